This design comes from an exercise in tuning for small area and a short achievable clock period on the open sky130 flow, not from production work.
In this exercise RTL edits were held to simulation tests only and were not proved equivalent to the original.
Order is by start time. A run may have started before the one above it ended, and the first run may already hold edits.
Not every run is shown, and edits may drop behaviour that the tests do not exercise.
Power figures rest on the tool's default switching activity, not on a simulated workload.

==> flow/design.v <==
module axis_frame_capture #(
  parameter int unsigned DATA_W = 32,
  parameter int unsigned DEPTH  = 64,
  parameter int unsigned ADDR_W = $clog2(DEPTH)
) (
  input  logic                       s_aclk,
  input  logic                       src_rst,
  input  logic [DATA_W-1:0]          s_axis_tdata,
  input  logic                       s_axis_tvalid,
  output logic                       s_axis_tready,
  input  logic                       s_axis_tlast,
  input  logic                       arm,
  output logic                       busy,
  output logic                       frame_done,
  output logic [ADDR_W:0]            frame_len,
  output logic                       overflow,
  output logic [DATA_W-1:0]          peak_abs,
  output logic [DATA_W+ADDR_W:0]     sum,
  input  logic [ADDR_W-1:0]          rd_addr,
  output logic [DATA_W-1:0]          rd_data
);
  localparam int unsigned SumW = DATA_W + ADDR_W + 1;
  typedef enum logic [1:0] {StIdle, StCapture, StDone} state_e;
  state_e              state_q, state_d;
  logic [ADDR_W:0]     frame_len_q, frame_len_d;
  logic                overflow_q, overflow_d;
  logic [DATA_W-1:0]   peak_abs_q, peak_abs_d;
  logic [SumW-1:0]     sum_q, sum_d;
  logic [DATA_W-1:0]   rd_data_q;
  logic                wr_en;
  logic                beat;
  logic [DATA_W-1:0]   sample_abs;
  logic [SumW-1:0]     sample_ext;
  logic [DATA_W-1:0]   mem [DEPTH];
  assign s_axis_tready = 1'b1;
  assign beat       = s_axis_tvalid && s_axis_tready;
  assign sample_abs = s_axis_tdata[DATA_W-1] ? -s_axis_tdata : s_axis_tdata;
  assign sample_ext = {{(ADDR_W+1){s_axis_tdata[DATA_W-1]}}, s_axis_tdata};
  always_comb begin
    state_d     = state_q;
    frame_len_d = frame_len_q;
    overflow_d  = overflow_q;
    peak_abs_d  = peak_abs_q;
    sum_d       = sum_q;
    wr_en       = 1'b0;
    unique case (state_q)
      StIdle, StDone: begin
        if (arm) begin
          state_d     = StCapture;
          frame_len_d = '0;
          overflow_d  = 1'b0;
          peak_abs_d  = '0;
          sum_d       = '0;
        end
      end
      StCapture: begin
        if (beat) begin
          if (!frame_len_q[ADDR_W]) begin
            wr_en       = 1'b1;
            frame_len_d = frame_len_q + (ADDR_W+1)'(1);
            sum_d       = sum_q + sample_ext;
            if (sample_abs > peak_abs_q) peak_abs_d = sample_abs;
          end else begin
            overflow_d = 1'b1;
          end
          if (s_axis_tlast) state_d = StDone;
        end
      end
      default: state_d = StIdle;
    endcase
  end
  always_ff @(posedge s_aclk) begin
    if (src_rst) begin
      state_q     <= StIdle;
      frame_len_q <= '0;
      overflow_q  <= 1'b0;
      peak_abs_q  <= '0;
      sum_q       <= '0;
    end else begin
      state_q     <= state_d;
      frame_len_q <= frame_len_d;
      overflow_q  <= overflow_d;
      peak_abs_q  <= peak_abs_d;
      sum_q       <= sum_d;
    end
  end
  always_ff @(posedge s_aclk) begin
    if (wr_en) mem[frame_len_q[ADDR_W-1:0]] <= s_axis_tdata;
  end
  always_ff @(posedge s_aclk) begin
    if (src_rst) rd_data_q <= '0;
    else         rd_data_q <= mem[rd_addr];
  end
  assign busy       = (state_q == StCapture);
  assign frame_done = (state_q == StDone);
  assign frame_len  = frame_len_q;
  assign overflow   = overflow_q;
  assign peak_abs   = peak_abs_q;
  assign sum        = sum_q;
  assign rd_data    = rd_data_q;
endmodule
==> flow/run.sh <==
#!/bin/bash
# synth_recipe.tcl (not shown) runs the flow's synth.tcl, then flattens the netlist and writes it again
# the make line also repeats each setting of config.mk as NAME=value (left out here)
make -C /OpenROAD-flow-scripts/flow DESIGN_CONFIG=/design/flow/config.mk WORK_HOME=/design/flow/orfs CLKGATE_MAP_FILE= SYNTH_SCRIPT=/design/flow/synth_recipe.tcl finish
==> flow/config.mk <==
export PLATFORM = sky130hd
export DESIGN_NAME = axis_frame_capture
export DESIGN_NICKNAME = axis_frame_capture
export VERILOG_FILES = /design/flow/design.v
export SDC_FILE = /design/flow/constraint.sdc
export NUM_CORES = 4
export LEC_CHECK = 0
export CAP_MARGIN = 20
export CORE_MARGIN = 2
export CORE_UTILIZATION = 40
export SLEW_MARGIN = 20
==> flow/constraint.sdc <==
create_clock -name core_clock -period 5.0 [get_ports {s_aclk}]
set_input_delay 1.0000 -clock core_clock [delete_from_list [all_inputs] [get_ports {s_aclk}]]
set_output_delay 1.0000 -clock core_clock [all_outputs]
set_load 0.01 [all_outputs]
==> results of run 1 <==
critical path, cell delays in order:
cell	delay [ns]
buf_2	0.24
nor4_2	0.33
buf_4	0.26
nand3_1	0.16
or4_1	0.52
or2_2	0.33
o41ai_1	0.31
xnor2_1	0.20
ha_1	0.29
a21o_1	0.16
a21o_1	0.16
a21oi_1	0.15
nor2_1	0.07
a211oi_1	0.24
nor2_1	0.06
nor4bb_1	0.25
buf_4	0.16
a21oi_4	0.07
buf_12	0.17
mux2i_1	0.13
cell families (layout without fill, tap and decap cells):
| kind of cell | Yosys count | after routing | synth area share (%) |
|---|---|---|---|
| XOR/XNOR | 63 | 63 | 0.649 |
| AND/OR/NAND/NOR | 393 | 393 | 2.16 |
| AO/OA/AOI/OAI | 267 | 267 | 2.06 |
| multiplexers | 705 | 705 | 17.9 |
| other | 1 | 10 | 0.00441 |
| flip-flops | 2161 | 2161 | 74.9 |
| buffers and inverters | 247 | 842 | 1.17 |
| adder cells (fa/ha/maj) | 73 | 73 | 1.08 |
state kept, by name (all words and copies together), names as in the netlist:
signal	cells
mem	2048
rd_data_q	32
peak_abs_q	32
frame_len_q	7
state_q	2
sum_q	39
overflow_q	1
cell type report:
| type | instances | share of cell area, % |
|---|---|---|
| Multi-Input combinational cell | 1502 | 21.0 |
| Tap cell | 2821 | 3.55 |
| Inverter | 44 | 0.166 |
| Antenna cell | 9 | 0.0227 |
| Timing Repair Buffer | 399 | 4.25 |
| Sequential cell | 2161 | 64.1 |
| Clock inverter | 123 | 1.12 |
| Clock buffer | 276 | 5.81 |
report_power, final:
group          internal (mW)  switching (mW)
Combinational          0.954            1.29
Sequential              19.8          0.0436
Clock                   8.95            6.89
Total                   29.8            8.22
placed cells by master, fill, tap and decap left out, types with 46 or more instances in the layout:
cell type / instances
a21oi_1: 61
buf_12: 79
buf_4: 168
clkbuf_1: 47
clkbuf_16: 220
clkdlybuf4s50_1: 116
dfxtp_1: 113
edfxtp_1: 2048
ha_1: 72
mux2i_1: 50
mux4_2: 655
nand2_1: 129
nor2_1: 62
nor2_4: 65
o21ai_0: 57
xnor2_1: 46
per-stage QoR:
step | setup WS [ns] | utilization [%] | TNS (ns)
final | 0.389 | 47.0 | 0
after global routing | 0.164 | 47.0 | 0
after detailed placement | -0.472 | 43.7 | -14.83
after CTS | 0.414 | 47.0 | 0
after global placement | -0.473 | 43.7 | -14.98
after floorplan | 0.151 | - | 0
worst paths after layout:
kind | start | to | slack (ns)
worst max register to register | sum_q[0] | sum_q[38] | 1.53
worst max-delay path | s_axis_tdata[8] | peak_abs_q[30] | 0.39
worst min register to register | peak_abs_q[31] | peak_abs_q[31] | 0.48
worst min-delay path | src_rst | state_q[1] | 0.44
per-layer routing:
metal  part of all wire [%]  wire length, um  vias to the layer above
li1                       -                -                    17337
met5                  0.020               46                        -
met1                     42            95700                    22821
met2                     48           110000                     1649
met4                    2.5             5670                        8
met3                    6.9            15600                      294
==> summary.md, run 1 <==
| Metric | Value |
|---|---|
| Run status | complete, no violations |
| Async S/R FF share, synth | 0% |
| CTS Sinks | 2161 |
| Final Hold Viols | 0 |
| Top_reg_cell synth | edfxtp_1 |
| Site row count | 169 |
| Post-synth EDFFs | 2048 |
| Post-synth top area cell | edfxtp_1 |
| Pwr Total | 38.0 mW |
| Placed Cells | 6927 |
| Clock Latency Late Sink | 0.86 ns |
| Die width | 465 um |
| Final number of setup-violating endpoints | 0 |
| Worst-Margin Slew | 1.00 ns |
| Initial core utilization | 40.2% |
| Max VDD drop | 0.315 mV |
| Number of stages on the worst hold path | 2 |
| CTS Root Buffer Type | clkbuf_16 |
| Vias in the first global route | 42722 |
| Largest net degree at the start of global routing | 69 |
| Minimum clock period | 4.61 ns |
| Synth Warn # | 1 |
| Largest cells by area after synthesis | edfxtp_1 (72%), mux4_2 (17%), dfxtp_1 (2.7%), ha_1 (1.1%), mux2i_1 (0.59%) |
| Post-CTS Resized | 0 |
| HPWL after detailed placement | 135000 um |
| CP Launch Type | input port |
| WP data required | 5.74 ns |
| Lkg Pwr | 31.1 nW |
| Syn avg cell area | 21.8 um^2 |
| ANT nets after route | 0 |
| Worst EP arrival | 5.35 ns |
| Via Count | 42109 |
| DIE AREA | 216000 um^2 |
| Max FO, Critical Path | 17 |
| #FFs+latches synth | 2161 |
| Io pins | 157 |
| Antenna violations before repair | 25 |
| DP Area | 92500 um^2 |
| Pre-Repair DR Iteration Count | 5 |
| Final Cell Area | 99400 um^2 |
| Clock skew | 0.0344 ns |
| Number of H-tree levels | 4 |
| Max frequency | 0.217 GHz |
| Share of cells above drive strength 1 | 29.5% |
| Placeable Area | 212000 um^2 |
| Mapped Area | 85100 um^2 |
| Synth Instances | 3910 |
| Die Ht | 465 um |
| Initial DRC count | 4821 |
| Routed vias/inst | 5.74 |
| Met2 Usage GRT | 33.9% |
| CP endpoint kind | register |
| Max-cap violations | 0 |
| CTS tree | built |
| Cell with the most instances after synthesis | edfxtp_1 |
| Routed len/inst | 30.9 um |
| Fin cells | 7335 |
| Gp weighted congestion | 0.842 |
| Final Max Tran Viols | 0 |
| Clock-pin transition on the worst setup and hold timing paths | 0.06 ns |
| Total congestion overflow | 0 |
| Number of I/O port buffers | 155 |
| Tightest Hold Check Type | in2reg |
| Hold Buf Count CTS | 0 |
| Hold Slack | 0.444 ns |
| Total wire length | 227000 um |
| Met3 usage | 3.34% |
| Final worst path period share | 92.2% |
| Fillers | 17226 |
| CTS Buf Count | 216 |
| Post-synthesis sequential area ratio | 74.9% |
| Area grow syn2layout | 16.9% |
| Layer with the highest usage | met2 |
| Reg area | 63800 um^2 |
| GRT Resource Usage Total | 20.9% |
| Final nets | 4440 |
| Bufs on Longest Clock Path | 3 |
| # DRC | 0 |
| Slew headroom | 33.2% |
| First-pass GRT wire length | 323000 um |
| Met1 Usage GRT | 29.6% |
| Worst Reg-to-Reg Cells | 11 |
| Postcts setup bufs | 0 |
| Synth cell count leaders | edfxtp_1 (2048), mux4_2 (655), nand2_1 (129) |
| Post-synthesis cell type count | 64 |
| Pwr/cell area | 382 nW/um^2 |
| Post-synth top area share | 72.3% |
| RSZ-0062 raised after global routing | false |
| Critical path type | in2reg |
| Area of the multi-input gates | 20800 um^2 |
==> inputs of run 2 (changes only) <==
==> flow/design.v (replaced) <==
module axis_frame_capture #(
  parameter int unsigned DATA_W = 32,
  parameter int unsigned DEPTH  = 64,
  parameter int unsigned ADDR_W = $clog2(DEPTH)
) (
  input  logic                       s_aclk,
  input  logic                       src_rst,
  input  logic [DATA_W-1:0]          s_axis_tdata,
  input  logic                       s_axis_tvalid,
  output logic                       s_axis_tready,
  input  logic                       s_axis_tlast,
  input  logic                       arm,
  output logic                       busy,
  output logic                       frame_done,
  output logic [ADDR_W:0]            frame_len,
  output logic                       overflow,
  output logic [DATA_W-1:0]          peak_abs,
  output logic [DATA_W+ADDR_W:0]     sum,
  input  logic [ADDR_W-1:0]          rd_addr,
  output logic [DATA_W-1:0]          rd_data
);
  localparam int unsigned SumW = DATA_W + ADDR_W + 1;
  logic                busy_q, done_q;
  logic [ADDR_W:0]     frame_len_q;
  logic                overflow_q;
  logic [DATA_W-1:0]   peak_abs_q;
  logic [SumW-1:0]     sum_q;
  logic [DATA_W-1:0]   rd_data_q;
  logic                start, beat, store;
  logic                sgn;
  logic [DATA_W-1:0]   mag_m;      
  logic [DATA_W-1:0]   sample_abs;
  logic                abs_gt;
  logic [DATA_W:0]     cmp_sum;
  logic [DATA_W-1:0]   mem [DEPTH];
  assign s_axis_tready = 1'b1;
  assign start = !busy_q && arm;
  assign beat  = busy_q && s_axis_tvalid;
  assign store = beat && !frame_len_q[ADDR_W];
  assign sgn        = s_axis_tdata[DATA_W-1];
  assign mag_m      = s_axis_tdata ^ {DATA_W{sgn}};
  assign sample_abs = mag_m + DATA_W'(sgn);
  assign cmp_sum    = {1'b0, mag_m} + {1'b0, ~peak_abs_q} + (DATA_W+1)'(sgn);
  assign abs_gt     = cmp_sum[DATA_W];
  always_ff @(posedge s_aclk) begin
    if (src_rst) begin
      busy_q      <= 1'b0;
      done_q      <= 1'b0;
      frame_len_q <= '0;
      overflow_q  <= 1'b0;
      peak_abs_q  <= '0;
      sum_q       <= '0;
    end else if (start) begin
      busy_q      <= 1'b1;
      done_q      <= 1'b0;
      frame_len_q <= '0;
      overflow_q  <= 1'b0;
      peak_abs_q  <= '0;
      sum_q       <= '0;
    end else if (beat) begin
      if (s_axis_tlast) begin
        busy_q <= 1'b0;
        done_q <= 1'b1;
      end
      if (store) begin
        frame_len_q <= frame_len_q + (ADDR_W+1)'(1);
        sum_q       <= sum_q + {{(ADDR_W+1){sgn}}, s_axis_tdata};
        if (abs_gt) peak_abs_q <= sample_abs;
      end else begin
        overflow_q <= 1'b1;
      end
    end
  end
  always_ff @(posedge s_aclk) begin
    if (store) mem[frame_len_q[ADDR_W-1:0]] <= s_axis_tdata;
  end
  logic [DEPTH-1:0]  rd_sel;
  logic [DATA_W-1:0] rd_mux;
  always_comb begin
    rd_mux = '0;
    for (int i = 0; i < DEPTH; i++) begin
      rd_sel[i] = (rd_addr == ADDR_W'(i));
      rd_mux = rd_mux | (mem[i] & {DATA_W{rd_sel[i]}});
    end
  end
  always_ff @(posedge s_aclk) begin
    if (src_rst) rd_data_q <= '0;
    else         rd_data_q <= rd_mux;
  end
  assign busy       = busy_q;
  assign frame_done = done_q;
  assign frame_len  = frame_len_q;
  assign overflow   = overflow_q;
  assign peak_abs   = peak_abs_q;
  assign sum        = sum_q;
  assign rd_data    = rd_data_q;
endmodule
==> run 2 against run 1 <==
Final area decreased by 3.6%. Wire length up 52%. Critical path depth fell by 10. Sequential share of layout area grew 2.4 points. Clock skew is 0.026 ns higher. Worst hold slack improved by 0.038 ns. Global-route usage increased by 12 points. Non-clock buffer count up 94. Clock power hardly changed. Largest cell class unchanged. Largest power group unchanged.
==> summary.md, run 2 <==
| Metric | Value |
|---|---|
| Final worst path period share | 78.2% (was 92.2%) |
| Crit path from | rd_addr[3] (was s_axis_tdata[8]) |
| Site row count | 164 (was 169) |
| Met1 Usage GRT | 42.9% (was 29.6%) |
| Routed len/inst | 43.5 um (was 30.9 um) |
| CP Launch Type | input port (unchanged) |
| Run status | complete, no violations (unchanged) |
| Max VDD drop | 0.343 mV (was 0.315 mV) |
| R2R Path Start | sum_q[0] (unchanged) |
| Final nets | 5216 (was 4440) |
| Clock-pin transition on the worst setup and hold timing paths | 0.06 ns (about the same) |
| GRT Resource Usage Total | 33.1% (was 20.9%) |
| Post-synth top area cell | edfxtp_1 (unchanged) |
| ANT nets after route | 0 (unchanged) |
| Syn avg cell area | 17.3 um^2 (was 21.8 um^2) |
| CTS Root Buffer Type | clkbuf_16 (unchanged) |
| Vias in the first global route | 50421 (was 42722) |
| DIE AREA | 205000 um^2 (was 216000 um^2) |
| Final Max Tran Viols | 0 (unchanged) |
| Die Ht | 452 um (was 465 um) |
| Max frequency | 0.256 GHz (was 0.217 GHz) |
| Clock skew | 0.0605 ns (was 0.0344 ns) |
| Async S/R FF share, synth | 0% (unchanged) |
| Post-synthesis cell type count | 73 (was 64) |
| Clock Latency Late Sink | 0.86 ns (about the same) |
| Synth cell count leaders | edfxtp_1 (2048), a22oi_1 (505), a221oi_1 (260), a22o_1 (260), nor2_1 (199) (was edfxtp_1 (2048), mux4_2 (655), nand2_1 (129)) |
| Hold Buf Count CTS | 0 (unchanged) |
| Gp weighted congestion | 0.893 (was 0.842) |
| Lkg Pwr | 30.2 nW (was 31.1 nW) |
| DP Area | 88900 um^2 (was 92500 um^2) |
| Synth Warn # | 1 (unchanged) |
| Largest net degree at the start of global routing | 74 (was 69) |
| Critical path type | in2reg (unchanged) |
| Pwr/cell area | 390 nW/um^2 (was 382 nW/um^2) |
| RSZ-0062 raised after global routing | false (unchanged) |
| Tightest Hold Check Type | reg2reg (was in2reg) |
| HPWL after detailed placement | 197000 um (was 135000 um) |
| Initial core utilization | 40.2% (about the same) |
| Total congestion overflow | 0 (unchanged) |
| Max reg flops | 2048 (unchanged) |
| Share of cells above drive strength 1 | 15.7% (was 29.5%) |
| Post-synthesis sequential area ratio | 79.3% (was 74.9%) |
| Routed vias/inst | 6.85 (was 5.74) |
| Post-synth EDFFs | 2048 (unchanged) |
| Pwr Total | 37.4 mW (was 38.0 mW) |
| CTS tree | built (unchanged) |
| Cell with the most instances after synthesis | edfxtp_1 (unchanged) |
| Io pins | 157 (unchanged) |
| First-pass GRT wire length | 455000 um (was 323000 um) |
| Worst-Margin Slew | 1.18 ns (was 1.00 ns) |
| Largest cells by area after synthesis | edfxtp_1 (76%), a22oi_1 (4.7%), a221oi_1 (2.8%), a22o_1 (2.8%), dfxtp_1 (2.8%) (was edfxtp_1 (72%), mux4_2 (17%), dfxtp_1 (2.7%), ha_1 (1.1%), mux2i_1 (0.59%)) |
| CP endpoint kind | register (unchanged) |
| Met3 usage | 10.0% (was 3.34%) |
| Bufs on Longest Clock Path | 3 (unchanged) |
| Top_reg_cell synth | edfxtp_1 (unchanged) |
| Final number of setup-violating endpoints | 0 (unchanged) |
| CTS Sinks | 2161 (unchanged) |
| Commonest non-fill, non-tap cell in the layout | edfxtp_1 (unchanged) |
| R2R Setup Slk | 1.58 ns (was 1.53 ns) |
| Max FO, Critical Path | 16 (was 17) |
| Placeable Area | 200000 um^2 (was 212000 um^2) |
| Post-CTS Resized | 0 (unchanged) |
| Number of I/O port buffers | 155 (unchanged) |
| Total wire length | 346000 um (was 227000 um) |
| Final Hold Viols | 0 (unchanged) |
| Area grow syn2layout | 19.2% (was 16.9%) |
| Initial DRC count | 11718 (was 4821) |
| Met2 Usage GRT | 49.5% (was 33.9%) |
| Antenna violations before repair | 11 (was 25) |
| Via Count | 54455 (was 42109) |
| Slew headroom | 21.1% (was 33.2%) |
| Max-cap violations | 0 (unchanged) |
| CTS Buf Count | 208 (was 216) |
| Pre-Repair DR Iteration Count | 6 (was 5) |
| Layer with the highest usage | met2 (unchanged) |
| #FFs+latches synth | 2161 (unchanged) |
| # DRC | 0 (unchanged) |
| HP Start | sum_q[29] (was src_rst) |
| Synth Instances | 4649 (was 3910) |
| Worst EP arrival | 4.57 ns (was 5.35 ns) |
| Post-synth top area share | 76.5% (was 72.3%) |
| Mapped Area | 80400 um^2 (was 85100 um^2) |
| Final Util | 47.9% (was 47.0%) |
| Minimum clock period | 3.91 ns (was 4.61 ns) |
| Number of H-tree levels | 4 (unchanged) |
| Setup TNS Final | 0 ns (unchanged) |
| Final Cell Area | 95800 um^2 (was 99400 um^2) |
| Commonest non-fill, non-tap cells in the layout | edfxtp_1 (2048), a22oi_1 (505), a22o_1 (260), a221oi_1 (260), buf_4 (241) (was edfxtp_1 (2048), mux4_2 (655), clkbuf_16 (220), buf_4 (168), nand2_1 (129)) |
| WP data required | 5.67 ns (was 5.74 ns) |
| Postcts setup bufs | 0 (unchanged) |
| Die width | 452 um (was 465 um) |
[run 2: path summary, 6_finish.rpt]
check                                      to  depth (start not counted)
worst max-delay path            rd_data_q[28]                         10
worst min-delay path                sum_q[29]                          2
worst max register to register      sum_q[32]                         13
worst min register to register      sum_q[29]                          2
[run 2: through the flow]
stage,hold slack [ns],std cells,setup slack (ns)
after CTS,0.444,7943,1.23
after floorplan,0.487,4649,0.623
final,0.482,7947,1.09
after detailed placement,0.468,7547,0.376
after global routing,0.471,7944,1.00
after global placement,0.465,7545,0.258
[run 2: worst max-delay path: stages]
cell and delay, ns:
clkdlybuf4s50_1 0.65, nor2b_1 0.30, nand3_1 0.43, nor2_4 0.55, buf_4 0.58, a22o_1 0.24
a221oi_1 0.06, nand4_1 0.16, nor3_1 0.08, a21oi_1 0.48
[run 2: report_power, final]
| group | internal (mW) | switching (mW) |
|---|---|---|
| Combinational | 0.417 | 1.01 |
| Clock | 9.03 | 7.03 |
| Sequential | 19.8 | 0.0688 |
| Total | 29.3 | 8.10 |
[run 2: final cells by class]
type	instances	area (um^2)
multi-input combinational	2183	16500
clock inverter	109	1220
fill	16719	104000
antenna	4	10.0
timing repair buffer	493	5160
clock buffer	287	5680
sequential	2161	63800
tap	2656	3320
inverter	54	203
[run 2: cell families (layout without fill, tap and decap cells)]
group / after synthesis / count (layout) / synth area share, %
multiplexers: 12 / 12 / 0.149
flip-flops: 2161 / 2161 / 79.3
other: 1 / 5 / 0.00466
adder cells (fa/ha/maj): 72 / 72 / 1.13
buffers and inverters: 305 / 943 / 1.47
AO/OA/AOI/OAI: 1295 / 1295 / 12.6
AND/OR/NAND/NOR: 713 / 713 / 4.40
XOR/XNOR: 90 / 90 / 0.980
[run 2: metal layers]
layer,vias to the layer above,part of all wire [%],routed length [um]
li1,20283,-,-
met1,27535,34,116000
met2,5463,43,150000
met3,1156,16,53800
met4,18,7.3,25200
met5,-,0.13,434
==> inputs of run 3 (changes only) <==
--- a/flow/design.v
+++ b/flow/design.v
@@ -75,17 +75,36 @@
     if (store) mem[frame_len_q[ADDR_W-1:0]] <= s_axis_tdata;
   end
+  logic [7:0]        rd_hi, rd_lo;
   logic [DEPTH-1:0]  rd_sel;
   logic [DATA_W-1:0] rd_mux;
+  logic [DATA_W-1:0] rd_g  [22];
+  logic [DATA_W-1:0] rd_n4 [6];
   always_comb begin
-    rd_mux = '0;
-    for (int i = 0; i < DEPTH; i++) begin
-      rd_sel[i] = (rd_addr == ADDR_W'(i));
-      rd_mux = rd_mux | (mem[i] & {DATA_W{rd_sel[i]}});
+    for (int i = 0; i < 8; i++) begin
+      rd_hi[i] = !src_rst && (rd_addr[5:3] == 3'(i));
+      rd_lo[i] = (rd_addr[2:0] == 3'(i));
+    end
+    for (int i = 0; i < DEPTH; i++) rd_sel[i] = rd_hi[i/8] && rd_lo[i%8];
+  end
+  for (genvar g = 0; g < 21; g++) begin : g_aoi
+    for (genvar b = 0; b < DATA_W; b++) begin : g_bit
+      axis_capture_aoi222 u_aoi (
+        .a0(mem[3*g][b]),   .s0(rd_sel[3*g]),
+        .a1(mem[3*g+1][b]), .s1(rd_sel[3*g+1]),
+        .a2(mem[3*g+2][b]), .s2(rd_sel[3*g+2]),
+        .y (rd_g[g][b])
+      );
     end
   end
-  always_ff @(posedge s_aclk) begin
-    if (src_rst) rd_data_q <= '0;
-    else         rd_data_q <= rd_mux;
+  assign rd_g[21] = ~(mem[63] & {DATA_W{rd_sel[63]}});
+  always_comb begin
+    for (int n = 0; n < 6; n++) begin
+      rd_n4[n] = '1;
+      for (int k = 0; k < 4; k++)
+        if (4*n + k < 22) rd_n4[n] = rd_n4[n] & rd_g[4*n+k];
+    end
+    rd_mux = ~(rd_n4[0] & rd_n4[1] & rd_n4[2]) | ~(rd_n4[3] & rd_n4[4] & rd_n4[5]);
   end
+  always_ff @(posedge s_aclk) rd_data_q <= rd_mux;
   assign busy       = busy_q;
   assign frame_done = done_q;
@@ -96,2 +115,8 @@
   assign rd_data    = rd_data_q;
 endmodule
+module axis_capture_aoi222 (
+  input  logic a0, s0, a1, s1, a2, s2,
+  output logic y
+);
+  assign y = ~((a0 & s0) | (a1 & s1) | (a2 & s2));
+endmodule
==> flow/flow/run.sh (new file) <==
#!/bin/bash
# Standard layout, but ports get a plain buffer instead of the slow default port buffer.
set -euo pipefail
export BUFFER_PORTS_ARGS="-buffer_cell sky130_fd_sc_hd__buf_2"
bash standard.sh > standard.log 2>&1
==> flow/standard.sh (new file) <==
#!/bin/bash
# synth_recipe.tcl (not shown) runs the flow's synth.tcl, then flattens the netlist and writes it again
# the make line also repeats each setting of config.mk as NAME=value (left out here)
make -C /OpenROAD-flow-scripts/flow DESIGN_CONFIG=/design/flow/config.mk WORK_HOME=/design/flow/orfs CLKGATE_MAP_FILE= SYNTH_SCRIPT=/design/flow/synth_recipe.tcl "${@:-finish}"
--- a/flow/config.mk
+++ b/flow/config.mk
@@ -8,4 +8,9 @@
 export CAP_MARGIN = 20
 export CORE_MARGIN = 2
-export CORE_UTILIZATION = 40
+export CORE_UTILIZATION = 55
+export CTS_CLUSTER_DIAMETER = 60
+export CTS_CLUSTER_SIZE = 20
+export SETUP_SLACK_MARGIN = 2.5
 export SLEW_MARGIN = 20
+export SYNTH_HIERARCHICAL = 1
+export SYNTH_MINIMUM_KEEP_SIZE = 0
removed: flow/run.sh
==> run 3 against run 2 <==
Wire length shrank 23%. Power fell by 9.0%. Critical path depth up 1. Sequential share of layout area rose by 0.060 points. Flip-flop and latch count unchanged. Combinational power increased by 22%. Still clean. Largest cell class unchanged. Non-clock buffer count is 305 higher.
==> summary.md, run 3 <==
| Metric | Value |
|---|---|
| Final number of setup-violating endpoints | 0 (unchanged) |
| Met3 usage | 9.22% (was 10.0%) |
| CTS tree | built (unchanged) |
| Final Max Tran Viols | 0 (unchanged) |
| DP Area | 84800 um^2 (was 88900 um^2) |
| Max VDD drop | 0.317 mV (was 0.343 mV) |
| Top_reg_cell synth | edfxtp_1 (unchanged) |
| Crit path from | rd_addr[5] (was rd_addr[3]) |
| Post-synth top area share | 78.7% (was 76.5%) |
| Setup TNS Final | 0 ns (unchanged) |
| Worst EP arrival | 3.78 ns (was 4.57 ns) |
| Reg area | 63800 um^2 (about the same) |
| Async S/R FF share, synth | 0% (unchanged) |
| Final nets | 5164 (was 5216) |
| RSZ-0062 raised after global routing | true (was false) |
| Commonest non-fill, non-tap cell in the layout | edfxtp_1 (unchanged) |
| Site row count | 138 (was 164) |
| Commonest non-fill, non-tap cells in the layout | edfxtp_1 (2048), a222oi_1 (672), buf_4 (439), nand2_1 (160) (was edfxtp_1 (2048), a22oi_1 (505), a22o_1 (260), a221oi_1 (260), buf_4 (241)) |
| WP data required | 5.68 ns (was 5.67 ns) |
| Bufs on Longest Clock Path | 3 (unchanged) |
| Hold Buf Count CTS | 0 (unchanged) |
| Largest net degree at the start of global routing | 69 (was 74) |
| Fillers | 9426 (was 16719) |
| Tightest Hold Check Type | in2reg (was reg2reg) |
| Worst R2R End | sum_q[34] (was sum_q[32]) |
| CTS Root Buffer Type | clkbuf_16 (unchanged) |
| Cell with the most instances after synthesis | edfxtp_1 (unchanged) |
| Pre-CTS setup slack | 0.509 ns (was 0.376 ns) |
| Vias in the first global route | 45805 (was 50421) |
| # DRC | 0 (unchanged) |
| Gp weighted congestion | 0.901 (was 0.893) |
| Initial DRC count | 9782 (was 11718) |
| Pwr/cell area | 355 nW/um^2 (was 390 nW/um^2) |
| ANT nets after route | 0 (unchanged) |
| CP endpoint kind | register (unchanged) |
| Clock skew | 0.0247 ns (was 0.0605 ns) |
| HPWL after detailed placement | 154000 um (was 197000 um) |
| Met1 Usage GRT | 50.8% (was 42.9%) |
| Post-synth EDFFs | 2048 (unchanged) |
| Layer with the highest usage | met2 (unchanged) |
| Worst Reg-to-Reg Cells | 15 (was 13) |
| Antenna violations before repair | 7 (was 11) |
| Max frequency | 0.322 GHz (was 0.256 GHz) |
| Post-synthesis sequential area ratio | 81.6% (was 79.3%) |
| Max reg flops | 2048 (unchanged) |
| Clock-pin transition on the worst setup and hold timing paths | 0.08 ns (was 0.06 ns) |
| Final Hold Viols | 0 (unchanged) |
| Largest cells by area after synthesis | edfxtp_1 (79%), a222oi_1 (8.6%), dfxtp_1 (2.9%), nand4_1 (1.3%), ha_1 (1.1%) (was edfxtp_1 (76%), a22oi_1 (4.7%), a221oi_1 (2.8%), a22o_1 (2.8%), dfxtp_1 (2.8%)) |
| DIE AREA | 145000 um^2 (was 205000 um^2) |
| Post-synth top area cell | edfxtp_1 (unchanged) |
| R2R Path Start | sum_q[0] (unchanged) |
| First-pass GRT wire length | 362000 um (was 455000 um) |
| Share of cells above drive strength 1 | 28.2% (was 15.7%) |
| CTS Buf Count | 146 (was 208) |
| Final Cell Area | 95800 um^2 (about the same) |
| Total congestion overflow | 0 (unchanged) |
| Via Count | 49441 (was 54455) |
| Clock Latency Late Sink | 0.82 ns (was 0.86 ns) |
| Number of H-tree levels | 4 (unchanged) |
| CTS Sinks | 2161 (unchanged) |
| GRT Resource Usage Total | 35.8% (was 33.1%) |
| Critical path type | in2reg (unchanged) |
| Routed len/inst | 37.7 um (was 43.5 um) |
| Initial core utilization | 55.3% (was 40.2%) |
| Lkg Pwr | 31.5 nW (was 30.2 nW) |
| #FFs+latches synth | 2161 (unchanged) |
| R2R Setup Slk | 2.06 ns (was 1.58 ns) |
| Pre-Repair DR Iteration Count | 13 (was 6) |
| Max-cap violations | 0 (unchanged) |
| Io pins | 157 (unchanged) |
| Post-synthesis cell type count | 70 (was 73) |
| Syn avg cell area | 18.9 um^2 (was 17.3 um^2) |
| Placeable Area | 141000 um^2 (was 200000 um^2) |
| Setup WS post-layout | 1.90 ns (was 1.09 ns) |
| Hold Slack | 0.394 ns (was 0.482 ns) |
| Max FO, Critical Path | 7 (was 16) |
| Routed vias/inst | 7.02 (was 6.85) |
| Mapped Area | 78100 um^2 (was 80400 um^2) |
| Die Ht | 381 um (was 452 um) |
| Final worst path period share | 62.0% (was 78.2%) |
| Area grow syn2layout | 22.7% (was 19.2%) |
| Synth cell count leaders | edfxtp_1 (2048), a222oi_1 (672), nor2_1 (210) (was edfxtp_1 (2048), a22oi_1 (505), a221oi_1 (260), a22o_1 (260), nor2_1 (199)) |
| Crit path to | rd_data_q[4] (was rd_data_q[28]) |
| Worst-Margin Slew | 1.03 ns (was 1.18 ns) |
| Synth Warn # | 11 (was 1) |
| Number of I/O port buffers | 155 (unchanged) |
| Minimum clock period | 3.10 ns (was 3.91 ns) |
| Run status | complete, no violations (unchanged) |
| Slew headroom | 31.6% (was 21.1%) |
| CP Launch Type | input port (unchanged) |
| Area of the multi-input gates | 17100 um^2 (was 16500 um^2) |
| Die width | 381 um (was 452 um) |
| Total wire length | 265000 um (was 346000 um) |
| Synth Instances | 4128 (was 4649) |
| Met2 Usage GRT | 53.5% (was 49.5%) |
run 3: cell count changes in the layout (fill, tap and decap cells not counted), moves of 53 or more:
cell             change
nand2_1             +58
buf_2               +85
a221oi_1           -260
buf_4              +198
clkbuf_16           -53
a22o_1             -260
clkdlybuf4s50_1    -122
buf_6              +113
a222oi_1           +672
a22oi_1            -505
nor3_1              -58
run 3: worst min path at each step:
stage | startpoint | endpoint | slack [ns] | cells past startpoint
floorplan | mem[63][0] | rd_data_q[0] | 0.43 | 2
global placement | mem[63][19] | rd_data_q[19] | 0.44 | 2
detailed placement | mem[63][12] | rd_data_q[12] | 0.44 | 2
CTS | s_axis_tlast | busy_q | 0.35 | 2
global route | s_axis_tlast | busy_q | 0.38 | 2
finish | s_axis_tlast | busy_q | 0.39 | 2
run 3: layout make-up:
cell class	instances	share of cell area (%)
repair buffers	798	8.04
diodes	1	0.00261
inverters	47	0.184
clock inverters	64	0.714
clock buffers	184	4.19
flip-flops and latches	2161	66.6
multi-input cells	1895	17.8
well taps	1890	2.47
run 3: cells by family after synthesis:
kind of cell,count (synthesis),share of synthesized area [%]
buffers and inverters,107,0.537
other,1,0.00480
AO/OA/AOI/OAI,919,10.7
multiplexers,5,0.0641
flip-flops,2161,81.6
XOR/XNOR,87,0.976
AND/OR/NAND/NOR,776,4.88
adder cells (fa/ha/maj),72,1.16
run 3: report_power, final:
| group | internal [mW] | total, mW | switching, mW |
|---|---|---|---|
| registers | 19.8 | 19.9 | 0.0779 |
| clock network | 6.22 | 12.4 | 6.15 |
| logic | 0.571 | 1.75 | 1.18 |
run 3: stage by stage:
stage / total power [mW] / util (%) / std cells
2_1_floorplan: 20.8 / - / 4128
3_3_place_gp: 21.6 / 60.0 / 6384
3_5_place_dp: 21.6 / 60.0 / 6384
4_1_cts: 34.0 / 66.8 / 6946
5_1_grt: 34.8 / 67.8 / 7039
6_report: 34.0 / 67.8 / 7040
run 3: modules after synthesis (local to each module, per instance):
module               cells  area [um^2]  flops+latches  times used
axis_capture_aoi222      1         10.0              0         672
axis_frame_capture    3456        71400           2161           1
run 3: worst max-delay path: stages:
cell and delay, ns:
buf_8 0.10, nor2b_4 0.15, nand2_2 0.10, buf_12 0.12, buf_6 0.11, nor2_4 0.05, buf_12 0.15, a222oi_1 0.43
nand4_1 0.76, nor4_4 0.61, nand3_1 0.17
run 3: timing repair:
action	CTS	global route
pin swaps	237	158
cloned	39	6
setup endpoints to repair	1916	131
gates resized for setup	455	130
setup buffers	275	87
run 3: layer usage:
layer  vias up  share of wire, %
met5         -             0.011
met4         6               4.6
met3       490                13
met2      3429                45
met1     25367                37
li1      20149                 -
==> inputs of run 4 (changes only) <==
==> flow/flow/run.sh (replaced) <==
#!/bin/bash
# Standard layout, but ports get a plain buffer instead of the slow default port buffer.
set -euo pipefail
export BUFFER_PORTS_ARGS="-buffer_cell sky130_fd_sc_hd__buf_4"
bash standard.sh > standard.log 2>&1
==> run 4 against run 3 <==
Via count grew 0.11%. Worst hold slack improved by 0.0058 ns. Maximum frequency increased by 1.7%. Power fell by 0.57%. Synthesized cell count is the same. Cell count down 1.4%. Highest routed layer unchanged. Sequential power barely moved. Largest power group unchanged. Critical path depth rose by 4.
==> summary.md, run 4 <==
| Metric | Value |
|---|---|
| Psw | 7.38 mW (was 7.41 mW) |
| Clock Latency Late Sink | 0.81 ns (was 0.82 ns) |
| Number of H-tree levels | 4 (unchanged) |
| Power Internal | 26.5 mW (was 26.6 mW) |
| Worst R2R End | sum_q[38] (was sum_q[34]) |
| Number of I/O port buffers | 155 (unchanged) |
| Final Util | 67.4% (was 67.8%) |
| Post-synth top area share | 78.7% (unchanged) |
| R2R Path Start | sum_q[0] (unchanged) |
| Post-synth top area cell | edfxtp_1 (unchanged) |
| Clock share of power | 36.1% (was 36.4%) |
| ANT nets after route | 0 (unchanged) |
| Share of cells above drive strength 1 | 26.4% (was 28.2%) |
| CTS tree | built (unchanged) |
| Initial DRC count | 10465 (was 9782) |
| Pwr Total | 33.8 mW (was 34.0 mW) |
| Placeable Area | 141000 um^2 (unchanged) |
| Synth Warn # | 11 (unchanged) |
| Max-cap violations | 0 (unchanged) |
| Worst path max stage delay | 0.36 ns (was 0.76 ns) |
| Cell with the most instances after synthesis | edfxtp_1 (unchanged) |
| Worst-Margin Slew | 1.03 ns (about the same) |
| Minimum clock period | 3.05 ns (was 3.10 ns) |
| Crit path cell chain | buf_8 > ha_4 > inv_2 > fa_2 > nor2b_4 > o31ai_4 > a21oi_4 > a31oi_4 > o41ai_4 > a311oi_4 > buf_6 > o41ai_4 > nand4b_1 > o211ai_1 > mux2i_1 (was buf_8 > nor2b_4 > nand2_2 > buf_12 > buf_6 > nor2_4 > buf_12 > a222oi_1 > nand4_1 > nor4_4 > nand3_1) |
| Pre-CTS setup slack | 0.278 ns (was 0.509 ns) |
| RSZ-0062 raised after global routing | true (unchanged) |
| Family with the most delay on the worst path | compound AO/OA/AOI/OAI gates (was simple AND/OR/NAND/NOR gates) |
| Clock-pin transition on the worst setup and hold timing paths | 0.07 ns (was 0.08 ns) |
| Post-synth EDFFs | 2048 (unchanged) |
| Critical path depth | 15 (was 11) |
| Worst Reg-to-Reg Cells | 14 (was 15) |
| Switching share of power | 21.8% (about the same) |
| Fillers | 9563 (was 9426) |
| CTS Buf Count | 146 (unchanged) |
| Antenna violations before repair | 23 (was 7) |
| Routed len/inst | 38.6 um (was 37.7 um) |
| CTS Sinks | 2161 (unchanged) |
| Crit path to | sum_q[38] (was rd_data_q[4]) |
| Vias in the first global route | 46277 (was 45805) |
| Final worst path period share | 61.0% (was 62.0%) |
| Slew headroom | 31.0% (was 31.6%) |
| HPWL after detailed placement | 154000 um (about the same) |
| Final number of setup-violating endpoints | 0 (unchanged) |
| Commonest non-fill, non-tap cells in the layout | edfxtp_1 (2048), a222oi_1 (672), buf_4 (513), nand2_1 (160), nand4_1 (157) (was edfxtp_1 (2048), a222oi_1 (672), buf_4 (439), nand2_1 (160)) |
| Total congestion overflow | 0 (unchanged) |
| Synth cell count leaders | edfxtp_1 (2048), a222oi_1 (672), nor2_1 (210) (unchanged) |
| Bufs on Longest Clock Path | 3 (unchanged) |
| R2R Setup Slk | 1.97 ns (was 2.06 ns) |
| Lkg Pwr | 31.1 nW (was 31.5 nW) |
| CTS Root Buffer Type | clkbuf_16 (unchanged) |
| Max reg flops | 2048 (unchanged) |
| Max frequency | 0.328 GHz (was 0.322 GHz) |
| Reg power frac | 58.8% (was 58.5%) |
| GRT Resource Usage Total | 36.4% (was 35.8%) |
| Setup TNS Final | 0 ns (unchanged) |
| Worst EP arrival | 3.75 ns (was 3.78 ns) |
| Most frequent CP cell | o41ai_4 (was buf_12) |
| Final Max Tran Viols | 0 (unchanged) |
| # DRC | 0 (unchanged) |
| Synth Instances | 4128 (unchanged) |
| Commonest non-fill, non-tap cell in the layout | edfxtp_1 (unchanged) |
| Final Hold Viols | 0 (unchanged) |
| Routed vias/inst | 7.13 (was 7.02) |
| CP Launch Type | input port (unchanged) |
| DIE AREA | 145000 um^2 (unchanged) |
| Pwr/cell area | 355 nW/um^2 (about the same) |
| Crit path from | s_axis_tdata[0] (was rd_addr[5]) |
| Setup WS post-layout | 1.95 ns (was 1.90 ns) |
| Fin cells | 6944 (was 7040) |
| Total wire length | 268000 um (was 265000 um) |
| Critical path type | in2reg (unchanged) |
| Post-synthesis cell type count | 70 (unchanged) |
| Tightest Hold Check Type | in2reg (unchanged) |
| Die Ht | 381 um (unchanged) |
| Run status | complete, no violations (unchanged) |
| First-pass GRT wire length | 366000 um (was 362000 um) |
| Gp weighted congestion | 0.879 (was 0.901) |
| Syn avg cell area | 18.9 um^2 (unchanged) |
| CP endpoint kind | register (unchanged) |
| Site row count | 138 (unchanged) |
| WP data required | 5.70 ns (was 5.68 ns) |
| Top_reg_cell synth | edfxtp_1 (unchanged) |
| CP max stage cell | fa_2 (was nand4_1) |
| Initial core utilization | 55.3% (unchanged) |
| Combinational fraction of design power | 5.0% (was 5.2%) |
| Clock skew | 0.0432 ns (was 0.0247 ns) |
| WP buf/inv | 3 (was 4) |
| Hold Slack | 0.400 ns (was 0.394 ns) |
| Final Cell Area | 95200 um^2 (was 95800 um^2) |
| Async S/R FF share, synth | 0% (unchanged) |
| Largest cells by area after synthesis | edfxtp_1 (79%), a222oi_1 (8.6%), dfxtp_1 (2.9%), nand4_1 (1.3%), ha_1 (1.1%) (unchanged) |
| Final nets | 5069 (was 5164) |
| Area grow syn2layout | 21.9% (was 22.7%) |
| DP Area | 85000 um^2 (was 84800 um^2) |
| #FFs+latches synth | 2161 (unchanged) |
| Mapped Area | 78100 um^2 (unchanged) |
| Via Count | 49493 (was 49441) |
| Io pins | 157 (unchanged) |
| Largest net degree at the start of global routing | 69 (unchanged) |
| Post-synthesis sequential area ratio | 81.6% (unchanged) |
| Die width | 381 um (unchanged) |
| Max FO, Critical Path | 5 (was 7) |
| Max VDD drop | 0.346 mV (was 0.317 mV) |
| Placed Cells | 6369 (was 6384) |
| Pre-Repair DR Iteration Count | 13 (unchanged) |
| Hold Buf Count CTS | 0 (unchanged) |
-- run 4: per-module statistics from Yosys, one instance, submodules excluded --
| module | cells | cell area (um^2) |
|---|---|---|
| axis_frame_capture | 3456 | 71400 |
| axis_capture_aoi222 | 1 | 10.0 |
-- run 4: power by group through the flow --
stage / Clock (mW) / Combinational (mW) / Sequential [mW]
floorplan: 0 / 0.509 / 20.3
global placement: 0 / 1.34 / 20.3
detailed placement: 0 / 1.36 / 20.3
CTS: 12.3 / 1.61 / 19.9
global route: 12.9 / 1.76 / 19.9
finish: 12.2 / 1.70 / 19.9
-- run 4: logic make-up after synthesis --
group / after synthesis / synth area share [%]
AOI/OAI and AO/OA: 919 / 10.7
xor gates and xnor gates: 87 / 0.976
adders and majority gates: 72 / 1.16
buffers and inverters: 107 / 0.537
DFF: 2161 / 81.6
muxes: 5 / 0.0641
other: 1 / 0.00480
and+or+nand+nor: 776 / 4.88
-- run 4: how the worst min path moves through the flow --
stage / start / end / slack, ns / cells past startpoint
finish: src_rst / busy_q / 0.40 / 2
global route: src_rst / busy_q / 0.39 / 2
CTS: src_rst / busy_q / 0.35 / 2
detailed placement: mem[63][20] / rd_data_q[20] / 0.44 / 2
global placement: mem[63][24] / rd_data_q[24] / 0.44 / 2
floorplan: mem[63][0] / rd_data_q[0] / 0.43 / 2
-- run 4: area by class of cell --
class / count / area (um^2) / area share [%]
inverters: 47 / 176 / 0.185
flip-flops and latches: 2161 / 63800 / 67.0
repair buffers: 711 / 7420 / 7.79
clock buffers: 185 / 4010 / 4.21
clock inverters: 57 / 578 / 0.607
well taps: 1890 / 2360 / 2.48
diodes: 6 / 15.0 / 0.0158
multi-input cells: 1887 / 16900 / 17.7
-- run 4: routing by layer --
layer	share of wire [%]	GRT usage, %
met2	44	53.2
met4	4.1	13.2
met3	14	10.1
met5	0.021	0
met1	37	52.7
-- run 4: timing repair --
action,4_1_cts,5_1_grt
pin swaps,241,93
setup buffers,212,60
cloned,51,4
endpoints found under the setup margin,1862,220
resized for setup,389,97
-- run 4: worst register-to-register path, delay by kind of cell, from the launching register on --
family	cells	cell delay, ns
compound gates	7	1.41
fa+ha+maj	2	0.48
flops	1	0.35
simple gates	2	0.28
mux	1	0.23
buf+inv	2	0.19
==> inputs of run 5 (changes only) <==
==> flow/flow/run.sh (replaced) <==
#!/bin/bash
# Standard layout, but ports get a plain buffer instead of the slow default port buffer.
set -euo pipefail
export BUFFER_PORTS_ARGS="-buffer_cell sky130_fd_sc_hd__buf_2"
bash standard.sh > standard.log 2>&1
--- a/flow/config.mk
+++ b/flow/config.mk
@@ -8,8 +8,10 @@
 export CAP_MARGIN = 20
 export CORE_MARGIN = 2
-export CORE_UTILIZATION = 55
-export CTS_CLUSTER_DIAMETER = 60
-export CTS_CLUSTER_SIZE = 20
-export SETUP_SLACK_MARGIN = 2.5
+export CORE_UTILIZATION = 65
+export CTS_BUF_LIST = sky130_fd_sc_hd__clkbuf_16
+export CTS_CLUSTER_DIAMETER = 100
+export CTS_CLUSTER_SIZE = 30
+export PLACE_DENSITY = 0.75
+export SETUP_SLACK_MARGIN = 2.0
 export SLEW_MARGIN = 20
 export SYNTH_HIERARCHICAL = 1
==> run 5 against run 4 <==
Still clean. Combinational power shrank 16%. Clock skew shrank 0.0028 ns. Critical path depth shrank 6. Flip-flop and latch count is the same. Power shrank 12%. Clock-buffer cell count shrank 101. Sequential power is essentially flat. Area after synthesis is the same. Synthesized cell count is the same. Cell count shrank 9.4%. Maximum frequency shrank 3.8%. Worst setup slack lost 0.12 ns. Critical path type unchanged. Critical endpoint is now rd_data_q[6]. Largest cell class unchanged. Largest power group unchanged.
==> summary.md, run 5 <==
| Metric | Value |
|---|---|
| Run status | complete, no violations (unchanged) |
| Max VDD drop | 0.252 mV (was 0.346 mV) |
| #FFs+latches synth | 2161 (unchanged) |
| Routed len/inst | 37.7 um (was 38.6 um) |
| Worst path max stage delay | 0.56 ns (was 0.36 ns) |
| Family with the most delay on the worst path | simple AND/OR/NAND/NOR gates (was compound AO/OA/AOI/OAI gates) |
| Synth cell count leaders | edfxtp_1 (2048), a222oi_1 (672), nor2_1 (210) (unchanged) |
| Via Count | 47538 (was 49493) |
| Worst-Margin Slew | 1.14 ns (was 1.03 ns) |
| GRT Resource Usage Total | 38.1% (was 36.4%) |
| Synth Instances | 4128 (unchanged) |
| Fillers | 7089 (was 9563) |
| CP max stage cell | nand4_1 (was fa_2) |
| Worst EP arrival | 3.73 ns (was 3.75 ns) |
| Initial core utilization | 65.4% (was 55.3%) |
| CP endpoint kind | register (unchanged) |
| Syn avg cell area | 18.9 um^2 (unchanged) |
| Gp weighted congestion | 0.936 (was 0.879) |
| Post-synthesis cell type count | 70 (unchanged) |
| CTS tree | built (unchanged) |
| Commonest non-fill, non-tap cells in the layout | edfxtp_1 (2048), a222oi_1 (672), buf_4 (267), nand2_1 (161), nand4_1 (157) (was edfxtp_1 (2048), a222oi_1 (672), buf_4 (513), nand2_1 (160), nand4_1 (157)) |
| HPWL after detailed placement | 145000 um (was 154000 um) |
| Share of cells above drive strength 1 | 17.8% (was 26.4%) |
| WP buf/inv | 2 (was 3) |
| WP data required | 5.56 ns (was 5.70 ns) |
| # DRC | 0 (unchanged) |
| Total congestion overflow | 0 (unchanged) |
| Placed Cells | 6056 (was 6369) |
| Clock-pin transition on the worst setup and hold timing paths | 0.11 ns (was 0.07 ns) |
| Total wire length | 237000 um (was 268000 um) |
| Number of I/O port buffers | 155 (unchanged) |
| Final Max Tran Viols | 0 (unchanged) |
| ANT nets after route | 0 (unchanged) |
| Max frequency | 0.315 GHz (was 0.328 GHz) |
| Crit path cell chain | clkbuf_4 > nor2b_2 > nand2_4 > nor2_4 > buf_4 > a222oi_1 > nand4_1 > nor4_2 > nand3_1 (was buf_8 > ha_4 > inv_2 > fa_2 > nor2b_4 > o31ai_4 > a21oi_4 > a31oi_4 > o41ai_4 > a311oi_4 > buf_6 > o41ai_4 > nand4b_1 > o211ai_1 > mux2i_1) |
| CP Launch Type | input port (unchanged) |
| Initial DRC count | 11317 (was 10465) |
| First-pass GRT wire length | 326000 um (was 366000 um) |
| Final worst path period share | 63.4% (was 61.0%) |
| Cell with the most instances after synthesis | edfxtp_1 (unchanged) |
| Worst Reg-to-Reg Cells | 3 (was 14) |
| Synth Warn # | 11 (unchanged) |
| Clock skew | 0.0404 ns (was 0.0432 ns) |
| Antenna violations before repair | 24 (was 23) |
| Max reg flops | 2048 (unchanged) |
| Commonest non-fill, non-tap cell in the layout | edfxtp_1 (unchanged) |
| Pre-Repair DR Iteration Count | 14 (was 13) |
| Slew headroom | 23.9% (was 31.0%) |
| Setup TNS Final | 0 ns (unchanged) |
| Minimum clock period | 3.17 ns (was 3.05 ns) |
| Die Ht | 351 um (was 381 um) |
| Lkg Pwr | 27.9 nW (was 31.1 nW) |
| Async S/R FF share, synth | 0% (unchanged) |
| Post-synth EDFFs | 2048 (unchanged) |
| RSZ-0062 raised after global routing | true (unchanged) |
| Site row count | 127 (was 138) |
| CTS Buf Count | 83 (was 146) |
| CTS Sinks | 2161 (unchanged) |
| Area grow syn2layout | 12.2% (was 21.9%) |
| Placeable Area | 119000 um^2 (was 141000 um^2) |
| Clock Latency Late Sink | 0.73 ns (was 0.81 ns) |
| Routed vias/inst | 7.56 (was 7.13) |
| Post-synth top area share | 78.7% (unchanged) |
| Vias in the first global route | 43965 (was 46277) |
| Post-synth top area cell | edfxtp_1 (unchanged) |
| Io pins | 157 (unchanged) |
| Mapped Area | 78100 um^2 (unchanged) |
| Top_reg_cell synth | edfxtp_1 (unchanged) |
| Final nets | 4743 (was 5069) |
| Tightest Hold Check Type | reg2reg (was in2reg) |
| Max-cap violations | 0 (unchanged) |
| DIE AREA | 123000 um^2 (was 145000 um^2) |
| Pwr/cell area | 338 nW/um^2 (was 355 nW/um^2) |
| Max FO, Critical Path | 26 (was 5) |
| Critical path depth | 9 (was 15) |
| Largest net degree at the start of global routing | 69 (unchanged) |
| Bufs on Longest Clock Path | 3 (unchanged) |
| Number of stages on the worst hold path | 2 (unchanged) |
| Critical path type | in2reg (unchanged) |
| Fin cells | 6289 (was 6944) |
| Final number of setup-violating endpoints | 0 (unchanged) |
| Final Hold Viols | 0 (unchanged) |
| Largest cells by area after synthesis | edfxtp_1 (79%), a222oi_1 (8.6%), dfxtp_1 (2.9%), nand4_1 (1.3%), ha_1 (1.1%) (unchanged) |
| Post-synthesis sequential area ratio | 81.6% (unchanged) |
| CTS Root Buffer Type | clkbuf_16 (unchanged) |
| Number of H-tree levels | 3 (was 4) |
| Die width | 351 um (was 381 um) |
run 5: cell count changes in the layout (fill, tap and decap cells not counted), sizes merged:
cell,delta
buf,-244
clkbuf,-93
clkinv,-22
inv,+22
bufbuf,-14
nor2,-13
bufinv,-6
clkinvlp,-6
diode,-1
run 5: logic make-up (layout without fill, tap and decap cells):
family          count (synthesis)  after routing  synth area share (%)
xor+xnor                       87             87                 0.976
simple gates                  776            790                  4.88
fa+ha+maj                      72             72                  1.16
other cells                     1              6               0.00480
flops                        2161           2161                  81.6
mux                             5              5                0.0641
buf+inv                       107            637                 0.537
compound gates                919            919                  10.7
run 5: modules after synthesis (local to each module, per instance):
module	cells	times used	area, um^2	flip-flops and latches
axis_capture_aoi222	1	672	10.0	0
axis_frame_capture	3456	1	71400	2161
run 5: final timing paths:
path / from / end / slack, ns
setup / recovery: rd_addr[5] / rd_data_q[6] / 1.83
hold / removal: mem[63][31] / rd_data_q[31] / 0.47
hold reg to reg: mem[63][31] / rd_data_q[31] / 0.47
setup reg to reg: frame_len_q[2] / mem[21][1] / 1.87
run 5: worst min-delay path: cells and delay by family (launching register included):
family | cells | cell delay (ns)
flops | 1 | 0.34
simple gates | 2 | 0.12
run 5: where the power goes:
part | internal (mW) | total [mW] | switching (mW)
registers | 19.8 | 19.9 | 0.0900
clock network | 3.12 | 8.27 | 5.15
logic | 0.388 | 1.42 | 1.04
total | 23.3 | 29.6 | 6.28
run 5: what timing repair did:
action / CTS / global route
setup endpoints to repair: 754 / 396
endpoints found under the hold margin: 0 / 0
pin swaps: 25 / 61
setup buffers: 25 / 54
hold buffers: 0 / 0
gates cloned: 9 / 6
gates resized for setup: 95 / 112
run 5: metal layers:
layer	track usage, %	up-vias	routed length, um	share of wire (%)
li1	-	19151	-	-
met1	52.9	23677	77600	33
met2	56.1	4217	106000	45
met3	12.1	481	41800	18
met4	16.8	12	12100	5.1
met5	0	-	73	0.031
run 5: metrics by stage:
stage	power, mW	hold WS [ns]	util [%]	setup slack (ns)	area (um^2)
floorplan	20.8	0.431	-	1.40	79200
global placement	21.5	0.434	69.8	0.381	83400
detailed placement	21.6	0.445	69.9	0.427	83500
CTS	29.5	0.469	72.4	1.85	86500
global route	30.2	0.490	73.3	1.91	87600
finish	29.6	0.470	73.3	1.83	87600
run 5: final cells by class:
type	count	area, um^2	area share [%]
Clock inverter	45	241	0.276
Multi-Input combinational cell	1874	15600	17.9
Tap cell	1612	2020	2.30
Clock buffer	84	2100	2.40
Timing Repair Buffer	461	3650	4.16
Antenna cell	5	12.5	0.0143
Inverter	47	176	0.201
Sequential cell	2161	63800	72.8
==> inputs of run 6 (changes only) <==
--- a/flow/design.v
+++ b/flow/design.v
@@ -27,47 +27,55 @@
   logic [SumW-1:0]     sum_q;
   logic [DATA_W-1:0]   rd_data_q;
-  logic                start, beat, store;
+  logic                start, beat, store, clr;
   logic                sgn;
-  logic [DATA_W-1:0]   mag_m;      
   logic [DATA_W-1:0]   sample_abs;
-  logic                abs_gt;
-  logic [DATA_W:0]     cmp_sum;
+  logic                gt_pos, gt_neg, abs_gt;
+  logic [DATA_W:0]     lo_sum;
+  logic [ADDR_W:0]     hi_q, hi_inc, hi_dec, hi_d;
   logic [DATA_W-1:0]   mem [DEPTH];
   assign s_axis_tready = 1'b1;
   assign start = !busy_q && arm;
+  assign clr   = src_rst || start;
   assign beat  = busy_q && s_axis_tvalid;
   assign store = beat && !frame_len_q[ADDR_W];
   assign sgn        = s_axis_tdata[DATA_W-1];
-  assign mag_m      = s_axis_tdata ^ {DATA_W{sgn}};
-  assign sample_abs = mag_m + DATA_W'(sgn);
-  assign cmp_sum    = {1'b0, mag_m} + {1'b0, ~peak_abs_q} + (DATA_W+1)'(sgn);
-  assign abs_gt     = cmp_sum[DATA_W];
+  assign gt_pos     = s_axis_tdata > peak_abs_q;
+  assign gt_neg     = ~s_axis_tdata >= peak_abs_q;
+  assign abs_gt     = sgn ? gt_neg : gt_pos;
+  assign sample_abs = sgn ? (~s_axis_tdata + DATA_W'(1)) : s_axis_tdata;
+  assign lo_sum = {1'b0, sum_q[DATA_W-1:0]} + {1'b0, s_axis_tdata};
+  assign hi_q   = sum_q[SumW-1:DATA_W];
+  assign hi_inc = hi_q + (ADDR_W+1)'(1);
+  assign hi_dec = hi_q - (ADDR_W+1)'(1);
+  logic sel_inc, sel_dec, sel_keep;
+  assign sel_inc  = lo_sum[DATA_W] && !sgn;
+  assign sel_dec  = !lo_sum[DATA_W] && sgn;
+  assign sel_keep = lo_sum[DATA_W] == sgn;
+  assign hi_d = ({(ADDR_W+1){sel_inc}} & hi_inc) | ({(ADDR_W+1){sel_dec}} & hi_dec) |
+                ({(ADDR_W+1){sel_keep}} & hi_q);
   always_ff @(posedge s_aclk) begin
-    if (src_rst) begin
-      busy_q      <= 1'b0;
-      done_q      <= 1'b0;
+    if (clr) begin
       frame_len_q <= '0;
       overflow_q  <= 1'b0;
       peak_abs_q  <= '0;
       sum_q       <= '0;
+    end else if (store) begin
+      frame_len_q <= frame_len_q + (ADDR_W+1)'(1);
+      sum_q       <= {hi_d, lo_sum[DATA_W-1:0]};
+      if (abs_gt) peak_abs_q <= sample_abs;
+    end else if (beat) begin
+      overflow_q <= 1'b1;
+    end
+  end
+  always_ff @(posedge s_aclk) begin
+    if (src_rst) begin
+      busy_q <= 1'b0;
+      done_q <= 1'b0;
     end else if (start) begin
-      busy_q      <= 1'b1;
-      done_q      <= 1'b0;
-      frame_len_q <= '0;
-      overflow_q  <= 1'b0;
-      peak_abs_q  <= '0;
-      sum_q       <= '0;
-    end else if (beat) begin
-      if (s_axis_tlast) begin
-        busy_q <= 1'b0;
-        done_q <= 1'b1;
-      end
-      if (store) begin
-        frame_len_q <= frame_len_q + (ADDR_W+1)'(1);
-        sum_q       <= sum_q + {{(ADDR_W+1){sgn}}, s_axis_tdata};
-        if (abs_gt) peak_abs_q <= sample_abs;
-      end else begin
-        overflow_q <= 1'b1;
-      end
+      busy_q <= 1'b1;
+      done_q <= 1'b0;
+    end else if (beat && s_axis_tlast) begin
+      busy_q <= 1'b0;
+      done_q <= 1'b1;
     end
   end
==> flow/flow/run.sh (replaced) <==
#!/bin/bash
# Standard layout, but ports get a plain buffer instead of the slow default port buffer,
# and synthesis leaves adders to ABC instead of extracting half/full-adder cells.
set -euo pipefail
export BUFFER_PORTS_ARGS="-buffer_cell sky130_fd_sc_hd__buf_2"
bash standard.sh ADDER_MAP_FILE= finish > standard.log 2>&1
==> run 6 against run 5 <==
Critical path type unchanged. Wire length fell by 3.1%. Cell count fell by 0.30%. First-iteration DRC count fell by 0.65%. Sequential share of layout area rose by 0.11 points. Maximum frequency fell by 5.0%. Die area fell by 0.28%. Sequential power barely moved. Worst hold slack improved by 0.0026 ns. Synthesized cell count rose by 0.31%. Final area fell by 0.13%.
==> summary.md, run 6 <==
| Metric | Value |
|---|---|
| Run status | complete, no violations (unchanged) |
| Max VDD drop | 0.290 mV (was 0.252 mV) |
| Placeable Area | 118000 um^2 (was 119000 um^2) |
| Total congestion overflow | 0 (unchanged) |
| Commonest non-fill, non-tap cells in the layout | edfxtp_1 (2048), a222oi_1 (672), buf_4 (248), nand2_1 (140), nand4_1 (138) (was edfxtp_1 (2048), a222oi_1 (672), buf_4 (267), nand2_1 (161), nand4_1 (157)) |
| HP Start | mem[63][7] (was mem[63][31]) |
| Tightest Hold Check Type | reg2reg (unchanged) |
| Worst R2R End | sum_q[33] (was mem[21][1]) |
| CTS Sinks | 2161 (unchanged) |
| Via Count | 47146 (was 47538) |
| Minimum clock period | 3.34 ns (was 3.17 ns) |
| Number of I/O port buffers | 155 (unchanged) |
| Worst EP arrival | 3.99 ns (was 3.73 ns) |
| CP Launch Type | input port (unchanged) |
| Final Max Tran Viols | 0 (unchanged) |
| Final number of setup-violating endpoints | 0 (unchanged) |
| Cell with the most instances after synthesis | edfxtp_1 (unchanged) |
| DIE AREA | 123000 um^2 (about the same) |
| Lkg Pwr | 27.7 nW (was 27.9 nW) |
| Fin cells | 6270 (was 6289) |
| Final nets | 4661 (was 4743) |
| Largest cells by area after synthesis | edfxtp_1 (79%), a222oi_1 (8.6%), dfxtp_1 (2.9%), nor2_1 (1.2%), nand4_1 (1.1%) (was edfxtp_1 (79%), a222oi_1 (8.6%), dfxtp_1 (2.9%), nand4_1 (1.3%), ha_1 (1.1%)) |
| Area of the multi-input gates | 15200 um^2 (was 15600 um^2) |
| Max frequency | 0.300 GHz (was 0.315 GHz) |
| Routed len/inst | 36.6 um (was 37.7 um) |
| Initial core utilization | 65.8% (was 65.4%) |
| Share of cells above drive strength 1 | 18.2% (was 17.8%) |
| Commonest non-fill, non-tap cell in the layout | edfxtp_1 (unchanged) |
| Initial DRC count | 11243 (was 11317) |
| Vias in the first global route | 43196 (was 43965) |
| Critical path type | in2reg (unchanged) |
| Die Ht | 350 um (was 351 um) |
| Post-synth top area cell | edfxtp_1 (unchanged) |
| Post-synthesis cell type count | 80 (was 70) |
| # DRC | 0 (unchanged) |
| Site row count | 126 (was 127) |
| CTS Root Buffer Type | clkbuf_16 (unchanged) |
| Reg power frac | 67.4% (was 67.3%) |
| Synth Warn # | 11 (unchanged) |
| Async S/R FF share, synth | 0% (unchanged) |
| Crit path cell chain | buf_2 > buf_4 > or4_1 > nor4_4 > nand3b_4 > or3_4 > or3_4 > or4b_4 > nor3b_4 > a21oi_2 > nor2_1 (was clkbuf_4 > nor2b_2 > nand2_4 > nor2_4 > buf_4 > a222oi_1 > nand4_1 > nor4_2 > nand3_1) |
| Gp weighted congestion | 0.879 (was 0.936) |
| Final worst path period share | 66.8% (was 63.4%) |
| Io pins | 157 (unchanged) |
| Largest net degree at the start of global routing | 76 (was 69) |
| WP data required | 5.65 ns (was 5.56 ns) |
| Syn avg cell area | 18.8 um^2 (was 18.9 um^2) |
| CP endpoint kind | register (unchanged) |
| Max FO, Critical Path | 25 (was 26) |
| Reg area | 63800 um^2 (about the same) |
| RSZ-0062 raised after global routing | true (unchanged) |
| Max-cap violations | 0 (unchanged) |
| Top_reg_cell synth | edfxtp_1 (unchanged) |
| Synth Instances | 4141 (was 4128) |
| Mapped Area | 77900 um^2 (was 78100 um^2) |
| CP max stage cell | or4_1 (was nand4_1) |
| Hold Path End | rd_data_q[7] (was rd_data_q[31]) |
| Clock Latency Late Sink | 0.73 ns (about the same) |
| Slew headroom | 23.6% (was 23.9%) |
| Combinational fraction of design power | 4.3% (was 4.8%) |
| Fillers | 6845 (was 7089) |
| Routed vias/inst | 7.52 (was 7.56) |
| Family with the most delay on the worst path | simple AND/OR/NAND/NOR gates (unchanged) |
| Clock skew | 0.0286 ns (was 0.0404 ns) |
| Setup TNS Final | 0 ns (unchanged) |
| Post-synth top area share | 79.0% (was 78.7%) |
| #FFs+latches synth | 2161 (unchanged) |
| Power Internal | 23.3 mW (about the same) |
| Switching share of power | 21.0% (was 21.2%) |
| Clock-pin transition on the worst setup and hold timing paths | 0.11 ns (about the same) |
| Antenna violations before repair | 16 (was 24) |
| Worst-Margin Slew | 1.15 ns (was 1.14 ns) |
| Synth cell count leaders | edfxtp_1 (2048), a222oi_1 (672), nor2_1 (258) (was edfxtp_1 (2048), a222oi_1 (672), nor2_1 (210)) |
| Most frequent CP cell | or3_4 |
| Worst path max stage delay | 0.53 ns (was 0.56 ns) |
| First-pass GRT wire length | 316000 um (was 326000 um) |
| Psw | 6.20 mW (was 6.28 mW) |
| CTS tree | built (unchanged) |
| HPWL after detailed placement | 137000 um (was 145000 um) |
| Number of stages on the worst hold path | 2 (unchanged) |
| Area grow syn2layout | 12.3% (was 12.2%) |
| GRT Resource Usage Total | 37.0% (was 38.1%) |
| Pwr/cell area | 338 nW/um^2 (about the same) |
| Die width | 350 um (was 351 um) |
| Pre-Repair DR Iteration Count | 14 (unchanged) |
| R2R Setup Slk | 1.91 ns (was 1.87 ns) |
| Bufs on Longest Clock Path | 3 (unchanged) |
| CTS Buf Count | 83 (unchanged) |
| ANT nets after route | 0 (unchanged) |
| Final Hold Viols | 0 (unchanged) |
| R2R Path Start | sum_q[9] (was frame_len_q[2]) |
| Clock share of power | 28.3% (was 27.9%) |
| Total wire length | 230000 um (was 237000 um) |
| Worst Reg-to-Reg Cells | 10 (was 3) |
| Number of H-tree levels | 3 (unchanged) |
| Post-synth EDFFs | 2048 (unchanged) |
| Max reg flops | 2048 (unchanged) |
| Placed Cells | 6021 (was 6056) |
| Post-synthesis sequential area ratio | 81.9% (was 81.6%) |
| WP buf/inv | 2 (unchanged) |
[run 6: cell types whose count changed after synthesis, moves of 26 or more]
cell,change
ha_1,-71
a21oi_1,-51
nor2_1,+48
maj3_1,+33
o21ai_0,+33
xor2_1,+30
nand3_1,-26
[run 6: metal layers]
layer	vias up	GRT usage (%)	routed length [um]
li1	19162	-	-
met3	408	10.9	39300
met5	-	0	78
met2	4058	53.9	101000
met4	12	15.5	10900
met1	23506	52.9	78200
[run 6: what timing repair did]
item,CTS,global route
pin swaps,44,75
gates resized for setup,99,113
gates cloned,14,6
hold buffers,0,0
setup buffers,33,56
setup endpoints to repair,323,201
[run 6: power groups by stage]
stage	Combinational (mW)	Sequential, mW	Clock (mW)
final	1.28	19.9	8.35
after global routing	1.33	19.9	8.86
after CTS	1.17	19.9	8.31
after detailed placement	1.11	20.3	0
after global placement	1.08	20.3	0
after floorplan	0.420	20.3	0
[run 6: per-module statistics from Yosys, one instance, submodules excluded]
module / flops+latches / cell area [um^2] / times used
axis_capture_aoi222: 0 / 10.0 / 672
axis_frame_capture: 2161 / 71200 / 1
[run 6: cells by family (layout without fill, tap and decap cells)]
logic type      count (synthesis)  in the layout  synth area share [%]
flops                        2161           2161                  81.9
compound gates                910            911                  10.7
simple gates                  796            808                  5.07
xor+xnor                      120            120                  1.35
buf+inv                       118            629                 0.607
fa+ha+maj                      33             33                 0.424
mux                             2              2                0.0257
other cells                     1              6               0.00481
[run 6: metrics by stage]
stage / instance area (um^2) / hold WS [ns] / power, mW / setup WS [ns] / util, %
after floorplan: 78900 / 0.431 / 20.7 / 1.13 / -
after global placement: 83100 / 0.438 / 21.4 / 0.684 / 70.2
after detailed placement: 83200 / 0.443 / 21.4 / 0.668 / 70.2
after CTS: 86400 / 0.462 / 29.4 / 1.68 / 72.9
after global routing: 87500 / 0.491 / 30.1 / 1.56 / 73.9
final: 87500 / 0.473 / 29.5 / 1.66 / 73.9
[run 6: area by class of cell]
cell class	count	area share [%]
sequential	2161	72.9
tap	1600	2.29
multi-input combinational	1875	17.4
timing repair buffer	463	4.54
inverter	34	0.146
antenna	5	0.0143
clock buffer	85	2.43
clock inverter	47	0.305
[run 6: worst reg2reg max path: cells and delay by family (launching register included)]
family | cells | cell delay [ns]
compound gates | 5 | 1.25
xor+xnor | 1 | 0.19
flops | 1 | 0.53
mux | 1 | 0.12
simple gates | 3 | 0.94
[run 6: worst max path at each step]
| stage | from | endpoint | slack (ns) | cells past startpoint |
|---|---|---|---|---|
| after floorplan | s_axis_tdata[0] | peak_abs_q[30] | 1.13 | 11 |
| final | s_axis_tdata[10] | peak_abs_q[31] | 1.66 | 11 |
| after detailed placement | s_axis_tdata[6] | peak_abs_q[2] | 0.67 | 12 |
| after global routing | s_axis_tdata[10] | peak_abs_q[31] | 1.56 | 11 |
| after global placement | s_axis_tdata[0] | peak_abs_q[31] | 0.68 | 11 |
| after CTS | s_axis_tdata[0] | peak_abs_q[30] | 1.68 | 11 |
==> inputs of run 7 (changes only) <==
--- a/flow/design.v
+++ b/flow/design.v
@@ -23,4 +23,5 @@
   logic                busy_q, done_q;
   logic [ADDR_W:0]     frame_len_q;
+  logic [ADDR_W-1:0]   wr_ptr_q;      
   logic                overflow_q;
   logic [DATA_W-1:0]   peak_abs_q;
@@ -46,15 +47,13 @@
   assign lo_sum = {1'b0, sum_q[DATA_W-1:0]} + {1'b0, s_axis_tdata};
   assign hi_q   = sum_q[SumW-1:DATA_W];
-  assign hi_inc = hi_q + (ADDR_W+1)'(1);
-  assign hi_dec = hi_q - (ADDR_W+1)'(1);
-  logic sel_inc, sel_dec, sel_keep;
-  assign sel_inc  = lo_sum[DATA_W] && !sgn;
-  assign sel_dec  = !lo_sum[DATA_W] && sgn;
-  assign sel_keep = lo_sum[DATA_W] == sgn;
-  assign hi_d = ({(ADDR_W+1){sel_inc}} & hi_inc) | ({(ADDR_W+1){sel_dec}} & hi_dec) |
-                ({(ADDR_W+1){sel_keep}} & hi_q);
+  axis_capture_incdec #(.W(ADDR_W+1)) u_incdec (.x(hi_q), .inc(hi_inc), .dec(hi_dec));
+  logic [ADDR_W:0] hi_c1, hi_c0;
+  assign hi_c1 = sgn ? hi_q : hi_inc;
+  assign hi_c0 = sgn ? hi_dec : hi_q;
+  assign hi_d  = lo_sum[DATA_W] ? hi_c1 : hi_c0;
   always_ff @(posedge s_aclk) begin
     if (clr) begin
       frame_len_q <= '0;
+      wr_ptr_q    <= '0;
       overflow_q  <= 1'b0;
       peak_abs_q  <= '0;
@@ -62,4 +61,5 @@
     end else if (store) begin
       frame_len_q <= frame_len_q + (ADDR_W+1)'(1);
+      wr_ptr_q    <= wr_ptr_q + ADDR_W'(1);
       sum_q       <= {hi_d, lo_sum[DATA_W-1:0]};
       if (abs_gt) peak_abs_q <= sample_abs;
@@ -81,5 +81,5 @@
   end
   always_ff @(posedge s_aclk) begin
-    if (store) mem[frame_len_q[ADDR_W-1:0]] <= s_axis_tdata;
+    if (store) mem[wr_ptr_q] <= s_axis_tdata;
   end
   logic [7:0]        rd_hi, rd_lo;
@@ -129,2 +129,12 @@
   assign y = ~((a0 & s0) | (a1 & s1) | (a2 & s2));
 endmodule
+module axis_capture_incdec #(
+  parameter int unsigned W = 7
+) (
+  input  logic [W-1:0] x,
+  output logic [W-1:0] inc,
+  output logic [W-1:0] dec
+);
+  assign inc = x + W'(1);
+  assign dec = x - W'(1);
+endmodule
==> flow/flow/run.sh (replaced) <==
#!/bin/bash
# Standard layout, but ports get a plain buffer instead of the slow default port buffer.
set -euo pipefail
export BUFFER_PORTS_ARGS="-buffer_cell sky130_fd_sc_hd__buf_2"
bash standard.sh > standard.log 2>&1
==> run 7 against run 6 <==
Largest power group unchanged. Highest routed layer unchanged. Sequential power hardly changed. Critical path depth is 1 lower. Worst setup slack better by 0.23 ns. Still clean on timing, DRC and antenna. Global-route usage is 0.97 points higher. Clock-buffer cell count is 2 higher. Largest cell class unchanged.
==> summary.md, run 7 <==
| Metric | Value |
|---|---|
| Hold Slack | 0.473 ns (about the same) |
| Critical path type | in2reg (unchanged) |
| HP Start | mem[63][16] (was mem[63][7]) |
| Syn avg cell area | 18.7 um^2 (was 18.8 um^2) |
| Final Max Tran Viols | 0 (unchanged) |
| Commonest non-fill, non-tap cell in the layout | edfxtp_1 (unchanged) |
| Final Util | 74.4% (was 73.9%) |
| Crit path cell chain | buf_8 > nor2_2 > nand3_2 > buf_4 > nor2_2 > buf_4 > a222oi_1 > nand2_1 > nor4_1 > nand3_1 (was buf_2 > buf_4 > or4_1 > nor4_4 > nand3b_4 > or3_4 > or3_4 > or4b_4 > nor3b_4 > a21oi_2 > nor2_1) |
| Final Hold Viols | 0 (unchanged) |
| Final nets | 4928 (was 4661) |
| Top_reg_cell synth | edfxtp_1 (unchanged) |
| Pwr/cell area | 335 nW/um^2 (was 338 nW/um^2) |
| CTS tree | built (unchanged) |
| Commonest non-fill, non-tap cells in the layout | edfxtp_1 (2048), a222oi_1 (672), buf_4 (318), nand2_1 (168), nand4_1 (145) (was edfxtp_1 (2048), a222oi_1 (672), buf_4 (248), nand2_1 (140), nand4_1 (138)) |
| GRT Resource Usage Total | 37.9% (was 37.0%) |
| Worst Reg-to-Reg Cells | 5 (was 10) |
| Routed len/inst | 37.3 um (was 36.6 um) |
| Antenna violations before repair | 17 (was 16) |
| Largest cells by area after synthesis | edfxtp_1 (78%), a222oi_1 (8.5%), dfxtp_1 (3.0%), ha_1 (1.6%), nor2_1 (1.2%) (was edfxtp_1 (79%), a222oi_1 (8.6%), dfxtp_1 (2.9%), nor2_1 (1.2%), nand4_1 (1.1%)) |
| Max FO, Critical Path | 25 (unchanged) |
| CP max stage cell | a222oi_1 (was or4_1) |
| Die width | 352 um (was 350 um) |
| Synth Instances | 4202 (was 4141) |
| CP Launch Type | input port (unchanged) |
| Clock-pin transition on the worst setup and hold timing paths | 0.11 ns (about the same) |
| Die Ht | 352 um (was 350 um) |
| Largest net degree at the start of global routing | 66 (was 76) |
| Mapped Area | 78700 um^2 (was 77900 um^2) |
| WP buf/inv | 3 (was 2) |
| Setup TNS Final | 0 ns (unchanged) |
| Crit path to | rd_data_q[6] (was peak_abs_q[31]) |
| Synth Warn # | 11 (unchanged) |
| Routed vias/inst | 7.52 (about the same) |
| Initial core utilization | 65.6% (was 65.8%) |
| Total congestion overflow | 0 (unchanged) |
| Tightest Hold Check Type | reg2reg (unchanged) |
| Post-synthesis cell type count | 71 (was 80) |
| Vias in the first global route | 45456 (was 43196) |
| Hold Buf Count CTS | 0 (unchanged) |
| # DRC | 0 (unchanged) |
| Clock skew | 0.0456 ns (was 0.0286 ns) |
| Max-cap violations | 0 (unchanged) |
| Placeable Area | 120000 um^2 (was 118000 um^2) |
| Post-synth top area share | 78.2% (was 79.0%) |
| Pre-CTS setup slack | 0.509 ns (was 0.668 ns) |
| CP endpoint kind | register (unchanged) |
| Run status | complete, no violations (unchanged) |
| Io pins | 157 (unchanged) |
| ANT nets after route | 0 (unchanged) |
| HPWL after detailed placement | 150000 um (was 137000 um) |
| Post-synth EDFFs | 2048 (unchanged) |
| Initial DRC count | 11654 (was 11243) |
| Fillers | 6838 (was 6845) |
| DIE AREA | 124000 um^2 (was 123000 um^2) |
| Final worst path period share | 62.3% (was 66.8%) |
| Clock Latency Late Sink | 0.73 ns (about the same) |
| Bufs on Longest Clock Path | 3 (unchanged) |
| Gp weighted congestion | 0.943 (was 0.879) |
| R2R Setup Slk | 1.95 ns (was 1.91 ns) |
| Share of cells above drive strength 1 | 19.4% (was 18.2%) |
| CTS Root Buffer Type | clkbuf_16 (unchanged) |
| Max frequency | 0.321 GHz (was 0.300 GHz) |
| Crit path from | src_rst (was s_axis_tdata[10]) |
| Site row count | 127 (was 126) |
| Post-synth top area cell | edfxtp_1 (unchanged) |
| Post-synthesis sequential area ratio | 81.2% (was 81.9%) |
| WP data required | 5.57 ns (was 5.65 ns) |
| Critical path depth | 10 (was 11) |
| Worst EP arrival | 3.68 ns (was 3.99 ns) |
| Worst path max stage delay | 0.66 ns (was 0.53 ns) |
| CTS Sinks | 2167 (was 2161) |
| CTS Buf Count | 84 (was 83) |
| Final number of setup-violating endpoints | 0 (unchanged) |
| Number of H-tree levels | 3 (unchanged) |
| Setup WS post-layout | 1.89 ns (was 1.66 ns) |
| Synth cell count leaders | edfxtp_1 (2048), a222oi_1 (672), nor2_1 (253) (was edfxtp_1 (2048), a222oi_1 (672), nor2_1 (258)) |
| Family with the most delay on the worst path | simple AND/OR/NAND/NOR gates (unchanged) |
| Async S/R FF share, synth | 0% (unchanged) |
| First-pass GRT wire length | 332000 um (was 316000 um) |
| Pre-Repair DR Iteration Count | 14 (unchanged) |
| Worst-Margin Slew | 1.16 ns (was 1.15 ns) |
| Max reg flops | 2048 (unchanged) |
| Area grow syn2layout | 13.5% (was 12.3%) |
| #FFs+latches synth | 2167 (was 2161) |
| RSZ-0062 raised after global routing | true (unchanged) |
| Max VDD drop | 0.266 mV (was 0.290 mV) |
| R2R Path Start | busy_q (was sum_q[9]) |
| Via Count | 48584 (was 47146) |
| Worst R2R End | mem[21][22] (was sum_q[33]) |
| Cell with the most instances after synthesis | edfxtp_1 (unchanged) |
| Number of I/O port buffers | 155 (unchanged) |
| Minimum clock period | 3.11 ns (was 3.34 ns) |
| Total wire length | 241000 um (was 230000 um) |
| Lkg Pwr | 28.8 nW (was 27.7 nW) |
| Slew headroom | 22.2% (was 23.6%) |
[run 7: power breakdown]
group	leakage [nW]	switching, mW	internal [mW]
clock	1.38	5.22	3.24
sequential	19.4	0.0726	19.9
combinational	8.03	1.08	0.414
total	28.8	6.37	23.5
[run 7: tightest hold or removal path: cells and delay by family, from the launching register on]
family	cells	cell delay, ns
simple gates	2	0.11
flops	1	0.34
[run 7: kinds of logic (layout without fill, tap and decap cells)]
kind of cell	Yosys count	count (layout)	synth area share [%]
DFF	2167	2167	81.2
AOI/OAI and AO/OA	914	915	10.7
and+or+nand+nor	813	822	5.01
buffers and inverters	137	765	0.684
adders and majority gates	102	102	1.63
xor gates and xnor gates	65	65	0.723
muxes	3	3	0.0382
other	1	11	0.00477
[run 7: per-stage QoR]
step	total power, mW	cell area [um^2]	std cells
5_1_grt	30.5	89300	6455
6_report	29.9	89300	6462
2_1_floorplan	20.8	79800	4202
3_3_place_gp	21.6	84600	6189
4_1_cts	29.7	88300	6391
3_5_place_dp	21.7	84700	6196
[run 7: worst min-delay path by stage]
stage	to	slack (ns)	cells after the start
final	rd_data_q[16]	0.47	2
after detailed placement	rd_data_q[16]	0.44	2
after global placement	rd_data_q[14]	0.44	2
after floorplan	rd_data_q[0]	0.43	2
after CTS	rd_data_q[16]	0.47	2
after global routing	rd_data_q[1]	0.50	2
[run 7: cell type report]
| class | count | area [um^2] | share of cell area (%) |
|---|---|---|---|
| Antenna cell | 10 | 25.0 | 0.0280 |
| Timing Repair Buffer | 538 | 4440 | 4.97 |
| Inverter | 84 | 333 | 0.373 |
| Sequential cell | 2167 | 63900 | 71.5 |
| Clock buffer | 87 | 2180 | 2.44 |
| Tap cell | 1612 | 2020 | 2.26 |
| Clock inverter | 56 | 284 | 0.318 |
| Multi-Input combinational cell | 1908 | 16100 | 18.1 |
[run 7: repair_timing]
item                                    CTS  global route
pin swaps                                37            65
setup buffers                            45            50
gates cloned                              7            10
gates resized for setup                 117           105
endpoints found under the setup margin  242           203
hold endpoints to repair                  0             0
[run 7: routing by layer]
metal | up-vias | routed length [um] | track usage (%)
met2 | 4310 | 106000 | 55.5
met1 | 24070 | 78500 | 51.6
met4 | 6 | 16700 | 22.4
met5 | - | 36 | 0.0385
li1 | 19580 | - | -
met3 | 618 | 39700 | 10.8
[run 7: per-module statistics from Yosys, one instance, submodules excluded, excerpt]
module,copies in the design,flip-flops and latches,area [um^2],cells inside
axis_frame_capture,1,2167,71800,3501
axis_capture_aoi222,672,0,10.0,1
==> inputs of run 8 (changes only) <==
==> flow/flow/run.sh (replaced) <==
#!/bin/bash
# Standard layout, but ports get a plain buffer instead of the slow default port buffer,
# and synthesis leaves adders to ABC instead of extracting half/full-adder cells.
set -euo pipefail
export BUFFER_PORTS_ARGS="-buffer_cell sky130_fd_sc_hd__buf_2"
bash standard.sh ADDER_MAP_FILE= finish > standard.log 2>&1
==> run 8 against run 7 <==
Still clean on timing, DRC and antenna. Maximum frequency down 10%. Critical path depth up 1. Wire length down 1.7%. Sequential power about the same. Global-route usage down 0.078 points. Flip-flop and latch count unchanged. Area after synthesis down 0.64%. Utilization down 0.67 points. First-iteration DRC count up 0.86%. Largest power group unchanged.
==> summary.md, run 8 <==
| Metric | Value |
|---|---|
| Post-synth EDFFs | 2048 (unchanged) |
| Clock skew | 0.0457 ns (was 0.0456 ns) |
| Power Internal | 23.5 mW (about the same) |
| Clock Latency Late Sink | 0.73 ns (about the same) |
| #FFs+latches synth | 2167 (unchanged) |
| Site row count | 127 (unchanged) |
| Max frequency | 0.288 GHz (was 0.321 GHz) |
| First-pass GRT wire length | 326000 um (was 332000 um) |
| Antenna violations before repair | 20 (was 17) |
| Initial core utilization | 65.3% (was 65.6%) |
| Switching share of power | 21.1% (was 21.3%) |
| Lkg Pwr | 27.9 nW (was 28.8 nW) |
| CTS Sinks | 2167 (unchanged) |
| Final Util | 73.8% (was 74.4%) |
| Final Max Tran Viols | 0 (unchanged) |
| Critical path type | in2reg (unchanged) |
| Worst Reg-to-Reg Cells | 11 (was 5) |
| Total wire length | 237000 um (was 241000 um) |
| Vias in the first global route | 44736 (was 45456) |
| Max-cap violations | 0 (unchanged) |
| Fillers | 6851 (was 6838) |
| HPWL after detailed placement | 140000 um (was 150000 um) |
| Bufs on Longest Clock Path | 3 (unchanged) |
| Share of cells above drive strength 1 | 19.0% (was 19.4%) |
| HP Start | mem[63][12] (was mem[63][16]) |
| Post-synthesis simple-gate area fraction | 5.24% (was 5.01%) |
| Psw | 6.31 mW (was 6.37 mW) |
| Reg power frac | 67.0% (was 66.7%) |
| ANT nets after route | 0 (unchanged) |
| Fin cells | 6388 (was 6462) |
| Setup TNS Final | 0 ns (unchanged) |
| Gp weighted congestion | 0.922 (was 0.943) |
| RSZ-0062 raised after global routing | true (unchanged) |
| Synth Instances | 4192 (was 4202) |
| Hold Slack | 0.468 ns (was 0.473 ns) |
| Post-synth top area cell | edfxtp_1 (unchanged) |
| Worst-Margin Slew | 1.15 ns (was 1.16 ns) |
| Final number of setup-violating endpoints | 0 (unchanged) |
| Crit path to | peak_abs_q[30] (was rd_data_q[6]) |
| Routed len/inst | 37.1 um (was 37.3 um) |
| Syn avg cell area | 18.7 um^2 (about the same) |
| # DRC | 0 (unchanged) |
| CP endpoint kind | register (unchanged) |
| Max VDD drop | 0.320 mV (was 0.266 mV) |
| GRT Resource Usage Total | 37.9% (about the same) |
| DP Area | 83400 um^2 (was 84700 um^2) |
| Largest cells by area after synthesis | edfxtp_1 (79%), a222oi_1 (8.6%), dfxtp_1 (3.0%), nor2_1 (1.2%), nand4_1 (1.1%) (was edfxtp_1 (78%), a222oi_1 (8.5%), dfxtp_1 (3.0%), ha_1 (1.6%), nor2_1 (1.2%)) |
| Combinational fraction of design power | 4.3% (was 5.0%) |
| Total congestion overflow | 0 (unchanged) |
| Synth Warn # | 11 (unchanged) |
| Largest net degree at the start of global routing | 81 (was 66) |
| Worst R2R End | sum_q[37] (was mem[21][22]) |
| CTS Root Buffer Type | clkbuf_16 (unchanged) |
| Final worst path period share | 69.5% (was 62.3%) |
| Slew headroom | 23.1% (was 22.2%) |
| Post-synthesis sequential area ratio | 81.7% (was 81.2%) |
| R2R Path Start | sum_q[7] (was busy_q) |
| Post-synthesis cell type count | 68 (was 71) |
| Minimum clock period | 3.48 ns (was 3.11 ns) |
| Via Count | 48524 (was 48584) |
| Pwr/cell area | 338 nW/um^2 (was 335 nW/um^2) |
| Run status | complete, no violations (unchanged) |
| Commonest non-fill, non-tap cells in the layout | edfxtp_1 (2048), a222oi_1 (673), buf_4 (314), nand2_1 (143), nand4_1 (138) (was edfxtp_1 (2048), a222oi_1 (672), buf_4 (318), nand2_1 (168), nand4_1 (145)) |
| Post-synth top area share | 78.7% (was 78.2%) |
| Pwr Total | 29.8 mW (was 29.9 mW) |
| Clock share of power | 28.7% (was 28.3%) |
| Multiplexer share of the synthesized area | 0.0256% (was 0.0382%) |
| Largest family of logic cells by synthesized area | compound AO/OA/AOI/OAI gates (unchanged) |
| Max FO, Critical Path | 5 (was 25) |
| Area share of xor/xnor cells in the synthesized design | 1.45% (was 0.723%) |
| Die Ht | 351 um (was 352 um) |
| Placeable Area | 120000 um^2 (about the same) |
| Number of H-tree levels | 3 (unchanged) |
| Final Hold Viols | 0 (unchanged) |
| Io pins | 157 (unchanged) |
| Synthesized-area fraction occupied by adder cells | 0.358% (was 1.63%) |
| Routed vias/inst | 7.60 (was 7.52) |
| WP data required | 5.55 ns (was 5.57 ns) |
| Final nets | 4758 (was 4928) |
| Number of I/O port buffers | 155 (unchanged) |
| CP Launch Type | input port (unchanged) |
| Top_reg_cell synth | edfxtp_1 (unchanged) |
| Mapped Area | 78200 um^2 (was 78700 um^2) |
| Initial DRC count | 11754 (was 11654) |
| Clock-pin transition on the worst setup and hold timing paths | 0.10 ns (was 0.11 ns) |
| Max reg flops | 2048 (unchanged) |
| Crit path from | s_axis_tdata[0] (was src_rst) |
| Die width | 351 um (was 352 um) |
| Hold Buf Count CTS | 0 (unchanged) |
| Async S/R FF share, synth | 0% (unchanged) |
| DIE AREA | 123000 um^2 (was 124000 um^2) |
| Area grow syn2layout | 12.9% (was 13.5%) |
| Setup WS post-layout | 1.52 ns (was 1.89 ns) |
| Compound-Gate Fraction of Synth Area | 10.5% (was 10.7%) |
| Synth cell count leaders | edfxtp_1 (2048), a222oi_1 (673), nor2_1 (252) (was edfxtp_1 (2048), a222oi_1 (672), nor2_1 (253)) |
| Tightest Hold Check Type | reg2reg (unchanged) |
| Final Cell Area | 88300 um^2 (was 89300 um^2) |
| Pre-Repair DR Iteration Count | 14 (unchanged) |
| Worst EP arrival | 4.03 ns (was 3.68 ns) |
| Pre-CTS setup slack | 0.535 ns (was 0.509 ns) |
| CTS tree | built (unchanged) |
| Commonest non-fill, non-tap cell in the layout | edfxtp_1 (unchanged) |
| R2R Setup Slk | 1.71 ns (was 1.95 ns) |
| Placed Cells | 6097 (was 6196) |
| Cell with the most instances after synthesis | edfxtp_1 (unchanged) |
| CTS Buf Count | 84 (unchanged) |
## run 8: changes by cell type after synthesis, sizes merged, moves of 12 or more
cell,change
a211oi,-23
a21o,-12
a21oi,-40
clkbuf,+35
ha,-101
inv,-33
maj3,+28
nand2,-22
nor3,+23
o21ai,+21
o31ai,+18
xnor2,+23
xor2,+41
## run 8: cell families after synthesis
| family | Yosys count |
|---|---|
| compound gates | 897 |
| xor+xnor | 129 |
| fa+ha+maj | 28 |
| buf+inv | 137 |
| flops | 2167 |
| mux | 2 |
| other cells | 1 |
| simple gates | 831 |
## run 8: cell type report
type | count | area [um^2] | area share [%]
antenna | 12 | 30.0 | 0.0340
clock buffer | 88 | 2200 | 2.49
clock inverter | 47 | 313 | 0.354
inverter | 51 | 191 | 0.217
multi-input combinational | 1903 | 15600 | 17.6
sequential | 2167 | 63900 | 72.4
tap | 1612 | 2020 | 2.29
timing repair buffer | 508 | 4060 | 4.60
## run 8: what timing repair did
action                                  in CTS  in global routing
endpoints found under the setup margin     240                165
cloned                                      13                  7
gates resized for setup                    145                 74
pin swaps                                   47                 44
setup buffers                               65                 56
## run 8: worst max-delay path: stages
cell and delay [ns]:
buf_12 0.12, or4_4 0.55, or4_4 0.46, nor4_4 0.20, nand2_2 0.10, or4_4 0.54
or4_4 0.49, nand2b_4 0.19, o21ai_2 0.14, xnor2_1 0.15, o31ai_2 0.07
## run 8: power by group through the flow
stage          clock network [mW]  registers, mW  logic [mW]
2_1_floorplan                   0           20.4       0.420
3_3_place_gp                    0           20.4        1.08
3_5_place_dp                    0           20.4        1.11
4_1_cts                      8.53           20.0        1.20
5_1_grt                      9.09           20.0        1.33
6_report                     8.56           20.0        1.30
## run 8: worst min path at each step
stage | end | slack [ns] | depth (start not counted)
6_report | rd_data_q[12] | 0.47 | 2
5_1_grt | rd_data_q[12] | 0.50 | 2
4_1_cts | rd_data_q[18] | 0.47 | 2
3_5_place_dp | rd_data_q[12] | 0.44 | 2
3_3_place_gp | rd_data_q[5] | 0.43 | 2
2_1_floorplan | rd_data_q[0] | 0.43 | 2
## run 8: layer usage
metal | global-route usage [%] | routed length, um
met5 | 0 | 16
met2 | 55.1 | 104000
met4 | 16.5 | 12400
met1 | 52.9 | 77700
met3 | 12.7 | 43100
## run 8: per-module statistics from Yosys, one instance, submodules excluded, a selection
module | area, um^2 | copies in the design
axis_capture_aoi222 | 10.0 | 672
axis_frame_capture | 71300 | 1
==> inputs of run 9 (changes only) <==
--- a/flow/design.v
+++ b/flow/design.v
@@ -23,5 +23,5 @@
   logic                busy_q, done_q;
   logic [ADDR_W:0]     frame_len_q;
-  logic [ADDR_W-1:0]   wr_ptr_q;      
+  logic [7:0]          wr_hi_q, wr_lo_q;
   logic                overflow_q;
   logic [DATA_W-1:0]   peak_abs_q;
@@ -45,5 +45,10 @@
   assign abs_gt     = sgn ? gt_neg : gt_pos;
   assign sample_abs = sgn ? (~s_axis_tdata + DATA_W'(1)) : s_axis_tdata;
-  assign lo_sum = {1'b0, sum_q[DATA_W-1:0]} + {1'b0, s_axis_tdata};
+  logic lo_carry;
+  assign lo_sum[DATA_W-1:0] = sum_q[DATA_W-1:0] + s_axis_tdata;
+  axis_capture_cmp #(.W(DATA_W)) u_carry (
+    .a(sum_q[DATA_W-1:0]), .b(~s_axis_tdata), .gt(lo_carry), .ge()
+  );
+  assign lo_sum[DATA_W] = lo_carry;
   assign hi_q   = sum_q[SumW-1:DATA_W];
   axis_capture_incdec #(.W(ADDR_W+1)) u_incdec (.x(hi_q), .inc(hi_inc), .dec(hi_dec));
@@ -55,5 +60,6 @@
     if (clr) begin
       frame_len_q <= '0;
-      wr_ptr_q    <= '0;
+      wr_hi_q     <= 8'd1;
+      wr_lo_q     <= 8'd1;
       overflow_q  <= 1'b0;
       peak_abs_q  <= '0;
@@ -61,5 +67,6 @@
     end else if (store) begin
       frame_len_q <= frame_len_q + (ADDR_W+1)'(1);
-      wr_ptr_q    <= wr_ptr_q + ADDR_W'(1);
+      wr_lo_q     <= {wr_lo_q[6:0], wr_lo_q[7]};
+      if (wr_lo_q[7]) wr_hi_q <= {wr_hi_q[6:0], wr_hi_q[7]};
       sum_q       <= {hi_d, lo_sum[DATA_W-1:0]};
       if (abs_gt) peak_abs_q <= sample_abs;
@@ -81,5 +88,6 @@
   end
   always_ff @(posedge s_aclk) begin
-    if (store) mem[wr_ptr_q] <= s_axis_tdata;
+    for (int i = 0; i < DEPTH; i++)
+      if (store && wr_hi_q[i/8] && wr_lo_q[i%8]) mem[i] <= s_axis_tdata;
   end
   logic [7:0]        rd_hi, rd_lo;
@@ -139,2 +147,28 @@
   assign dec = x - W'(1);
 endmodule
+module axis_capture_cmp #(
+  parameter int unsigned W = 32
+) (
+  input  logic [W-1:0] a,
+  input  logic [W-1:0] b,
+  output logic         gt,
+  output logic         ge
+);
+  localparam int unsigned L = $clog2(W);
+  logic [W-1:0] g [L+1];    
+  logic [W-1:0] e [L+1];    
+  always_comb begin
+    g[0] = a & ~b;
+    e[0] = a | ~b;
+    for (int l = 0; l < L; l++) begin
+      g[l+1] = '0;
+      e[l+1] = '0;
+      for (int i = 0; i < (W >> (l + 1)); i++) begin
+        g[l+1][i] = g[l][2*i+1] | (e[l][2*i+1] & g[l][2*i]);
+        e[l+1][i] = g[l][2*i+1] | (e[l][2*i+1] & e[l][2*i]);
+      end
+    end
+    gt = g[L][0];
+    ge = e[L][0];
+  end
+endmodule
==> flow/flow/run.sh (replaced) <==
#!/bin/bash
# Standard layout, but ports get a plain buffer instead of the slow default port buffer.
set -euo pipefail
export BUFFER_PORTS_ARGS="-buffer_cell sky130_fd_sc_hd__buf_2"
bash standard.sh > standard.log 2>&1
==> run 9 against run 8 <==
Via count down 0.11%. Final area down 0.48%. Flip-flop and latch count up 10. Die area up 1.7%. Largest cell class unchanged. Maximum frequency up 11%. Worst hold slack better by 0.0011 ns. Wire length up 0.48%. Synthesized cell count up 2.1%. Sequential power about the same. Still clean. Area after synthesis up 1.8%. Register-to-register slack better by 0.30 ns. Critical path type unchanged.
==> summary.md, run 9 <==
| Metric | Value |
|---|---|
| CP Launch Type | input port (unchanged) |
| Area of the multi-input gates | 15900 um^2 (was 15600 um^2) |
| Area grow syn2layout | 10.4% (was 12.9%) |
| Routed len/inst | 37.4 um (was 37.1 um) |
| Initial core utilization | 65.4% (was 65.3%) |
| Psw | 6.39 mW (was 6.31 mW) |
| Mapped Area | 79600 um^2 (was 78200 um^2) |
| Final nets | 4818 (was 4758) |
| Clock share of power | 28.1% (was 28.7%) |
| RSZ-0062 raised after global routing | true (unchanged) |
| Reg area | 64100 um^2 (was 63900 um^2) |
| Share of cells above drive strength 1 | 15.0% (was 19.0%) |
| Final Cell Area | 87800 um^2 (was 88300 um^2) |
| Pre-Repair DR Iteration Count | 13 (was 14) |
| Switching share of power | 21.4% (was 21.1%) |
| CTS tree | built (unchanged) |
| Die width | 354 um (was 351 um) |
| Final Hold Viols | 0 (unchanged) |
| Fillers | 7193 (was 6851) |
| Total congestion overflow | 0 (unchanged) |
| Hold Buf Count CTS | 0 (unchanged) |
| DP Area | 84000 um^2 (was 83400 um^2) |
| Reg power frac | 67.1% (was 67.0%) |
| First-pass GRT wire length | 330000 um (was 326000 um) |
| Synth Instances | 4279 (was 4192) |
| Clock skew | 0.0399 ns (was 0.0457 ns) |
| Slew headroom | 25.1% (was 23.1%) |
| Largest net degree at the start of global routing | 71 (was 81) |
| Commonest non-fill, non-tap cells in the layout | edfxtp_1 (2048), a222oi_1 (672), nand2_1 (167), buf_4 (151), inv_1 (143) (was edfxtp_1 (2048), a222oi_1 (673), buf_4 (314), nand2_1 (143), nand4_1 (138)) |
| Power Internal | 23.5 mW (about the same) |
| Max-cap violations | 0 (unchanged) |
| CP max stage cell | a222oi_1 (was or4_4) |
| Final number of setup-violating endpoints | 0 (unchanged) |
| CTS Root Buffer Type | clkbuf_16 (unchanged) |
| Gp weighted congestion | 0.946 (was 0.922) |
| Die Ht | 354 um (was 351 um) |
| Crit path cell chain | buf_2 > nor2b_1 > nand2_4 > nor2_4 > a222oi_1 > nand4_1 > nor4_1 > nand3_1 (was buf_12 > or4_4 > or4_4 > nor4_4 > nand2_2 > or4_4 > or4_4 > nand2b_4 > o21ai_2 > xnor2_1 > o31ai_2) |
| DIE AREA | 125000 um^2 (was 123000 um^2) |
| Number of H-tree levels | 3 (unchanged) |
| Commonest non-fill, non-tap cell in the layout | edfxtp_1 (unchanged) |
| Tightest Hold Check Type | reg2reg (unchanged) |
| Placed Cells | 6151 (was 6097) |
| Clock Latency Late Sink | 0.74 ns (was 0.73 ns) |
| Clock-pin transition on the worst setup and hold timing paths | 0.11 ns (was 0.10 ns) |
| GRT Resource Usage Total | 37.3% (was 37.9%) |
| Worst path max stage delay | 0.73 ns (was 0.55 ns) |
| Critical path type | in2reg (unchanged) |
| ANT nets after route | 0 (unchanged) |
| Run status | complete, no violations (unchanged) |
| Final worst path period share | 62.5% (was 69.5%) |
| Max FO, Critical Path | 16 (was 5) |
| Routed vias/inst | 7.60 (about the same) |
| Syn avg cell area | 18.6 um^2 (was 18.7 um^2) |
| Minimum clock period | 3.13 ns (was 3.48 ns) |
| Io pins | 157 (unchanged) |
| Final Max Tran Viols | 0 (unchanged) |
| Vias in the first global route | 44626 (was 44736) |
| Number of I/O port buffers | 155 (unchanged) |
| Worst Reg-to-Reg Cells | 12 (was 11) |
| # DRC | 0 (unchanged) |
| Max frequency | 0.320 GHz (was 0.288 GHz) |
| Worst EP arrival | 3.69 ns (was 4.03 ns) |
| CP endpoint kind | register (unchanged) |
| CTS Sinks | 2177 (was 2167) |
| Worst-Margin Slew | 1.12 ns (was 1.15 ns) |
| Bufs on Longest Clock Path | 3 (unchanged) |
| Max VDD drop | 0.297 mV (was 0.320 mV) |
| WP data required | 5.56 ns (was 5.55 ns) |
| HPWL after detailed placement | 141000 um (was 140000 um) |
| Number of stages on the worst hold path | 2 (unchanged) |
| Total wire length | 238000 um (was 237000 um) |
| CTS Buf Count | 83 (was 84) |
| Site row count | 128 (was 127) |
| Max reg flops | 2048 (unchanged) |
| Synth Warn # | 16 (was 11) |
| Lkg Pwr | 28.4 nW (was 27.9 nW) |
| Pwr/cell area | 341 nW/um^2 (was 338 nW/um^2) |
| Setup TNS Final | 0 ns (unchanged) |
| Final Util | 72.3% (was 73.8%) |
| Via Count | 48472 (was 48524) |
| Pwr Total | 29.9 mW (was 29.8 mW) |
| Placeable Area | 122000 um^2 (was 120000 um^2) |
| Initial DRC count | 11387 (was 11754) |
| Fin cells | 6376 (was 6388) |
| Antenna violations before repair | 17 (was 20) |
| Combinational fraction of design power | 4.8% (was 4.3%) |
[run 9: metal layers]
layer  vias to the layer above  wire (um)  part of all wire, %  track usage, %
met1                     24253      80100                   34            52.1
li1                      19542          -                    -               -
met4                        10      12500                  5.2            16.0
met2                      4129     108000                   45            56.7
met3                       538      38200                   16            9.55
met5                         -         66                0.028               0
[run 9: stage by stage]
| stage | hold slack (ns) | setup WS [ns] |
|---|---|---|
| global placement | 0.435 | 0.145 |
| floorplan | 0.431 | 1.77 |
| finish | 0.469 | 1.87 |
| detailed placement | 0.443 | 0.510 |
| CTS | 0.459 | 1.91 |
| global route | 0.482 | 1.82 |
[run 9: final cells by class]
type                    count  share of cell area (%)
clock inverters            63                   0.358
multi-input cells        1941                    18.1
inverters                 111                   0.517
flip-flops and latches   2177                    73.0
clock buffers              85                    2.42
repair buffers            361                    3.34
diodes                     13                  0.0370
well taps                1625                    2.31
[run 9: path summary, 6_finish.rpt]
check                              startpoint             end  slack (ns)
worst max-delay path               rd_addr[4]    rd_data_q[0]        1.87
worst min-delay path               mem[63][2]    rd_data_q[2]        0.47
worst max register to register  peak_abs_q[1]  peak_abs_q[22]        2.01
worst min register to register     mem[63][2]    rd_data_q[2]        0.47
[run 9: critical path: cells and delay by family]
kind | cells | cell delay, ns
buffers and inverters | 1 | 0.15
AND/OR/NAND/NOR | 6 | 1.80
AO/OA/AOI/OAI | 1 | 0.73
[run 9: timing repair]
item,in CTS,in global routing
endpoints found under the setup margin,86,71
resized for setup,76,99
gates cloned,7,6
pin swaps,27,32
setup buffers,26,24
[run 9: power groups by stage]
stage               registers [mW]  clock network (mW)  logic, mW
floorplan                     20.4                   0      0.482
CTS                           20.1                8.35       1.34
detailed placement            20.5                   0       1.28
global placement              20.5                   0       1.26
finish                        20.1                8.40       1.45
global route                  20.1                8.95       1.50
==> inputs of run 10 (changes only) <==
--- a/flow/design.v
+++ b/flow/design.v
@@ -31,5 +31,5 @@
   logic                sgn;
   logic [DATA_W-1:0]   sample_abs;
-  logic                gt_pos, gt_neg, abs_gt;
+  logic                gt_pos, gt_neg;
   logic [DATA_W:0]     lo_sum;
   logic [ADDR_W:0]     hi_q, hi_inc, hi_dec, hi_d;
@@ -41,8 +41,25 @@
   assign store = beat && !frame_len_q[ADDR_W];
   assign sgn        = s_axis_tdata[DATA_W-1];
-  assign gt_pos     = s_axis_tdata > peak_abs_q;
-  assign gt_neg     = ~s_axis_tdata >= peak_abs_q;
-  assign abs_gt     = sgn ? gt_neg : gt_pos;
-  assign sample_abs = sgn ? (~s_axis_tdata + DATA_W'(1)) : s_axis_tdata;
+  axis_capture_cmp #(.W(DATA_W)) u_cmp_pos (
+    .a(s_axis_tdata), .b(peak_abs_q), .gt(gt_pos), .ge()
+  );
+  axis_capture_cmp #(.W(DATA_W)) u_cmp_neg (
+    .a(~s_axis_tdata), .b(peak_abs_q), .gt(), .ge(gt_neg)
+  );
+  logic [DATA_W-1:0] pk_keep, pk_new, peak_d;
+  assign pk_keep = clr ? '0 : peak_abs_q;
+  assign pk_new  = clr ? '0 : sample_abs;
+  for (genvar q = 0; q < 4; q++) begin : g_pk
+    logic sel;
+    axis_capture_pksel u_sel (
+      .store(store), .sgn(sgn), .gt_pos(gt_pos), .ge_neg(gt_neg), .sel(sel)
+    );
+    for (genvar b = 0; b < 8; b++) begin : g_bit
+      axis_capture_mux2 u_mux (
+        .s(sel), .a0(pk_keep[8*q+b]), .a1(pk_new[8*q+b]), .y(peak_d[8*q+b])
+      );
+    end
+  end
+  axis_capture_abs #(.W(DATA_W)) u_abs (.x(s_axis_tdata), .y(sample_abs));
   logic lo_carry;
   assign lo_sum[DATA_W-1:0] = sum_q[DATA_W-1:0] + s_axis_tdata;
@@ -56,5 +73,14 @@
   assign hi_c1 = sgn ? hi_q : hi_inc;
   assign hi_c0 = sgn ? hi_dec : hi_q;
-  assign hi_d  = lo_sum[DATA_W] ? hi_c1 : hi_c0;
+  logic [ADDR_W:0] hi_k1, hi_k0;
+  assign hi_k1 = clr ? '0 : store ? hi_c1 : hi_q;
+  assign hi_k0 = clr ? '0 : store ? hi_c0 : hi_q;
+  for (genvar b = 0; b <= ADDR_W; b++) begin : g_hi
+    axis_capture_mux2 u_mux (.s(lo_sum[DATA_W]), .a0(hi_k0[b]), .a1(hi_k1[b]), .y(hi_d[b]));
+  end
+  always_ff @(posedge s_aclk) begin
+    peak_abs_q         <= peak_d;
+    sum_q[SumW-1:DATA_W] <= hi_d;
+  end
   always_ff @(posedge s_aclk) begin
     if (clr) begin
@@ -63,12 +89,10 @@
       wr_lo_q     <= 8'd1;
       overflow_q  <= 1'b0;
-      peak_abs_q  <= '0;
-      sum_q       <= '0;
+      sum_q[DATA_W-1:0] <= '0;
     end else if (store) begin
       frame_len_q <= frame_len_q + (ADDR_W+1)'(1);
       wr_lo_q     <= {wr_lo_q[6:0], wr_lo_q[7]};
       if (wr_lo_q[7]) wr_hi_q <= {wr_hi_q[6:0], wr_hi_q[7]};
-      sum_q       <= {hi_d, lo_sum[DATA_W-1:0]};
-      if (abs_gt) peak_abs_q <= sample_abs;
+      sum_q[DATA_W-1:0] <= lo_sum[DATA_W-1:0];
     end else if (beat) begin
       overflow_q <= 1'b1;
@@ -95,5 +119,4 @@
   logic [DATA_W-1:0] rd_mux;
   logic [DATA_W-1:0] rd_g  [22];
-  logic [DATA_W-1:0] rd_n4 [6];
   always_comb begin
     for (int i = 0; i < 8; i++) begin
@@ -114,11 +137,15 @@
   end
   assign rd_g[21] = ~(mem[63] & {DATA_W{rd_sel[63]}});
-  always_comb begin
-    for (int n = 0; n < 6; n++) begin
-      rd_n4[n] = '1;
-      for (int k = 0; k < 4; k++)
-        if (4*n + k < 22) rd_n4[n] = rd_n4[n] & rd_g[4*n+k];
-    end
-    rd_mux = ~(rd_n4[0] & rd_n4[1] & rd_n4[2]) | ~(rd_n4[3] & rd_n4[4] & rd_n4[5]);
+  logic [DATA_W-1:0] rd_p [11];
+  logic [DATA_W-1:0] rd_q [4];
+  for (genvar b = 0; b < DATA_W; b++) begin : g_comb
+    for (genvar k = 0; k < 11; k++) begin : g_n2
+      axis_capture_nand2 u_n2 (.a(rd_g[2*k][b]), .b(rd_g[2*k+1][b]), .y(rd_p[k][b]));
+    end
+    for (genvar k = 0; k < 3; k++) begin : g_r3
+      axis_capture_nor3 u_r3 (.a(rd_p[3*k][b]), .b(rd_p[3*k+1][b]), .c(rd_p[3*k+2][b]), .y(rd_q[k][b]));
+    end
+    axis_capture_nor3 u_r3l (.a(rd_p[9][b]), .b(rd_p[10][b]), .c(1'b0), .y(rd_q[3][b]));
+    axis_capture_nand4 u_n4 (.a(rd_q[0][b]), .b(rd_q[1][b]), .c(rd_q[2][b]), .d(rd_q[3][b]), .y(rd_mux[b]));
   end
   always_ff @(posedge s_aclk) rd_data_q <= rd_mux;
@@ -156,19 +183,61 @@
 );
   localparam int unsigned L = $clog2(W);
-  logic [W-1:0] g [L+1];    
-  logic [W-1:0] e [L+1];    
+  logic [W-1:0] g [L+1];
+  logic [W-1:0] e [L+1];
+  assign g[0] = a & ~b;
+  assign e[0] = a | ~b;
+  for (genvar l = 0; l < L; l++) begin : g_lvl
+    for (genvar i = 0; i < (W >> (l + 1)); i++) begin : g_node
+      if (l % 2 == 0) begin : g_aoi
+        axis_capture_aoi21 u_g (.a(e[l][2*i+1]), .b(g[l][2*i]), .c(g[l][2*i+1]), .y(g[l+1][i]));
+        axis_capture_aoi21 u_e (.a(e[l][2*i+1]), .b(e[l][2*i]), .c(g[l][2*i+1]), .y(e[l+1][i]));
+      end else begin : g_oai
+        axis_capture_oai21 u_g (.a(e[l][2*i+1]), .b(g[l][2*i]), .c(g[l][2*i+1]), .y(g[l+1][i]));
+        axis_capture_oai21 u_e (.a(e[l][2*i+1]), .b(e[l][2*i]), .c(g[l][2*i+1]), .y(e[l+1][i]));
+      end
+    end
+    for (genvar i = (W >> (l + 1)); i < W; i++) begin : g_pad
+      assign g[l+1][i] = 1'b0;
+      assign e[l+1][i] = 1'b0;
+    end
+  end
+  assign gt = (L % 2 == 1) ? ~g[L][0] : g[L][0];
+  assign ge = (L % 2 == 1) ? ~e[L][0] : e[L][0];
+endmodule
+module axis_capture_aoi21 (input logic a, b, c, output logic y);
+  assign y = ~((a & b) | c);
+endmodule
+module axis_capture_oai21 (input logic a, b, c, output logic y);
+  assign y = ~((a | b) & c);
+endmodule
+module axis_capture_mux2 (input logic s, a0, a1, output logic y);
+  assign y = s ? a1 : a0;
+endmodule
+module axis_capture_pksel (input logic store, sgn, gt_pos, ge_neg, output logic sel);
+  assign sel = store && (sgn ? ge_neg : gt_pos);
+endmodule
+module axis_capture_abs #(
+  parameter int unsigned W = 32
+) (
+  input  logic [W-1:0] x,
+  output logic [W-1:0] y
+);
+  localparam int unsigned L = $clog2(W);
+  logic [W-1:0] o [L+1];
   always_comb begin
-    g[0] = a & ~b;
-    e[0] = a | ~b;
-    for (int l = 0; l < L; l++) begin
-      g[l+1] = '0;
-      e[l+1] = '0;
-      for (int i = 0; i < (W >> (l + 1)); i++) begin
-        g[l+1][i] = g[l][2*i+1] | (e[l][2*i+1] & g[l][2*i]);
-        e[l+1][i] = g[l][2*i+1] | (e[l][2*i+1] & e[l][2*i]);
-      end
-    end
-    gt = g[L][0];
-    ge = e[L][0];
-  end
-endmodule
+    o[0] = {x[W-2:0], 1'b0};
+    for (int l = 0; l < L; l++)
+      for (int i = 0; i < W; i++)
+        o[l+1][i] = (i >= (1 << l)) ? (o[l][i] | o[l][i - (1 << l)]) : o[l][i];
+    y = x ^ ({W{x[W-1]}} & o[L]);
+  end
+endmodule
+module axis_capture_nand2 (input logic a, b, output logic y);
+  assign y = ~(a & b);
+endmodule
+module axis_capture_nor3 (input logic a, b, c, output logic y);
+  assign y = ~(a | b | c);
+endmodule
+module axis_capture_nand4 (input logic a, b, c, d, output logic y);
+  assign y = ~(a & b & c & d);
+endmodule
--- a/flow/config.mk
+++ b/flow/config.mk
@@ -11,8 +11,8 @@
 export CTS_BUF_LIST = sky130_fd_sc_hd__clkbuf_16
 export CTS_CLUSTER_DIAMETER = 100
-export CTS_CLUSTER_SIZE = 30
+export CTS_CLUSTER_SIZE = 24
 export PLACE_DENSITY = 0.75
-export SETUP_SLACK_MARGIN = 2.0
-export SLEW_MARGIN = 20
+export SETUP_SLACK_MARGIN = 2.6
+export SLEW_MARGIN = 60
 export SYNTH_HIERARCHICAL = 1
 export SYNTH_MINIMUM_KEEP_SIZE = 0
==> run 10 against run 9 <==
Maximum frequency rose by 19%. Final area rose by 9.3%. Sequential share of layout area fell by 6.0 points. Flip-flop and latch count did not move. Global-route usage rose by 0.37 points. Synthesized cell count rose by 8.6%. Critical path type unchanged.
==> summary.md, run 10 <==
| Metric | Value |
|---|---|
| Routed len/inst | 36.5 um (was 37.4 um) |
| Clock skew | 0.0444 ns (was 0.0399 ns) |
| Clock-pin transition on the worst setup and hold timing paths | 0.10 ns (was 0.11 ns) |
| Final nets | 5369 (was 4818) |
| Die Ht | 360 um (was 354 um) |
| Power Internal | 24.3 mW (was 23.5 mW) |
| CP max stage cell | nor3_2 (was a222oi_1) |
| Vias in the first global route | 47437 (was 44626) |
| Share of cells above drive strength 1 | 27.6% (was 15.0%) |
| Max VDD drop | 0.270 mV (was 0.297 mV) |
| # DRC | 0 (unchanged) |
| Initial DRC count | 11465 (was 11387) |
| Commonest non-fill, non-tap cell in the layout | edfxtp_1 (unchanged) |
| GRT Resource Usage Total | 37.7% (was 37.3%) |
| Most frequent CP cell | buf_4 |
| First-pass GRT wire length | 346000 um (was 330000 um) |
| Antenna violations before repair | 18 (was 17) |
| Total congestion overflow | 0 (unchanged) |
| Area grow syn2layout | 16.7% (was 10.4%) |
| Max frequency | 0.380 GHz (was 0.320 GHz) |
| CTS Root Buffer Type | clkbuf_16 (unchanged) |
| Pwr/cell area | 323 nW/um^2 (was 341 nW/um^2) |
| Pwr Total | 31.0 mW (was 29.9 mW) |
| CP endpoint kind | register (unchanged) |
| Combinational fraction of design power | 5.4% (was 4.8%) |
| Final Max Tran Viols | 0 (unchanged) |
| CTS Sinks | 2177 (unchanged) |
| Worst EP arrival | 3.24 ns (was 3.69 ns) |
| ANT nets after route | 0 (unchanged) |
| Via Count | 51804 (was 48472) |
| Tightest Hold Check Type | reg2reg (unchanged) |
| Max-cap violations | 0 (unchanged) |
| DIE AREA | 129000 um^2 (was 125000 um^2) |
| Syn avg cell area | 17.7 um^2 (was 18.6 um^2) |
| Final number of setup-violating endpoints | 0 (unchanged) |
| Number of I/O port buffers | 155 (unchanged) |
| Setup TNS Final | 0 ns (unchanged) |
| Placeable Area | 126000 um^2 (was 122000 um^2) |
| Switching share of power | 21.6% (was 21.4%) |
| Final Hold Viols | 0 (unchanged) |
| Psw | 6.70 mW (was 6.39 mW) |
| Bufs on Longest Clock Path | 3 (unchanged) |
| Final worst path period share | 52.6% (was 62.5%) |
| Crit path cell chain | buf_12 > or3b_4 > buf_4 > buf_6 > buf_4 > nor2_4 > buf_8 > a222oi_1 > nand2_1 > nor3_2 > nand4_1 (was buf_2 > nor2b_1 > nand2_4 > nor2_4 > a222oi_1 > nand4_1 > nor4_1 > nand3_1) |
| WP data required | 5.61 ns (was 5.56 ns) |
| CP Launch Type | input port (unchanged) |
| Clock share of power | 29.8% (was 28.1%) |
| Site row count | 130 (was 128) |
| Synth Warn # | 20 (was 16) |
| Number of H-tree levels | 3 (unchanged) |
| Routed vias/inst | 7.38 (was 7.60) |
| Clock Latency Late Sink | 0.76 ns (was 0.74 ns) |
| Largest net degree at the start of global routing | 105 (was 71) |
| Commonest non-fill, non-tap cells in the layout | edfxtp_1 (2048), a222oi_1 (672), nand2_1 (460), buf_4 (186), a21oi_2 (123) (was edfxtp_1 (2048), a222oi_1 (672), nand2_1 (167), buf_4 (151), inv_1 (143)) |
| Io pins | 157 (unchanged) |
| Gp weighted congestion | 0.913 (was 0.946) |
| Max FO, Critical Path | 15 (was 16) |
| Critical path type | in2reg (unchanged) |
| RSZ-0062 raised after global routing | true (unchanged) |
| CTS Buf Count | 101 (was 83) |
| Mapped Area | 82200 um^2 (was 79600 um^2) |
| Run status | complete, no violations (unchanged) |
| Reg power frac | 64.8% (was 67.1%) |
| Lkg Pwr | 32.4 nW (was 28.4 nW) |
| Pre-Repair DR Iteration Count | 13 (unchanged) |
| Worst-Margin Slew | 0.951 ns (was 1.12 ns) |
| HPWL after detailed placement | 155000 um (was 141000 um) |
| Worst path max stage delay | 0.52 ns (was 0.73 ns) |
| Initial core utilization | 65.5% (was 65.4%) |
| Total wire length | 256000 um (was 238000 um) |
| Slew headroom | 36.5% (was 25.1%) |
| Max reg flops | 2048 (unchanged) |
| Minimum clock period | 2.63 ns (was 3.13 ns) |
| Synth Instances | 4646 (was 4279) |
| Die width | 360 um (was 354 um) |
| CTS tree | built (unchanged) |
==> run 10: metal layers <==
layer  vias to the layer above  track usage (%)  part of all wire, %
met3                       700             10.8                   16
met1                     25673             50.7                   33
li1                      20917                -                    -
met2                      4498             55.7                   44
met5                         -            0.296                0.055
met4                        16             21.5                  6.9
==> run 10: final timing paths <==
path / to / slack (ns) / depth (start not counted) / from
worst max register to register: mem[19][0] / 2.44 / 6 / busy_q
worst max-delay path: rd_data_q[8] / 2.37 / 11 / rd_addr[1]
worst min register to register: done_q / 0.49 / 2 / done_q
worst min-delay path: done_q / 0.49 / 2 / done_q
==> run 10: what timing repair did <==
item                                     CTS  global route
cloned                                     9            14
hold endpoints to repair                   0             0
endpoints found under the setup margin  2011          1785
resized for setup                        339           194
hold buffers                               0             0
setup buffers                            107            76
pin swaps                                119           138
==> run 10: critical path, delay by kind of cell <==
family	cells	cell delay, ns
AND/OR/NAND/NOR	5	1.35
buffers and inverters	5	0.62
AO/OA/AOI/OAI	1	0.24
==> run 10: area by class of cell <==
class / instances / area, um^2
multi-input combinational: 2385 / 19900
sequential: 2177 / 64300
fill: 6884 / 29600
clock buffer: 103 / 2580
tap: 1650 / 2060
antenna: 7 / 17.5
clock inverter: 73 / 343
timing repair buffer: 570 / 6500
inverter: 56 / 253
==> run 10: per-stage QoR <==
step                std cells  area (um^2)  hold WS [ns]  setup WS, ns  util [%]
floorplan                4677        83700         0.459          2.20         -
global placement         6517        86800         0.445         0.702      69.1
detailed placement       6610        88200         0.458          1.03      70.2
CTS                      6902        93700         0.483          2.49      74.6
global route             7017        96000         0.488          2.42      76.4
finish                   7021        96000         0.490          2.37      76.4
==> run 10: power by group through the flow <==
stage / clock, mW / sequential [mW] / combinational [mW]
4_1_cts: 9.17 / 20.1 / 1.51
6_report: 9.24 / 20.1 / 1.67
2_1_floorplan: 0 / 20.4 / 0.587
3_3_place_gp: 0 / 20.5 / 1.31
5_1_grt: 9.78 / 20.1 / 1.72
3_5_place_dp: 0 / 20.5 / 1.38
==> inputs of run 11 (changes only) <==
--- a/flow/design.v
+++ b/flow/design.v
@@ -137,14 +137,14 @@
   end
   assign rd_g[21] = ~(mem[63] & {DATA_W{rd_sel[63]}});
-  logic [DATA_W-1:0] rd_p [11];
+  logic [DATA_W-1:0] rd_p [8];
   logic [DATA_W-1:0] rd_q [4];
   for (genvar b = 0; b < DATA_W; b++) begin : g_comb
-    for (genvar k = 0; k < 11; k++) begin : g_n2
-      axis_capture_nand2 u_n2 (.a(rd_g[2*k][b]), .b(rd_g[2*k+1][b]), .y(rd_p[k][b]));
-    end
-    for (genvar k = 0; k < 3; k++) begin : g_r3
-      axis_capture_nor3 u_r3 (.a(rd_p[3*k][b]), .b(rd_p[3*k+1][b]), .c(rd_p[3*k+2][b]), .y(rd_q[k][b]));
-    end
-    axis_capture_nor3 u_r3l (.a(rd_p[9][b]), .b(rd_p[10][b]), .c(1'b0), .y(rd_q[3][b]));
+    for (genvar k = 0; k < 7; k++) begin : g_n3
+      axis_capture_nand3 u_n3 (.a(rd_g[3*k][b]), .b(rd_g[3*k+1][b]), .c(rd_g[3*k+2][b]), .y(rd_p[k][b]));
+    end
+    assign rd_p[7][b] = ~rd_g[21][b];
+    for (genvar k = 0; k < 4; k++) begin : g_r2
+      axis_capture_nor2 u_r2 (.a(rd_p[2*k][b]), .b(rd_p[2*k+1][b]), .y(rd_q[k][b]));
+    end
     axis_capture_nand4 u_n4 (.a(rd_q[0][b]), .b(rd_q[1][b]), .c(rd_q[2][b]), .d(rd_q[3][b]), .y(rd_mux[b]));
   end
@@ -233,9 +233,9 @@
   end
 endmodule
-module axis_capture_nand2 (input logic a, b, output logic y);
-  assign y = ~(a & b);
-endmodule
-module axis_capture_nor3 (input logic a, b, c, output logic y);
-  assign y = ~(a | b | c);
+module axis_capture_nand3 (input logic a, b, c, output logic y);
+  assign y = ~(a & b & c);
+endmodule
+module axis_capture_nor2 (input logic a, b, output logic y);
+  assign y = ~(a | b);
 endmodule
 module axis_capture_nand4 (input logic a, b, c, d, output logic y);
==> run 11 against run 10 <==
Register-to-register slack improved by 0.15 ns. Maximum frequency increased by 1.5%. Utilization up 0.48 points.
==> summary.md, run 11 <==
| Metric | Value |
|---|---|
| Max FO, Critical Path | 13 (was 15) |
| Clock skew | 0.0558 ns (was 0.0444 ns) |
| HPWL after detailed placement | 151000 um (was 155000 um) |
| Share of cells above drive strength 1 | 27.3% (was 27.6%) |
| Initial core utilization | 65.6% (was 65.5%) |
| Met3 usage | 10.0% (was 10.8%) |
| Run status | complete, no violations (unchanged) |
| Slew headroom | 55.9% (was 36.5%) |
| Site row count | 129 (was 130) |
| Pre-CTS setup slack | 0.937 ns (was 1.03 ns) |
| CTS Sinks | 2177 (unchanged) |
| Clock Latency Late Sink | 0.78 ns (was 0.76 ns) |
| Crit path cell chain | buf_12 > or3b_4 > buf_4 > buf_12 > nor2_4 > buf_6 > a222oi_1 > nand3_1 > nor2_1 > nand4_1 (was buf_12 > or3b_4 > buf_4 > buf_6 > buf_4 > nor2_4 > buf_8 > a222oi_1 > nand2_1 > nor3_2 > nand4_1) |
| Via Count | 50947 (was 51804) |
| Antenna violations before repair | 15 (was 18) |
| Max reg flops | 2048 (unchanged) |
| Met2 Usage GRT | 55.8% (was 55.7%) |
| Setup TNS Final | 0 ns (unchanged) |
| ANT nets after route | 0 (unchanged) |
| Hold Buf Count CTS | 0 (unchanged) |
| Die Ht | 358 um (was 360 um) |
| Final Max Tran Viols | 0 (unchanged) |
| CTS tree | built (unchanged) |
| Fillers | 6661 (was 6884) |
| CTS Buf Count | 101 (unchanged) |
| Max VDD drop | 0.260 mV (was 0.270 mV) |
| CP Launch Type | input port (unchanged) |
| Commonest non-fill, non-tap cell in the layout | edfxtp_1 (unchanged) |
| Met1 Usage GRT | 52.0% (was 50.7%) |
| Initial DRC count | 11813 (was 11465) |
| Final number of setup-violating endpoints | 0 (unchanged) |
| Tightest Hold Check Type | in2reg (was reg2reg) |
| Total wire length | 252000 um (was 256000 um) |
| Most frequent CP cell | buf_12 (was buf_4) |
| Final worst path period share | 51.9% (was 52.6%) |
| Lkg Pwr | 31.3 nW (was 32.4 nW) |
| CP max stage cell | nand3_1 (was nor3_2) |
| Clock-pin transition on the worst setup and hold timing paths | 0.09 ns (was 0.10 ns) |
| Max-cap violations | 0 (unchanged) |
| # DRC | 0 (unchanged) |
| Largest net degree at the start of global routing | 69 (was 105) |
| Routed len/inst | 36.7 um (was 36.5 um) |
| Worst-Margin Slew | 0.660 ns (was 0.951 ns) |
| Die width | 358 um (was 360 um) |
| Worst path max stage delay | 0.45 ns (was 0.52 ns) |
| Final nets | 5228 (was 5369) |
| Total congestion overflow | 0 (unchanged) |
| Critical path type | in2reg (unchanged) |
| Layer with the highest usage | met2 (unchanged) |
| Setup WS post-layout | 2.41 ns (was 2.37 ns) |
| Io pins | 157 (unchanged) |
| CTS Root Buffer Type | clkbuf_16 (unchanged) |
| Final Hold Viols | 0 (unchanged) |
| Number of H-tree levels | 3 (unchanged) |
| Worst EP arrival | 3.19 ns (was 3.24 ns) |
| Syn avg cell area | 18.0 um^2 (was 17.7 um^2) |
| WP data required | 5.60 ns (was 5.61 ns) |
| First-pass GRT wire length | 340000 um (was 346000 um) |
| Max frequency | 0.386 GHz (was 0.380 GHz) |
| Pwr/cell area | 324 nW/um^2 (was 323 nW/um^2) |
| RSZ-0062 raised after global routing | true (unchanged) |
| Synth Instances | 4520 (was 4646) |
| Number of I/O port buffers | 155 (unchanged) |
| Minimum clock period | 2.59 ns (was 2.63 ns) |
| CP endpoint kind | register (unchanged) |
| Synth Warn # | 21 (was 20) |
| Mapped Area | 81400 um^2 (was 82200 um^2) |
| Bufs on Longest Clock Path | 3 (unchanged) |
| Area grow syn2layout | 17.2% (was 16.7%) |
| Gp weighted congestion | 0.899 (was 0.913) |
| Routed vias/inst | 7.42 (was 7.38) |
| Vias in the first global route | 47667 (was 47437) |
| Commonest non-fill, non-tap cells in the layout | edfxtp_1 (2048), a222oi_1 (672), nand3_1 (223), buf_4 (172), a21oi_2 (122) (was edfxtp_1 (2048), a222oi_1 (672), nand2_1 (460), buf_4 (186), a21oi_2 (123)) |
| Pre-Repair DR Iteration Count | 13 (unchanged) |
| DIE AREA | 128000 um^2 (was 129000 um^2) |
| Placeable Area | 124000 um^2 (was 126000 um^2) |
| GRT Resource Usage Total | 37.6% (was 37.7%) |
## run 11: cell count changes in the layout (fill, tap and decap cells not counted), moves of 15 or more
cell,delta
nand2_2,-26
nor2_2,+37
nor2_1,+42
nand2_1,-358
nand3_2,+15
nor2_4,+51
nor3_2,-55
nand3_1,+209
nor3_4,-72
buf_12,+19
dfxtp_1,+32
dfxtp_2,-25
and2_1,+32
conb_1,-32
## run 11: layout make-up
cell class	instances	area, um^2	share of cell area (%)
clock inverter	72	329	0.345
antenna	4	10.0	0.0105
sequential	2177	64200	67.4
inverter	57	253	0.265
multi-input combinational	2226	19000	19.9
timing repair buffer	587	6910	7.25
clock buffer	102	2550	2.68
tap	1637	2050	2.15
## run 11: timing repair
item | 4_1_cts | 5_1_grt
gates resized for setup | 293 | 231
gates cloned | 5 | 10
setup buffers | 77 | 97
pin swaps | 95 | 109
setup endpoints to repair | 1505 | 173
## run 11: power by group
part | internal [mW] | total (mW) | switching [mW]
combinational | 0.532 | 1.58 | 1.05
clock | 3.75 | 9.25 | 5.50
sequential | 20.0 | 20.1 | 0.123
## run 11: worst max-delay path, delay by kind of cell
| family | cells | cell delay, ns |
|---|---|---|
| AO/OA/AOI/OAI | 1 | 0.33 |
| buffers and inverters | 4 | 0.58 |
| AND/OR/NAND/NOR | 5 | 1.27 |
## run 11: per-stage QoR
step	utilization, %	area, um^2	hold slack [ns]	std cells	power [mW]
4_1_cts	74.8	92800	0.440	6729	30.6
3_3_place_gp	69.2	85700	0.450	6342	21.7
2_1_floorplan	-	82700	0.464	4520	21.0
6_report	76.9	95300	0.468	6862	30.9
5_1_grt	76.9	95300	0.453	6858	31.5
3_5_place_dp	71.0	88000	0.464	6473	21.8
## run 11: metal layers
metal  share of wire (%)  vias to the layer above
met1                  33                    25158
met3                  16                      662
met5               0.046                        -
met2                  45                     4478
met4                 6.1                       18
li1                    -                    20631
## run 11: final timing paths
kind | endpoint | slack, ns | depth (start not counted) | from
setup / recovery | rd_data_q[30] | 2.41 | 10 | rd_addr[0]
hold / removal | busy_q | 0.47 | 2 | s_axis_tlast
setup reg to reg | sum_q[26] | 2.59 | 12 | sum_q[0]
hold reg to reg | overflow_q | 0.49 | 2 | overflow_q
==> inputs of run 12 (changes only) <==
==> flow/flow/run.sh (replaced) <==
#!/bin/bash
# Standard layout in two parts: ports get a plain buffer instead of the slow default port
# buffer; the repair after global routing aims at a smaller setup margin than the earlier
# steps, so it only fixes what routing made worse.
set -euo pipefail
export BUFFER_PORTS_ARGS="-buffer_cell sky130_fd_sc_hd__buf_2"
bash standard.sh cts > standard_cts.log 2>&1
bash standard.sh SETUP_SLACK_MARGIN=2.2 finish > standard_finish.log 2>&1
--- a/flow/config.mk
+++ b/flow/config.mk
@@ -14,5 +14,5 @@
 export PLACE_DENSITY = 0.75
 export SETUP_SLACK_MARGIN = 2.6
-export SLEW_MARGIN = 60
+export SLEW_MARGIN = 45
 export SYNTH_HIERARCHICAL = 1
 export SYNTH_MINIMUM_KEEP_SIZE = 0
==> run 12 against run 11 <==
Maximum frequency decreased by 0.47%. Register-to-register slack lost 0.06 ns. First-iteration DRC count decreased by 10%. Sequential share of layout area rose by 2.2 points. Combinational power is 8% lower. Critical path type unchanged. Utilization down 2.4 points. Global-route usage hardly changed. Power about the same. Critical path depth is the same. Cell count is 2.3% lower. Wire length down 4.8%. Highest routed layer unchanged.
==> summary.md, run 12 <==
| Metric | Value |
|---|---|
| Pwr/cell area | 335 nW/um^2 (was 324 nW/um^2) |
| Max-cap violations | 0 (unchanged) |
| Total congestion overflow | 0 (unchanged) |
| Worst path max stage delay | 0.55 ns (was 0.45 ns) |
| Fillers | 7079 (was 6661) |
| Largest net degree at the start of global routing | 105 (was 69) |
| Slew headroom | 41.8% (was 55.9%) |
| Initial core utilization | 65.6% (unchanged) |
| Mapped Area | 81400 um^2 (unchanged) |
| Hold Buf Count CTS | 0 (unchanged) |
| Die Ht | 358 um (unchanged) |
| CTS tree | built (unchanged) |
| CTS Sinks | 2177 (unchanged) |
| CP max stage cell | a222oi_1 (was nand3_1) |
| Final nets | 5062 (was 5228) |
| Max reg flops | 2048 (unchanged) |
| Clock skew | 0.0412 ns (was 0.0558 ns) |
| Final Hold Viols | 0 (unchanged) |
| Number of H-tree levels | 3 (unchanged) |
| WP data required | 5.61 ns (was 5.60 ns) |
| Pre-CTS setup slack | 0.705 ns (was 0.937 ns) |
| Area of the multi-input gates | 18500 um^2 (was 19000 um^2) |
| CP endpoint kind | register (unchanged) |
| Clock Latency Late Sink | 0.77 ns (was 0.78 ns) |
| Worst R2R End | mem[37][4] (was sum_q[26]) |
| Antenna violations before repair | 29 (was 15) |
| Total wire length | 240000 um (was 252000 um) |
| Routed len/inst | 35.8 um (was 36.7 um) |
| Max VDD drop | 0.295 mV (was 0.260 mV) |
| Commonest non-fill, non-tap cells in the layout | edfxtp_1 (2048), a222oi_1 (672), nand3_1 (230), buf_4 (157), buf_2 (124) (was edfxtp_1 (2048), a222oi_1 (672), nand3_1 (223), buf_4 (172), a21oi_2 (122)) |
| CP Launch Type | input port (unchanged) |
| Commonest non-fill, non-tap cell in the layout | edfxtp_1 (unchanged) |
| Synth Instances | 4520 (unchanged) |
| Gp weighted congestion | 0.899 (unchanged) |
| Share of cells above drive strength 1 | 23.2% (was 27.3%) |
| DIE AREA | 128000 um^2 (unchanged) |
| # DRC | 0 (unchanged) |
| Syn avg cell area | 18.0 um^2 (unchanged) |
| ANT nets after route | 0 (unchanged) |
| Final Max Tran Viols | 0 (unchanged) |
| Worst EP arrival | 3.22 ns (was 3.19 ns) |
| Final number of setup-violating endpoints | 0 (unchanged) |
| RSZ-0062 raised after global routing | false (was true) |
| Final worst path period share | 52.1% (was 51.9%) |
| Reg area | 64200 um^2 (about the same) |
| HPWL after detailed placement | 143000 um (was 151000 um) |
| Area grow syn2layout | 13.5% (was 17.2%) |
| Run status | complete, no violations (unchanged) |
| First-pass GRT wire length | 339000 um (was 340000 um) |
| Routed vias/inst | 7.38 (was 7.42) |
| Io pins | 157 (unchanged) |
| Minimum clock period | 2.61 ns (was 2.59 ns) |
| R2R Setup Slk | 2.53 ns (was 2.59 ns) |
| Die width | 358 um (unchanged) |
| Max FO, Critical Path | 32 (was 13) |
| Placeable Area | 124000 um^2 (unchanged) |
| Synth Warn # | 21 (unchanged) |
| CTS Root Buffer Type | clkbuf_16 (unchanged) |
| Pre-Repair DR Iteration Count | 15 (was 13) |
| Setup WS post-layout | 2.39 ns (was 2.41 ns) |
| Setup TNS Final | 0 ns (unchanged) |
| Number of stages on the worst hold path | 2 (unchanged) |
| Lkg Pwr | 29.9 nW (was 31.3 nW) |
| Vias in the first global route | 47349 (was 47667) |
| Site row count | 129 (unchanged) |
| Worst-Margin Slew | 0.873 ns (was 0.660 ns) |
| CTS Buf Count | 103 (was 101) |
| Most frequent CP cell | nor2_4 (was buf_12) |
| Via Count | 49464 (was 50947) |
| Max frequency | 0.384 GHz (was 0.386 GHz) |
| Bufs on Longest Clock Path | 3 (unchanged) |
| Initial DRC count | 10627 (was 11813) |
| Number of I/O port buffers | 155 (unchanged) |
| GRT Resource Usage Total | 37.6% (about the same) |
| Clock-pin transition on the worst setup and hold timing paths | 0.10 ns (was 0.09 ns) |
| Hold Path End | busy_q (unchanged) |
| Worst Reg-to-Reg Cells | 5 (was 12) |
| HP Start | s_axis_tlast (unchanged) |
| R2R Path Start | busy_q (was sum_q[0]) |
| Critical path type | in2reg (unchanged) |
| Crit path cell chain | buf_2 > nor2b_4 > nand3_4 > buf_12 > nor2_4 > buf_6 > a222oi_1 > nand3_1 > nor2_4 > nand4_1 (was buf_12 > or3b_4 > buf_4 > buf_12 > nor2_4 > buf_6 > a222oi_1 > nand3_1 > nor2_1 > nand4_1) |
| Tightest Hold Check Type | in2reg (unchanged) |
[run 12: cell count changes in the layout (fill, tap and decap cells not counted), moves of 14 or more]
cell and delta:
nor2_1 +29, nor2_4 -19, inv_1 +17, buf_4 -15
inv_2 -15, dfxtp_2 -14, buf_12 -44, buf_6 -79
[run 12: per-stage QoR]
step | area [um^2] | hold slack [ns] | power (mW) | cells | utilization (%)
6_report | 92400 | 0.447 | 30.9 | 6701 | 74.5
5_1_grt | 92400 | 0.421 | 31.6 | 6696 | 74.5
4_1_cts | 92300 | 0.405 | 30.8 | 6694 | 74.5
3_5_place_dp | 87100 | 0.454 | 21.8 | 6405 | 70.2
3_3_place_gp | 85700 | 0.450 | 21.7 | 6342 | 69.2
2_1_floorplan | 82700 | 0.464 | 21.0 | 4520 | -
[run 12: final cells by class]
class / count / area share (%)
inverters: 57 / 0.270
well taps: 1637 / 2.22
repair buffers: 416 / 4.68
diodes: 5 / 0.0135
clock buffers: 105 / 2.84
clock inverters: 75 / 0.447
multi-input cells: 2229 / 20.0
flip-flops and latches: 2177 / 69.5
[run 12: worst max path at each step]
stage,startpoint,endpoint,slack (ns)
6_report,rd_addr[5],rd_data_q[10],2.39
5_1_grt,rd_addr[3],rd_data_q[18],2.40
4_1_cts,sum_q[9],sum[9],2.56
3_5_place_dp,src_rst,rd_data_q[7],0.70
3_3_place_gp,src_rst,rd_data_q[12],0.47
2_1_floorplan,s_axis_tdata[0],sum_q[30],2.19
[run 12: power by group]
part | internal (mW) | switching, mW | total (mW)
registers | 20.0 | 0.117 | 20.1
logic | 0.446 | 1.01 | 1.46
clock network | 3.88 | 5.51 | 9.39
total | 24.3 | 6.64 | 30.9
[run 12: critical path, delay by kind of cell]
family,cells,cell delay (ns)
AOI/OAI and AO/OA,1,0.55
buffers and inverters,3,0.56
and+or+nand+nor,6,1.06
[run 12: timing repair]
item | CTS | global route
gates resized for setup | 319 | 0
setup buffers | 103 | 0
endpoints found under the setup margin | 1943 | 0
[run 12: per-layer routing]
metal	vias up	part of all wire (%)	GRT usage, %
li1	20300	-	-
met1	24561	34	50.5
met2	3968	45	56.3
met4	20	6.0	18.2
met3	615	15	12.1
met5	-	0.060	0
==> inputs of run 13 (changes only) <==
--- a/flow/design.v
+++ b/flow/design.v
@@ -111,7 +111,14 @@
     end
   end
-  always_ff @(posedge s_aclk) begin
-    for (int i = 0; i < DEPTH; i++)
-      if (store && wr_hi_q[i/8] && wr_lo_q[i%8]) mem[i] <= s_axis_tdata;
+  logic [DEPTH-1:0] wen_l, wen_h;
+  for (genvar i = 0; i < DEPTH; i++) begin : g_wen
+    axis_capture_and3 u_l (.a(store), .b(wr_hi_q[i/8]), .c(wr_lo_q[i%8]), .y(wen_l[i]));
+    axis_capture_and3 u_h (.a(store), .b(wr_hi_q[i/8]), .c(wr_lo_q[i%8]), .y(wen_h[i]));
+  end
+  always_ff @(posedge s_aclk) begin
+    for (int i = 0; i < DEPTH; i++) begin
+      if (wen_l[i]) mem[i][DATA_W/2-1:0]      <= s_axis_tdata[DATA_W/2-1:0];
+      if (wen_h[i]) mem[i][DATA_W-1:DATA_W/2] <= s_axis_tdata[DATA_W-1:DATA_W/2];
+    end
   end
   logic [7:0]        rd_hi, rd_lo;
@@ -242,2 +249,5 @@
   assign y = ~(a & b & c & d);
 endmodule
+module axis_capture_and3 (input logic a, b, c, output logic y);
+  assign y = a & b & c;
+endmodule
==> flow/flow/run.sh (replaced) <==
#!/bin/bash
# Standard layout, but ports get a plain buffer instead of the slow default port buffer.
set -euo pipefail
export BUFFER_PORTS_ARGS="-buffer_cell sky130_fd_sc_hd__buf_2"
bash standard.sh > standard.log 2>&1
--- a/flow/config.mk
+++ b/flow/config.mk
@@ -14,5 +14,5 @@
 export PLACE_DENSITY = 0.75
 export SETUP_SLACK_MARGIN = 2.6
-export SLEW_MARGIN = 45
+export SLEW_MARGIN = 60
 export SYNTH_HIERARCHICAL = 1
 export SYNTH_MINIMUM_KEEP_SIZE = 0
==> run 13 against run 12 <==
Still clean. Non-clock buffer count increased by 143. Sequential power about the same. Die area increased by 0.43%. Largest cell class unchanged.
==> summary.md, run 13 <==
| Metric | Value |
|---|---|
| Pre-Repair DR Iteration Count | 14 (was 15) |
| CTS Buf Count | 103 (unchanged) |
| RSZ-0062 raised after global routing | true (was false) |
| Lkg Pwr | 31.2 nW (was 29.9 nW) |
| Commonest non-fill, non-tap cells in the layout | edfxtp_1 (2048), a222oi_1 (672), nand3_1 (252), buf_4 (198), a21oi_2 (130) (was edfxtp_1 (2048), a222oi_1 (672), nand3_1 (230), buf_4 (157), buf_2 (124)) |
| Die width | 359 um (was 358 um) |
| Combinational fraction of design power | 5.1% (was 4.7%) |
| Most frequent CP cell | buf_12 (was nor2_4) |
| Final number of setup-violating endpoints | 0 (unchanged) |
| Psw | 6.58 mW (was 6.64 mW) |
| Max-cap violations | 0 (unchanged) |
| Setup WS post-layout | 2.49 ns (was 2.39 ns) |
| Io pins | 157 (unchanged) |
| Total congestion overflow | 0 (unchanged) |
| Placed Cells | 6544 (was 6405) |
| ANT nets after route | 0 (unchanged) |
| Clock-pin transition on the worst setup and hold timing paths | 0.09 ns (was 0.10 ns) |
| Placeable Area | 125000 um^2 (was 124000 um^2) |
| Run status | complete, no violations (unchanged) |
| WP buf/inv | 4 (was 3) |
| Area grow syn2layout | 16.6% (was 13.5%) |
| Crit path cell chain | buf_8 > buf_12 > nor2b_4 > nand2_4 > buf_4 > nor2_4 > buf_12 > a222oi_1 > nand3_1 > nor2_1 > nand4_1 (was buf_2 > nor2b_4 > nand3_4 > buf_12 > nor2_4 > buf_6 > a222oi_1 > nand3_1 > nor2_4 > nand4_1) |
| Max FO, Critical Path | 16 (was 32) |
| Routed vias/inst | 7.39 (was 7.38) |
| WP data required | 5.63 ns (was 5.61 ns) |
| CTS Root Buffer Type | clkbuf_16 (unchanged) |
| Initial DRC count | 11504 (was 10627) |
| Critical path type | in2reg (unchanged) |
| Fin cells | 6961 (was 6701) |
| Hold Buf Count CTS | 0 (unchanged) |
| Via Count | 51419 (was 49464) |
| Vias in the first global route | 47612 (was 47349) |
| Site row count | 130 (was 129) |
| Commonest non-fill, non-tap cell in the layout | edfxtp_1 (unchanged) |
| Initial core utilization | 65.2% (was 65.6%) |
| Tightest Hold Check Type | in2reg (unchanged) |
| CP max stage cell | a222oi_1 (unchanged) |
| Routed len/inst | 34.8 um (was 35.8 um) |
| Worst EP arrival | 3.14 ns (was 3.22 ns) |
| Final Max Tran Viols | 0 (unchanged) |
| Final Cell Area | 95300 um^2 (was 92400 um^2) |
| Final nets | 5316 (was 5062) |
| CP endpoint kind | register (unchanged) |
| Synth Warn # | 21 (unchanged) |
| Fillers | 6936 (was 7079) |
| Max reg flops | 2048 (unchanged) |
| DP Area | 87700 um^2 (was 87100 um^2) |
| Slew headroom | 54.8% (was 41.8%) |
| CTS tree | built (unchanged) |
| Synth Instances | 4615 (was 4520) |
| Die Ht | 359 um (was 358 um) |
| Final worst path period share | 50.2% (was 52.1%) |
| Mapped Area | 81700 um^2 (was 81400 um^2) |
| Power Internal | 24.4 mW (was 24.3 mW) |
| Family with the most delay on the worst path | simple AND/OR/NAND/NOR gates (unchanged) |
| # DRC | 0 (unchanged) |
| Share of cells above drive strength 1 | 27.0% (was 23.2%) |
| GRT Resource Usage Total | 36.4% (was 37.6%) |
| Number of H-tree levels | 3 (unchanged) |
| CP Launch Type | input port (unchanged) |
| DIE AREA | 129000 um^2 (was 128000 um^2) |
| Clock Latency Late Sink | 0.77 ns (about the same) |
| Setup TNS Final | 0 ns (unchanged) |
| Gp weighted congestion | 0.936 (was 0.899) |
| Max frequency | 0.398 GHz (was 0.384 GHz) |
| Clock skew | 0.0341 ns (was 0.0412 ns) |
| CTS Sinks | 2177 (unchanged) |
| Max VDD drop | 0.405 mV (was 0.295 mV) |
| Minimum clock period | 2.51 ns (was 2.61 ns) |
| Switching share of power | 21.3% (was 21.5%) |
| Pre-CTS setup slack | 1.05 ns (was 0.705 ns) |
| Antenna violations before repair | 13 (was 29) |
| First-pass GRT wire length | 333000 um (was 339000 um) |
| Total wire length | 242000 um (was 240000 um) |
| Final Hold Viols | 0 (unchanged) |
| Bufs on Longest Clock Path | 3 (unchanged) |
| Clock share of power | 30.2% (was 30.4%) |
| Largest net degree at the start of global routing | 70 (was 105) |
| Worst-Margin Slew | 0.677 ns (was 0.873 ns) |
| Pwr/cell area | 325 nW/um^2 (was 335 nW/um^2) |
| Number of I/O port buffers | 155 (unchanged) |
| HPWL after detailed placement | 145000 um (was 143000 um) |
| Worst path max stage delay | 0.58 ns (was 0.55 ns) |
| Syn avg cell area | 17.7 um^2 (was 18.0 um^2) |
| Reg power frac | 64.7% (was 64.9%) |
-- run 13: routing by layer --
| layer | wire length, um | global-route usage [%] |
|---|---|---|
| met5 | 52 | 0 |
| met4 | 12200 | 16.2 |
| met3 | 35400 | 9.13 |
| met2 | 110000 | 55.2 |
| met1 | 84200 | 50.9 |
-- run 13: timing repair --
item	CTS	global route
resized for setup	269	211
pin swaps	71	108
setup buffers	110	85
cloned	20	12
setup endpoints to repair	1768	313
endpoints found under the hold margin	0	0
-- run 13: area by class of cell --
cell class,instances,area [um^2],share of cell area [%]
antenna,9,22.5,0.0236
clock buffer,106,2650,2.78
clock inverter,63,343,0.360
inverter,47,223,0.234
multi-input combinational,2349,19700,20.7
sequential,2177,64200,67.4
tap,1650,2060,2.17
timing repair buffer,559,6070,6.36
timing repair inverter,1,8.76,0.00919
-- run 13: power groups by stage --
stage	Clock [mW]	Combinational, mW	Sequential, mW
after detailed placement	0	1.29	20.5
after global placement	0	1.22	20.5
after floorplan	0	0.559	20.4
after CTS	9.31	1.42	20.0
final	9.33	1.58	20.0
after global routing	9.91	1.64	20.0
-- run 13: path summary, 6_finish.rpt --
path | to | cells after the start | from | slack, ns
min reg2reg | overflow_q | 2 | overflow_q | 0.49
max reg2reg | sum_q[30] | 8 | sum_q[7] | 2.58
max | rd_data_q[21] | 11 | src_rst | 2.49
min | busy_q | 2 | s_axis_tlast | 0.43
-- run 13: through the flow --
step	hold WS [ns]	util, %	total power, mW
floorplan	0.500	-	21.0
global placement	0.459	69.1	21.7
detailed placement	0.471	70.0	21.7
CTS	0.407	74.4	30.8
global route	0.439	76.1	31.6
finish	0.434	76.1	31.0
==> inputs of run 14 (changes only) <==
==> flow/flow/run.sh (replaced) <==
#!/bin/bash
# Standard layout in two parts: ports get a plain buffer instead of the slow default port
# buffer; the repair after global routing aims at a smaller setup margin than the earlier
# steps, so it only fixes what routing made worse.
set -euo pipefail
export BUFFER_PORTS_ARGS="-buffer_cell sky130_fd_sc_hd__buf_2"
bash standard.sh cts > standard_cts.log 2>&1
bash standard.sh SETUP_SLACK_MARGIN=2.2 finish > standard_finish.log 2>&1
==> run 14 against run 13 <==
Sequential share of layout area rose by 1.4 points. Synthesized cell count unchanged. Worst hold slack is essentially flat. Wire length down 3.1%. First-iteration DRC count is 3.5% lower. Critical endpoint is now rd_data_q[19]. Highest routed layer unchanged.
==> summary.md, run 14 <==
| Metric | Value |
|---|---|
| Worst-Margin Slew | 0.665 ns (was 0.677 ns) |
| Hold Path End | busy_q (unchanged) |
| Fillers | 7203 (was 6936) |
| Routed vias/inst | 7.37 (was 7.39) |
| Total congestion overflow | 0 (unchanged) |
| Synth Warn # | 21 (unchanged) |
| Pwr/cell area | 330 nW/um^2 (was 325 nW/um^2) |
| Syn avg cell area | 17.7 um^2 (unchanged) |
| Critical path type | in2reg (unchanged) |
| Largest net degree at the start of global routing | 70 (unchanged) |
| Tightest Hold Check Type | in2reg (unchanged) |
| Bufs on Longest Clock Path | 3 (unchanged) |
| Max reg flops | 2048 (unchanged) |
| CP Launch Type | input port (unchanged) |
| DP Area | 87700 um^2 (unchanged) |
| Setup TNS Final | 0 ns (unchanged) |
| Final worst path period share | 51.3% (was 50.2%) |
| Clock skew | 0.0337 ns (was 0.0341 ns) |
| Via Count | 50573 (was 51419) |
| Number of H-tree levels | 3 (unchanged) |
| CP endpoint kind | register (unchanged) |
| Die width | 359 um (unchanged) |
| Final number of setup-violating endpoints | 0 (unchanged) |
| Initial core utilization | 65.2% (unchanged) |
| Synth Instances | 4615 (unchanged) |
| GRT Resource Usage Total | 36.4% (unchanged) |
| Clock Latency Late Sink | 0.77 ns (about the same) |
| First-pass GRT wire length | 333000 um (unchanged) |
| Placeable Area | 125000 um^2 (unchanged) |
| Pre-Repair DR Iteration Count | 14 (unchanged) |
| CTS Root Buffer Type | clkbuf_16 (unchanged) |
| R2R Path Start | busy_q (was sum_q[7]) |
| Final Max Tran Viols | 0 (unchanged) |
| Max FO, Critical Path | 13 (was 16) |
| Max frequency | 0.390 GHz (was 0.398 GHz) |
| HP Start | s_axis_tlast (unchanged) |
| Site row count | 130 (unchanged) |
| Antenna violations before repair | 16 (was 13) |
| Routed len/inst | 34.2 um (was 34.8 um) |
| Run status | complete, no violations (unchanged) |
| Commonest non-fill, non-tap cells in the layout | edfxtp_1 (2048), a222oi_1 (672), nand3_1 (255), buf_4 (147), nor2_1 (133) (was edfxtp_1 (2048), a222oi_1 (672), nand3_1 (252), buf_4 (198), a21oi_2 (130)) |
| DIE AREA | 129000 um^2 (unchanged) |
| Pre-CTS setup slack | 1.05 ns (unchanged) |
| Gp weighted congestion | 0.936 (unchanged) |
| Minimum clock period | 2.56 ns (was 2.51 ns) |
| Setup WS post-layout | 2.44 ns (was 2.49 ns) |
| Final nets | 5219 (was 5316) |
| Hold Buf Count CTS | 0 (unchanged) |
| Total wire length | 235000 um (was 242000 um) |
| Initial DRC count | 11102 (was 11504) |
| Number of I/O port buffers | 155 (unchanged) |
| CTS Buf Count | 103 (unchanged) |
| Worst R2R End | mem[52][29] (was sum_q[30]) |
| Share of cells above drive strength 1 | 24.0% (was 27.0%) |
| Vias in the first global route | 47612 (unchanged) |
| Worst EP arrival | 3.19 ns (was 3.14 ns) |
| WP data required | 5.62 ns (was 5.63 ns) |
| Mapped Area | 81700 um^2 (unchanged) |
| Io pins | 157 (unchanged) |
| Worst Reg-to-Reg Cells | 7 (was 8) |
| Commonest non-fill, non-tap cell in the layout | edfxtp_1 (unchanged) |
| Max VDD drop | 0.399 mV (was 0.405 mV) |
| Slew headroom | 55.7% (was 54.8%) |
| Area grow syn2layout | 14.3% (was 16.6%) |
| CTS Sinks | 2177 (unchanged) |
| HPWL after detailed placement | 145000 um (unchanged) |
| Final Util | 74.6% (was 76.1%) |
| CTS tree | built (unchanged) |
| Final Hold Viols | 0 (unchanged) |
| Clock-pin transition on the worst setup and hold timing paths | 0.09 ns (about the same) |
| R2R Setup Slk | 2.57 ns (was 2.58 ns) |
| Number of stages on the worst hold path | 2 (unchanged) |
| ANT nets after route | 0 (unchanged) |
| Lkg Pwr | 30.3 nW (was 31.2 nW) |
| Die Ht | 359 um (unchanged) |
| RSZ-0062 raised after global routing | false (was true) |
| # DRC | 0 (unchanged) |
| Final Cell Area | 93400 um^2 (was 95300 um^2) |
| Max-cap violations | 0 (unchanged) |
==> run 14: worst max-delay path, stage by stage <==
cell	delay [ns]
buf_2	0.16
nor2b_4	0.18
nand2_4	0.09
buf_12	0.14
nor2_4	0.09
buf_8	0.17
buf_4	0.17
a222oi_1	0.46
nand3_1	0.22
nor2_2	0.35
nand4_1	0.14
==> run 14: how the worst max path moves through the flow <==
stage | start | endpoint | slack [ns] | depth (start not counted)
finish | rd_addr[5] | rd_data_q[19] | 2.44 | 11
global placement | src_rst | rd_data_q[4] | 0.80 | 10
detailed placement | s_axis_tdata[6] | peak_abs_q[1] | 1.05 | 12
CTS | sum_q[0] | sum[0] | 2.59 | 2
floorplan | s_axis_tdata[0] | sum_q[28] | 2.14 | 10
global route | rd_addr[5] | rd_data_q[9] | 2.35 | 12
==> run 14: report_power, final <==
group / switching (mW) / total, mW / internal, mW
Clock: 5.42 / 9.31 / 3.89
Combinational: 1.00 / 1.47 / 0.464
Sequential: 0.0904 / 20.0 / 19.9
Total: 6.51 / 30.8 / 24.3
==> run 14: cell type report <==
cell class / count / area [um^2] / area share (%)
clock buffers: 106 / 2650 / 2.84
diodes: 4 / 10.0 / 0.0107
clock inverters: 63 / 343 / 0.367
flip-flops and latches: 2177 / 64200 / 68.8
inverters: 47 / 204 / 0.218
repair inverters: 1 / 8.76 / 0.00938
repair buffers: 463 / 4750 / 5.08
multi-input cells: 2348 / 19200 / 20.5
well taps: 1650 / 2060 / 2.21
==> run 14: metal layers <==
layer  routed length [um]  global-route usage, %
met5                   86                      0
met1                82500                   50.9
met2               107000                   55.2
met3                33700                   9.13
met4                11700                   16.2
==> run 14: metrics by stage <==
step                hold WS [ns]  instances  total power, mW
floorplan                  0.500       4615             21.0
global placement           0.459       6465             21.7
detailed placement         0.471       6544             21.7
CTS                        0.407       6843             30.8
global route               0.438       6857             31.5
finish                     0.434       6859             30.8
==> run 14: what timing repair did <==
action	4_1_cts	5_1_grt
resized for setup	269	0
setup endpoints to repair	1768	0
hold endpoints to repair	0	0
setup buffers	110	0
==> inputs of run 15 (changes only) <==
--- a/flow/flow/run.sh
+++ b/flow/flow/run.sh
@@ -6,3 +6,3 @@
 export BUFFER_PORTS_ARGS="-buffer_cell sky130_fd_sc_hd__buf_2"
 bash standard.sh cts > standard_cts.log 2>&1
-bash standard.sh SETUP_SLACK_MARGIN=2.2 finish > standard_finish.log 2>&1
+bash standard.sh SETUP_SLACK_MARGIN=2.5 finish > standard_finish.log 2>&1
==> run 15 against run 14 <==
Sequential share of layout area is 0.34 points lower. Non-clock buffer count is 28 higher. Area after synthesis stayed put. Flip-flop and latch count unchanged. Synthesized cell count stayed put. Still clean. Wire length increased by 0.71%. First-iteration DRC count down 1.8%. Die area did not move. Critical path depth shrank 1.
==> summary.md, run 15 <==
| Metric | Value |
|---|---|
| Run status | complete, no violations (unchanged) |
| Routed vias/inst | 7.37 (about the same) |
| DIE AREA | 129000 um^2 (unchanged) |
| Lkg Pwr | 30.5 nW (was 30.3 nW) |
| Largest net degree at the start of global routing | 70 (unchanged) |
| Max reg flops | 2048 (unchanged) |
| HPWL after detailed placement | 145000 um (unchanged) |
| Via Count | 50716 (was 50573) |
| CTS Sinks | 2177 (unchanged) |
| Critical path type | in2reg (unchanged) |
| Area of the multi-input gates | 19300 um^2 (was 19200 um^2) |
| Met1 Wirelength | 82200 um (was 82500 um) |
| Mapped Area | 81700 um^2 (unchanged) |
| Worst EP arrival | 3.13 ns (was 3.19 ns) |
| Final Util | 74.9% (was 74.6%) |
| GRT Resource Usage Total | 36.4% (unchanged) |
| Share of cells above drive strength 1 | 24.9% (was 24.0%) |
| Io pins | 157 (unchanged) |
| Number of I/O port buffers | 155 (unchanged) |
| Slew headroom | 55.4% (was 55.7%) |
| Worst-Margin Slew | 0.669 ns (was 0.665 ns) |
| R2R Setup Slk | 2.55 ns (was 2.57 ns) |
| Antenna violations before repair | 15 (was 16) |
| Met2 WL | 107000 um (about the same) |
| CP Launch Type | input port (unchanged) |
| Final worst path period share | 50.2% (was 51.3%) |
| Vias in the first global route | 47612 (unchanged) |
| Pwr Total | 30.8 mW (about the same) |
| Pwr/cell area | 329 nW/um^2 (was 330 nW/um^2) |
| Final Hold Viols | 0 (unchanged) |
| Fin cells | 6886 (was 6859) |
| DP Area | 87700 um^2 (unchanged) |
| # DRC | 0 (unchanged) |
| CTS tree | built (unchanged) |
| First-pass GRT wire length | 333000 um (unchanged) |
| Syn avg cell area | 17.7 um^2 (unchanged) |
| Initial DRC count | 10901 (was 11102) |
| Setup TNS Final | 0 ns (unchanged) |
| Clock Latency Late Sink | 0.77 ns (about the same) |
| Max VDD drop | 0.407 mV (was 0.399 mV) |
| Wire length on met3 | 34900 um (was 33700 um) |
| Pre-CTS setup slack | 1.05 ns (unchanged) |
| Die Ht | 359 um (unchanged) |
| Synth Warn # | 21 (unchanged) |
| CP endpoint kind | register (unchanged) |
| WP data required | 5.62 ns (about the same) |
| R2R Path Start | busy_q (unchanged) |
| Tightest Hold Check Type | in2reg (unchanged) |
| Gp weighted congestion | 0.936 (unchanged) |
| Worst R2R End | mem[52][29] (unchanged) |
| Total wire length | 236000 um (was 235000 um) |
| Area grow syn2layout | 14.9% (was 14.3%) |
| Number of H-tree levels | 3 (unchanged) |
| RSZ-0062 raised after global routing | true (was false) |
| Commonest non-fill, non-tap cell in the layout | edfxtp_1 (unchanged) |
| Final Max Tran Viols | 0 (unchanged) |
| ANT nets after route | 0 (unchanged) |
| Crit path from | rd_addr[2] (was rd_addr[5]) |
| Total congestion overflow | 0 (unchanged) |
| Final number of setup-violating endpoints | 0 (unchanged) |
| Placeable Area | 125000 um^2 (unchanged) |
| Uppermost layer routed | met5 (unchanged) |
| Die width | 359 um (unchanged) |
| Bufs on Longest Clock Path | 3 (unchanged) |
| Clock skew | 0.0361 ns (was 0.0337 ns) |
| Max FO, Critical Path | 16 (was 13) |
| Initial core utilization | 65.2% (unchanged) |
| Fillers | 7144 (was 7203) |
| Synth Instances | 4615 (unchanged) |
| Minimum clock period | 2.51 ns (was 2.56 ns) |
| Commonest non-fill, non-tap cells in the layout | edfxtp_1 (2048), a222oi_1 (672), nand3_1 (254), buf_4 (165), a21oi_2 (132) (was edfxtp_1 (2048), a222oi_1 (672), nand3_1 (255), buf_4 (147), nor2_1 (133)) |
| Worst Reg-to-Reg Cells | 7 (unchanged) |
| CTS Buf Count | 103 (unchanged) |
| Placed Cells | 6544 (unchanged) |
| Pre-Repair DR Iteration Count | 13 (was 14) |
| Routed len/inst | 34.3 um (was 34.2 um) |
| Setup WS post-layout | 2.49 ns (was 2.44 ns) |
| Crit path to | rd_data_q[21] (was rd_data_q[19]) |
| Final Cell Area | 93900 um^2 (was 93400 um^2) |
| CTS Root Buffer Type | clkbuf_16 (unchanged) |
| Final nets | 5247 (was 5219) |
| Max frequency | 0.398 GHz (was 0.390 GHz) |
| Site row count | 130 (unchanged) |
| Reg area | 64200 um^2 (unchanged) |
| Hold Slack | 0.434 ns (about the same) |
| Clock-pin transition on the worst setup and hold timing paths | 0.09 ns (about the same) |
| Max-cap violations | 0 (unchanged) |
run 15: cell types whose count changed in the layout (fill, tap and decap cells not counted), moves of 3 or more:
cell | previous run | this run
buf_8 | 23 | 20
mux2i_2 | 4 | 0
nor2_4 | 75 | 79
buf_4 | 147 | 165
buf_12 | 56 | 62
nor2_2 | 29 | 40
nor2_1 | 133 | 118
mux2i_4 | 0 | 4
inv_1 | 95 | 91
buf_6 | 90 | 95
inv_2 | 5 | 8
run 15: timing repair:
action	in CTS	in global routing
hold buffers	0	0
resized for setup	269	51
cloned	20	2
setup buffers	110	26
pin swaps	71	25
hold endpoints to repair	0	0
endpoints found under the setup margin	1768	59
run 15: layout make-up:
| cell class | instances | share of cell area, % |
|---|---|---|
| Clock buffer | 106 | 2.83 |
| Inverter | 47 | 0.221 |
| Antenna cell | 3 | 0.00800 |
| Tap cell | 1650 | 2.20 |
| Timing Repair Buffer | 491 | 5.42 |
| Clock inverter | 63 | 0.365 |
| Timing Repair inverter | 1 | 0.00933 |
| Multi-Input combinational cell | 2348 | 20.5 |
| Sequential cell | 2177 | 68.4 |
run 15: worst min path at each step:
stage / cells after the start / end / startpoint / slack [ns]
6_report: 2 / busy_q / s_axis_tlast / 0.43
3_3_place_gp: 2 / done_q / done_q / 0.46
2_1_floorplan: 2 / sum_q[20] / sum_q[20] / 0.50
3_5_place_dp: 2 / overflow_q / overflow_q / 0.47
5_1_grt: 2 / busy_q / s_axis_tlast / 0.44
4_1_cts: 2 / busy_q / s_axis_tlast / 0.41
run 15: worst max-delay path: stages:
cell and delay (ns):
buf_8 0.12, nand3b_1 0.20, buf_6 0.18, buf_8 0.15
nor2_4 0.05, buf_4 0.20, a222oi_1 0.56, nand3_1 0.38
nor2_1 0.19, nand4_1 0.11
run 15: power breakdown:
group	internal [mW]	switching, mW
registers	19.9	0.0908
logic	0.482	1.02
clock network	3.89	5.42
total	24.3	6.53
run 15: layer usage:
layer / global-route usage, % / vias to the layer above
li1: - / 20880
met1: 50.9 / 25269
met2: 55.2 / 4019
met3: 9.13 / 530
met4: 16.2 / 18
met5: 0 / -
==> inputs of run 16 (changes only) <==
--- a/flow/design.v
+++ b/flow/design.v
@@ -123,36 +123,38 @@
   end
   logic [7:0]        rd_hi, rd_lo;
-  logic [DEPTH-1:0]  rd_sel;
+  logic [DEPTH-1:0]  rd_sel_nl, rd_sel_nh;
   logic [DATA_W-1:0] rd_mux;
-  logic [DATA_W-1:0] rd_g  [22];
+  logic [DATA_W-1:0] rd_g [32];
+  logic [DATA_W-1:0] rd_p [16];
+  logic [DATA_W-1:0] rd_q [4];
   always_comb begin
     for (int i = 0; i < 8; i++) begin
-      rd_hi[i] = !src_rst && (rd_addr[5:3] == 3'(i));
+      rd_hi[i] = (rd_addr[5:3] == 3'(i));
       rd_lo[i] = (rd_addr[2:0] == 3'(i));
     end
-    for (int i = 0; i < DEPTH; i++) rd_sel[i] = rd_hi[i/8] && rd_lo[i%8];
-  end
-  for (genvar g = 0; g < 21; g++) begin : g_aoi
-    for (genvar b = 0; b < DATA_W; b++) begin : g_bit
-      axis_capture_aoi222 u_aoi (
-        .a0(mem[3*g][b]),   .s0(rd_sel[3*g]),
-        .a1(mem[3*g+1][b]), .s1(rd_sel[3*g+1]),
-        .a2(mem[3*g+2][b]), .s2(rd_sel[3*g+2]),
+  end
+  for (genvar i = 0; i < DEPTH; i++) begin : g_sel
+    axis_capture_nand2 u_l (.a(rd_hi[i/8]), .b(rd_lo[i%8]), .y(rd_sel_nl[i]));
+    axis_capture_nand2 u_h (.a(rd_hi[i/8]), .b(rd_lo[i%8]), .y(rd_sel_nh[i]));
+  end
+  for (genvar b = 0; b < DATA_W; b++) begin : g_rd
+    for (genvar g = 0; g < 32; g++) begin : g_oai
+      axis_capture_oai22 u_oai (
+        .a0(mem[2*g][b]),   .a1(b < DATA_W/2 ? rd_sel_nl[2*g] : rd_sel_nh[2*g]),
+        .b0(mem[2*g+1][b]), .b1(b < DATA_W/2 ? rd_sel_nl[2*g+1] : rd_sel_nh[2*g+1]),
         .y (rd_g[g][b])
       );
     end
-  end
-  assign rd_g[21] = ~(mem[63] & {DATA_W{rd_sel[63]}});
-  logic [DATA_W-1:0] rd_p [8];
-  logic [DATA_W-1:0] rd_q [4];
-  for (genvar b = 0; b < DATA_W; b++) begin : g_comb
-    for (genvar k = 0; k < 7; k++) begin : g_n3
-      axis_capture_nand3 u_n3 (.a(rd_g[3*k][b]), .b(rd_g[3*k+1][b]), .c(rd_g[3*k+2][b]), .y(rd_p[k][b]));
-    end
-    assign rd_p[7][b] = ~rd_g[21][b];
-    for (genvar k = 0; k < 4; k++) begin : g_r2
-      axis_capture_nor2 u_r2 (.a(rd_p[2*k][b]), .b(rd_p[2*k+1][b]), .y(rd_q[k][b]));
-    end
-    axis_capture_nand4 u_n4 (.a(rd_q[0][b]), .b(rd_q[1][b]), .c(rd_q[2][b]), .d(rd_q[3][b]), .y(rd_mux[b]));
+    axis_capture_nor3 u_r3 (.a(rd_g[0][b]), .b(rd_g[1][b]), .c(src_rst), .y(rd_p[0][b]));
+    for (genvar k = 1; k < 16; k++) begin : g_r2
+      axis_capture_nor2 u_r2 (.a(rd_g[2*k][b]), .b(rd_g[2*k+1][b]), .y(rd_p[k][b]));
+    end
+    for (genvar k = 0; k < 4; k++) begin : g_n4
+      axis_capture_nand4 u_n4 (
+        .a(rd_p[4*k][b]), .b(rd_p[4*k+1][b]), .c(rd_p[4*k+2][b]), .d(rd_p[4*k+3][b]),
+        .y(rd_q[k][b])
+      );
+    end
+    axis_capture_nor4 u_r4 (.a(rd_q[0][b]), .b(rd_q[1][b]), .c(rd_q[2][b]), .d(rd_q[3][b]), .y(rd_mux[b]));
   end
   always_ff @(posedge s_aclk) rd_data_q <= rd_mux;
@@ -165,9 +167,9 @@
   assign rd_data    = rd_data_q;
 endmodule
-module axis_capture_aoi222 (
-  input  logic a0, s0, a1, s1, a2, s2,
+module axis_capture_oai22 (
+  input  logic a0, a1, b0, b1,
   output logic y
 );
-  assign y = ~((a0 & s0) | (a1 & s1) | (a2 & s2));
+  assign y = ~((a0 | a1) & (b0 | b1));
 endmodule
 module axis_capture_incdec #(
@@ -240,6 +242,6 @@
   end
 endmodule
-module axis_capture_nand3 (input logic a, b, c, output logic y);
-  assign y = ~(a & b & c);
+module axis_capture_nor4 (input logic a, b, c, d, output logic y);
+  assign y = ~(a | b | c | d);
 endmodule
 module axis_capture_nor2 (input logic a, b, output logic y);
@@ -252,2 +254,8 @@
   assign y = a & b & c;
 endmodule
+module axis_capture_nor3 (input logic a, b, c, output logic y);
+  assign y = ~(a | b | c);
+endmodule
+module axis_capture_nand2 (input logic a, b, output logic y);
+  assign y = ~(a & b);
+endmodule
==> run 16 against run 15 <==
Still clean on timing, DRC and antenna. Die area grew 1.6%. Synthesized cell count increased by 14%. Register-to-register slack lost 0.07 ns. Maximum frequency shrank 2.0%. Wire length rose by 0.72%. Power increased by 0.78%. Global-route usage decreased by 0.54 points. Worst hold slack improved by 0.011 ns. Sequential share of layout area is 0.22 points higher. Critical endpoint is now sum_q[24].
==> summary.md, run 16 <==
| Metric | Value |
|---|---|
| Wire length on met3 | 38700 um (was 34900 um) |
| CP Launch Type | input port (unchanged) |
| Minimum clock period | 2.56 ns (was 2.51 ns) |
| Area grow syn2layout | 12.7% (was 14.9%) |
| Setup TNS Final | 0 ns (unchanged) |
| Worst-Margin Slew | 0.612 ns (was 0.669 ns) |
| Synth Warn # | 19 (was 21) |
| Bufs on Longest Clock Path | 3 (unchanged) |
| Commonest non-fill, non-tap cells in the layout | edfxtp_1 (2048), o22ai_1 (1024), nor2_1 (493), nand2_1 (141), nand4_1 (140) (was edfxtp_1 (2048), a222oi_1 (672), nand3_1 (254), buf_4 (165), a21oi_2 (132)) |
| DIE AREA | 131000 um^2 (was 129000 um^2) |
| Max frequency | 0.390 GHz (was 0.398 GHz) |
| Total wire length | 238000 um (was 236000 um) |
| Commonest non-fill, non-tap cell in the layout | edfxtp_1 (unchanged) |
| Antenna violations before repair | 16 (was 15) |
| Reg area | 64200 um^2 (about the same) |
| Met2 WL | 105000 um (was 107000 um) |
| Initial core utilization | 65.3% (was 65.2%) |
| Clock Latency Late Sink | 0.77 ns (about the same) |
| Number of I/O port buffers | 155 (unchanged) |
| Fillers | 7496 (was 7144) |
| Max VDD drop | 0.301 mV (was 0.407 mV) |
| Gp weighted congestion | 0.917 (was 0.936) |
| Share of cells above drive strength 1 | 21.4% (was 24.9%) |
| Routed len/inst | 32.1 um (was 34.3 um) |
| Met1 Wirelength | 86500 um (was 82200 um) |
| Final worst path period share | 51.2% (was 50.2%) |
| Worst EP arrival | 3.19 ns (was 3.13 ns) |
| Hold Slack | 0.445 ns (was 0.434 ns) |
| Placeable Area | 127000 um^2 (was 125000 um^2) |
| Placed Cells | 7164 (was 6544) |
| Final Max Tran Viols | 0 (unchanged) |
| CTS Buf Count | 102 (was 103) |
| Critical path type | in2reg (unchanged) |
| RSZ-0062 raised after global routing | true (unchanged) |
| Die Ht | 361 um (was 359 um) |
| Crit path cell chain | buf_16 > ha_4 > fa_2 > a211o_1 > o211ai_1 > buf_4 > a211oi_4 > o31a_1 > o21ai_2 > xor2_1 > a211oi_1 (was buf_8 > nand3b_1 > buf_6 > buf_8 > nor2_4 > buf_4 > a222oi_1 > nand3_1 > nor2_1 > nand4_1) |
| ANT nets after route | 0 (unchanged) |
| Fin cells | 7425 (was 6886) |
| CP endpoint kind | register (unchanged) |
| Final Hold Viols | 0 (unchanged) |
| Run status | complete, no violations (unchanged) |
| Synth Instances | 5275 (was 4615) |
| Max-cap violations | 0 (unchanged) |
| Pwr/cell area | 332 nW/um^2 (was 329 nW/um^2) |
| CP max stage cell | o31a_1 (was a222oi_1) |
| Final number of setup-violating endpoints | 0 (unchanged) |
| First-pass GRT wire length | 339000 um (was 333000 um) |
| Max reg flops | 2048 (unchanged) |
| Clock skew | 0.0315 ns (was 0.0361 ns) |
| GRT Resource Usage Total | 35.9% (was 36.4%) |
| Final nets | 5761 (was 5247) |
| Max FO, Critical Path | 3 (was 16) |
| HPWL after detailed placement | 147000 um (was 145000 um) |
| # DRC | 0 (unchanged) |
| Mapped Area | 83100 um^2 (was 81700 um^2) |
| Routed vias/inst | 7.13 (was 7.37) |
| Pre-Repair DR Iteration Count | 6 (was 13) |
| Clock-pin transition on the worst setup and hold timing paths | 0.10 ns (was 0.09 ns) |
| Lkg Pwr | 30.2 nW (was 30.5 nW) |
| Io pins | 157 (unchanged) |
| CTS Sinks | 2177 (unchanged) |
| Hold Buf Count CTS | 0 (unchanged) |
| Die width | 361 um (was 359 um) |
| Via Count | 52922 (was 50716) |
| Vias in the first global route | 48877 (was 47612) |
| Syn avg cell area | 15.7 um^2 (was 17.7 um^2) |
| CTS Root Buffer Type | clkbuf_16 (unchanged) |
| Largest net degree at the start of global routing | 70 (unchanged) |
| Uppermost layer routed | met5 (unchanged) |
| Initial DRC count | 9435 (was 10901) |
| WP data required | 5.63 ns (was 5.62 ns) |
| Number of H-tree levels | 3 (unchanged) |
| Tightest Hold Check Type | in2reg (unchanged) |
| Total congestion overflow | 0 (unchanged) |
| CTS tree | built (unchanged) |
| Area of the multi-input gates | 20600 um^2 (was 19300 um^2) |
| Worst path max stage delay | 0.40 ns (was 0.56 ns) |
| Slew headroom | 59.2% (was 55.4%) |
| Site row count | 131 (was 130) |
-- run 16: cell type report --
cell class	count	share of cell area, %
sequential	2177	68.6
antenna	3	0.00802
timing repair buffer	347	3.74
inverter	45	0.202
clock inverter	77	0.440
multi-input combinational	3010	22.0
tap	1662	2.22
clock buffer	104	2.78
-- run 16: path summary, 6_finish.rpt --
kind	cells past startpoint	end	startpoint	slack (ns)
worst max-delay path	11	sum_q[24]	s_axis_tdata[0]	2.44
worst max register to register	10	sum_q[24]	sum_q[0]	2.48
worst min-delay path	2	busy_q	s_axis_tlast	0.45
worst min register to register	2	sum_q[3]	sum_q[3]	0.49
-- run 16: critical path, delay by kind of cell --
kind / cells / cell delay [ns]
AO/OA/AOI/OAI: 6 / 1.13
adder cells (fa/ha/maj): 2 / 0.54
buffers and inverters: 2 / 0.35
XOR/XNOR: 1 / 0.16
-- run 16: routing by layer --
layer  global-route usage [%]  vias to the layer above
met2                     52.4                     3978
met1                     54.1                    26385
met3                     9.13                      437
li1                         -                    22106
met4                     10.8                       16
met5                        0                        -
-- run 16: what timing repair did --
item / 4_1_cts / 5_1_grt
cloned: 14 / 4
endpoints found under the setup margin: 1860 / 51
setup buffers: 48 / 8
pin swaps: 43 / 25
resized for setup: 301 / 57
-- run 16: through the flow --
stage | total power [mW] | worst slack (ns) | utilization [%] | instance area (um^2)
2_1_floorplan | 21.1 | 2.10 | - | 84200
3_3_place_gp | 21.9 | 0.963 | 68.8 | 87500
3_5_place_dp | 22.0 | 1.16 | 69.2 | 88100
4_1_cts | 31.0 | 2.44 | 73.2 | 93100
5_1_grt | 31.8 | 2.38 | 73.6 | 93600
6_report | 31.1 | 2.44 | 73.6 | 93600
-- run 16: power breakdown --
group	switching [mW]	leakage (nW)	total (mW)	internal, mW
sequential	0.0832	19.5	20.0	19.9
clock	5.48	1.71	9.31	3.84
combinational	1.21	9.00	1.75	0.542
==> inputs of run 17 (changes only) <==
--- a/flow/design.v
+++ b/flow/design.v
@@ -79,7 +79,14 @@
     axis_capture_mux2 u_mux (.s(lo_sum[DATA_W]), .a0(hi_k0[b]), .a1(hi_k1[b]), .y(hi_d[b]));
   end
-  always_ff @(posedge s_aclk) begin
-    peak_abs_q         <= peak_d;
-    sum_q[SumW-1:DATA_W] <= hi_d;
+  logic [DATA_W-1:0] lo_keep, lo_d;
+  logic              lo_take;
+  assign lo_keep = clr ? '0 : sum_q[DATA_W-1:0];
+  assign lo_take = store && !clr;
+  for (genvar b = 0; b < DATA_W; b++) begin : g_lo
+    axis_capture_mux2 u_mux (.s(lo_take), .a0(lo_keep[b]), .a1(lo_sum[b]), .y(lo_d[b]));
+  end
+  always_ff @(posedge s_aclk) begin
+    peak_abs_q <= peak_d;
+    sum_q      <= {hi_d, lo_d};
   end
   always_ff @(posedge s_aclk) begin
@@ -89,10 +96,8 @@
       wr_lo_q     <= 8'd1;
       overflow_q  <= 1'b0;
-      sum_q[DATA_W-1:0] <= '0;
     end else if (store) begin
       frame_len_q <= frame_len_q + (ADDR_W+1)'(1);
       wr_lo_q     <= {wr_lo_q[6:0], wr_lo_q[7]};
       if (wr_lo_q[7]) wr_hi_q <= {wr_hi_q[6:0], wr_hi_q[7]};
-      sum_q[DATA_W-1:0] <= lo_sum[DATA_W-1:0];
     end else if (beat) begin
       overflow_q <= 1'b1;
==> run 17 against run 16 <==
Clock-buffer cell count is 3 lower. Register-to-register slack better by 0.02 ns. Via count is 1.5% lower. Utilization is 0.37 points higher. Clock skew is 0.0086 ns higher. Worst hold slack better by 0.014 ns. Wire length is 1.1% lower. Power is 0.46% lower. Clock power is 2% lower. Sequential share of layout area is 0.41 points lower. Combinational power is 2% higher. Critical endpoint is now rd_data_q[28]. Largest cell class unchanged. Largest power group unchanged. Highest routed layer unchanged.
==> summary.md, run 17 <==
| Metric | Value |
|---|---|
| CTS Root Buffer Type | clkbuf_16 (unchanged) |
| Max FO, Critical Path | 16 (was 3) |
| Via Count | 52150 (was 52922) |
| Final Max Tran Viols | 0 (unchanged) |
| First-pass GRT wire length | 337000 um (was 339000 um) |
| Die Ht | 362 um (was 361 um) |
| Gp weighted congestion | 0.942 (was 0.917) |
| Syn avg cell area | 15.9 um^2 (was 15.7 um^2) |
| Hold Buf Count CTS | 0 (unchanged) |
| Clock Latency Late Sink | 0.77 ns (about the same) |
| Setup TNS Final | 0 ns (unchanged) |
| Placed Cells | 7123 (was 7164) |
| Max frequency | 0.385 GHz (was 0.390 GHz) |
| Area grow syn2layout | 13.2% (was 12.7%) |
| Synth Instances | 5236 (was 5275) |
| # DRC | 0 (unchanged) |
| Initial DRC count | 8752 (was 9435) |
| Final nets | 5719 (was 5761) |
| Pre-Repair DR Iteration Count | 6 (unchanged) |
| GRT Resource Usage Total | 35.6% (was 35.9%) |
| Hold Slack | 0.460 ns (was 0.445 ns) |
| Vias in the first global route | 48939 (was 48877) |
| Pre-CTS setup slack | 1.19 ns (was 1.16 ns) |
| Synth Warn # | 19 (unchanged) |
| CP endpoint kind | register (unchanged) |
| DIE AREA | 131000 um^2 (about the same) |
| Final Hold Viols | 0 (unchanged) |
| Clock skew | 0.0402 ns (was 0.0315 ns) |
| Final number of setup-violating endpoints | 0 (unchanged) |
| HPWL after detailed placement | 150000 um (was 147000 um) |
| Number of I/O port buffers | 155 (unchanged) |
| Worst-Margin Slew | 0.608 ns (was 0.612 ns) |
| RSZ-0062 raised after global routing | true (unchanged) |
| Total wire length | 235000 um (was 238000 um) |
| Worst EP arrival | 3.26 ns (was 3.19 ns) |
| Io pins | 157 (unchanged) |
| Max VDD drop | 0.288 mV (was 0.301 mV) |
| Tightest Hold Check Type | in2reg (unchanged) |
| Fillers | 7446 (was 7496) |
| CTS tree | built (unchanged) |
| Largest net degree at the start of global routing | 88 (was 70) |
| Commonest non-fill, non-tap cells in the layout | edfxtp_1 (2048), o22ai_1 (1019), nor2_1 (488), nand4_1 (138), and3_4 (130) (was edfxtp_1 (2048), o22ai_1 (1024), nor2_1 (493), nand2_1 (141), nand4_1 (140)) |
| Antenna diodes | 0 (was 3) |
| Bufs on Longest Clock Path | 3 (unchanged) |
| Pwr/cell area | 329 nW/um^2 (was 332 nW/um^2) |
| Antenna violations before repair | 7 (was 16) |
| Share of cells above drive strength 1 | 23.4% (was 21.4%) |
| Clock-pin transition on the worst setup and hold timing paths | 0.10 ns (about the same) |
| Mapped Area | 83200 um^2 (was 83100 um^2) |
| CTS Sinks | 2177 (unchanged) |
| Slew headroom | 59.5% (was 59.2%) |
| Total congestion overflow | 0 (unchanged) |
| Final worst path period share | 52.0% (was 51.2%) |
| WP data required | 5.66 ns (was 5.63 ns) |
| Minimum clock period | 2.60 ns (was 2.56 ns) |
| Placeable Area | 127000 um^2 (about the same) |
| Run status | complete, no violations (unchanged) |
| Max-cap violations | 0 (unchanged) |
| Critical path type | in2reg (unchanged) |
| ANT nets after route | 0 (unchanged) |
| Number of H-tree levels | 3 (unchanged) |
| Site row count | 131 (unchanged) |
| Initial core utilization | 65.3% (about the same) |
| Routed len/inst | 31.9 um (was 32.1 um) |
| CTS Buf Count | 101 (was 102) |
| Max reg flops | 2048 (unchanged) |
| Commonest non-fill, non-tap cell in the layout | edfxtp_1 (unchanged) |
| Fin cells | 7391 (was 7425) |
| Lkg Pwr | 31.0 nW (was 30.2 nW) |
| Routed vias/inst | 7.06 (was 7.13) |
| CP Launch Type | input port (unchanged) |
| Die width | 362 um (was 361 um) |
| Setup WS post-layout | 2.40 ns (was 2.44 ns) |
[run 17: critical path, cell delays in order]
cell	delay, ns
buf_2	0.28
nor3b_4	0.08
buf_4	0.21
buf_4	0.30
nand2_8	0.21
o22ai_1	0.12
nor2_1	0.27
nand4_1	0.39
nor4_2	0.36
[run 17: final cells by class]
type	instances	area (um^2)	share of cell area, %
flip-flops and latches	2177	64200	68.2
multi-input cells	2977	21500	22.8
repair buffers	339	3230	3.43
clock buffers	101	2530	2.68
well taps	1662	2080	2.21
clock inverters	90	387	0.411
inverters	45	210	0.223
[run 17: path summary, 6_finish.rpt]
kind | from | to | slack, ns | depth (start not counted)
setup reg to reg | sum_q[0] | sum_q[26] | 2.50 | 10
hold / removal | s_axis_tlast | busy_q | 0.46 | 2
setup / recovery | rd_addr[3] | rd_data_q[28] | 2.40 | 9
hold reg to reg | wr_lo_q[1] | wr_lo_q[1] | 0.47 | 2
[run 17: what timing repair did]
action | in CTS | in global routing
gates cloned | 7 | 3
setup buffers | 51 | 13
gates resized for setup | 391 | 73
setup endpoints to repair | 1809 | 74
pin swaps | 81 | 28
[run 17: layer usage]
layer | vias to the layer above | part of all wire, % | global-route usage, %
li1 | 21944 | - | -
met1 | 26022 | 37 | 53.1
met2 | 3748 | 45 | 53.0
met3 | 430 | 15 | 7.86
met4 | 6 | 3.7 | 11.4
met5 | - | 0.021 | 0
[run 17: power by group]
part / internal (mW) / total [mW] / leakage, nW / switching (mW)
Sequential: 19.9 / 20.0 / 19.5 / 0.0941
Combinational: 0.569 / 1.79 / 9.79 / 1.22
Clock: 3.73 / 9.12 / 1.70 / 5.40
Total: 24.2 / 30.9 / 31.0 / 6.71
[run 17: metrics by stage]
stage               utilization [%]  power [mW]  cell area (um^2)
floorplan                         -        21.1             84600
CTS                            73.5        30.8             93600
finish                         73.9        30.9             94200
global placement               69.1        21.9             88000
detailed placement             69.5        22.0             88500
global route                   73.9        31.6             94200
==> inputs of run 18 (changes only) <==
--- a/flow/design.v
+++ b/flow/design.v
@@ -62,10 +62,7 @@
   end
   axis_capture_abs #(.W(DATA_W)) u_abs (.x(s_axis_tdata), .y(sample_abs));
-  logic lo_carry;
-  assign lo_sum[DATA_W-1:0] = sum_q[DATA_W-1:0] + s_axis_tdata;
-  axis_capture_cmp #(.W(DATA_W)) u_carry (
-    .a(sum_q[DATA_W-1:0]), .b(~s_axis_tdata), .gt(lo_carry), .ge()
+  axis_capture_add32 u_add (
+    .a(sum_q[DATA_W-1:0]), .b(s_axis_tdata), .s(lo_sum[DATA_W-1:0]), .cout(lo_sum[DATA_W])
   );
-  assign lo_sum[DATA_W] = lo_carry;
   assign hi_q   = sum_q[SumW-1:DATA_W];
   axis_capture_incdec #(.W(ADDR_W+1)) u_incdec (.x(hi_q), .inc(hi_inc), .dec(hi_dec));
@@ -265,2 +262,67 @@
   assign y = ~(a & b);
 endmodule
+module axis_capture_add32 (
+  input  logic [31:0] a,
+  input  logic [31:0] b,
+  output logic [31:0] s,
+  output logic        cout
+);
+  localparam int L = 5;
+  logic [31:0] g [L+1];
+  logic [31:0] t [L+1];
+  logic [31:0] p;
+  assign g[0] = a & b;
+  assign t[0] = a | b;
+  assign p    = a ^ b;
+  for (genvar k = 1; k <= L; k++) begin : g_lvl
+    for (genvar i = 0; i < 32; i++) begin : g_bit
+      if (i >= (1 << (k - 1))) begin : g_merge
+        localparam int J = i - (1 << (k - 1));
+        localparam bit OWN_INV = ((k - 1) % 2) == 1;
+        localparam bit J_INV = ((($clog2(J + 1) < k - 1) ? $clog2(J + 1) : k - 1) % 2) == 1;
+        logic gj, tj;
+        if (J_INV != OWN_INV) begin : g_fix
+          axis_capture_inv u_ig (.a(g[k-1][J]), .y(gj));
+          if (k < L) begin : g_it
+            axis_capture_inv u_it (.a(t[k-1][J]), .y(tj));
+          end else begin : g_nit
+            assign tj = 1'b0;
+          end
+        end else begin : g_same
+          assign gj = g[k-1][J];
+          assign tj = (k < L) ? t[k-1][J] : 1'b0;
+        end
+        if (!OWN_INV) begin : g_pos
+          axis_capture_aoi21 u_g (.a(t[k-1][i]), .b(gj), .c(g[k-1][i]), .y(g[k][i]));
+          if (k < L) begin : g_t
+            axis_capture_nand2 u_t (.a(t[k-1][i]), .b(tj), .y(t[k][i]));
+          end else begin : g_nt
+            assign t[k][i] = 1'b0;
+          end
+        end else begin : g_neg
+          axis_capture_oai21 u_g (.a(t[k-1][i]), .b(gj), .c(g[k-1][i]), .y(g[k][i]));
+          if (k < L) begin : g_t
+            axis_capture_nor2 u_t (.a(t[k-1][i]), .b(tj), .y(t[k][i]));
+          end else begin : g_nt
+            assign t[k][i] = 1'b0;
+          end
+        end
+      end else begin : g_pass
+        assign g[k][i] = g[k-1][i];
+        assign t[k][i] = t[k-1][i];
+      end
+    end
+  end
+  assign s[0] = p[0];
+  for (genvar i = 1; i < 32; i++) begin : g_sum
+    if (((($clog2(i) < L) ? $clog2(i) : L) % 2) == 1) begin : g_inv
+      assign s[i] = ~(p[i] ^ g[L][i-1]);
+    end else begin : g_pos
+      assign s[i] = p[i] ^ g[L][i-1];
+    end
+  end
+  assign cout = ((($clog2(32) < L) ? $clog2(32) : L) % 2) == 1 ? ~g[L][31] : g[L][31];
+endmodule
+module axis_capture_inv (input logic a, output logic y);
+  assign y = ~a;
+endmodule
--- a/flow/flow/run.sh
+++ b/flow/flow/run.sh
@@ -6,3 +6,3 @@
 export BUFFER_PORTS_ARGS="-buffer_cell sky130_fd_sc_hd__buf_2"
 bash standard.sh cts > standard_cts.log 2>&1
-bash standard.sh SETUP_SLACK_MARGIN=2.5 finish > standard_finish.log 2>&1
+bash standard.sh SETUP_SLACK_MARGIN=2.6 finish > standard_finish.log 2>&1
--- a/flow/config.mk
+++ b/flow/config.mk
@@ -13,5 +13,5 @@
 export CTS_CLUSTER_SIZE = 24
 export PLACE_DENSITY = 0.75
-export SETUP_SLACK_MARGIN = 2.6
+export SETUP_SLACK_MARGIN = 2.7
 export SLEW_MARGIN = 60
 export SYNTH_HIERARCHICAL = 1
==> run 18 against run 17 <==
Still clean. Maximum frequency grew 3.9%. Clock skew grew 0.018 ns. Non-clock buffer count grew 33. Critical endpoint is now rd_data_q[17].
==> summary.md, run 18 <==
| Metric | Value |
|---|---|
| Io pins | 157 (unchanged) |
| HPWL after detailed placement | 148000 um (was 150000 um) |
| Bufs on Longest Clock Path | 3 (unchanged) |
| DIE AREA | 131000 um^2 (about the same) |
| Final nets | 5850 (was 5719) |
| Number of stages on the worst hold path | 2 (unchanged) |
| RSZ-0062 raised after global routing | true (unchanged) |
| GRT Resource Usage Total | 36.0% (was 35.6%) |
| WP buf/inv | 2 (was 3) |
| Max reg flops | 2048 (unchanged) |
| # DRC | 0 (unchanged) |
| CTS Root Buffer Type | clkbuf_16 (unchanged) |
| Number of I/O port buffers | 155 (unchanged) |
| Via Count | 52428 (was 52150) |
| Synth Instances | 5306 (was 5236) |
| Worst path max stage delay | 0.56 ns (was 0.39 ns) |
| Critical path type | in2reg (unchanged) |
| Worst R2R End | peak_abs_q[23] (was sum_q[26]) |
| Hold Path End | wr_hi_q[7] (was busy_q) |
| ANT nets after route | 0 (unchanged) |
| Die Ht | 362 um (about the same) |
| Clock Latency Late Sink | 0.78 ns (was 0.77 ns) |
| CP Launch Type | input port (unchanged) |
| Routed len/inst | 32.0 um (was 31.9 um) |
| CTS Sinks | 2177 (unchanged) |
| Synth Warn # | 24 (was 19) |
| CP endpoint kind | register (unchanged) |
| Worst Reg-to-Reg Cells | 12 (was 10) |
| First-pass GRT wire length | 339000 um (was 337000 um) |
| Clock-pin transition on the worst setup and hold timing paths | 0.10 ns (about the same) |
| CP max stage cell | nand4_1 (unchanged) |
| Placeable Area | 128000 um^2 (was 127000 um^2) |
| Gp weighted congestion | 0.935 (was 0.942) |
| Max-cap violations | 0 (unchanged) |
| Crit path cell chain | buf_4 > nor3_4 > buf_4 > nand2_4 > o22ai_1 > nor2_1 > nand4_1 > nor4_2 (was buf_2 > nor3b_4 > buf_4 > buf_4 > nand2_8 > o22ai_1 > nor2_1 > nand4_1 > nor4_2) |
| Number of H-tree levels | 3 (unchanged) |
| Total congestion overflow | 0 (unchanged) |
| Family with the most delay on the worst path | simple AND/OR/NAND/NOR gates (unchanged) |
| CTS Buf Count | 101 (unchanged) |
| R2R Setup Slk | 2.66 ns (was 2.50 ns) |
| Worst EP arrival | 3.19 ns (was 3.26 ns) |
| Tightest Hold Check Type | reg2reg (was in2reg) |
| Final Max Tran Viols | 0 (unchanged) |
| Max VDD drop | 0.355 mV (was 0.288 mV) |
| Mapped Area | 83400 um^2 (was 83200 um^2) |
| Minimum clock period | 2.50 ns (was 2.60 ns) |
| Syn avg cell area | 15.7 um^2 (was 15.9 um^2) |
| Final Hold Viols | 0 (unchanged) |
| HP Start | wr_hi_q[6] (was s_axis_tlast) |
| Die width | 362 um (about the same) |
| Final worst path period share | 50.0% (was 52.0%) |
| Final Util | 73.8% (was 73.9%) |
| Max frequency | 0.400 GHz (was 0.385 GHz) |
| Vias in the first global route | 49322 (was 48939) |
| Area grow syn2layout | 12.9% (was 13.2%) |
| CTS tree | built (unchanged) |
| Pre-Repair DR Iteration Count | 6 (unchanged) |
| Site row count | 131 (unchanged) |
| Final number of setup-violating endpoints | 0 (unchanged) |
| Worst-Margin Slew | 0.642 ns (was 0.608 ns) |
| Largest net degree at the start of global routing | 101 (was 88) |
| Slew headroom | 57.2% (was 59.5%) |
| Antenna violations before repair | 7 (unchanged) |
| Total wire length | 239000 um (was 235000 um) |
| Initial core utilization | 65.4% (was 65.3%) |
| Setup TNS Final | 0 ns (unchanged) |
| WP data required | 5.69 ns (was 5.66 ns) |
| Commonest non-fill, non-tap cells in the layout | edfxtp_1 (2048), o22ai_1 (1022), nor2_1 (515), inv_1 (190), buf_4 (157) (was edfxtp_1 (2048), o22ai_1 (1019), nor2_1 (488), nand4_1 (138), and3_4 (130)) |
| Clock skew | 0.0579 ns (was 0.0402 ns) |
| Max FO, Critical Path | 16 (unchanged) |
| Lkg Pwr | 31.2 nW (was 31.0 nW) |
| Run status | complete, no violations (unchanged) |
| Commonest non-fill, non-tap cell in the layout | edfxtp_1 (unchanged) |
| Most frequent CP cell | buf_4 (unchanged) |
| Share of cells above drive strength 1 | 22.8% (was 23.4%) |
| Initial DRC count | 8970 (was 8752) |
| R2R Path Start | peak_abs_q[15] (was sum_q[0]) |
| Routed vias/inst | 7.02 (was 7.06) |
| Pwr/cell area | 328 nW/um^2 (was 329 nW/um^2) |
| Hold Buf Count CTS | 0 (unchanged) |
[run 18: routing by layer]
layer | global-route usage [%] | part of all wire [%] | routed length, um
met2 | 55.5 | 46 | 111000
met3 | 7.73 | 14 | 32600
met5 | 0 | 0.010 | 24
met4 | 14.0 | 4.4 | 10600
met1 | 51.0 | 36 | 85000
[run 18: report_power, final]
| group | switching, mW | internal, mW |
|---|---|---|
| clock network | 5.40 | 3.78 |
| registers | 0.0695 | 19.9 |
| logic | 1.19 | 0.528 |
| total | 6.66 | 24.2 |
[run 18: final cells by class]
cell class / instances / area, um^2
fill: 7632 / 33400
inverter: 143 / 568
clock buffer: 103 / 2580
tap: 1662 / 2080
sequential: 2177 / 64400
clock inverter: 67 / 355
antenna: 3 / 7.51
timing repair buffer: 372 / 3680
multi-input combinational: 2946 / 20500
[run 18: what timing repair did]
| action | 4_1_cts | 5_1_grt |
|---|---|---|
| setup buffers | 79 | 14 |
| pin swaps | 58 | 40 |
| setup endpoints to repair | 1872 | 66 |
| gates resized for setup | 412 | 73 |
| gates cloned | 6 | 4 |
[run 18: worst max-delay path by stage]
stage / start / to / cells past startpoint
finish: rd_addr[1] / rd_data_q[17] / 8
global route: s_axis_tdata[24] / peak_abs_q[28] / 8
CTS: rd_addr[1] / rd_data_q[24] / 8
detailed placement: rd_addr[1] / rd_data_q[24] / 8
global placement: rd_addr[3] / rd_data_q[21] / 7
floorplan: s_axis_tdata[10] / peak_abs_q[20] / 8
[run 18: tightest hold or removal path: stages (launching register included)]
cell and delay, ns:
dfxtp_1 0.33, nand2_1 0.06, a21oi_1 0.05
[run 18: metrics by stage]
| step | power [mW] | instance area, um^2 | instances | setup slack (ns) | hold WS (ns) |
|---|---|---|---|---|---|
| 6_report | 30.9 | 94200 | 7473 | 2.50 | 0.479 |
| 4_1_cts | 30.8 | 93500 | 7448 | 2.61 | 0.442 |
| 5_1_grt | 31.6 | 94200 | 7470 | 2.55 | 0.458 |
| 2_1_floorplan | 21.0 | 84500 | 5306 | 2.18 | 0.505 |
| 3_5_place_dp | 21.9 | 88400 | 7193 | 1.26 | 0.459 |
| 3_3_place_gp | 21.8 | 87800 | 7172 | 0.859 | 0.448 |
==> inputs of run 19 (changes only) <==
--- a/flow/flow/run.sh
+++ b/flow/flow/run.sh
@@ -6,3 +6,3 @@
 export BUFFER_PORTS_ARGS="-buffer_cell sky130_fd_sc_hd__buf_2"
 bash standard.sh cts > standard_cts.log 2>&1
-bash standard.sh SETUP_SLACK_MARGIN=2.6 finish > standard_finish.log 2>&1
+bash standard.sh SETUP_SLACK_MARGIN=2.5 finish > standard_finish.log 2>&1
--- a/flow/config.mk
+++ b/flow/config.mk
@@ -13,5 +13,5 @@
 export CTS_CLUSTER_SIZE = 24
 export PLACE_DENSITY = 0.75
-export SETUP_SLACK_MARGIN = 2.7
+export SETUP_SLACK_MARGIN = 2.6
 export SLEW_MARGIN = 60
 export SYNTH_HIERARCHICAL = 1
==> run 19 against run 18 <==
Highest routed layer unchanged. Clock power grew 0.4%. Maximum frequency fell by 0.46%. First-iteration DRC count decreased by 6.2%. Worst setup slack got worse by 0.012 ns. Via count is 0.77% lower. Clock skew down 0.012 ns. Power fell by 0.15%. Still clean on timing, DRC and antenna. Worst hold slack better by 0.022 ns. Largest power group unchanged. Area after synthesis unchanged. Critical endpoint is now rd_data_q[4]. Critical path type unchanged. Global-route usage is 1.3 points lower. Wire length is 3.4% lower. Synthesized cell count unchanged.
==> summary.md, run 19 <==
| Metric | Value |
|---|---|
| Initial DRC count | 8413 (was 8970) |
| Synth Warn # | 24 (unchanged) |
| CTS Root Buffer Type | clkbuf_16 (unchanged) |
| CTS tree | built (unchanged) |
| Placeable Area | 128000 um^2 (unchanged) |
| Syn avg cell area | 15.7 um^2 (unchanged) |
| Pre-CTS setup slack | 1.09 ns (was 1.26 ns) |
| Total wire length | 231000 um (was 239000 um) |
| Antenna violations before repair | 14 (was 7) |
| Placed Cells | 7169 (was 7193) |
| Setup TNS Final | 0 ns (unchanged) |
| Final worst path period share | 50.3% (was 50.0%) |
| Critical path type | in2reg (unchanged) |
| Max reg flops | 2048 (unchanged) |
| Final Max Tran Viols | 0 (unchanged) |
| ANT nets after route | 0 (unchanged) |
| Io pins | 157 (unchanged) |
| Initial core utilization | 65.4% (unchanged) |
| Bufs on Longest Clock Path | 3 (unchanged) |
| Number of I/O port buffers | 155 (unchanged) |
| DIE AREA | 131000 um^2 (unchanged) |
| Met2 Usage GRT | 52.3% (was 55.5%) |
| Max-cap violations | 0 (unchanged) |
| R2R Path Start | sum_q[9] (was peak_abs_q[15]) |
| Pwr/cell area | 332 nW/um^2 (was 328 nW/um^2) |
| # DRC | 0 (unchanged) |
| Clock skew | 0.0458 ns (was 0.0579 ns) |
| Area grow syn2layout | 11.3% (was 12.9%) |
| Combinational fraction of design power | 5.3% (was 5.6%) |
| Total congestion overflow | 0 (unchanged) |
| HPWL after detailed placement | 146000 um (was 148000 um) |
| Gp weighted congestion | 0.944 (was 0.935) |
| Psw | 6.60 mW (was 6.66 mW) |
| Run status | complete, no violations (unchanged) |
| Share of cells above drive strength 1 | 20.7% (was 22.8%) |
| CP Launch Type | input port (unchanged) |
| Clock Latency Late Sink | 0.78 ns (about the same) |
| Minimum clock period | 2.51 ns (was 2.50 ns) |
| Layer with the highest usage | met2 (unchanged) |
| Lkg Pwr | 30.9 nW (was 31.2 nW) |
| Worst-Margin Slew | 0.632 ns (was 0.642 ns) |
| Max FO, Critical Path | 8 (was 16) |
| CP endpoint kind | register (unchanged) |
| Via Count | 52022 (was 52428) |
| Clock-pin transition on the worst setup and hold timing paths | 0.10 ns (about the same) |
| RSZ-0062 raised after global routing | true (unchanged) |
| Clock share of power | 29.9% (was 29.7%) |
| Number of H-tree levels | 3 (unchanged) |
| CTS Buf Count | 101 (unchanged) |
| Met3 usage | 7.83% (was 7.73%) |
| Die width | 362 um (unchanged) |
| Reg power frac | 64.8% (was 64.7%) |
| Final nets | 5796 (was 5850) |
| Max frequency | 0.398 GHz (was 0.400 GHz) |
| Largest net degree at the start of global routing | 100 (was 101) |
| Met1 Usage GRT | 50.7% (was 51.0%) |
| CTS Sinks | 2177 (unchanged) |
| Routed len/inst | 31.1 um (was 32.0 um) |
| Synth Instances | 5306 (unchanged) |
| First-pass GRT wire length | 329000 um (was 339000 um) |
| Pre-Repair DR Iteration Count | 6 (unchanged) |
| Vias in the first global route | 48489 (was 49322) |
| Crit path from | rd_addr[3] (was rd_addr[1]) |
| Setup WS post-layout | 2.49 ns (was 2.50 ns) |
| HP Start | overflow_q (was wr_hi_q[6]) |
| Slew headroom | 57.8% (was 57.2%) |
| Mapped Area | 83400 um^2 (unchanged) |
| Power Internal | 24.2 mW (about the same) |
| GRT Resource Usage Total | 34.7% (was 36.0%) |
| Switching share of power | 21.4% (was 21.6%) |
| Routed vias/inst | 7.01 (was 7.02) |
| Max VDD drop | 0.269 mV (was 0.355 mV) |
| Die Ht | 362 um (unchanged) |
| Commonest non-fill, non-tap cells in the layout | edfxtp_1 (2048), o22ai_1 (1023), nor2_1 (518), inv_1 (189), a21oi_2 (150) (was edfxtp_1 (2048), o22ai_1 (1022), nor2_1 (515), inv_1 (190), buf_4 (157)) |
| Fillers | 7728 (was 7632) |
| WP data required | 5.68 ns (was 5.69 ns) |
| Final number of setup-violating endpoints | 0 (unchanged) |
| Tightest Hold Check Type | reg2reg (unchanged) |
| Final Hold Viols | 0 (unchanged) |
| Worst EP arrival | 3.20 ns (was 3.19 ns) |
| Commonest non-fill, non-tap cell in the layout | edfxtp_1 (unchanged) |
| Site row count | 131 (unchanged) |
| Fin cells | 7421 (was 7473) |
## run 19: final cells by class
cell class	instances	area, um^2	share of cell area, %
diodes	6	15.0	0.0162
clock buffers	103	2580	2.78
clock inverters	66	378	0.407
inverters	143	552	0.594
multi-input cells	2945	20200	21.7
flip-flops and latches	2177	64200	69.1
well taps	1662	2080	2.24
repair buffers	319	2880	3.10
## run 19: path summary, 6_finish.rpt
kind                   to  slack (ns)  cells after the start
min            overflow_q        0.50                      2
max reg2reg     sum_q[26]        2.66                     10
min reg2reg    overflow_q        0.50                      2
max          rd_data_q[4]        2.49                      9
## run 19: power by group through the flow
stage	clock network, mW	registers [mW]	logic (mW)
6_report	9.22	20.0	1.62
3_3_place_gp	0	20.4	1.38
2_1_floorplan	0	20.4	0.598
4_1_cts	9.24	20.0	1.55
5_1_grt	9.79	20.0	1.69
3_5_place_dp	0	20.4	1.45
## run 19: critical path, stage by stage
cell and delay (ns):
buf_4 0.17, nor3b_4 0.19, buf_6 0.18, buf_8 0.19, nand2_8 0.10, o22ai_1 0.09, nor2_2 0.29, nand4_1 0.55
nor4_2 0.40
## run 19: what timing repair did
item,in CTS,in global routing
endpoints found under the setup margin,2199,43
setup buffers,29,39
pin swaps,31,22
gates cloned,3,2
hold buffers,0,0
gates resized for setup,261,69
## run 19: per-layer routing
layer / up-vias / part of all wire, %
met2: 3488 / 46
met4: 4 / 3.7
met3: 425 / 14
met5: - / 0.011
li1: 21985 / -
met1: 26120 / 37
## run 19: through the flow
| stage | util [%] | area, um^2 | hold WS (ns) | power (mW) |
|---|---|---|---|---|
| finish | 72.8 | 92800 | 0.501 | 30.9 |
| global route | 72.8 | 92800 | 0.517 | 31.5 |
| CTS | 72.2 | 92000 | 0.469 | 30.8 |
| detailed placement | 68.8 | 87800 | 0.471 | 21.9 |
| global placement | 68.4 | 87200 | 0.446 | 21.8 |
| floorplan | - | 84000 | 0.505 | 21.0 |
==> inputs of run 20 (changes only) <==
--- a/flow/config.mk
+++ b/flow/config.mk
@@ -14,5 +14,5 @@
 export PLACE_DENSITY = 0.75
 export SETUP_SLACK_MARGIN = 2.6
-export SLEW_MARGIN = 60
+export SLEW_MARGIN = 45
 export SYNTH_HIERARCHICAL = 1
 export SYNTH_MINIMUM_KEEP_SIZE = 0
==> run 20 against run 19 <==
Maximum frequency fell by 0.78%. Die area did not move. Critical path depth shrank 1. Sequential power about the same. First-iteration DRC count up 2.9%. Worst setup slack lost 0.020 ns. Wire length rose by 0.38%. Power about the same. Largest cell class unchanged. Largest power group unchanged. Highest routed layer unchanged.
==> summary.md, run 20 <==
| Metric | Value |
|---|---|
| Slew headroom | 44.6% (was 57.8%) |
| Initial DRC count | 8661 (was 8413) |
| Run status | complete, no violations (unchanged) |
| Placeable Area | 128000 um^2 (unchanged) |
| Max FO, Critical Path | 16 (was 8) |
| Io pins | 157 (unchanged) |
| Worst EP arrival | 3.19 ns (was 3.20 ns) |
| Clock-pin transition on the worst setup and hold timing paths | 0.10 ns (about the same) |
| Max frequency | 0.395 GHz (was 0.398 GHz) |
| Reg area | 64200 um^2 (about the same) |
| Synth Instances | 5306 (unchanged) |
| Tightest Hold Check Type | reg2reg (unchanged) |
| First-pass GRT wire length | 333000 um (was 329000 um) |
| Commonest non-fill, non-tap cell in the layout | edfxtp_1 (unchanged) |
| Pre-CTS setup slack | 1.12 ns (was 1.09 ns) |
| Worst-Margin Slew | 0.830 ns (was 0.632 ns) |
| Area of the multi-input gates | 20200 um^2 (about the same) |
| Number of I/O port buffers | 155 (unchanged) |
| CTS tree | built (unchanged) |
| CP Launch Type | input port (unchanged) |
| Antenna violations before repair | 9 (was 14) |
| Largest net degree at the start of global routing | 100 (unchanged) |
| Pwr/cell area | 333 nW/um^2 (was 332 nW/um^2) |
| Setup WS post-layout | 2.47 ns (was 2.49 ns) |
| Final Cell Area | 92600 um^2 (was 92800 um^2) |
| Die width | 362 um (unchanged) |
| Hold Buf Count CTS | 0 (unchanged) |
| RSZ-0062 raised after global routing | true (unchanged) |
| Final worst path period share | 50.7% (was 50.3%) |
| Met1 Wirelength | 85300 um (was 84800 um) |
| Met2 WL | 106000 um (about the same) |
| Wire length on met3 | 32700 um (was 31800 um) |
| Placed Cells | 7160 (was 7169) |
| Fin cells | 7389 (was 7421) |
| CTS Root Buffer Type | clkbuf_16 (unchanged) |
| CTS Buf Count | 101 (unchanged) |
| Mapped Area | 83400 um^2 (unchanged) |
| CP max stage cell | nand4_1 (unchanged) |
| HPWL after detailed placement | 146000 um (about the same) |
| DIE AREA | 131000 um^2 (unchanged) |
| Share of cells above drive strength 1 | 20.1% (was 20.7%) |
| CTS Sinks | 2177 (unchanged) |
| DP Area | 87300 um^2 (was 87800 um^2) |
| Die Ht | 362 um (unchanged) |
| Pre-Repair DR Iteration Count | 5 (was 6) |
| Minimum clock period | 2.53 ns (was 2.51 ns) |
| Lkg Pwr | 30.9 nW (about the same) |
| # DRC | 0 (unchanged) |
| Worst path max stage delay | 0.40 ns (was 0.55 ns) |
| Bufs on Longest Clock Path | 3 (unchanged) |
| Clock Latency Late Sink | 0.75 ns (was 0.78 ns) |
| ANT nets after route | 0 (unchanged) |
| Final number of setup-violating endpoints | 0 (unchanged) |
| Clock skew | 0.0220 ns (was 0.0458 ns) |
| Routed len/inst | 31.3 um (was 31.1 um) |
| Crit path cell chain | buf_4 > nor3b_4 > buf_6 > nand2_2 > o22ai_1 > nor2_1 > nand4_1 > nor4_2 (was buf_4 > nor3b_4 > buf_6 > buf_8 > nand2_8 > o22ai_1 > nor2_2 > nand4_1 > nor4_2) |
| Hold Slack | 0.500 ns (was 0.501 ns) |
| CP endpoint kind | register (unchanged) |
| Setup TNS Final | 0 ns (unchanged) |
| Critical path type | in2reg (unchanged) |
| Final nets | 5768 (was 5796) |
| Max VDD drop | 0.332 mV (was 0.269 mV) |
| Final Max Tran Viols | 0 (unchanged) |
| Max reg flops | 2048 (unchanged) |
| Routed vias/inst | 7.01 (about the same) |
| Synth Warn # | 24 (unchanged) |
| Total congestion overflow | 0 (unchanged) |
| Initial core utilization | 65.4% (unchanged) |
| Via Count | 51769 (was 52022) |
| Site row count | 131 (unchanged) |
| Number of H-tree levels | 3 (unchanged) |
| Gp weighted congestion | 0.944 (unchanged) |
| Max-cap violations | 0 (unchanged) |
| Final Hold Viols | 0 (unchanged) |
| Total wire length | 232000 um (was 231000 um) |
| Uppermost layer routed | met5 (unchanged) |
| GRT Resource Usage Total | 35.0% (was 34.7%) |
| WP data required | 5.66 ns (was 5.68 ns) |
| Syn avg cell area | 15.7 um^2 (unchanged) |
| Fillers | 7917 (was 7728) |
| Commonest non-fill, non-tap cells in the layout | edfxtp_1 (2048), o22ai_1 (1023), nor2_1 (525), inv_1 (188), a21oi_2 (149) (was edfxtp_1 (2048), o22ai_1 (1023), nor2_1 (518), inv_1 (189), a21oi_2 (150)) |
| Area grow syn2layout | 11.0% (was 11.3%) |
| Vias in the first global route | 48520 (was 48489) |
==> run 20: metrics by stage <==
| stage | total power, mW | util (%) |
|---|---|---|
| after CTS | 30.8 | 72.4 |
| final | 30.9 | 72.6 |
| after global placement | 21.8 | 68.4 |
| after detailed placement | 21.9 | 68.5 |
| after global routing | 31.5 | 72.6 |
| after floorplan | 21.0 | - |
==> run 20: repair_timing <==
action | in CTS | in global routing
resized for setup | 370 | 48
cloned | 8 | 0
pin swaps | 38 | 12
setup endpoints to repair | 2201 | 50
setup buffers | 45 | 3
==> run 20: per-layer routing <==
layer,up-vias,track usage [%]
li1,21930,-
met1,25926,51.6
met2,3538,53.3
met3,371,7.53
met4,4,10.8
met5,-,0
==> run 20: power breakdown <==
group          total [mW]  switching (mW)  internal (mW)
logic                1.63            1.16          0.470
registers            20.0          0.0629           19.9
clock network        9.25            5.39           3.86
total                30.9            6.61           24.3
==> run 20: area by class of cell <==
class                           instances  area share [%]
Clock inverter                         62           0.315
Antenna cell                            3         0.00810
Sequential cell                      2177            69.3
Tap cell                             1662            2.24
Multi-Input combinational cell       2945            21.8
Timing Repair Buffer                  291            2.91
Clock buffer                          106            2.86
Inverter                              143           0.596
==> run 20: critical path: cells and delay by family <==
kind                   cells  cell delay, ns
and+or+nand+nor            5            1.55
buffers and inverters      2            0.42
AOI/OAI and AO/OA          1            0.18
==> run 20: final timing paths <==
kind | slack [ns] | cells past startpoint | start | to
max | 2.47 | 8 | rd_addr[0] | rd_data_q[23]
min | 0.50 | 2 | overflow_q | overflow_q
max reg2reg | 2.68 | 5 | busy_q | mem[33][2]
min reg2reg | 0.50 | 2 | overflow_q | overflow_q
==> inputs of run 21 (changes only) <==
--- a/flow/flow/run.sh
+++ b/flow/flow/run.sh
@@ -6,3 +6,3 @@
 export BUFFER_PORTS_ARGS="-buffer_cell sky130_fd_sc_hd__buf_2"
 bash standard.sh cts > standard_cts.log 2>&1
-bash standard.sh SETUP_SLACK_MARGIN=2.5 finish > standard_finish.log 2>&1
+bash standard.sh SETUP_SLACK_MARGIN=2.55 finish > standard_finish.log 2>&1
--- a/flow/config.mk
+++ b/flow/config.mk
@@ -13,6 +13,6 @@
 export CTS_CLUSTER_SIZE = 24
 export PLACE_DENSITY = 0.75
-export SETUP_SLACK_MARGIN = 2.6
-export SLEW_MARGIN = 45
+export SETUP_SLACK_MARGIN = 2.65
+export SLEW_MARGIN = 60
 export SYNTH_HIERARCHICAL = 1
 export SYNTH_MINIMUM_KEEP_SIZE = 0
==> run 21 against run 20 <==
Critical path depth up 1. Combinational power about the same. Cell count up 0.55%. Still clean. Clock-buffer cell count down 4. Largest power group unchanged. Area after synthesis unchanged. Via count up 0.24%. Register-to-register slack worse by 0.07 ns.
==> summary.md, run 21 <==
| Metric | Value |
|---|---|
| Routed vias/inst | 6.98 (was 7.01) |
| Share of cells above drive strength 1 | 21.6% (was 20.1%) |
| Final nets | 5799 (was 5768) |
| CP endpoint kind | register (unchanged) |
| CTS Buf Count | 101 (unchanged) |
| Clock skew | 0.0420 ns (was 0.0220 ns) |
| Critical path type | in2reg (unchanged) |
| GRT Resource Usage Total | 35.3% (was 35.0%) |
| Worst EP arrival | 3.16 ns (was 3.19 ns) |
| Tightest Hold Check Type | reg2reg (unchanged) |
| Total congestion overflow | 0 (unchanged) |
| Syn avg cell area | 15.7 um^2 (unchanged) |
| Synth Instances | 5306 (unchanged) |
| Mapped Area | 83400 um^2 (unchanged) |
| Final worst path period share | 50.0% (was 50.7%) |
| Area of the multi-input gates | 20700 um^2 (was 20200 um^2) |
| RSZ-0062 raised after global routing | true (unchanged) |
| DIE AREA | 131000 um^2 (unchanged) |
| Synth Warn # | 24 (unchanged) |
| Commonest non-fill, non-tap cells in the layout | edfxtp_1 (2048), o22ai_1 (1019), nor2_1 (503), inv_1 (200), a21oi_2 (151) (was edfxtp_1 (2048), o22ai_1 (1023), nor2_1 (525), inv_1 (188), a21oi_2 (149)) |
| Via Count | 51893 (was 51769) |
| Die Ht | 362 um (unchanged) |
| Fin cells | 7430 (was 7389) |
| Pre-Repair DR Iteration Count | 6 (was 5) |
| ANT nets after route | 0 (unchanged) |
| CTS Sinks | 2177 (unchanged) |
| Number of H-tree levels | 3 (unchanged) |
| Max-cap violations | 0 (unchanged) |
| R2R Setup Slk | 2.61 ns (was 2.68 ns) |
| Largest net degree at the start of global routing | 101 (was 100) |
| Minimum clock period | 2.50 ns (was 2.53 ns) |
| Clock-pin transition on the worst setup and hold timing paths | 0.09 ns (was 0.10 ns) |
| Worst-Margin Slew | 0.630 ns (was 0.830 ns) |
| Initial core utilization | 65.4% (unchanged) |
| Lkg Pwr | 30.9 nW (about the same) |
| Number of I/O port buffers | 155 (unchanged) |
| Total wire length | 234000 um (was 232000 um) |
| Die width | 362 um (unchanged) |
| Routed len/inst | 31.5 um (was 31.3 um) |
| Max frequency | 0.400 GHz (was 0.395 GHz) |
| Max FO, Critical Path | 16 (unchanged) |
| Run status | complete, no violations (unchanged) |
| Max VDD drop | 0.276 mV (was 0.332 mV) |
| Slew headroom | 58.0% (was 44.6%) |
| Setup TNS Final | 0 ns (unchanged) |
| Final number of setup-violating endpoints | 0 (unchanged) |
| Area grow syn2layout | 12.2% (was 11.0%) |
| Fillers | 7696 (was 7917) |
| Initial DRC count | 8671 (was 8661) |
| # DRC | 0 (unchanged) |
| Antenna violations before repair | 4 (was 9) |
| Vias in the first global route | 48387 (was 48520) |
| Final Max Tran Viols | 0 (unchanged) |
| Bufs on Longest Clock Path | 3 (unchanged) |
| Clock Latency Late Sink | 0.77 ns (was 0.75 ns) |
| Hold Buf Count CTS | 0 (unchanged) |
| First-pass GRT wire length | 334000 um (was 333000 um) |
| Reg area | 64300 um^2 (was 64200 um^2) |
| Gp weighted congestion | 0.954 (was 0.944) |
| Io pins | 157 (unchanged) |
| Placeable Area | 128000 um^2 (unchanged) |
| WP data required | 5.66 ns (about the same) |
| CTS tree | built (unchanged) |
| HPWL after detailed placement | 146000 um (about the same) |
| CTS Root Buffer Type | clkbuf_16 (unchanged) |
| Max reg flops | 2048 (unchanged) |
| Final Hold Viols | 0 (unchanged) |
| Site row count | 131 (unchanged) |
| CP Launch Type | input port (unchanged) |
| Placed Cells | 7167 (was 7160) |
| Pwr/cell area | 329 nW/um^2 (was 333 nW/um^2) |
| Commonest non-fill, non-tap cell in the layout | edfxtp_1 (unchanged) |
## run 21: final cells by class
class	instances	area share, %
Antenna cell	2	0.00535
Clock buffer	102	2.73
Clock inverter	77	0.373
Inverter	143	0.594
Multi-Input combinational cell	2944	22.1
Sequential cell	2177	68.7
Tap cell	1662	2.22
Timing Repair Buffer	323	3.32
## run 21: per-stage QoR
stage                     power (mW)  area [um^2]  hold WS [ns]  worst slack, ns  util (%)
after global routing            31.5        93600         0.479             2.49      73.4
after floorplan                 21.0        84500         0.505             2.18         -
after CTS                       30.7        93000         0.463             2.57      72.9
final                           30.8        93600         0.482             2.50      73.4
after detailed placement        21.9        88100         0.451             1.31      69.1
after global placement          21.8        87600         0.447             1.25      68.7
## run 21: per-layer routing
layer | part of all wire, % | up-vias | global-route usage [%]
li1 | - | 22020 | -
met3 | 15 | 396 | 8.97
met1 | 37 | 25957 | 51.7
met4 | 3.5 | 4 | 12.4
met5 | 0.011 | - | 0
met2 | 45 | 3516 | 52.5
## run 21: worst max-delay path: stages
cell and delay [ns]:
buf_4 0.26, nor3_4 0.12, buf_4 0.18, buf_4 0.23
nand2_8 0.15, o22ai_1 0.10, nor2_1 0.19, nand4_1 0.52
nor4_2 0.38
## run 21: final timing paths
path | start | end | cells past startpoint
min | overflow_q | overflow_q | 2
max | rd_addr[1] | rd_data_q[13] | 9
min reg2reg | overflow_q | overflow_q | 2
max reg2reg | peak_abs_q[3] | peak_abs_q[10] | 12
## run 21: repair_timing
action | 4_1_cts | 5_1_grt
setup endpoints to repair | 2201 | 60
setup buffers | 53 | 18
gates resized for setup | 378 | 56
pin swaps | 36 | 25
gates cloned | 7 | 1
## run 21: report_power, final
| part | switching, mW | internal, mW |
|---|---|---|
| Combinational | 1.17 | 0.496 |
| Sequential | 0.0661 | 19.9 |
| Clock | 5.40 | 3.75 |
==> inputs of run 22 (changes only) <==
--- a/flow/config.mk
+++ b/flow/config.mk
@@ -14,5 +14,5 @@
 export PLACE_DENSITY = 0.75
 export SETUP_SLACK_MARGIN = 2.65
-export SLEW_MARGIN = 60
+export SLEW_MARGIN = 50
 export SYNTH_HIERARCHICAL = 1
 export SYNTH_MINIMUM_KEEP_SIZE = 0
==> run 22 against run 21 <==
Clock power rose by 1%. Combinational power about the same. Critical path depth stayed put. Clock-buffer cell count grew 3. Register-to-register slack improved by 0.04 ns. Cell count shrank 0.39%. Power is 0.18% higher. Maximum frequency shrank 0.53%. Final area decreased by 0.46%. Still clean. Worst hold slack worse by 0.0079 ns. Wire length decreased by 0.96%. Highest routed layer unchanged. Largest power group unchanged. Critical path type unchanged.
==> summary.md, run 22 <==
| Metric | Value |
|---|---|
| Run status | complete, no violations (unchanged) |
| CP max stage cell | nand4_1 (unchanged) |
| Final Hold Viols | 0 (unchanged) |
| Clock Latency Late Sink | 0.76 ns (was 0.77 ns) |
| Area grow syn2layout | 11.7% (was 12.2%) |
| Max reg flops | 2048 (unchanged) |
| Max-cap violations | 0 (unchanged) |
| Met2 Usage GRT | 52.3% (was 52.5%) |
| Gp weighted congestion | 0.954 (unchanged) |
| RSZ-0062 raised after global routing | true (unchanged) |
| Largest net degree at the start of global routing | 101 (unchanged) |
| Die width | 362 um (unchanged) |
| Most frequent CP cell | buf_6 (was buf_4) |
| Total wire length | 232000 um (was 234000 um) |
| Clock skew | 0.0436 ns (was 0.0420 ns) |
| Power Internal | 24.3 mW (was 24.2 mW) |
| Commonest non-fill, non-tap cells in the layout | edfxtp_1 (2048), o22ai_1 (1020), nor2_1 (508), inv_1 (200), a21oi_2 (150) (was edfxtp_1 (2048), o22ai_1 (1019), nor2_1 (503), inv_1 (200), a21oi_2 (151)) |
| DIE AREA | 131000 um^2 (unchanged) |
| Site row count | 131 (unchanged) |
| Setup TNS Final | 0 ns (unchanged) |
| Via Count | 52018 (was 51893) |
| Tightest Hold Check Type | reg2reg (unchanged) |
| Antenna violations before repair | 9 (was 4) |
| Synth Warn # | 24 (unchanged) |
| Share of cells above drive strength 1 | 20.8% (was 21.6%) |
| First-pass GRT wire length | 330000 um (was 334000 um) |
| Clock-pin transition on the worst setup and hold timing paths | 0.09 ns (about the same) |
| Met1 Usage GRT | 51.8% (was 51.7%) |
| Max FO, Critical Path | 16 (unchanged) |
| Combinational fraction of design power | 5.3% (was 5.4%) |
| Synth Instances | 5306 (unchanged) |
| Layer with the highest usage | met2 (unchanged) |
| Worst EP arrival | 3.18 ns (was 3.16 ns) |
| Pre-Repair DR Iteration Count | 6 (unchanged) |
| Syn avg cell area | 15.7 um^2 (unchanged) |
| Max VDD drop | 0.314 mV (was 0.276 mV) |
| Initial DRC count | 8387 (was 8671) |
| GRT Resource Usage Total | 34.9% (was 35.3%) |
| Routed vias/inst | 7.03 (was 6.98) |
| Final number of setup-violating endpoints | 0 (unchanged) |
| CTS Sinks | 2177 (unchanged) |
| Max frequency | 0.398 GHz (was 0.400 GHz) |
| Bufs on Longest Clock Path | 3 (unchanged) |
| ANT nets after route | 0 (unchanged) |
| Pwr/cell area | 331 nW/um^2 (was 329 nW/um^2) |
| Met3 usage | 8.10% (was 8.97%) |
| Number of H-tree levels | 3 (unchanged) |
| Hold Buf Count CTS | 0 (unchanged) |
| WP data required | 5.66 ns (about the same) |
| Worst path max stage delay | 0.35 ns (was 0.52 ns) |
| Worst-Margin Slew | 0.729 ns (was 0.630 ns) |
| CTS Root Buffer Type | clkbuf_16 (unchanged) |
| Vias in the first global route | 48197 (was 48387) |
| Clock share of power | 29.9% (was 29.7%) |
| Lkg Pwr | 30.8 nW (was 30.9 nW) |
| Mapped Area | 83400 um^2 (unchanged) |
| Number of stages on the worst hold path | 2 (unchanged) |
| Initial core utilization | 65.4% (unchanged) |
| Switching share of power | 21.2% (was 21.5%) |
| Critical path type | in2reg (unchanged) |
| CP endpoint kind | register (unchanged) |
| Final Util | 73.1% (was 73.4%) |
| Placeable Area | 128000 um^2 (unchanged) |
| CP Launch Type | input port (unchanged) |
| Final Max Tran Viols | 0 (unchanged) |
| Reg power frac | 64.8% (was 64.9%) |
| HPWL after detailed placement | 146000 um (about the same) |
| Io pins | 157 (unchanged) |
| Slew headroom | 51.4% (was 58.0%) |
| # DRC | 0 (unchanged) |
| Crit path cell chain | buf_4 > nor3b_4 > buf_6 > buf_6 > nand2_4 > o22ai_1 > nor2_1 > nand4_1 > nor4_2 (was buf_4 > nor3_4 > buf_4 > buf_4 > nand2_8 > o22ai_1 > nor2_1 > nand4_1 > nor4_2) |
| Total congestion overflow | 0 (unchanged) |
| CTS tree | built (unchanged) |
| Commonest non-fill, non-tap cell in the layout | edfxtp_1 (unchanged) |
| Final worst path period share | 50.3% (was 50.0%) |
| CTS Buf Count | 101 (unchanged) |
| Worst Reg-to-Reg Cells | 11 (was 12) |
| Die Ht | 362 um (unchanged) |
| Routed len/inst | 31.3 um (was 31.5 um) |
| Number of I/O port buffers | 155 (unchanged) |
| Final nets | 5763 (was 5799) |
| Psw | 6.56 mW (was 6.63 mW) |
| Minimum clock period | 2.52 ns (was 2.50 ns) |
## run 22: timing repair
action,4_1_cts,5_1_grt
gates cloned,4,4
endpoints found under the hold margin,0,0
setup buffers,39,3
endpoints found under the setup margin,2213,165
pin swaps,26,36
gates resized for setup,411,74
## run 22: worst paths after layout
check,startpoint,slack [ns],to
setup / recovery,rd_addr[4],2.48,rd_data_q[6]
setup reg to reg,peak_abs_q[3],2.65,peak_abs_q[6]
hold reg to reg,overflow_q,0.47,overflow_q
hold / removal,overflow_q,0.47,overflow_q
## run 22: critical path: cells and delay by family
family | cells | cell delay [ns]
simple gates | 5 | 1.43
buf+inv | 3 | 0.55
compound gates | 1 | 0.15
## run 22: layout make-up
class / count / area [um^2]
Clock buffer: 105 / 2630
Multi-Input combinational cell: 2943 / 20500
Antenna cell: 8 / 20.0
Inverter: 143 / 568
Fill cell: 7741 / 34300
Timing Repair Buffer: 288 / 2740
Tap cell: 1662 / 2080
Clock inverter: 75 / 368
Sequential cell: 2177 / 64300
## run 22: power groups by stage
stage / clock [mW] / sequential, mW / combinational (mW)
2_1_floorplan: 0 / 20.4 / 0.603
3_3_place_gp: 0 / 20.4 / 1.37
3_5_place_dp: 0 / 20.4 / 1.43
4_1_cts: 9.25 / 20.0 / 1.55
5_1_grt: 9.85 / 20.0 / 1.69
6_report: 9.23 / 20.0 / 1.63
## run 22: through the flow
stage               setup slack [ns]  total power, mW  cell area [um^2]  hold WS (ns)  std cells
global placement                1.25             21.8             87600         0.447       7150
finish                          2.48             30.9             93200         0.474       7401
global route                    2.47             31.5             93200         0.497       7393
detailed placement              1.17             21.9             87800         0.456       7161
CTS                             2.58             30.8             92700         0.479       7384
floorplan                       2.18             21.0             84500         0.505       5306
## run 22: per-layer routing
metal / vias to the layer above / part of all wire [%]
met3: 366 / 15
met5: - / 0.12
met1: 26010 / 37
li1: 21947 / -
met4: 8 / 3.2
met2: 3687 / 45
==> inputs of run 23 (changes only) <==
--- a/flow/flow/run.sh
+++ b/flow/flow/run.sh
@@ -6,3 +6,3 @@
 export BUFFER_PORTS_ARGS="-buffer_cell sky130_fd_sc_hd__buf_2"
 bash standard.sh cts > standard_cts.log 2>&1
-bash standard.sh SETUP_SLACK_MARGIN=2.55 finish > standard_finish.log 2>&1
+bash standard.sh SETUP_SLACK_MARGIN=2.6 finish > standard_finish.log 2>&1
--- a/flow/config.mk
+++ b/flow/config.mk
@@ -14,5 +14,5 @@
 export PLACE_DENSITY = 0.75
 export SETUP_SLACK_MARGIN = 2.65
-export SLEW_MARGIN = 50
+export SLEW_MARGIN = 60
 export SYNTH_HIERARCHICAL = 1
 export SYNTH_MINIMUM_KEEP_SIZE = 0
==> run 23 against run 22 <==
Combinational power increased by 4%. First-iteration DRC count is 4.2% higher. Final area increased by 1.1%. Clock power fell by 0.8%. Critical path type unchanged. Sequential share of layout area fell by 0.74 points. Via count up 0.22%. Highest routed layer unchanged. Die area is the same. Clock skew down 0.00066 ns. Largest cell class unchanged. Worst setup slack gained 0.039 ns. Maximum frequency grew 1.6%. Wire length rose by 1.6%. Critical path depth down 1.
==> summary.md, run 23 <==
| Metric | Value |
|---|---|
| Run status | complete, no violations (unchanged) |
| CP Launch Type | input port (unchanged) |
| Minimum clock period | 2.48 ns (was 2.52 ns) |
| Final number of setup-violating endpoints | 0 (unchanged) |
| Io pins | 157 (unchanged) |
| CTS Sinks | 2177 (unchanged) |
| Setup TNS Final | 0 ns (unchanged) |
| Number of I/O port buffers | 155 (unchanged) |
| WP buf/inv | 2 (was 3) |
| Largest net degree at the start of global routing | 101 (unchanged) |
| Worst Reg-to-Reg Cells | 12 (was 11) |
| Slew headroom | 59.5% (was 51.4%) |
| Final Hold Viols | 0 (unchanged) |
| Die Ht | 362 um (unchanged) |
| Bufs on Longest Clock Path | 3 (unchanged) |
| Worst R2R End | peak_abs_q[10] (was peak_abs_q[6]) |
| Max reg flops | 2048 (unchanged) |
| Synth Warn # | 24 (unchanged) |
| Antenna violations before repair | 5 (was 9) |
| Crit path cell chain | buf_16 > buf_12 > or4_4 > or4_4 > o41ai_4 > xnor2_1 > and3_1 > mux2_4 (was buf_4 > nor3b_4 > buf_6 > buf_6 > nand2_4 > o22ai_1 > nor2_1 > nand4_1 > nor4_2) |
| Final Max Tran Viols | 0 (unchanged) |
| Gp weighted congestion | 0.954 (unchanged) |
| Worst EP arrival | 3.11 ns (was 3.18 ns) |
| Pre-Repair DR Iteration Count | 8 (was 6) |
| # DRC | 0 (unchanged) |
| Via Count | 52135 (was 52018) |
| Commonest non-fill, non-tap cells in the layout | edfxtp_1 (2048), o22ai_1 (1019), nor2_1 (490), inv_1 (200), a21oi_2 (151) (was edfxtp_1 (2048), o22ai_1 (1020), nor2_1 (508), inv_1 (200), a21oi_2 (150)) |
| Crit path from | s_axis_tdata[21] (was rd_addr[4]) |
| Total wire length | 235000 um (was 232000 um) |
| Pwr Total | 30.9 mW (about the same) |
| Fin cells | 7458 (was 7401) |
| ANT nets after route | 0 (unchanged) |
| Fillers | 7605 (was 7741) |
| Max VDD drop | 0.276 mV (was 0.314 mV) |
| Family with the most delay on the worst path | simple AND/OR/NAND/NOR gates (unchanged) |
| Clock-pin transition on the worst setup and hold timing paths | 0.09 ns (about the same) |
| Worst-Margin Slew | 0.607 ns (was 0.729 ns) |
| CP max stage cell | or4_4 (was nand4_1) |
| Number of H-tree levels | 3 (unchanged) |
| Syn avg cell area | 15.7 um^2 (unchanged) |
| Pwr/cell area | 328 nW/um^2 (was 331 nW/um^2) |
| Die width | 362 um (unchanged) |
| DP Area | 88100 um^2 (was 87800 um^2) |
| Area grow syn2layout | 12.9% (was 11.7%) |
| GRT Resource Usage Total | 35.3% (was 34.9%) |
| Mapped Area | 83400 um^2 (unchanged) |
| Synth Instances | 5306 (unchanged) |
| Clock Latency Late Sink | 0.78 ns (was 0.76 ns) |
| Commonest non-fill, non-tap cell in the layout | edfxtp_1 (unchanged) |
| Share of cells above drive strength 1 | 22.3% (was 20.8%) |
| Routed vias/inst | 6.99 (was 7.03) |
| HP Start | overflow_q (unchanged) |
| Most frequent CP cell | or4_4 (was buf_6) |
| Final nets | 5828 (was 5763) |
| Vias in the first global route | 48387 (was 48197) |
| Routed len/inst | 31.6 um (was 31.3 um) |
| DIE AREA | 131000 um^2 (unchanged) |
| Hold Buf Count CTS | 0 (unchanged) |
| Initial DRC count | 8740 (was 8387) |
| First-pass GRT wire length | 334000 um (was 330000 um) |
| Clock skew | 0.0430 ns (was 0.0436 ns) |
| Placed Cells | 7167 (was 7161) |
| Final worst path period share | 49.5% (was 50.3%) |
| HPWL after detailed placement | 146000 um (about the same) |
| Worst path max stage delay | 0.50 ns (was 0.35 ns) |
| Total congestion overflow | 0 (unchanged) |
| WP data required | 5.64 ns (was 5.66 ns) |
| Tightest Hold Check Type | reg2reg (unchanged) |
| R2R Setup Slk | 2.60 ns (was 2.65 ns) |
| Site row count | 131 (unchanged) |
| CTS tree | built (unchanged) |
| Placeable Area | 128000 um^2 (unchanged) |
| CP endpoint kind | register (unchanged) |
| CTS Root Buffer Type | clkbuf_16 (unchanged) |
| Critical path depth | 8 (was 9) |
| Max-cap violations | 0 (unchanged) |
| Lkg Pwr | 31.1 nW (was 30.8 nW) |
| Max frequency | 0.404 GHz (was 0.398 GHz) |
| RSZ-0062 raised after global routing | true (unchanged) |
| CTS Buf Count | 101 (unchanged) |
| Critical path type | in2reg (unchanged) |
| R2R Path Start | peak_abs_q[3] (unchanged) |
| Initial core utilization | 65.4% (unchanged) |
| Final Cell Area | 94200 um^2 (was 93200 um^2) |
| Max FO, Critical Path | 5 (was 16) |
| Crit path to | peak_abs_q[28] (was rd_data_q[6]) |
-- run 23: cell types whose count changed in the layout (fill, tap and decap cells not counted), moves of 7 or more --
cell     previous run  this run
buf_6              30        46
nor2_1            508       490
buf_4              95       127
diode_2             8         1
buf_12             25        36
dfxtp_2            27        37
dfxtp_1            60        51
nand2_8             8        27
nand2_4            56        45
nor2_2             23        41
-- run 23: repair_timing --
action / 4_1_cts / 5_1_grt
endpoints found under the hold margin: 0 / 0
cloned: 7 / 3
endpoints found under the setup margin: 2201 / 351
resized for setup: 378 / 114
pin swaps: 36 / 55
setup buffers: 53 / 45
-- run 23: stage by stage --
stage	setup slack, ns	util [%]	hold WS (ns)
after global placement	1.25	68.7	0.447
after global routing	2.50	73.9	0.477
after floorplan	2.18	-	0.505
after CTS	2.57	72.9	0.463
final	2.52	73.9	0.483
after detailed placement	1.31	69.1	0.451
-- run 23: final cells by class --
class | count | area [um^2] | area share, %
Antenna cell | 1 | 2.50 | 0.00266
Clock buffer | 102 | 2550 | 2.71
Clock inverter | 77 | 349 | 0.371
Inverter | 143 | 568 | 0.603
Multi-Input combinational cell | 2944 | 20800 | 22.1
Sequential cell | 2177 | 64300 | 68.2
Tap cell | 1662 | 2080 | 2.21
Timing Repair Buffer | 352 | 3520 | 3.74
-- run 23: power by group --
group | switching (mW) | internal (mW)
combinational | 1.18 | 0.521
sequential | 0.0653 | 19.9
clock | 5.41 | 3.75
-- run 23: how the worst min path moves through the flow --
stage                 end  cells after the start
2_1_floorplan      done_q                      2
3_3_place_gp   overflow_q                      2
3_5_place_dp   overflow_q                      2
4_1_cts        mem[29][5]                      1
5_1_grt        mem[29][5]                      1
6_report       overflow_q                      2
-- run 23: metal layers --
| metal | global-route usage (%) | vias up | wire length, um |
|---|---|---|---|
| met5 | 0 | - | 41 |
| met4 | 12.4 | 6 | 8510 |
| met3 | 8.97 | 403 | 34400 |
| met2 | 52.5 | 3536 | 106000 |
| met1 | 51.7 | 26127 | 86200 |
| li1 | - | 22063 | - |
-- run 23: tightest hold or removal path, cell delays in order (launching register included) --
cell	delay [ns]
dfxtp_1	0.34
a31oi_1	0.04
nor2_1	0.07

## re-timing with driven ports
The flow's constraints put no driver on any port. The routed layouts listed below were extracted and timed again, unchanged, in two steps.
Step 1 assumes that a clkbuf_16 drives the clock port and a buf_2 every other input.
Step 2 adds t to the input delays and takes it off the output delays; t is the mean of the earliest and latest rising clock arrival at the registers after step 1. Input paths then give back, and output paths get back, about the clock's delay inside the block.
Slacks: no drivers / after step 1 / after step 2; pairs: no drivers / after step 1.
run | shift t [ns] | slack for setup (ns) | hold WS [ns] | latest minus earliest clock arrival (ns) | cell pins on the clock port's net
run 1 | 0.932 | 0.389 / 0.460 / -0.472 | 0.444 / 0.380 / 0.483 | 0.037 / 0.037 | 1
run 2 | 0.919 | 1.092 / 1.131 / 0.212 | 0.482 / 0.428 / 0.482 | 0.065 / 0.065 | 1
run 3 | 0.891 | 1.898 / 1.786 / 0.894 | 0.394 / 0.326 / 0.453 | 0.035 / 0.035 | 1
run 4 | 0.875 | 1.950 / 1.974 / 1.109 | 0.400 / 0.341 / 0.437 | 0.047 / 0.046 | 1
run 5 | 0.792 | 1.828 / 1.831 / 1.038 | 0.470 / 0.443 / 0.470 | 0.046 / 0.045 | 1
run 6 | 0.803 | 1.662 / 1.636 / 0.833 | 0.473 / 0.422 / 0.473 | 0.031 / 0.032 | 1
run 7 | 0.791 | 1.887 / 1.919 / 1.128 | 0.473 / 0.438 / 0.473 | 0.051 / 0.052 | 1
run 8 | 0.788 | 1.523 / 1.506 / 0.718 | 0.468 / 0.458 / 0.468 | 0.047 / 0.046 | 1
run 9 | 0.809 | 1.873 / 1.855 / 1.045 | 0.469 / 0.418 / 0.469 | 0.041 / 0.041 | 1
run 10 | 0.826 | 2.368 / 2.248 / 1.422 | 0.490 / 0.488 / 0.490 | 0.051 / 0.051 | 1
run 11 | 0.830 | 2.406 / 2.327 / 1.497 | 0.468 / 0.404 / 0.489 | 0.074 / 0.074 | 1
run 12 | 0.839 | 2.394 / 2.341 / 1.501 | 0.447 / 0.386 / 0.480 | 0.048 / 0.049 | 1
run 13 | 0.835 | 2.490 / 2.338 / 1.503 | 0.434 / 0.395 / 0.488 | 0.041 / 0.042 | 1
run 14 | 0.832 | 2.437 / 2.352 / 1.521 | 0.434 / 0.395 / 0.488 | 0.041 / 0.041 | 1
run 15 | 0.832 | 2.489 / 2.373 / 1.541 | 0.434 / 0.396 / 0.486 | 0.043 / 0.044 | 1
run 16 | 0.837 | 2.438 / 2.251 / 1.414 | 0.445 / 0.390 / 0.492 | 0.040 / 0.040 | 1
run 17 | 0.834 | 2.401 / 2.380 / 1.546 | 0.460 / 0.397 / 0.471 | 0.046 / 0.046 | 1
run 18 | 0.836 | 2.498 / 2.512 / 1.676 | 0.479 / 0.459 / 0.479 | 0.064 / 0.064 | 1
run 19 | 0.840 | 2.486 / 2.470 / 1.630 | 0.501 / 0.451 / 0.501 | 0.047 / 0.048 | 1
run 20 | 0.822 | 2.466 / 2.378 / 1.556 | 0.500 / 0.475 / 0.500 | 0.025 / 0.024 | 1
run 21 | 0.839 | 2.498 / 2.333 / 1.494 | 0.482 / 0.452 / 0.482 | 0.043 / 0.043 | 1
run 22 | 0.821 | 2.484 / 2.372 / 1.551 | 0.474 / 0.467 / 0.474 | 0.050 / 0.050 | 1
run 23 | 0.844 | 2.523 / 2.361 / 1.517 | 0.483 / 0.446 / 0.483 | 0.046 / 0.046 | 1
With both steps, setup timing fails in run 1, where it was met with ideal ports. The setup slack of run 16, which loses most, moves by -0.187 ns with the drivers and by -1.024 ns with both steps.
